Source: an optimization exercise on an open RTL-to-GDS flow (aim: a short achievable clock period and few clock cycles). Production flows keep margins and buffers that such runs may drop.
Function was checked by simulation only, so behaviour that the tests miss may differ from the original.
Order is by start time. A run may have started before the one above it ended, and the first run may already hold edits.
The series may have gaps, and a smaller design here may also do less where the tests do not look.
No activity file was given, so power comes from the tool's default toggle rates.

==> flow/design.v <==
`timescale 1ns/1ps
package cpu_pkg;
    typedef enum logic [4:0] {
        st_if  = 5'b00001,
        st_id  = 5'b00010,
        st_exe = 5'b00100,
        st_mem = 5'b01000,
        st_wb  = 5'b10000
    } cpu_state_e;
    typedef enum logic [5:0] {
        op_special = 6'b000000,
        op_j       = 6'b000010,
        op_jal     = 6'b000011,
        op_beq     = 6'b000100,
        op_bne     = 6'b000101,
        op_addiu   = 6'b001001,
        op_slti    = 6'b001010,
        op_sltiu   = 6'b001011,
        op_andi    = 6'b001100,
        op_ori     = 6'b001101,
        op_xori    = 6'b001110,
        op_lui     = 6'b001111,
        op_lw      = 6'b100011,
        op_sw      = 6'b101011
    } opcode_e;
    typedef enum logic [5:0] {
        fn_jr   = 6'b001000,
        fn_addu = 6'b100001,
        fn_subu = 6'b100011,
        fn_and  = 6'b100100,
        fn_or   = 6'b100101,
        fn_xor  = 6'b100110,
        fn_nor  = 6'b100111,
        fn_slt  = 6'b101010,
        fn_sltu = 6'b101011
    } funct_e;
    typedef enum logic [2:0] {
        alu_and  = 3'b000,
        alu_or   = 3'b001,
        alu_add  = 3'b010,
        alu_sltu = 3'b011,
        alu_xor  = 3'b100,
        alu_nor  = 3'b101,
        alu_sub  = 3'b110,
        alu_slt  = 3'b111
    } alu_op_e;
    typedef enum logic [2:0] {
        cls_nop,
        cls_alu,
        cls_branch,
        cls_jump,
        cls_load,
        cls_store
    } instr_class_e;
    typedef struct packed {
        instr_class_e              cls;
        alu_op_e                   alu_op;
        logic                      use_imm;
        logic                      zero_ext;
        logic                      is_lui;
        logic                      is_bne;
        logic                      link;
        logic                      jreg;
        logic [5-1:0]   rd;
        logic [15:0]               imm;
        logic [25:0]               jidx;
    } decode_ctrl_t;
    typedef struct packed {
        logic [32-1:0] rs_val;
        logic [32-1:0] rt_val;
    } operands_t;
    typedef struct packed {
        logic [32-1:0]    value;       
        logic [32-1:0]    store_data;
        logic [5-1:0] rd;
        logic                    wen;
        logic                    load;
        logic                    store;
    } exec_result_t;
    typedef struct packed {
        logic [32-1:0] pc;
    } imem_port_t;
    typedef struct packed {
        logic [32-1:0] addr;
        logic [32-1:0] wdata;
        logic                 write;
        logic                 read;
    } dmem_req_t;
endpackage
`timescale 1ns/1ps
module reg_file (
    input  logic                    clk,
    input  logic [5-1:0] raddr1,
    input  logic [5-1:0] raddr2,
    output cpu_pkg::operands_t               rdata,
    input  logic                    wen,
    input  logic [5-1:0] waddr,
    input  logic [32-1:0]    wdata
);
    logic [32-1:0] regs [32];
    always_ff @(posedge clk) begin
        if (wen && waddr != '0) begin
            regs[waddr] <= wdata;
        end
    end
    assign rdata.rs_val = (raddr1 == '0) ? '0 : regs[raddr1];
    assign rdata.rt_val = (raddr2 == '0) ? '0 : regs[raddr2];
endmodule
`timescale 1ns/1ps
module alu (
    input  logic [32-1:0] a,
    input  logic [32-1:0] b,
    input  cpu_pkg::alu_op_e              op,
    output logic [32-1:0] result,
    output logic                 zero
);
    logic lt_signed;
    logic lt_unsigned;
    assign lt_signed   = $signed(a) < $signed(b);
    assign lt_unsigned = a < b;
    always_comb begin
        case (op)
            cpu_pkg::alu_and:  result = a & b;
            cpu_pkg::alu_or:   result = a | b;
            cpu_pkg::alu_add:  result = a + b;
            cpu_pkg::alu_sub:  result = a - b;
            cpu_pkg::alu_xor:  result = a ^ b;
            cpu_pkg::alu_nor:  result = ~(a | b);
            cpu_pkg::alu_slt:  result = {{(32-1){1'b0}}, lt_signed};
            cpu_pkg::alu_sltu: result = {{(32-1){1'b0}}, lt_unsigned};
            default:  result = a + b;
        endcase
    end
    assign zero = (result == '0);    
endmodule
`timescale 1ns/1ps
module cpu_fsm (
    input  logic         clk,
    input  logic         rst,
    input  cpu_pkg::decode_ctrl_t ctrl,
    output cpu_pkg::cpu_state_e   state
);
    cpu_pkg::cpu_state_e   next_state;
    cpu_pkg::instr_class_e cls_q;
    logic         link_q;
    always_ff @(posedge clk) begin
        if (rst) begin
            state  <= cpu_pkg::st_if;
            cls_q  <= cpu_pkg::cls_nop;
            link_q <= 1'b0;
        end else begin
            state <= next_state;
            if (state == cpu_pkg::st_id) begin
                cls_q  <= ctrl.cls;
                link_q <= ctrl.link;
            end
        end
    end
    always_comb begin
        case (state)
            cpu_pkg::st_if:  next_state = cpu_pkg::st_id;
            cpu_pkg::st_id:  next_state = (ctrl.cls == cpu_pkg::cls_nop) ? cpu_pkg::st_if : cpu_pkg::st_exe;
            cpu_pkg::st_exe: begin
                case (cls_q)
                    cpu_pkg::cls_alu:              next_state = cpu_pkg::st_wb;
                    cpu_pkg::cls_jump:             next_state = link_q ? cpu_pkg::st_wb : cpu_pkg::st_if;
                    cpu_pkg::cls_load, cpu_pkg::cls_store:  next_state = cpu_pkg::st_mem;
                    default:              next_state = cpu_pkg::st_if;    
                endcase
            end
            cpu_pkg::st_mem: next_state = (cls_q == cpu_pkg::cls_load) ? cpu_pkg::st_wb : cpu_pkg::st_if;
            default: next_state = cpu_pkg::st_if;
        endcase
    end
endmodule
`timescale 1ns/1ps
module fetch_unit (
    input  logic                 clk,
    input  logic                 rst,
    input  cpu_pkg::cpu_state_e           state,
    input  logic [32-1:0] instruction,
    input  logic                 redirect,
    input  logic [32-1:0] target,
    output cpu_pkg::imem_port_t           imem,
    output logic [32-1:0] instr,
    output logic [32-1:0] pc_plus
);
    logic [32-1:0] pc;
    always_ff @(posedge clk) begin
        if (rst) begin
            pc <= 32'h0000_0000;
        end else if (state == cpu_pkg::st_if) begin
            pc <= pc + 32'd4;
        end else if (state == cpu_pkg::st_exe && redirect) begin
            pc <= target;
        end
    end
    always_ff @(posedge clk) begin
        if (state == cpu_pkg::st_if) begin
            instr <= instruction;
        end
    end
    assign imem.pc = pc;
    assign pc_plus = pc;    
endmodule
`timescale 1ns/1ps
module decoder (
    input  logic [32-1:0]    instr,
    output logic [5-1:0] raddr1,
    output logic [5-1:0] raddr2,
    output cpu_pkg::decode_ctrl_t            ctrl
);
    cpu_pkg::opcode_e                 opcode;
    cpu_pkg::funct_e                  funct;
    logic [5-1:0] rt;
    logic [5-1:0] rd;
    cpu_pkg::alu_op_e                 r_op;
    cpu_pkg::alu_op_e                 i_op;
    logic                    r_valid;
    logic                    is_jr;
    assign opcode = cpu_pkg::opcode_e'(instr[31:26]);
    assign funct  = cpu_pkg::funct_e'(instr[5:0]);
    assign raddr1 = instr[25:21];
    assign rt     = instr[20:16];
    assign rd     = instr[15:11];
    assign raddr2 = rt;
    assign is_jr  = (funct == cpu_pkg::fn_jr);
    always_comb begin
        r_valid = 1'b1;
        case (funct)
            cpu_pkg::fn_addu: r_op = cpu_pkg::alu_add;
            cpu_pkg::fn_subu: r_op = cpu_pkg::alu_sub;
            cpu_pkg::fn_and:  r_op = cpu_pkg::alu_and;
            cpu_pkg::fn_or:   r_op = cpu_pkg::alu_or;
            cpu_pkg::fn_xor:  r_op = cpu_pkg::alu_xor;
            cpu_pkg::fn_nor:  r_op = cpu_pkg::alu_nor;
            cpu_pkg::fn_slt:  r_op = cpu_pkg::alu_slt;
            cpu_pkg::fn_sltu: r_op = cpu_pkg::alu_sltu;
            default: begin
                r_op    = cpu_pkg::alu_add;
                r_valid = 1'b0;    
            end
        endcase
    end
    always_comb begin
        case (opcode)
            cpu_pkg::op_slti:        i_op = cpu_pkg::alu_slt;
            cpu_pkg::op_sltiu:       i_op = cpu_pkg::alu_sltu;
            cpu_pkg::op_andi:        i_op = cpu_pkg::alu_and;
            cpu_pkg::op_ori:         i_op = cpu_pkg::alu_or;
            cpu_pkg::op_xori:        i_op = cpu_pkg::alu_xor;
            cpu_pkg::op_beq, cpu_pkg::op_bne: i_op = cpu_pkg::alu_sub;
            default:        i_op = cpu_pkg::alu_add;    
        endcase
    end
    always_comb begin
        ctrl.cls      = cpu_pkg::cls_nop;
        ctrl.alu_op   = i_op;
        ctrl.use_imm  = 1'b0;
        ctrl.zero_ext = (opcode == cpu_pkg::op_andi) || (opcode == cpu_pkg::op_ori) || (opcode == cpu_pkg::op_xori);
        ctrl.is_lui   = (opcode == cpu_pkg::op_lui);
        ctrl.is_bne   = (opcode == cpu_pkg::op_bne);
        ctrl.link     = (opcode == cpu_pkg::op_jal);
        ctrl.jreg     = 1'b0;
        ctrl.rd       = rt;
        ctrl.imm      = instr[15:0];
        ctrl.jidx     = instr[25:0];
        case (opcode)
            cpu_pkg::op_special: begin
                ctrl.alu_op = r_op;
                ctrl.rd     = rd;
                ctrl.jreg   = is_jr;
                if (r_valid) begin
                    ctrl.cls = cpu_pkg::cls_alu;
                end else if (is_jr) begin
                    ctrl.cls = cpu_pkg::cls_jump;
                end
            end
            cpu_pkg::op_addiu, cpu_pkg::op_slti, cpu_pkg::op_sltiu, cpu_pkg::op_andi, cpu_pkg::op_ori, cpu_pkg::op_xori, cpu_pkg::op_lui: begin
                ctrl.cls     = cpu_pkg::cls_alu;
                ctrl.use_imm = 1'b1;
            end
            cpu_pkg::op_beq, cpu_pkg::op_bne: ctrl.cls = cpu_pkg::cls_branch;
            cpu_pkg::op_j:           ctrl.cls = cpu_pkg::cls_jump;
            cpu_pkg::op_jal: begin
                ctrl.cls = cpu_pkg::cls_jump;
                ctrl.rd  = 5'(31);
            end
            cpu_pkg::op_lw: begin
                ctrl.cls     = cpu_pkg::cls_load;
                ctrl.use_imm = 1'b1;
            end
            cpu_pkg::op_sw: begin
                ctrl.cls     = cpu_pkg::cls_store;
                ctrl.use_imm = 1'b1;
            end
            default: ctrl.cls = cpu_pkg::cls_nop;
        endcase
    end
endmodule
`timescale 1ns/1ps
module exec_stage (
    input  logic                 clk,
    input  cpu_pkg::cpu_state_e           state,
    input  cpu_pkg::decode_ctrl_t         ctrl,
    input  cpu_pkg::operands_t            ops,
    input  logic [32-1:0] pc_plus,
    output logic                 redirect,
    output logic [32-1:0] target,
    output cpu_pkg::exec_result_t         result
);
    cpu_pkg::decode_ctrl_t         ctrl_q;
    cpu_pkg::operands_t            ops_q;
    logic [32-1:0] imm_ext;
    logic [32-1:0] alu_b;
    logic [32-1:0] alu_res;
    logic [32-1:0] lui_val;
    logic [32-1:0] br_target;
    logic [32-1:0] jump_target;
    logic                 alu_zero;
    logic                 taken;
    always_ff @(posedge clk) begin
        if (state == cpu_pkg::st_id) begin
            ctrl_q <= ctrl;
            ops_q  <= ops;
        end
    end
    assign imm_ext = ctrl_q.zero_ext ? {{(32-16){1'b0}}, ctrl_q.imm}
                                     : {{(32-16){ctrl_q.imm[15]}}, ctrl_q.imm};
    assign alu_b   = ctrl_q.use_imm ? imm_ext : ops_q.rt_val;
    assign lui_val = {ctrl_q.imm, {(32-16){1'b0}}};
    alu u_alu (
        .a      (ops_q.rs_val),
        .b      (alu_b),
        .op     (ctrl_q.alu_op),
        .result (alu_res),
        .zero   (alu_zero)
    );
    assign taken       = (ctrl_q.cls == cpu_pkg::cls_branch) && (alu_zero != ctrl_q.is_bne);
    assign br_target   = pc_plus + {imm_ext[32-3:0], 2'b00};
    assign jump_target = {pc_plus[32-1:28], ctrl_q.jidx, 2'b00};
    assign redirect = (state == cpu_pkg::st_exe) && (taken || ctrl_q.cls == cpu_pkg::cls_jump);
    assign target   = ctrl_q.jreg ? ops_q.rs_val :
                      (ctrl_q.cls == cpu_pkg::cls_jump) ? jump_target : br_target;
    always_ff @(posedge clk) begin
        if (state == cpu_pkg::st_exe) begin
            result.value      <= ctrl_q.link ? pc_plus : (ctrl_q.is_lui ? lui_val : alu_res);
            result.store_data <= ops_q.rt_val;
            result.rd         <= ctrl_q.rd;
            result.wen        <= (ctrl_q.cls == cpu_pkg::cls_alu) || (ctrl_q.cls == cpu_pkg::cls_load) ||
                                 ctrl_q.link;
            result.load       <= (ctrl_q.cls == cpu_pkg::cls_load);
            result.store      <= (ctrl_q.cls == cpu_pkg::cls_store);
        end
    end
endmodule
`timescale 1ns/1ps
module mem_wb_stage (
    input  logic                    clk,
    input  cpu_pkg::cpu_state_e              state,
    input  cpu_pkg::exec_result_t            result,
    output cpu_pkg::dmem_req_t               dmem,
    input  logic [32-1:0]    read_data,
    output logic                    wen,
    output logic [5-1:0] waddr,
    output logic [32-1:0]    wdata
);
    logic [32-1:0] load_q;
    assign dmem.addr  = {result.value[32-1:2], 2'b00};
    assign dmem.wdata = result.store_data;
    assign dmem.write = (state == cpu_pkg::st_mem) && result.store;
    assign dmem.read  = (state == cpu_pkg::st_mem) && result.load;
    always_ff @(posedge clk) begin
        if (dmem.read) begin
            load_q <= read_data;    
        end
    end
    assign wen   = (state == cpu_pkg::st_wb) && result.wen;
    assign waddr = result.rd;
    assign wdata = result.load ? load_q : result.value;
endmodule
`timescale 1ns/1ps
module simple_cpu (
    input  logic                 clk,
    input  logic                 rst,
    output cpu_pkg::imem_port_t           imem,
    input  logic [32-1:0] instruction,
    output cpu_pkg::dmem_req_t            dmem,
    input  logic [32-1:0] read_data
);
    cpu_pkg::cpu_state_e              state;
    cpu_pkg::decode_ctrl_t            ctrl;
    cpu_pkg::operands_t               ops;
    cpu_pkg::exec_result_t            ex_result;
    logic [32-1:0]    instr;
    logic [32-1:0]    pc_plus;
    logic [32-1:0]    target;
    logic                    redirect;
    logic [5-1:0] raddr1;
    logic [5-1:0] raddr2;
    logic                    rf_wen;
    logic [5-1:0] rf_waddr;
    logic [32-1:0]    rf_wdata;
    cpu_fsm u_fsm (
        .clk   (clk),
        .rst   (rst),
        .ctrl  (ctrl),
        .state (state)
    );
    fetch_unit u_fetch (
        .clk         (clk),
        .rst         (rst),
        .state       (state),
        .instruction (instruction),
        .redirect    (redirect),
        .target      (target),
        .imem        (imem),
        .instr       (instr),
        .pc_plus     (pc_plus)
    );
    decoder u_dec (
        .instr  (instr),
        .raddr1 (raddr1),
        .raddr2 (raddr2),
        .ctrl   (ctrl)
    );
    reg_file u_rf (
        .clk    (clk),
        .raddr1 (raddr1),
        .raddr2 (raddr2),
        .rdata  (ops),
        .wen    (rf_wen),
        .waddr  (rf_waddr),
        .wdata  (rf_wdata)
    );
    exec_stage u_exec (
        .clk      (clk),
        .state    (state),
        .ctrl     (ctrl),
        .ops      (ops),
        .pc_plus  (pc_plus),
        .redirect (redirect),
        .target   (target),
        .result   (ex_result)
    );
    mem_wb_stage u_mem_wb (
        .clk       (clk),
        .state     (state),
        .result    (ex_result),
        .dmem      (dmem),
        .read_data (read_data),
        .wen       (rf_wen),
        .waddr     (rf_waddr),
        .wdata     (rf_wdata)
    );
endmodule
`timescale 1ns/1ps
module cpu_top (
    input  logic                 clk,
    input  logic                 rst,
    output logic [32-1:0] imem_pc,
    input  logic [32-1:0] instruction,
    output logic [32-1:0] dmem_addr,
    output logic [32-1:0] dmem_wdata,
    output logic                 dmem_write,
    output logic                 dmem_read,
    input  logic [32-1:0] read_data
);
    cpu_pkg::imem_port_t imem;
    cpu_pkg::dmem_req_t  dmem;
    simple_cpu u_cpu (
        .clk         (clk),
        .rst         (rst),
        .imem        (imem),
        .instruction (instruction),
        .dmem        (dmem),
        .read_data   (read_data)
    );
    assign imem_pc    = imem.pc;
    assign dmem_addr  = dmem.addr;
    assign dmem_wdata = dmem.wdata;
    assign dmem_write = dmem.write;
    assign dmem_read  = dmem.read;
endmodule
==> flow/run.sh <==
#!/bin/bash
# synth_recipe.tcl (not shown) runs the flow's synth.tcl, then flattens the netlist and writes it again
# the make line also repeats each setting of config.mk as NAME=value (left out here)
make -C /OpenROAD-flow-scripts/flow DESIGN_CONFIG=/design/flow/config.mk WORK_HOME=/design/flow/orfs CLKGATE_MAP_FILE= SYNTH_SCRIPT=/design/flow/synth_recipe.tcl finish
==> flow/config.mk <==
export PLATFORM = sky130hd
export DESIGN_NAME = cpu_top
export DESIGN_NICKNAME = cpu_top
export VERILOG_FILES = /design/flow/design.v
export SDC_FILE = /design/flow/constraint.sdc
export NUM_CORES = 4
export LEC_CHECK = 0
export CAP_MARGIN = 20
export CORE_MARGIN = 2
export CORE_UTILIZATION = 40
export SLEW_MARGIN = 20
==> flow/constraint.sdc <==
create_clock -name core_clock -period 6.2 [get_ports {clk}]
set_input_delay 1.2400 -clock core_clock [delete_from_list [all_inputs] [get_ports {clk}]]
set_output_delay 1.2400 -clock core_clock [all_outputs]
set_load 0.01 [all_outputs]
==> summary.txt, run 1 <==
Synth
  – Post-Syn Instances: 4363
  – Commonest register cell after synthesis: edfxtp_1
  – Post-synth ARST share: 0%
  – Number of enable flip-flop cells after synthesis: 1267
  – Total of warnings raised by yosys: 7
  – Avg Inst Size Synth: 15.4 um^2
  – Combined area of all synthesized cells: 67400 um^2
  – Sequential share of the synthesized area: 57.7%
  – Post-synthesis sequential element count: 1308
  – Distinct cell type count of the synthesized netlist: 103

Placed design
  – Port buffer count: 161
  – Placement-stage cell area: 72200 um^2
  – HPWL reported at the end of detailed placement: 156000 um
  – RD Place Congestion: 0.981

Setup path
  – Crit path capture type: flop
  – Required time of the critical path: 6880 ps
  – Highest fanout seen on the critical path: 13
  – Critical Path Start Type: flop
  – Startpoint of the worst-slack reg-to-reg timing path: u_cpu.u_exec.ctrl_q[26]$_DFFE_PP_
  – Critical Path AT: 6570 ps
  – Worst Path Class, Setup: flop to flop
  – Worst setup path start: u_cpu.u_exec.ctrl_q[26]$_DFFE_PP_

Finish
  – Post-layout nets: 4744
  – Share of post-route cells with drive strength above 1: 23.4%
  – Most frequent cells in the layout: edfxtp_1 (1267), mux4_2 (534), nor2_1 (226)
  – Area overhead of the layout relative to synthesis: 13.8%
  – Layout fillers: 14400
  – Most frequent standard cell in the layout excluding fill and tap cells: edfxtp_1
  – Final std cell area, no fill: 76700 um^2

STA
  – Fmax: 170 MHz
  – Final period demand of the worst path: 5890 ps
  – Pin slew with the least headroom to its limit: 1150 ps
  – Fin crit share: 95.0%
  – Setup-failing EPs final: 0
  – Setup repair after global routing missed its margin: no
  – Total count of hold-check failures in the final report: 0
  – Final worst clock skew: 38.9 ps
  – Number of max-slew violations in the final report: 0
  – Relative max-transition margin: 22.9%
  – Final-layout setup total negative slack: 0 ps

Floorplan
  – Placement Rows: 150
  – Starting density of the core: 40.3%
  – Num ports: 164
  – Die extent in x: 415 um
  – Die Footprint: 172000 um^2
  – Chip Height: 415 um
  – Area of the core region: 167000 um^2

Detailed routing
  – Drt first pass iters: 6
  – Post-detailed-route count of antenna-violating nets: 0
  – Total wire length: 239000 um
  – Starting DRT DRC Count: 6146
  – Routed wire length per instance: 34.9 um
  – Residual DRC count: 0
  – Number of vias per cell after detailed routing: 6.39
  – Number of vias in the routed layout: 43800

CTS
  – H-tree levels: 4
  – Latest clock arrival within the worst-skew pair: 780 ps
  – Buffer cell driving the clock tree root: clkbuf_16
  – CTS hold repair buffers: 0
  – CTS Buf Count: 141
  – Maximum clock path buffer count: 3
  – Sinks on Clock Net: 1308
  – Clock-pin slew of the registers on the worst-case setup and hold paths: 60 ps
  – TritonCTS clock tree: done

Power
  – Clk network pwr share: 35.9%
  – Static Leakage: 25.5 nW
  – Reg power frac: 43.6%
  – Cell internal pwr: 16.4 mW
  – Power Density: 299 nW/um^2
  – Combinational group share of total power: 20.5%
  – Maximum vdd drop: 0.000313 V
  – Overall power: 22.9 mW
  – Net switching power figure: 6.56 mW
  – Share of total power consumed by net switching: 28.6%

Global routing
  – First-pass GRT wire length: 332000 um
  – GRT Util Overall: 27.4%
  – Maximum number of pins on one net before global-route repair: 98
  – Number of antenna violations at the first check in global routing: 7
  – Final global-route overflow total: 0
  – Vias in the first global route: 42800

Run status
  – Result of the run: no timing/DRC/antenna violations

Worst hold path
  – Min-Delay Startpoint: u_cpu.u_fetch.instr[9]$_DFFE_PP_
  – Tightest Hold Check Type: flop to flop

Run
  – Number of violations of the max-capacitance limit: 0
-- worst paths after layout --
check	to	slack [ps]	depth (start not counted)
max reg2reg	u_cpu.u_fetch.pc[23]$_SDFFE_PP0P_	310	18
min reg2reg	u_cpu.u_exec.ctrl_q[35]$_DFFE_PP_	420	0
min	u_cpu.u_exec.ctrl_q[35]$_DFFE_PP_	420	0
max	u_cpu.u_fetch.pc[23]$_SDFFE_PP0P_	310	18
-- critical path: stages, from the launching register on --
cell	delay (ps)
edfxtp_1	520
mux2i_1	330
inv_1	110
ha_1	240
inv_1	110
fa_1	250
nor2b_1	90
o31a_1	340
o221a_2	350
a21oi_1	650
a211o_1	230
a31oi_1	180
nand4b_1	330
or4_4	610
nor4_4	250
mux2i_2	270
and2_4	330
mux2_1	350
a311oi_1	250
-- repair_timing --
item | 4_1_cts | 5_1_grt
gates resized for setup | 0 | 2
endpoints found under the setup margin | 0 | 29
setup buffers | 0 | 1
-- cell type report --
| class | instances | area, um^2 | area share [%] |
|---|---|---|---|
| Inverter | 134 | 509 | 0.664 |
| Antenna cell | 3 | 7.51 | 0.00979 |
| Multi-Input combinational cell | 2591 | 26800 | 34.9 |
| Clock inverter | 79 | 733 | 0.956 |
| Clock buffer | 172 | 3710 | 4.84 |
| Sequential cell | 1308 | 38900 | 50.7 |
| Tap cell | 2204 | 2760 | 3.60 |
| Timing Repair Buffer | 354 | 3310 | 4.31 |
-- metrics by stage --
stage / utilization [%] / hold WS [ps] / setup WS (ps) / instances
floorplan: - / 400 / 288 / 4396
global placement: 43.1 / 402 / 52.3 / 6586
detailed placement: 43.2 / 405 / 92.4 / 6589
CTS: 45.8 / 422 / 51.9 / 6840
global route: 45.9 / 424 / 68.7 / 6842
finish: 45.9 / 421 / 311 / 6845
-- cell usage after synthesis, types with 12 or more instances --
master | count | area, um^2
a211o_1 | 23 | 201
a211oi_1 | 58 | 435
a21o_1 | 35 | 263
a21oi_1 | 195 | 976
a221oi_1 | 38 | 333
a22o_1 | 20 | 175
a31oi_1 | 37 | 231
and2_1 | 15 | 93.8
and3_1 | 24 | 150
buf_1 | 75 | 282
buf_2 | 21 | 105
buf_4 | 65 | 488
clkbuf_1 | 199 | 747
dfxtp_1 | 41 | 821
edfxtp_1 | 1267 | 38000
ha_1 | 145 | 1810
inv_1 | 130 | 488
mux2_2 | 82 | 923
mux2i_1 | 192 | 1920
mux4_2 | 534 | 12000
nand2_1 | 152 | 571
nand2b_1 | 25 | 156
nand3_1 | 49 | 245
nand4_1 | 17 | 106
nor2_1 | 254 | 953
nor2b_1 | 24 | 150
nor3_1 | 67 | 335
nor4_1 | 21 | 131
o211ai_1 | 36 | 270
o21a_1 | 16 | 120
o21ai_0 | 109 | 546
o21bai_1 | 12 | 90.1
o221ai_1 | 33 | 289
o22ai_1 | 43 | 269
o31a_1 | 14 | 123
o31ai_1 | 18 | 135
or3_1 | 22 | 138
xnor2_1 | 44 | 385
xor2_1 | 19 | 166
-- metal layers --
layer,GRT usage (%),share of wire [%]
met3,4.87,8.3
met1,37.0,40
met4,11.0,4.5
met5,0,0.018
met2,43.9,47
-- power by group through the flow --
stage | registers, mW | logic [mW] | clock network (mW)
after floorplan | 10.0 | 3.08 | 0
after global placement | 10.2 | 4.65 | 0
after detailed placement | 10.2 | 4.64 | 0
after CTS | 9.99 | 4.66 | 8.34
after global routing | 9.99 | 4.95 | 8.67
final | 9.99 | 4.70 | 8.24
-- logic make-up (layout without fill, tap and decap cells) --
family / Yosys count / count (layout) / share of synthesized area (%)
compound gates: 794 / 794 / 8.03
xor+xnor: 63 / 63 / 0.819
fa+ha+maj: 148 / 148 / 2.78
buf+inv: 497 / 739 / 3.20
flops: 1308 / 1308 / 57.7
mux: 814 / 814 / 22.2
other cells: 1 / 37 / 0.00556
simple gates: 738 / 738 / 5.32
-- state kept, by name (all words and copies together), names as in the netlist, 5 cells and up --
register               flops
u_cpu.u_exec.ctrl_q       43
u_cpu.u_exec.ops_q        64
u_cpu.u_exec.result       72
u_cpu.u_fetch.instr       32
u_cpu.u_fetch.pc          32
u_cpu.u_fsm.state          5
u_cpu.u_mem_wb.load_q     32
u_cpu.u_rf.regs         1024
Testbench counts, summed over its fixed seeds: cycles 536,079.
==> inputs of run 2 (changes only) <==
==> flow/design.v (replaced) <==
`timescale 1ns/1ps
package cpu_pkg;
    typedef enum logic [4:0] {
        st_if  = 5'b00001,
        st_id  = 5'b00010,
        st_exe = 5'b00100,
        st_mem = 5'b01000,
        st_wb  = 5'b10000
    } cpu_state_e;
    typedef enum logic [5:0] {
        op_special = 6'b000000,
        op_j       = 6'b000010,
        op_jal     = 6'b000011,
        op_beq     = 6'b000100,
        op_bne     = 6'b000101,
        op_addiu   = 6'b001001,
        op_slti    = 6'b001010,
        op_sltiu   = 6'b001011,
        op_andi    = 6'b001100,
        op_ori     = 6'b001101,
        op_xori    = 6'b001110,
        op_lui     = 6'b001111,
        op_lw      = 6'b100011,
        op_sw      = 6'b101011
    } opcode_e;
    typedef enum logic [5:0] {
        fn_jr   = 6'b001000,
        fn_addu = 6'b100001,
        fn_subu = 6'b100011,
        fn_and  = 6'b100100,
        fn_or   = 6'b100101,
        fn_xor  = 6'b100110,
        fn_nor  = 6'b100111,
        fn_slt  = 6'b101010,
        fn_sltu = 6'b101011
    } funct_e;
    typedef enum logic [2:0] {
        alu_and  = 3'b000,
        alu_or   = 3'b001,
        alu_add  = 3'b010,
        alu_sltu = 3'b011,
        alu_xor  = 3'b100,
        alu_nor  = 3'b101,
        alu_sub  = 3'b110,
        alu_slt  = 3'b111
    } alu_op_e;
    typedef enum logic [2:0] {
        cls_nop,
        cls_alu,
        cls_branch,
        cls_jump,
        cls_load,
        cls_store
    } instr_class_e;
    typedef struct packed {
        instr_class_e              cls;
        alu_op_e                   alu_op;
        logic                      use_imm;
        logic                      zero_ext;
        logic                      is_lui;
        logic                      is_bne;
        logic                      link;
        logic                      jreg;
        logic [5-1:0]   rd;
        logic [15:0]               imm;
        logic [25:0]               jidx;
    } decode_ctrl_t;
    typedef struct packed {
        logic [32-1:0] rs_val;
        logic [32-1:0] rt_val;
    } operands_t;
    typedef struct packed {
        logic [32-1:0]    value;       
        logic [32-1:0]    store_data;
        logic [5-1:0] rd;
        logic                    wen;
        logic                    load;
        logic                    store;
    } exec_result_t;
    typedef struct packed {
        logic [32-1:0] pc;
    } imem_port_t;
    typedef struct packed {
        logic [32-1:0] addr;
        logic [32-1:0] wdata;
        logic                 write;
        logic                 read;
    } dmem_req_t;
endpackage
`timescale 1ns/1ps
module reg_file (
    input  logic                    clk,
    input  logic [5-1:0] raddr1,
    input  logic [5-1:0] raddr2,
    output logic [32-1:0]    rdata1,
    output logic [32-1:0]    rdata2,
    input  logic                    wen,
    input  logic [5-1:0] waddr,
    input  logic [32-1:0]    wdata
);
    logic [32-1:0] regs [1:32-1];
    always_ff @(posedge clk) begin
        if (wen && waddr != '0) begin
            regs[waddr] <= wdata;
        end
    end
    assign rdata1 = (raddr1 == '0) ? '0 : (wen && waddr == raddr1) ? wdata : regs[raddr1];
    assign rdata2 = (raddr2 == '0) ? '0 : (wen && waddr == raddr2) ? wdata : regs[raddr2];
endmodule
`timescale 1ns/1ps
module alu (
    input  logic [32-1:0] a,
    input  logic [32-1:0] b,
    input  logic [7:0]           sel,    
    output logic [32-1:0] result
);
    logic [32-1:0] sum;
    logic [32-1:0] diff;
    logic                 lt_s;
    logic                 lt_u;
    assign sum  = a + b;
    assign diff = a - b;
    assign lt_s = $signed(a) < $signed(b);
    assign lt_u = a < b;
    assign result = ({32{sel[0]}} & sum)
                  | ({32{sel[1]}} & diff)
                  | ({32{sel[2]}} & (a & b))
                  | ({32{sel[3]}} & (a | b))
                  | ({32{sel[4]}} & (a ^ b))
                  | ({32{sel[5]}} & ~(a | b))
                  | {{(32-1){1'b0}}, (sel[6] & lt_s) | (sel[7] & lt_u)};
endmodule
`timescale 1ns/1ps
`timescale 1ns/1ps
`timescale 1ns/1ps
module decoder (
    input  logic [32-1:0]    instr,
    output logic                    we,         
    output logic [5-1:0] wreg,
    output logic [7:0]              alu_sel,    
    output logic                    a_zero,     
    output logic                    b_reg,      
    output logic                    b_link,     
    output logic                    b_lui,      
    output logic                    b_zext,     
    output logic                    uses_rs,
    output logic                    uses_rt,
    output logic                    is_load,
    output logic                    is_store,
    output logic                    is_br,
    output logic                    is_bne,
    output logic                    is_jr
);
    logic [5:0] op;
    logic [5:0] fn;
    logic       special;
    logic       r_alu;
    assign op      = instr[31:26];
    assign fn      = instr[5:0];
    assign special = (op == 6'h00);
    always_comb begin
        r_alu   = 1'b1;
        alu_sel = 8'b0000_0001;
        case (fn)
            6'h21: alu_sel = 8'b0000_0001;
            6'h23: alu_sel = 8'b0000_0010;
            6'h24: alu_sel = 8'b0000_0100;
            6'h25: alu_sel = 8'b0000_1000;
            6'h26: alu_sel = 8'b0001_0000;
            6'h27: alu_sel = 8'b0010_0000;
            6'h2a: alu_sel = 8'b0100_0000;
            6'h2b: alu_sel = 8'b1000_0000;
            default: r_alu = 1'b0;
        endcase
        if (!special) begin
            case (op)
                6'h0a: alu_sel = 8'b0100_0000;
                6'h0b: alu_sel = 8'b1000_0000;
                6'h0c: alu_sel = 8'b0000_0100;
                6'h0d: alu_sel = 8'b0000_1000;
                6'h0e: alu_sel = 8'b0001_0000;
                default: alu_sel = 8'b0000_0001;    
            endcase
        end
    end
    assign is_jr    = special && (fn == 6'h08);
    assign is_br    = (op == 6'h04) || (op == 6'h05);
    assign is_bne   = (op == 6'h05);
    assign is_load  = (op == 6'h23);
    assign is_store = (op == 6'h2b);
    assign b_lui    = (op == 6'h0f);
    assign b_link   = (op == 6'h03);
    assign b_zext   = (op == 6'h0c) || (op == 6'h0d) || (op == 6'h0e);
    assign b_reg    = special || is_br;
    assign a_zero   = b_lui || b_link;
    assign uses_rs  = !(b_lui || b_link || (op == 6'h02));
    assign uses_rt  = special || is_br || is_store;
    always_comb begin
        we   = 1'b0;
        wreg = instr[20:16];
        if (special) begin
            we   = r_alu;
            wreg = instr[15:11];
        end else if ((op >= 6'h09 && op <= 6'h0f) || is_load) begin
            we = 1'b1;
        end else if (op == 6'h03) begin
            we   = 1'b1;
            wreg = 5'd31;
        end
        if (wreg == '0) we = 1'b0;
    end
endmodule
`timescale 1ns/1ps
`timescale 1ns/1ps
`timescale 1ns/1ps
module simple_cpu (
    input  logic                 clk,
    input  logic                 rst,
    output logic [32-1:0] imem_pc,
    input  logic [32-1:0] instruction,
    output logic [32-1:0] dmem_addr,
    output logic [32-1:0] dmem_wdata,
    output logic                 dmem_write,
    output logic                 dmem_read,
    input  logic [32-1:0] read_data
);
    logic [31:0] pc;
    logic [31:0] ras;
    logic        d_valid;
    logic [31:0] d_instr;
    logic [31:0] d_pc4;
    logic        d_pred;
    logic [31:0] d_ptgt;
    logic        e_valid;
    logic [31:0] e_a, e_b, e_s;
    logic        e_fwd_a, e_fwd_b, e_fwd_s;
    logic [7:0]  e_sel;
    logic        e_we;
    logic [4:0]  e_rd;
    logic        e_load, e_store, e_br, e_bne, e_jr, e_pred;
    logic [31:0] e_ptgt;
    logic [31:0] e_pc4;
    logic [31:0] e_btgt;
    logic        m_we;
    logic [4:0]  m_rd;
    logic        m_load;
    logic        m_write, m_read;
    logic [31:0] m_result;
    logic [31:0] m_sdata;
    logic        redirect;
    logic [31:0] redirect_pc;
    logic        stall;
    logic [31:0] pc4;
    logic [5:0]  f_op;
    logic        f_j, f_jal, f_br, f_jr, f_bpred;
    logic [31:0] f_btgt;
    logic [31:0] f_next;
    assign pc4     = pc + 32'd4;
    assign imem_pc = pc;
    assign f_op    = instruction[31:26];
    assign f_j     = (f_op[5:1] == 5'b00001);
    assign f_jal   = (f_op == 6'h03);
    assign f_br    = (f_op[5:1] == 5'b00010);
    assign f_jr    = (f_op == 6'h00) && (instruction[5:0] == 6'h08);
    assign f_bpred = f_br && (instruction[15] || (f_op[0] ^ (instruction[25:21] == instruction[20:16])));
    assign f_btgt  = pc4 + {{14{instruction[15]}}, instruction[15:0], 2'b00};
    always_comb begin
        if (f_j)          f_next = {pc4[31:28], instruction[25:0], 2'b00};
        else if (f_bpred) f_next = f_btgt;
        else if (f_jr)    f_next = ras;
        else              f_next = pc4;
    end
    always_ff @(posedge clk) begin
        if (rst) begin
            pc  <= 32'h0000_0000;
            ras <= '0;
        end else if (redirect) begin
            pc <= redirect_pc;
        end else if (!stall) begin
            pc <= f_next;
            if (f_jal) ras <= pc4;
        end
    end
    always_ff @(posedge clk) begin
        if (rst || redirect) begin
            d_valid <= 1'b0;
        end else if (!stall) begin
            d_valid <= 1'b1;
        end
        if (!stall) begin
            d_instr <= instruction;
            d_pc4   <= pc4;
            d_pred  <= f_bpred || f_jr;
            d_ptgt  <= ras;
        end
    end
    logic [4:0]  d_rs, d_rt;
    logic        d_we;
    logic [4:0]  d_wreg;
    logic [7:0]  d_sel;
    logic        d_a_zero, d_b_reg, d_b_link, d_b_lui, d_b_zext;
    logic        d_uses_rs, d_uses_rt;
    logic        d_load, d_store, d_br, d_bne, d_jr;
    logic [31:0] d_rsv, d_rtv;
    logic [31:0] d_imm;
    logic        d_hit_rs, d_hit_rt;
    logic        wb_we;
    logic [31:0] wb_data;
    assign d_rs = d_instr[25:21];
    assign d_rt = d_instr[20:16];
    decoder u_dec (
        .instr    (d_instr),
        .we       (d_we),
        .wreg     (d_wreg),
        .alu_sel  (d_sel),
        .a_zero   (d_a_zero),
        .b_reg    (d_b_reg),
        .b_link   (d_b_link),
        .b_lui    (d_b_lui),
        .b_zext   (d_b_zext),
        .uses_rs  (d_uses_rs),
        .uses_rt  (d_uses_rt),
        .is_load  (d_load),
        .is_store (d_store),
        .is_br    (d_br),
        .is_bne   (d_bne),
        .is_jr    (d_jr)
    );
    reg_file u_rf (
        .clk    (clk),
        .raddr1 (d_rs),
        .raddr2 (d_rt),
        .rdata1 (d_rsv),
        .rdata2 (d_rtv),
        .wen    (wb_we),
        .waddr  (m_rd),
        .wdata  (wb_data)
    );
    assign d_imm = d_b_link ? d_pc4 :
                   d_b_lui  ? {d_instr[15:0], 16'h0000} :
                   d_b_zext ? {16'h0000, d_instr[15:0]} :
                              {{16{d_instr[15]}}, d_instr[15:0]};
    assign d_hit_rs = e_valid && e_we && (e_rd == d_rs);
    assign d_hit_rt = e_valid && e_we && (e_rd == d_rt);
    assign stall    = d_valid && e_valid && e_load &&
                      ((d_hit_rs && d_uses_rs) || (d_hit_rt && d_uses_rt));
    always_ff @(posedge clk) begin
        if (rst || redirect || stall) begin
            e_valid <= 1'b0;
        end else begin
            e_valid <= d_valid;
        end
        e_a     <= d_a_zero ? '0 : d_rsv;
        e_b     <= d_b_reg ? d_rtv : d_imm;
        e_s     <= d_rtv;
        e_fwd_a <= d_hit_rs && !d_a_zero;
        e_fwd_b <= d_hit_rt && d_b_reg;
        e_fwd_s <= d_hit_rt;
        e_sel   <= d_sel;
        e_we    <= d_we;
        e_rd    <= d_wreg;
        e_load  <= d_load;
        e_store <= d_store;
        e_br    <= d_br;
        e_bne   <= d_bne;
        e_jr    <= d_jr;
        e_pred  <= d_pred;
        e_ptgt  <= d_ptgt;
        e_pc4   <= d_pc4;
        e_btgt  <= d_pc4 + {d_imm[29:0], 2'b00};
    end
    logic [31:0] x_a, x_b, x_s;
    logic [31:0] x_res;
    logic        x_taken;
    assign x_a = e_fwd_a ? m_result : e_a;
    assign x_b = e_fwd_b ? m_result : e_b;
    assign x_s = e_fwd_s ? m_result : e_s;
    alu u_alu (
        .a      (x_a),
        .b      (x_b),
        .sel    (e_sel),
        .result (x_res)
    );
    assign x_taken     = (x_a == x_b) ^ e_bne;
    assign redirect    = e_valid && ((e_br && (x_taken != e_pred)) || (e_jr && (x_a != e_ptgt)));
    assign redirect_pc = e_jr ? x_a : (x_taken ? e_btgt : e_pc4);
    always_ff @(posedge clk) begin
        if (rst) begin
            m_we    <= 1'b0;
            m_write <= 1'b0;
            m_read  <= 1'b0;
        end else begin
            m_we    <= e_valid && e_we;
            m_write <= e_valid && e_store;
            m_read  <= e_valid && e_load;
        end
        m_rd     <= e_rd;
        m_load   <= e_load;
        m_result <= x_res;
        m_sdata  <= x_s;
    end
    assign dmem_addr  = {m_result[31:2], 2'b00};
    assign dmem_wdata = m_sdata;
    assign dmem_write = m_write;
    assign dmem_read  = m_read;
    assign wb_we   = m_we;
    assign wb_data = m_load ? read_data : m_result;
endmodule
`timescale 1ns/1ps
module cpu_top (
    input  logic                 clk,
    input  logic                 rst,
    output logic [32-1:0] imem_pc,
    input  logic [32-1:0] instruction,
    output logic [32-1:0] dmem_addr,
    output logic [32-1:0] dmem_wdata,
    output logic                 dmem_write,
    output logic                 dmem_read,
    input  logic [32-1:0] read_data
);
    simple_cpu u_cpu (
        .clk         (clk),
        .rst         (rst),
        .imem_pc     (imem_pc),
        .instruction (instruction),
        .dmem_addr   (dmem_addr),
        .dmem_wdata  (dmem_wdata),
        .dmem_write  (dmem_write),
        .dmem_read   (dmem_read),
        .read_data   (read_data)
    );
endmodule
--- a/flow/config.mk
+++ b/flow/config.mk
@@ -5,7 +5,10 @@
 export SDC_FILE = /design/flow/constraint.sdc
 export NUM_CORES = 4
 export LEC_CHECK = 0
+export ABC_CLOCK_PERIOD_IN_PS = 2000
 export CAP_MARGIN = 20
 export CORE_MARGIN = 2
 export CORE_UTILIZATION = 40
+export SETUP_SLACK_MARGIN = 3.7
 export SLEW_MARGIN = 20
+export TNS_END_PERCENT = 100
==> summary.txt, run 2 <==
STA
  – Setup-failing EPs final: 0
  – Setup repair after global routing missed its margin: yes
  – Final period demand of the worst path: 4270 ps
  – Final worst clock skew: 37.4 ps
  – Final-layout setup total negative slack: 0 ps
  – Fmax: 234 MHz
  – Total count of hold-check failures in the final report: 0
  – Pin slew with the least headroom to its limit: 1190 ps
  – Worst hold slack after final layout: 339 ps
  – Relative max-transition margin: 20.6%
  – Fin crit share: 68.9%
  – Number of max-slew violations in the final report: 0

Synth
  – Leading cell types by total area after synthesis: edfxtp_1 (46%), mux4_2 (14%), dfxtp_1 (10%), mux2i_1 (5.4%), ha_1 (3.0%)
  – Ranking of synthesized cells by instance count: edfxtp_1 (1089), nor2_1 (471), mux4_2 (458), mux2i_1 (386), dfxtp_1 (357)
  – Compound-cell area share of the yosys netlist: 8.93%
  – Area share of and/or/nand/nor cells after synthesis: 6.24%
  – Total of warnings raised by yosys: 3
  – Fraction of synthesized cell area taken by the top area cell type: 45.6%
  – Post-synthesis sequential element count: 1446
  – Avg Inst Size Synth: 13.8 um^2
  – Number of enable flip-flop cells after synthesis: 1089
  – Sequential share of the synthesized area: 55.6%
  – Distinct cell type count of the synthesized netlist: 82
  – Commonest register cell after synthesis: edfxtp_1
  – Multiplexer share of the synthesized area: 21.4%
  – Largest family of logic cells by synthesized area: multiplexers
  – Post-Syn Instances: 5195
  – Post-synth ARST share: 0%
  – Xor/xnor share of the synthesized area: 1.83%
  – Combined area of all synthesized cells: 71700 um^2
  – Adder-cell share of the synthesized area: 3.13%
  – Post-synth top area cell: edfxtp_1
  – Leading cell type by number of instances after synthesis: edfxtp_1

Detailed routing
  – Number of vias per cell after detailed routing: 6.43
  – Starting DRT DRC Count: 7682
  – Routed wire length per instance: 35.4 um
  – Drt first pass iters: 6
  – Residual DRC count: 0
  – Total wire length: 298000 um
  – Post-detailed-route count of antenna-violating nets: 0
  – Number of vias in the routed layout: 54100

CTS
  – TritonCTS clock tree: done
  – Sinks on Clock Net: 1446
  – H-tree levels: 4
  – Maximum clock path buffer count: 3
  – Clock-pin slew of the registers on the worst-case setup and hold paths: 60 ps
  – Latest clock arrival within the worst-skew pair: 830 ps
  – CTS Buf Count: 153
  – CTS hold repair buffers: 0
  – Buffer cell driving the clock tree root: clkbuf_16

Placed design
  – HPWL reported at the end of detailed placement: 166000 um
  – RD Place Congestion: 0.980
  – Port buffer count: 161
  – Total placed cells including tap cells: 7450

Global routing
  – Vias in the first global route: 51600
  – GRT Util Overall: 31.6%
  – Final global-route overflow total: 0
  – Number of antenna violations at the first check in global routing: 15
  – First-pass GRT wire length: 402000 um
  – Maximum number of pins on one net before global-route repair: 76

Finish
  – Flip-flop count of the largest register, all copies and words added: 992
  – Area overhead of the layout relative to synthesis: 32.3%
  – Non-filler cells, final: 8414
  – Share of post-route cells with drive strength above 1: 40.1%
  – Finished Core Util: 53.2%
  – Most frequent standard cell in the layout excluding fill and tap cells: edfxtp_1
  – Post-layout nets: 6173
  – Register with the most flip-flops: u_cpu.u_rf.regs
  – Most frequent cells in the layout: edfxtp_1 (1089), mux4_2 (458), nor2_1 (382)

Floorplan
  – Die extent in x: 427 um
  – Placement Rows: 155
  – Starting density of the core: 40.2%
  – Die Footprint: 183000 um^2
  – Chip Height: 427 um
  – Num ports: 164
  – Area of the core region: 178000 um^2

Power
  – Maximum vdd drop: 0.000224 V
  – Overall power: 26.8 mW
  – Static Leakage: 34.3 nW
  – Power Density: 283 nW/um^2

Setup path
  – Critical Path AT: 4940 ps
  – Worst reg-to-reg path cell count: 14
  – Worst Path Class, Setup: flop to flop
  – Critical Path Start Type: flop
  – Crit path capture type: flop
  – Highest fanout seen on the critical path: 8
  – Required time of the critical path: 6870 ps

Worst hold path
  – Tightest Hold Check Type: flop to flop
  – Cell depth of the worst min-delay path: 0

Run status
  – Result of the run: no timing/DRC/antenna violations

Run
  – Number of violations of the max-capacitance limit: 0
==> run 2: changes by cell type after synthesis, moves of 29 or more <==
cell / delta
nand2_1: +41
a211oi_1: +80
o21ai_0: +59
edfxtp_1: -178
mux2i_1: +194
nor2_1: +217
a21oi_1: +120
dfxtp_1: +316
mux4_2: -76
buf_4: -29
xnor2_1: +65
==> run 2: per-stage QoR <==
| step | setup slack, ps | cell area, um^2 |
|---|---|---|
| 5_1_grt | 1910 | 94800 |
| 3_5_place_dp | 648 | 76500 |
| 3_3_place_gp | 669 | 76500 |
| 4_1_cts | 2020 | 91800 |
| 2_1_floorplan | 2360 | 72600 |
| 6_report | 1930 | 94800 |
==> run 2: final cells by class <==
| type | instances | area [um^2] |
|---|---|---|
| Tap cell | 2355 | 2950 |
| Clock inverter | 76 | 674 |
| Fill cell | 14200 | 83400 |
| Timing Repair Buffer | 939 | 11800 |
| Antenna cell | 4 | 10.0 |
| Clock buffer | 204 | 4220 |
| Multi-Input combinational cell | 3259 | 34300 |
| Inverter | 121 | 490 |
| Timing Repair inverter | 10 | 205 |
| Sequential cell | 1446 | 40100 |
==> run 2: final timing paths <==
path                                           startpoint                         end  slack, ps
worst max-delay path                u_cpu.e_fwd_a$_DFF_P_  u_cpu.ras[10]$_SDFFE_PP0P_       1930
worst min-delay path            u_cpu.d_ptgt[3]$_DFFE_PN_     u_cpu.e_ptgt[3]$_DFF_P_        340
worst max register to register      u_cpu.e_fwd_a$_DFF_P_  u_cpu.ras[10]$_SDFFE_PP0P_       1930
worst min register to register  u_cpu.d_ptgt[3]$_DFFE_PN_     u_cpu.e_ptgt[3]$_DFF_P_        340
==> run 2: critical path: stages, from the launching register on <==
cell     delay (ps)
dfxtp_4         410
mux2i_1         250
buf_4           160
ha_4            220
or4_4           520
or3_4           430
nor3_4          230
nand4_1         320
xor2_4          270
xor2_2          200
o22ai_4         150
or3_4           500
buf_12          200
mux2i_2         200
nor2_1           60
==> run 2: metal layers <==
metal | track usage [%] | part of all wire (%)
met5 | 0 | 0.017
met4 | 22.3 | 9.2
met3 | 7.49 | 11
met2 | 49.5 | 46
met1 | 38.4 | 34
==> run 2: logic make-up after synthesis <==
family	after synthesis
compound gates	988
xor+xnor	150
fa+ha+maj	177
buf+inv	503
flops	1446
mux	944
other cells	1
simple gates	986
==> run 2: timing repair <==
action	4_1_cts	5_1_grt
setup buffers	444	131
resized for setup	1545	386
pin swaps	225	245
endpoints found under the setup margin	1239	540
cloned	87	18
==> run 2: report_power, final <==
| group | switching (mW) | internal (mW) |
|---|---|---|
| registers | 0.329 | 11.4 |
| clock network | 4.05 | 5.10 |
| logic | 3.51 | 2.38 |
| total | 7.88 | 18.9 |
Testbench counts for the RTL of run 2, summed over its fixed seeds: cycles 143,943.
==> inputs of run 3 (changes only) <==
--- a/flow/design.v
+++ b/flow/design.v
@@ -98,16 +98,53 @@
     input  logic [5-1:0] waddr,
     input  logic [32-1:0]    wdata
 );
-    logic [32-1:0] regs [1:32-1];
-    always_ff @(posedge clk) begin
-        if (wen && waddr != '0) begin
-            regs[waddr] <= wdata;
+    logic [32-1:0][32-1:0] regs;
+    assign regs[0] = '0;
+    for (genvar i = 1; i < 32; i++) begin : g_reg
+        always_ff @(posedge clk) begin
+            if (wen && waddr == i) begin
+                regs[i] <= wdata;
+            end
         end
     end
-    assign rdata1 = (raddr1 == '0) ? '0 : (wen && waddr == raddr1) ? wdata : regs[raddr1];
-    assign rdata2 = (raddr2 == '0) ? '0 : (wen && waddr == raddr2) ? wdata : regs[raddr2];
+    assign rdata1 = (wen && waddr == raddr1 && raddr1 != '0) ? wdata : regs[raddr1];
+    assign rdata2 = (wen && waddr == raddr2 && raddr2 != '0) ? wdata : regs[raddr2];
 endmodule
 `timescale 1ns/1ps
+module ks_add #(
+    parameter int W = 32,
+    parameter int L = 5     
+) (
+    input  logic [W-1:0] a,
+    input  logic [W-1:0] b,
+    input  logic         cin,
+    output logic [W-1:0] sum,
+    output logic         cout
+);
+    logic [W-1:0] g [0:L];
+    logic [W-1:0] p [0:L];
+    logic [W:0]   c;
+    always_comb begin
+        g[0] = a & b;
+        p[0] = a ^ b;
+        g[0][0] = (a[0] & b[0]) | ((a[0] ^ b[0]) & cin);
+        for (int l = 0; l < L; l++) begin
+            for (int i = 0; i < W; i++) begin
+                if (i >= (1 << l)) begin
+                    g[l+1][i] = g[l][i] | (p[l][i] & g[l][i - (1 << l)]);
+                    p[l+1][i] = p[l][i] & p[l][i - (1 << l)];
+                end else begin
+                    g[l+1][i] = g[l][i];
+                    p[l+1][i] = p[l][i];
+                end
+            end
+        end
+        c[0] = cin;
+        for (int i = 0; i < W; i++) c[i+1] = g[L][i];
+    end
+    assign sum  = p[0] ^ c[W-1:0];
+    assign cout = c[W];
+endmodule
 module alu (
     input  logic [32-1:0] a,
     input  logic [32-1:0] b,
@@ -116,12 +153,14 @@
 );
     logic [32-1:0] sum;
     logic [32-1:0] diff;
+    logic                 sum_c;
+    logic                 diff_c;
     logic                 lt_s;
     logic                 lt_u;
-    assign sum  = a + b;
-    assign diff = a - b;
-    assign lt_s = $signed(a) < $signed(b);
-    assign lt_u = a < b;
+    ks_add #(.W(32)) u_add (.a(a), .b(b),  .cin(1'b0), .sum(sum),  .cout(sum_c));
+    ks_add #(.W(32)) u_sub (.a(a), .b(~b), .cin(1'b1), .sum(diff), .cout(diff_c));
+    assign lt_u = !diff_c;
+    assign lt_s = (a[32-1] ^ b[32-1]) ? a[32-1] : diff[32-1];
     assign result = ({32{sel[0]}} & sum)
                   | ({32{sel[1]}} & diff)
                   | ({32{sel[2]}} & (a & b))
@@ -263,7 +302,21 @@
     assign f_br    = (f_op[5:1] == 5'b00010);
     assign f_jr    = (f_op == 6'h00) && (instruction[5:0] == 6'h08);
     assign f_bpred = f_br && (instruction[15] || (f_op[0] ^ (instruction[25:21] == instruction[20:16])));
-    assign f_btgt  = pc4 + {{14{instruction[15]}}, instruction[15:0], 2'b00};
+    logic [15:0] f_bt_lo;
+    logic        f_bt_c;
+    logic [13:0] f_hi, f_hi_p1, f_hi_m1, f_bt_hi;
+    ks_add #(.W(16), .L(4)) u_bt_add (
+        .a    (pc4[17:2]),
+        .b    (instruction[15:0]),
+        .cin  (1'b0),
+        .sum  (f_bt_lo),
+        .cout (f_bt_c)
+    );
+    assign f_hi    = pc4[31:18];
+    assign f_hi_p1 = f_hi + 14'd1;
+    assign f_hi_m1 = f_hi - 14'd1;
+    assign f_bt_hi = instruction[15] ? (f_bt_c ? f_hi : f_hi_m1) : (f_bt_c ? f_hi_p1 : f_hi);
+    assign f_btgt  = {f_bt_hi, f_bt_lo, 2'b00};
     always_comb begin
         if (f_j)          f_next = {pc4[31:28], instruction[25:0], 2'b00};
         else if (f_bpred) f_next = f_btgt;
==> flow/flow/run.sh (new file) <==
#!/bin/bash
# Layout flow: the standard ORFS flow (standard.sh), with one change to its synthesis:
# ABC maps the logic with flow/abc_map.script (choice computation, then delay-oriented
# mapping with the classic mapper) instead of ORFS's abc_speed.script, and the adder
# step's full/half-adder extraction is skipped so ABC sees the adders as plain logic.
# Registers are mapped before ABC by the standard script, so they are unchanged.
set -euo pipefail
W=$(pwd)
{
  echo "proc abc {args} { set i [lsearch -exact \$args -script]; if {\$i >= 0} { lset args [expr {\$i + 1}] $W/flow/abc_map.script }; yosys abc {*}\$args }"
  echo "proc extract_fa {args} { }"
  cat "$W/synth_recipe.tcl"
} > "$W/my_synth.tcl"
sed "s#$W/synth_recipe.tcl#$W/my_synth.tcl#g" "$W/standard.sh" > "$W/my_standard.sh"
grep -q "my_synth.tcl" "$W/my_standard.sh"
bash "$W/my_standard.sh" > "$W/flow_make.log" 2>&1
==> flow/flow/abc_map.script (new file) <==
strash
dch
map {D}
buffer
upsize {D}
dnsize {D}
stime -p
==> flow/standard.sh (new file) <==
#!/bin/bash
# synth_recipe.tcl (not shown) runs the flow's synth.tcl, then flattens the netlist and writes it again
# the make line also repeats each setting of config.mk as NAME=value (left out here)
make -C /OpenROAD-flow-scripts/flow DESIGN_CONFIG=/design/flow/config.mk WORK_HOME=/design/flow/orfs CLKGATE_MAP_FILE= SYNTH_SCRIPT=/design/flow/synth_recipe.tcl "${@:-finish}"
removed: flow/run.sh
==> summary.txt, run 3 <==
Power
  – Power Density: 269 nW/um^2
  – Combinational group share of total power: 22.9%
  – Reg power frac: 42.0%
  – Clk network pwr share: 35.0%
  – Cell internal pwr: 18.6 mW
  – Overall power: 27.4 mW
  – Share of total power consumed by net switching: 32.1%
  – Net switching power figure: 8.81 mW
  – Static Leakage: 36.9 nW
  – Maximum vdd drop: 0.000324 V

Setup path
  – Worst setup path start: u_cpu.e_fwd_a$_DFF_P_
  – Critical Path AT: 4180 ps
  – Crit path capture type: flop
  – Required time of the critical path: 6950 ps
  – Worst Path Class, Setup: flop to flop
  – Worst r2r dst: u_cpu.ras[15]$_SDFFE_PP0P_
  – Worst reg-to-reg path cell count: 18
  – Critical Path Start Type: flop
  – Slack of the worst reg-to-reg path: 2770 ps
  – Highest fanout seen on the critical path: 8
  – Startpoint of the worst-slack reg-to-reg timing path: u_cpu.e_fwd_a$_DFF_P_

STA
  – Number of max-slew violations in the final report: 0
  – Fin crit share: 55.4%
  – Final-layout setup total negative slack: 0 ps
  – Setup repair after global routing missed its margin: yes
  – Worst hold slack after final layout: 313 ps
  – Final period demand of the worst path: 3430 ps
  – Final worst clock skew: 56.3 ps
  – Pin slew with the least headroom to its limit: 1430 ps
  – Total count of hold-check failures in the final report: 0
  – Relative max-transition margin: 3.37%
  – Fmax: 291 MHz
  – Setup-failing EPs final: 0

Detailed routing
  – Residual DRC count: 0
  – Routed wire length per instance: 34.2 um
  – Total wire length: 399000 um
  – Post-detailed-route count of antenna-violating nets: 0
  – Starting DRT DRC Count: 13800
  – Number of vias in the routed layout: 78000
  – Drt first pass iters: 8
  – Number of vias per cell after detailed routing: 6.70

Synth
  – Combined area of all synthesized cells: 74600 um^2
  – Post-synth top area cell: edfxtp_1
  – Post-synthesis sequential element count: 1441
  – Avg Inst Size Synth: 9.00 um^2
  – Commonest register cell after synthesis: edfxtp_1
  – Leading cell types by total area after synthesis: edfxtp_1 (44%), dfxtp_1 (9.5%), o21ai_0 (6.3%), a21oi_1 (5.9%), nand2_1 (4.8%)
  – Fraction of synthesized cell area taken by the top area cell type: 43.9%
  – Number of enable flip-flop cells after synthesis: 1089
  – Leading cell type by number of instances after synthesis: edfxtp_1
  – Post-Syn Instances: 8279
  – Distinct cell type count of the synthesized netlist: 84
  – Total of warnings raised by yosys: 9
  – Ranking of synthesized cells by instance count: edfxtp_1 (1089), nand2_1 (945), o21ai_0 (941), a21oi_1 (882), nor2_1 (808)
  – Post-synth ARST share: 0%
  – Sequential share of the synthesized area: 53.3%

Finish
  – Area overhead of the layout relative to synthesis: 36.6%
  – Non-filler cells, final: 11600
  – Sequential cell area: 40000 um^2
  – Flip-flop count of the largest register, all copies and words added: 992
  – Post-layout nets: 9083
  – Most frequent cells in the layout: edfxtp_1 (1089), a21oi_1 (796), nand2_1 (761)
  – Layout fillers: 15800
  – Register with the most flip-flops: u_cpu.u_rf.regs
  – Share of post-route cells with drive strength above 1: 28.3%
  – Area taken by multi-input logic gates: 37100 um^2
  – Most frequent standard cell in the layout excluding fill and tap cells: edfxtp_1

Worst hold path
  – Min-Delay Startpoint: u_cpu.d_ptgt[17]$_DFFE_PN_
  – Worst Hold Endpoint: u_cpu.e_ptgt[17]$_DFF_P_
  – Cell depth of the worst min-delay path: 0
  – Tightest Hold Check Type: flop to flop

Global routing
  – Number of antenna violations at the first check in global routing: 17
  – GRT Util Overall: 39.3%
  – Vias in the first global route: 71100
  – Maximum number of pins on one net before global-route repair: 99
  – First-pass GRT wire length: 537000 um
  – Final global-route overflow total: 0

CTS
  – Buffer cell driving the clock tree root: clkbuf_16
  – Clock-pin slew of the registers on the worst-case setup and hold paths: 60 ps
  – CTS Buf Count: 156
  – Sinks on Clock Net: 1441
  – Latest clock arrival within the worst-skew pair: 860 ps
  – CTS hold repair buffers: 0
  – TritonCTS clock tree: done
  – Maximum clock path buffer count: 3
  – H-tree levels: 4

Run
  – Number of violations of the max-capacitance limit: 0

Placed design
  – RD Place Congestion: 1.03
  – HPWL reported at the end of detailed placement: 222000 um
  – Total placed cells including tap cells: 10500
  – Port buffer count: 161

Floorplan
  – Area of the core region: 185000 um^2
  – Chip Height: 436 um
  – Die extent in x: 436 um
  – Starting density of the core: 40.2%
  – Num ports: 164
  – Die Footprint: 190000 um^2
  – Placement Rows: 158

Run status
  – Result of the run: no timing/DRC/antenna violations
## run 3: cell families (layout without fill, tap and decap cells)
logic type,after synthesis,in the layout,synth area share [%]
buf+inv,1248,2098,6.67
simple gates,2559,2577,14.7
flops,1441,1441,53.3
mux,22,22,0.332
compound gates,2933,2933,23.9
xor+xnor,75,75,1.07
other cells,1,15,0.00503
## run 3: cell type report
type / count / area share [%]
sequential: 1441 / 39.3
multi-input combinational: 5609 / 36.5
timing repair buffer: 1100 / 12.6
clock buffer: 215 / 4.17
tap: 2480 / 3.05
inverter: 647 / 2.76
clock inverter: 74 / 0.892
timing repair inverter: 62 / 0.723
antenna: 13 / 0.0320
## run 3: metal layers
metal	part of all wire [%]	wire length, um	vias up	global-route usage (%)
li1	-	-	32000	-
met1	36	145000	37500	51.8
met2	40	159000	6970	54.9
met3	16	62000	1622	12.9
met4	8.2	32800	10	25.4
met5	0.040	160	-	0
## run 3: how the worst max path moves through the flow
| stage | to | slack [ps] | depth (start not counted) |
|---|---|---|---|
| detailed placement | u_cpu.pc[16]$_SDFFE_PP0P_ | 830 | 13 |
| global route | u_cpu.ras[15]$_SDFFE_PP0P_ | 2740 | 18 |
| CTS | u_cpu.ras[3]$_SDFFE_PP0P_ | 3000 | 17 |
| finish | u_cpu.ras[15]$_SDFFE_PP0P_ | 2770 | 18 |
| floorplan | u_cpu.pc[21]$_SDFFE_PP0P_ | 3370 | 12 |
| global placement | u_cpu.pc[16]$_SDFFE_PP0P_ | 940 | 13 |
## run 3: repair_timing
action                      CTS  global route
setup buffers               532           161
gates cloned                122            39
resized for setup          2126           589
pin swaps                   345           263
setup endpoints to repair  1219           878
## run 3: power groups by stage
| stage | combinational [mW] | sequential [mW] | clock [mW] |
|---|---|---|---|
| after floorplan | 2.25 | 11.5 | 0 |
| after global placement | 3.97 | 11.8 | 0 |
| after detailed placement | 3.99 | 11.8 | 0 |
| after CTS | 5.52 | 11.5 | 9.57 |
| after global routing | 6.41 | 11.5 | 9.97 |
| final | 6.28 | 11.5 | 9.61 |
## run 3: critical path, stage by stage (launching register included)
cell	delay [ps]
dfxtp_4	390
buf_12	170
buf_12	140
buf_16	150
or2_4	240
nand4_1	130
nand4_1	160
nor2_1	180
nand4_1	100
buf_4	180
o21ai_4	230
nand3b_4	130
nand3_4	110
a21oi_4	100
buf_12	180
nor2_4	260
clkbuf_16	230
nand3_1	60
a21oi_1	190
## run 3: stage by stage
step	worst slack, ps	util [%]	area (um^2)
2_1_floorplan	3370	-	75400
3_3_place_gp	936	42.7	79000
3_5_place_dp	835	42.7	79000
4_1_cts	3000	52.5	97300
5_1_grt	2740	54.9	102000
6_report	2770	55.0	102000
Testbench counts for the RTL of run 3, summed over its fixed seeds: cycles 143,943.
==> inputs of run 4 (changes only) <==
--- a/flow/design.v
+++ b/flow/design.v
@@ -268,11 +268,14 @@
     logic        d_valid;
     logic [31:0] d_instr;
     logic [31:0] d_pc4;
+    logic [31:0] d_pc;
+    logic        d_miss;
     logic        d_pred;
     logic [31:0] d_ptgt;
     logic        e_valid;
     logic [31:0] e_a, e_b, e_s;
     logic        e_fwd_a, e_fwd_b, e_fwd_s;
+    logic        e_nfwd_a, e_nfwd_b;
     logic [7:0]  e_sel;
     logic        e_we;
     logic [4:0]  e_rd;
@@ -302,24 +305,19 @@
     assign f_br    = (f_op[5:1] == 5'b00010);
     assign f_jr    = (f_op == 6'h00) && (instruction[5:0] == 6'h08);
     assign f_bpred = f_br && (instruction[15] || (f_op[0] ^ (instruction[25:21] == instruction[20:16])));
-    logic [15:0] f_bt_lo;
-    logic        f_bt_c;
-    logic [13:0] f_hi, f_hi_p1, f_hi_m1, f_bt_hi;
-    ks_add #(.W(16), .L(4)) u_bt_add (
-        .a    (pc4[17:2]),
-        .b    (instruction[15:0]),
-        .cin  (1'b0),
-        .sum  (f_bt_lo),
-        .cout (f_bt_c)
-    );
-    assign f_hi    = pc4[31:18];
-    assign f_hi_p1 = f_hi + 14'd1;
-    assign f_hi_m1 = f_hi - 14'd1;
-    assign f_bt_hi = instruction[15] ? (f_bt_c ? f_hi : f_hi_m1) : (f_bt_c ? f_hi_p1 : f_hi);
-    assign f_btgt  = {f_bt_hi, f_bt_lo, 2'b00};
+    localparam int BTB_IW = 4;
+    localparam int BTB_N  = 1 << BTB_IW;
+    logic [BTB_N-1:0]                    btb_v;
+    logic [BTB_N-1:0][31:BTB_IW+2]       btb_tag;
+    logic [BTB_N-1:0][31:2]              btb_tgt;
+    logic [BTB_IW-1:0]                   f_bi;
+    logic                                f_hit;
+    assign f_bi   = pc[BTB_IW+1:2];
+    assign f_hit  = btb_v[f_bi] && (btb_tag[f_bi] == pc[31:BTB_IW+2]);
+    assign f_btgt = {btb_tgt[f_bi], 2'b00};
     always_comb begin
         if (f_j)          f_next = {pc4[31:28], instruction[25:0], 2'b00};
-        else if (f_bpred) f_next = f_btgt;
+        else if (f_bpred && f_hit) f_next = f_btgt;
         else if (f_jr)    f_next = ras;
         else              f_next = pc4;
     end
@@ -327,10 +325,16 @@
         if (rst) begin
             pc  <= 32'h0000_0000;
             ras <= '0;
-        end else if (redirect) begin
-            pc <= redirect_pc;
-        end else if (!stall) begin
-            pc <= f_next;
+        end else begin
+            if (redirect) begin
+                pc <= redirect_pc;
+            end else if (stall) begin
+                pc <= pc;
+            end else if (d_redir) begin
+                pc <= d_btgt;
+            end else begin
+                pc <= f_next;
+            end
             if (f_jal) ras <= pc4;
         end
     end
@@ -338,15 +342,28 @@
         if (rst || redirect) begin
             d_valid <= 1'b0;
         end else if (!stall) begin
-            d_valid <= 1'b1;
+            d_valid <= !d_redir;
         end
         if (!stall) begin
             d_instr <= instruction;
+            d_pc    <= pc;
             d_pc4   <= pc4;
+            d_miss  <= f_bpred && !f_hit;
             d_pred  <= f_bpred || f_jr;
             d_ptgt  <= ras;
         end
     end
+    always_ff @(posedge clk) begin
+        if (rst) begin
+            btb_v <= '0;
+        end else if (d_redir) begin
+            btb_v[d_pc[BTB_IW+1:2]] <= 1'b1;
+        end
+        if (d_redir) begin
+            btb_tag[d_pc[BTB_IW+1:2]] <= d_pc[31:BTB_IW+2];
+            btb_tgt[d_pc[BTB_IW+1:2]] <= d_btgt[31:2];
+        end
+    end
     logic [4:0]  d_rs, d_rt;
     logic        d_we;
     logic [4:0]  d_wreg;
@@ -359,6 +376,8 @@
     logic        d_hit_rs, d_hit_rt;
     logic        wb_we;
     logic [31:0] wb_data;
+    logic [31:0] d_btgt;
+    logic        d_redir;
     assign d_rs = d_instr[25:21];
     assign d_rt = d_instr[20:16];
     decoder u_dec (
@@ -397,18 +416,22 @@
     assign d_hit_rt = e_valid && e_we && (e_rd == d_rt);
     assign stall    = d_valid && e_valid && e_load &&
                       ((d_hit_rs && d_uses_rs) || (d_hit_rt && d_uses_rt));
+    assign d_btgt  = d_pc4 + {{14{d_instr[15]}}, d_instr[15:0], 2'b00};
+    assign d_redir = d_valid && d_miss && !stall && !redirect;
     always_ff @(posedge clk) begin
         if (rst || redirect || stall) begin
             e_valid <= 1'b0;
         end else begin
             e_valid <= d_valid;
         end
-        e_a     <= d_a_zero ? '0 : d_rsv;
-        e_b     <= d_b_reg ? d_rtv : d_imm;
-        e_s     <= d_rtv;
+        e_a     <= (d_a_zero || d_hit_rs) ? '0 : d_rsv;
+        e_b     <= d_b_reg ? (d_hit_rt ? '0 : d_rtv) : d_imm;
+        e_s     <= d_hit_rt ? '0 : d_rtv;
         e_fwd_a <= d_hit_rs && !d_a_zero;
         e_fwd_b <= d_hit_rt && d_b_reg;
         e_fwd_s <= d_hit_rt;
+        e_nfwd_a <= !(d_hit_rs && !d_a_zero);
+        e_nfwd_b <= !(d_hit_rt && d_b_reg);
         e_sel   <= d_sel;
         e_we    <= d_we;
         e_rd    <= d_wreg;
@@ -420,25 +443,32 @@
         e_pred  <= d_pred;
         e_ptgt  <= d_ptgt;
         e_pc4   <= d_pc4;
-        e_btgt  <= d_pc4 + {d_imm[29:0], 2'b00};
+        e_btgt  <= d_btgt;
     end
     logic [31:0] x_a, x_b, x_s;
     logic [31:0] x_res;
     logic        x_taken;
-    assign x_a = e_fwd_a ? m_result : e_a;
-    assign x_b = e_fwd_b ? m_result : e_b;
-    assign x_s = e_fwd_s ? m_result : e_s;
+    assign x_a = e_a | (m_result & {{16{!e_nfwd_a}}, {16{e_fwd_a}}});
+    assign x_b = e_b | (m_result & {{16{!e_nfwd_b}}, {16{e_fwd_b}}});
+    assign x_s = e_s | (m_result & {32{e_fwd_s}});
     alu u_alu (
         .a      (x_a),
         .b      (x_b),
         .sel    (e_sel),
         .result (x_res)
     );
-    assign x_taken     = (x_a == x_b) ^ e_bne;
-    assign redirect    = e_valid && ((e_br && (x_taken != e_pred)) || (e_jr && (x_a != e_ptgt)));
-    assign redirect_pc = e_jr ? x_a : (x_taken ? e_btgt : e_pc4);
+    assign x_taken = (x_a == x_b) ^ e_bne;
     always_ff @(posedge clk) begin
         if (rst) begin
+            redirect <= 1'b0;
+        end else begin
+            redirect <= e_valid && !redirect &&
+                        ((e_br && (x_taken != e_pred)) || (e_jr && (x_a != e_ptgt)));
+        end
+        redirect_pc <= e_jr ? x_a : (x_taken ? e_btgt : e_pc4);
+    end
+    always_ff @(posedge clk) begin
+        if (rst || redirect) begin
             m_we    <= 1'b0;
             m_write <= 1'b0;
             m_read  <= 1'b0;
==> flow/flow/abc_map.script (replaced) <==
strash
dch -f
map {D}
topo
buffer -c
topo
upsize -c {D}
dnsize -c {D}
--- a/flow/config.mk
+++ b/flow/config.mk
@@ -8,7 +8,7 @@
 export ABC_CLOCK_PERIOD_IN_PS = 2000
 export CAP_MARGIN = 20
 export CORE_MARGIN = 2
-export CORE_UTILIZATION = 40
+export CORE_UTILIZATION = 60
 export SETUP_SLACK_MARGIN = 3.7
 export SLEW_MARGIN = 20
 export TNS_END_PERCENT = 100
==> summary.txt, run 4 <==
CTS
  – CTS Buf Count: 277
  – Sinks on Clock Net: 2419
  – Buffer cell driving the clock tree root: clkbuf_16
  – Maximum clock path buffer count: 4
  – H-tree levels: 5
  – CTS hold repair buffers: 0

Floorplan
  – Num ports: 164
  – Die extent in x: 461 um
  – Chip Height: 461 um
  – Placement Rows: 167
  – Starting density of the core: 60.5%

Placed design
  – Pre-CTS setup slack: 1070 ps
  – Port buffer count: 161
  – Total placed cells including tap cells: 16100
  – HPWL reported at the end of detailed placement: 363000 um
  – RD Place Congestion: 1.08
  – Placement-stage cell area: 129000 um^2

Synth
  – Post-synth top area cell: edfxtp_1
  – Sequential share of the synthesized area: 54.7%
  – Leading cell types by total area after synthesis: edfxtp_1 (48%), nand2_1 (7.3%), o21ai_0 (7.0%), dfxtp_1 (6.4%), nor2_1 (4.3%)
  – Distinct cell type count of the synthesized netlist: 79
  – Avg Inst Size Synth: 8.99 um^2
  – Combined area of all synthesized cells: 125000 um^2
  – Leading cell type by number of instances after synthesis: nand2_1
  – Post-synth ARST share: 0%
  – Fraction of synthesized cell area taken by the top area cell type: 48.3%
  – Number of enable flip-flop cells after synthesis: 2016
  – Total of warnings raised by yosys: 6
  – Ranking of synthesized cells by instance count: nand2_1 (2446), edfxtp_1 (2016), o21ai_0 (1762), nor2_1 (1424), a21oi_1 (825)
  – Post-synthesis sequential element count: 2419
  – Commonest register cell after synthesis: edfxtp_1
  – Post-Syn Instances: 13900

Global routing
  – Maximum number of pins on one net before global-route repair: 101
  – Final global-route overflow total: 2746
  – First-pass GRT wire length: 1370000 um
  – Vias in the first global route: 174000
  – GRT Util Overall: 88.5%

Run status
  – Stage where the flow stopped: global routing (5_1_grt)
  – First error: [ERROR GRT-0116] Global routing finished with congestion. Check the congestion regions in the DRC Viewer.
  – Result of the run: aborted with a tool error
==> run 4: cell count changes after synthesis, sizes merged, moves of 244 or more <==
cell / previous run / this run
clkbuf: 477 / 816
nand3: 493 / 802
nand2: 956 / 2448
o22ai: 74 / 318
o21ai: 979 / 1799
edfxtp: 1089 / 2016
nor2: 811 / 1438
==> run 4: per-layer routing <==
metal,track usage (%),overflow
met1,88.3,329
met3,80.2,299
met4,88.3,881
met2,97.7,1200
met5,62.9,37
==> run 4: what timing repair did <==
action | CTS
cloned | 431
setup buffers | 1209
setup endpoints to repair | 2581
pin swaps | 819
gates resized for setup | 5399
hold endpoints to repair | 0
==> run 4: cells by family after synthesis <==
logic type | synth area share, %
flip-flops | 54.7
other | 0.00299
AND/OR/NAND/NOR | 16.9
AO/OA/AOI/OAI | 21.8
buffers and inverters | 6.09
XOR/XNOR | 0.433
multiplexers | 0.0479
==> run 4: how the worst max path moves through the flow <==
stage | startpoint | end
after floorplan | u_cpu.d_instr[30]$_DFFE_PN_ | u_cpu.btb_tag[0]$_DFFE_PP_
after global placement | u_cpu.e_fwd_a$_DFF_P_ | u_cpu.redirect_pc[9]$_DFF_P_
after detailed placement | u_cpu.pc[2]$_SDFFE_PP0P_ | u_cpu.pc[2]$_SDFFE_PP0P_
after CTS | u_cpu.pc[2]$_SDFFE_PP0P_ | u_cpu.pc[2]$_SDFFE_PP0P_
==> run 4: stage by stage <==
| stage | utilization, % | hold slack, ps |
|---|---|---|
| CTS | 86.0 | 312 |
| detailed placement | 62.4 | 328 |
| global placement | 62.4 | 324 |
| floorplan | - | 323 |
==> run 4: power groups by stage <==
stage	clock network, mW	logic, mW	registers, mW
CTS	16.1	12.6	18.8
global placement	0	7.15	19.1
detailed placement	0	7.26	19.1
floorplan	0	4.11	19.0
Testbench counts for the RTL of run 4, summed over its fixed seeds: cycles 148,259.
==> inputs of run 5 (changes only) <==
--- a/flow/design.v
+++ b/flow/design.v
@@ -92,6 +92,8 @@
     input  logic                    clk,
     input  logic [5-1:0] raddr1,
     input  logic [5-1:0] raddr2,
+    input  logic [32-1:0]   rsel1,     
+    input  logic [32-1:0]   rsel2,     
     output logic [32-1:0]    rdata1,
     output logic [32-1:0]    rdata2,
     input  logic                    wen,
@@ -99,6 +101,7 @@
     input  logic [32-1:0]    wdata
 );
     logic [32-1:0][32-1:0] regs;
+    logic [32-1:0]                 r1, r2;
     assign regs[0] = '0;
     for (genvar i = 1; i < 32; i++) begin : g_reg
         always_ff @(posedge clk) begin
@@ -107,8 +110,16 @@
             end
         end
     end
-    assign rdata1 = (wen && waddr == raddr1 && raddr1 != '0) ? wdata : regs[raddr1];
-    assign rdata2 = (wen && waddr == raddr2 && raddr2 != '0) ? wdata : regs[raddr2];
+    always_comb begin
+        r1 = '0;
+        r2 = '0;
+        for (int i = 1; i < 32; i++) begin
+            r1 = r1 | (regs[i] & {32{rsel1[i]}});
+            r2 = r2 | (regs[i] & {32{rsel2[i]}});
+        end
+    end
+    assign rdata1 = (wen && waddr == raddr1 && raddr1 != '0) ? wdata : r1;
+    assign rdata2 = (wen && waddr == raddr2 && raddr2 != '0) ? wdata : r2;
 endmodule
 `timescale 1ns/1ps
 module ks_add #(
@@ -264,18 +275,18 @@
     input  logic [32-1:0] read_data
 );
     logic [31:0] pc;
+    logic [31:0] pc_n;       
     logic [31:0] ras;
     logic        d_valid;
     logic [31:0] d_instr;
+    logic [31:0] d_rs_oh, d_rt_oh;    
     logic [31:0] d_pc4;
-    logic [31:0] d_pc;
-    logic        d_miss;
     logic        d_pred;
     logic [31:0] d_ptgt;
     logic        e_valid;
     logic [31:0] e_a, e_b, e_s;
-    logic        e_fwd_a, e_fwd_b, e_fwd_s;
-    logic        e_nfwd_a, e_nfwd_b;
+    logic [31:0] e_fwv_a, e_fwv_b;    
+    logic        e_fwd_s;
     logic [7:0]  e_sel;
     logic        e_we;
     logic [4:0]  e_rd;
@@ -288,82 +299,75 @@
     logic        m_load;
     logic        m_write, m_read;
     logic [31:0] m_result;
+    logic [31:2] m_addr_n;   
     logic [31:0] m_sdata;
     logic        redirect;
     logic [31:0] redirect_pc;
     logic        stall;
     logic [31:0] pc4;
     logic [5:0]  f_op;
-    logic        f_j, f_jal, f_br, f_jr, f_bpred;
+    logic        f_j, f_jal, f_br, f_jr, f_bpred, f_seq;
     logic [31:0] f_btgt;
     logic [31:0] f_next;
+    logic [31:0] pc_nx;
     assign pc4     = pc + 32'd4;
-    assign imem_pc = pc;
+    assign imem_pc = ~pc_n;
     assign f_op    = instruction[31:26];
     assign f_j     = (f_op[5:1] == 5'b00001);
     assign f_jal   = (f_op == 6'h03);
     assign f_br    = (f_op[5:1] == 5'b00010);
     assign f_jr    = (f_op == 6'h00) && (instruction[5:0] == 6'h08);
     assign f_bpred = f_br && (instruction[15] || (f_op[0] ^ (instruction[25:21] == instruction[20:16])));
-    localparam int BTB_IW = 4;
-    localparam int BTB_N  = 1 << BTB_IW;
-    logic [BTB_N-1:0]                    btb_v;
-    logic [BTB_N-1:0][31:BTB_IW+2]       btb_tag;
-    logic [BTB_N-1:0][31:2]              btb_tgt;
-    logic [BTB_IW-1:0]                   f_bi;
-    logic                                f_hit;
-    assign f_bi   = pc[BTB_IW+1:2];
-    assign f_hit  = btb_v[f_bi] && (btb_tag[f_bi] == pc[31:BTB_IW+2]);
-    assign f_btgt = {btb_tgt[f_bi], 2'b00};
+    logic [15:0] f_bt_lo;
+    logic        f_bt_c;
+    logic [13:0] f_hi, f_hi_p1, f_hi_m1, f_bt_hi;
+    ks_add #(.W(16), .L(4)) u_bt_add (
+        .a    (pc4[17:2]),
+        .b    (instruction[15:0]),
+        .cin  (1'b0),
+        .sum  (f_bt_lo),
+        .cout (f_bt_c)
+    );
+    assign f_hi    = pc4[31:18];
+    assign f_hi_p1 = f_hi + 14'd1;
+    assign f_hi_m1 = f_hi - 14'd1;
+    assign f_bt_hi = instruction[15] ? (f_bt_c ? f_hi : f_hi_m1) : (f_bt_c ? f_hi_p1 : f_hi);
+    assign f_btgt  = {f_bt_hi, f_bt_lo, 2'b00};
+    assign f_seq  = !(f_j || f_bpred || f_jr);
+    assign f_next = ({32{f_j}}     & {pc4[31:28], instruction[25:0], 2'b00})
+                  | ({32{f_bpred}} & f_btgt)
+                  | ({32{f_jr}}    & ras)
+                  | ({32{f_seq}}   & pc4);
     always_comb begin
-        if (f_j)          f_next = {pc4[31:28], instruction[25:0], 2'b00};
-        else if (f_bpred && f_hit) f_next = f_btgt;
-        else if (f_jr)    f_next = ras;
-        else              f_next = pc4;
+        if (rst)           pc_nx = 32'h0000_0000;
+        else if (redirect) pc_nx = redirect_pc;
+        else if (stall)    pc_nx = pc;
+        else               pc_nx = f_next;
     end
     always_ff @(posedge clk) begin
+        pc   <= pc_nx;
+        pc_n <= ~pc_nx;
         if (rst) begin
-            pc  <= 32'h0000_0000;
             ras <= '0;
-        end else begin
-            if (redirect) begin
-                pc <= redirect_pc;
-            end else if (stall) begin
-                pc <= pc;
-            end else if (d_redir) begin
-                pc <= d_btgt;
-            end else begin
-                pc <= f_next;
-            end
-            if (f_jal) ras <= pc4;
+        end else if (f_jal) begin
+            ras <= pc4;
         end
     end
     always_ff @(posedge clk) begin
         if (rst || redirect) begin
             d_valid <= 1'b0;
         end else if (!stall) begin
-            d_valid <= !d_redir;
+            d_valid <= 1'b1;
         end
         if (!stall) begin
             d_instr <= instruction;
-            d_pc    <= pc;
+            d_rs_oh <= 32'd1 << instruction[25:21];
+            d_rt_oh <= 32'd1 << instruction[20:16];
             d_pc4   <= pc4;
-            d_miss  <= f_bpred && !f_hit;
             d_pred  <= f_bpred || f_jr;
             d_ptgt  <= ras;
         end
     end
-    always_ff @(posedge clk) begin
-        if (rst) begin
-            btb_v <= '0;
-        end else if (d_redir) begin
-            btb_v[d_pc[BTB_IW+1:2]] <= 1'b1;
-        end
-        if (d_redir) begin
-            btb_tag[d_pc[BTB_IW+1:2]] <= d_pc[31:BTB_IW+2];
-            btb_tgt[d_pc[BTB_IW+1:2]] <= d_btgt[31:2];
-        end
-    end
     logic [4:0]  d_rs, d_rt;
     logic        d_we;
     logic [4:0]  d_wreg;
@@ -376,8 +380,6 @@
     logic        d_hit_rs, d_hit_rt;
     logic        wb_we;
     logic [31:0] wb_data;
-    logic [31:0] d_btgt;
-    logic        d_redir;
     assign d_rs = d_instr[25:21];
     assign d_rt = d_instr[20:16];
     decoder u_dec (
@@ -402,6 +404,8 @@
         .clk    (clk),
         .raddr1 (d_rs),
         .raddr2 (d_rt),
+        .rsel1  (d_rs_oh),
+        .rsel2  (d_rt_oh),
         .rdata1 (d_rsv),
         .rdata2 (d_rtv),
         .wen    (wb_we),
@@ -416,8 +420,6 @@
     assign d_hit_rt = e_valid && e_we && (e_rd == d_rt);
     assign stall    = d_valid && e_valid && e_load &&
                       ((d_hit_rs && d_uses_rs) || (d_hit_rt && d_uses_rt));
-    assign d_btgt  = d_pc4 + {{14{d_instr[15]}}, d_instr[15:0], 2'b00};
-    assign d_redir = d_valid && d_miss && !stall && !redirect;
     always_ff @(posedge clk) begin
         if (rst || redirect || stall) begin
             e_valid <= 1'b0;
@@ -427,11 +429,7 @@
         e_a     <= (d_a_zero || d_hit_rs) ? '0 : d_rsv;
         e_b     <= d_b_reg ? (d_hit_rt ? '0 : d_rtv) : d_imm;
         e_s     <= d_hit_rt ? '0 : d_rtv;
-        e_fwd_a <= d_hit_rs && !d_a_zero;
-        e_fwd_b <= d_hit_rt && d_b_reg;
         e_fwd_s <= d_hit_rt;
-        e_nfwd_a <= !(d_hit_rs && !d_a_zero);
-        e_nfwd_b <= !(d_hit_rt && d_b_reg);
         e_sel   <= d_sel;
         e_we    <= d_we;
         e_rd    <= d_wreg;
@@ -443,13 +441,13 @@
         e_pred  <= d_pred;
         e_ptgt  <= d_ptgt;
         e_pc4   <= d_pc4;
-        e_btgt  <= d_btgt;
+        e_btgt  <= d_pc4 + {{14{d_instr[15]}}, d_instr[15:0], 2'b00};
     end
     logic [31:0] x_a, x_b, x_s;
     logic [31:0] x_res;
     logic        x_taken;
-    assign x_a = e_a | (m_result & {{16{!e_nfwd_a}}, {16{e_fwd_a}}});
-    assign x_b = e_b | (m_result & {{16{!e_nfwd_b}}, {16{e_fwd_b}}});
+    assign x_a = e_a | e_fwv_a;
+    assign x_b = e_b | e_fwv_b;
     assign x_s = e_s | (m_result & {32{e_fwd_s}});
     alu u_alu (
         .a      (x_a),
@@ -457,18 +455,11 @@
         .sel    (e_sel),
         .result (x_res)
     );
-    assign x_taken = (x_a == x_b) ^ e_bne;
+    assign x_taken     = (x_a == x_b) ^ e_bne;
+    assign redirect    = e_valid && ((e_br && (x_taken != e_pred)) || (e_jr && (x_a != e_ptgt)));
+    assign redirect_pc = e_jr ? x_a : (e_pred ? e_pc4 : e_btgt);
     always_ff @(posedge clk) begin
         if (rst) begin
-            redirect <= 1'b0;
-        end else begin
-            redirect <= e_valid && !redirect &&
-                        ((e_br && (x_taken != e_pred)) || (e_jr && (x_a != e_ptgt)));
-        end
-        redirect_pc <= e_jr ? x_a : (x_taken ? e_btgt : e_pc4);
-    end
-    always_ff @(posedge clk) begin
-        if (rst || redirect) begin
             m_we    <= 1'b0;
             m_write <= 1'b0;
             m_read  <= 1'b0;
@@ -480,9 +471,12 @@
         m_rd     <= e_rd;
         m_load   <= e_load;
         m_result <= x_res;
+        m_addr_n <= ~x_res[31:2];
         m_sdata  <= x_s;
+        e_fwv_a  <= x_res & {32{d_hit_rs && !d_a_zero}};
+        e_fwv_b  <= x_res & {32{d_hit_rt && d_b_reg}};
     end
-    assign dmem_addr  = {m_result[31:2], 2'b00};
+    assign dmem_addr  = {~m_addr_n, 2'b00};
     assign dmem_wdata = m_sdata;
     assign dmem_write = m_write;
     assign dmem_read  = m_read;
--- a/flow/config.mk
+++ b/flow/config.mk
@@ -8,7 +8,7 @@
 export ABC_CLOCK_PERIOD_IN_PS = 2000
 export CAP_MARGIN = 20
 export CORE_MARGIN = 2
-export CORE_UTILIZATION = 60
-export SETUP_SLACK_MARGIN = 3.7
+export CORE_UTILIZATION = 40
+export SETUP_SLACK_MARGIN = 3.4
 export SLEW_MARGIN = 20
 export TNS_END_PERCENT = 100
==> summary.txt, run 5 <==
Power
  – Power Density: 311 nW/um^2
  – Maximum vdd drop: 0.000253 V
  – Static Leakage: 33.9 nW

Setup path
  – Cell chain of the critical path: nand4_4 -> nor3_4 -> nand4_4 -> nand3_4 -> nand4_1 -> nor2_4 -> buf_6 -> nand3_4 -> buf_4 -> buf_16 -> o2111a_1 -> o21ai_1 -> nand3_1 -> o2bb2ai_1 -> a21oi_1
  – Worst setup path start: u_cpu.pc[9]$_DFF_P_
  – Worst reg-to-reg path cell count: 15
  – Top Family by Delay on Critical Path: simple AND/OR/NAND/NOR gates
  – Critical path buffers and inverters: 3
  – Critical Path Start Type: flop
  – Delay of the slowest critical-path stage: 440 ps
  – Crit path capture type: flop
  – Required time of the critical path: 6960 ps
  – Cell with the biggest individual delay on the critical path: dfxtp_4
  – Worst Path Class, Setup: flop to flop
  – Slack of the worst reg-to-reg path: 3150 ps
  – Critical Path AT: 3810 ps
  – Number of logic stages on the critical path including buffering: 15
  – Startpoint of the worst-slack reg-to-reg timing path: u_cpu.pc[9]$_DFF_P_
  – Highest fanout seen on the critical path: 7

Detailed routing
  – Residual DRC count: 0
  – Met2 wirelength from detailed routing: 149000 um
  – Post-detailed-route count of antenna-violating nets: 0
  – Starting DRT DRC Count: 13400
  – Max layer used: met5
  – Number of vias per cell after detailed routing: 6.77
  – Met3 Routed Length: 62100 um
  – Post-route met1 wirelength: 139000 um
  – Number of vias in the routed layout: 69500
  – Routed wire length per instance: 36.8 um
  – Drt first pass iters: 9
  – Total wire length: 378000 um

Synth
  – Avg Inst Size Synth: 10.3 um^2
  – Fraction of synthesized cell area taken by the top area cell type: 47.1%
  – Commonest register cell after synthesis: edfxtp_1
  – Ranking of synthesized cells by instance count: edfxtp_1 (1151), nand2_1 (1107), a22oi_1 (613), nor2_1 (603), inv_1 (565)
  – Post-synth ARST share: 0%
  – Leading cell type by number of instances after synthesis: edfxtp_1
  – Number of enable flip-flop cells after synthesis: 1151
  – Post-Syn Instances: 7152
  – Sequential share of the synthesized area: 60.1%
  – Distinct cell type count of the synthesized netlist: 80
  – Combined area of all synthesized cells: 73400 um^2
  – Total of warnings raised by yosys: 9
  – Post-synth top area cell: edfxtp_1
  – Post-synthesis sequential element count: 1627
  – Leading cell types by total area after synthesis: edfxtp_1 (47%), dfxtp_1 (13%), a22oi_1 (6.3%), nand2_1 (5.7%), nor2_1 (3.1%)

STA
  – Setup slack of the critical path after layout: 3150 ps
  – Relative max-transition margin: 18.2%
  – Final period demand of the worst path: 3050 ps
  – Fin crit share: 49.2%
  – Final worst clock skew: 76.5 ps
  – Final-layout setup total negative slack: 0 ps
  – Number of max-slew violations in the final report: 0
  – Setup-failing EPs final: 0
  – Pin slew with the least headroom to its limit: 1220 ps
  – Total count of hold-check failures in the final report: 0
  – Worst hold slack after final layout: 309 ps
  – Setup repair after global routing missed its margin: yes
  – Fmax: 328 MHz

Global routing
  – Maximum number of pins on one net before global-route repair: 73
  – Final global-route overflow total: 0
  – Vias in the first global route: 62800
  – First-pass GRT wire length: 500000 um
  – GRT Util Overall: 38.5%
  – Number of antenna violations at the first check in global routing: 30

Floorplan
  – Starting density of the core: 40.2%
  – Area of the core region: 183000 um^2
  – Num ports: 164
  – Placement Rows: 157
  – Die Footprint: 187000 um^2
  – Chip Height: 432 um
  – Die extent in x: 432 um

CTS
  – Buffer cell driving the clock tree root: clkbuf_16
  – CTS Buf Count: 175
  – TritonCTS clock tree: done
  – Clock-pin slew of the registers on the worst-case setup and hold paths: 70 ps
  – H-tree levels: 4
  – CTS hold repair buffers: 0
  – Sinks on Clock Net: 1627
  – Maximum clock path buffer count: 3
  – Latest clock arrival within the worst-skew pair: 880 ps

Finish
  – Most frequent standard cell in the layout excluding fill and tap cells: edfxtp_1
  – Share of post-route cells with drive strength above 1: 21.8%
  – Area overhead of the layout relative to synthesis: 25.3%
  – Non-filler cells, final: 10300
  – Sequential cell area: 44200 um^2
  – Post-layout nets: 7789
  – Register with the most flip-flops: u_cpu.u_rf.regs
  – Most frequent cells in the layout: edfxtp_1 (1151), nand2_1 (1017), a22oi_1 (588)
  – Flip-flop count of the largest register, all copies and words added: 992
  – Area taken by multi-input logic gates: 29600 um^2
  – Layout fillers: 16400

Placed design
  – RD Place Congestion: 0.997
  – Pre-CTS setup slack: 1610 ps
  – Total placed cells including tap cells: 9564
  – Port buffer count: 161
  – HPWL reported at the end of detailed placement: 240000 um

Run status
  – Result of the run: no timing/DRC/antenna violations

Run
  – Number of violations of the max-capacitance limit: 0

Worst hold path
  – Min-Delay Startpoint: u_cpu.d_ptgt[28]$_DFFE_PN_
  – Cell depth of the worst min-delay path: 0
  – Tightest Hold Check Type: flop to flop
==> run 5: changes by cell type after synthesis, sizes merged, moves of 168 or more <==
cell and delta:
o22ai -268, buf -176, o221ai -168, inv -240, a22oi +530, nand2 -1334
o211ai -233, a21oi -527, clkbuf -554, o21ai -1331, nor2 -823, edfxtp -865
nand3 -541
==> run 5: metal layers <==
metal	global-route usage (%)	up-vias
met2	52.7	6379
met4	22.6	30
met3	13.7	1393
met1	52.1	33900
met5	0	-
li1	-	27800
==> run 5: power breakdown <==
group	switching (mW)	internal, mW	leakage [nW]
sequential	0.263	12.6	14.7
clock	4.70	6.11	2.85
combinational	3.57	1.33	16.3
==> run 5: worst register-to-register path, stage by stage, from the launching register on <==
cell and delay, ps:
dfxtp_4 440, nand4_4 190, nor3_4 340, nand4_4 170, nand3_4 130, nand4_1 190, nor2_4 180, buf_6 130
nand3_4 90, buf_4 180, buf_16 120, o2111a_1 150, o21ai_1 130, nand3_1 180, o2bb2ai_1 180, a21oi_1 130
==> run 5: area by class of cell <==
class | count | share of cell area, %
well taps | 2385 | 3.25
clock inverters | 104 | 1.33
multi-input cells | 4602 | 32.2
inverters | 575 | 2.46
clock buffers | 223 | 5.08
diodes | 14 | 0.0381
repair buffers | 742 | 7.54
flip-flops and latches | 1627 | 48.1
==> run 5: path summary, 6_finish.rpt <==
path / endpoint
min reg2reg: u_cpu.e_ptgt[28]$_DFF_P_
min: u_cpu.e_ptgt[28]$_DFF_P_
max: u_cpu.pc[25]$_DFF_P_
max reg2reg: u_cpu.pc[25]$_DFF_P_
==> run 5: cell families after synthesis <==
logic type | count (synthesis) | synth area share (%)
flops | 1627 | 60.1
buf+inv | 939 | 5.02
mux | 7 | 0.0989
simple gates | 2464 | 14.9
compound gates | 2028 | 18.7
other cells | 1 | 0.00511
xor+xnor | 86 | 1.18
==> run 5: through the flow <==
stage,area [um^2],utilization (%),power (mW)
2_1_floorplan,73700,-,15.0
3_3_place_gp,78900,43.2,17.2
3_5_place_dp,79000,43.2,17.2
4_1_cts,88500,48.5,28.0
5_1_grt,91900,50.3,29.2
6_report,91900,50.3,28.6
==> run 5: what timing repair did <==
action,4_1_cts,5_1_grt
setup endpoints to repair,556,463
gates cloned,18,9
setup buffers,165,175
resized for setup,778,489
pin swaps,88,140
Testbench counts for the RTL of run 5, summed over its fixed seeds: cycles 143,943.
==> inputs of run 6 (changes only) <==
--- a/flow/design.v
+++ b/flow/design.v
@@ -322,13 +322,13 @@
     logic        f_bt_c;
     logic [13:0] f_hi, f_hi_p1, f_hi_m1, f_bt_hi;
     ks_add #(.W(16), .L(4)) u_bt_add (
-        .a    (pc4[17:2]),
+        .a    (pc[17:2]),
         .b    (instruction[15:0]),
-        .cin  (1'b0),
+        .cin  (1'b1),
         .sum  (f_bt_lo),
         .cout (f_bt_c)
     );
-    assign f_hi    = pc4[31:18];
+    assign f_hi    = pc[31:18];
     assign f_hi_p1 = f_hi + 14'd1;
     assign f_hi_m1 = f_hi - 14'd1;
     assign f_bt_hi = instruction[15] ? (f_bt_c ? f_hi : f_hi_m1) : (f_bt_c ? f_hi_p1 : f_hi);
==> summary.txt, run 6 <==
Floorplan
  – Starting density of the core: 40.3%
  – Die extent in x: 434 um
  – Chip Height: 434 um
  – Area of the core region: 183000 um^2
  – Placement Rows: 157
  – Die Footprint: 188000 um^2
  – Num ports: 164

Setup path
  – Critical Path AT: 3630 ps
  – Delay of the slowest critical-path stage: 580 ps
  – Highest fanout seen on the critical path: 8
  – Worst reg-to-reg path cell count: 7
  – Worst Path Class, Setup: flop to flop
  – Crit path capture type: flop
  – Worst r2r dst: u_cpu.e_a[29]$_SDFF_PP0_
  – Slack of the worst reg-to-reg path: 3230 ps
  – Startpoint of the worst-slack reg-to-reg timing path: u_cpu.d_rs_oh[22]$_SDFFCE_PN0N_
  – Cell with the biggest individual delay on the critical path: nor4_1
  – Critical path buffers and inverters: 2
  – Required time of the critical path: 6860 ps
  – Worst setup path start: u_cpu.d_rs_oh[22]$_SDFFCE_PN0N_
  – Top Family by Delay on Critical Path: simple AND/OR/NAND/NOR gates
  – Critical Path Start Type: flop
  – Cell chain of the critical path: clkinvlp_4 -> buf_4 -> o22ai_1 -> a2111oi_0 -> nand4_1 -> nor4_1 -> nor3_4

STA
  – Setup repair after global routing missed its margin: yes
  – Fin crit share: 48.0%
  – Final worst clock skew: 61.6 ps
  – Number of max-slew violations in the final report: 0
  – Setup-failing EPs final: 0
  – Total count of hold-check failures in the final report: 0
  – Fmax: 336 MHz
  – Relative max-transition margin: 16.9%
  – Final-layout setup total negative slack: 0 ps
  – Final period demand of the worst path: 2970 ps
  – Pin slew with the least headroom to its limit: 1230 ps

Worst hold path
  – Cell depth of the worst min-delay path: 0
  – Tightest Hold Check Type: flop to flop
  – Worst Hold Endpoint: u_cpu.e_ptgt[12]$_DFF_P_
  – Min-Delay Startpoint: u_cpu.d_ptgt[12]$_DFFE_PN_

CTS
  – Maximum clock path buffer count: 3
  – CTS Buf Count: 170
  – CTS hold repair buffers: 0
  – TritonCTS clock tree: done
  – Buffer cell driving the clock tree root: clkbuf_16
  – Latest clock arrival within the worst-skew pair: 890 ps
  – Sinks on Clock Net: 1627
  – Clock-pin slew of the registers on the worst-case setup and hold paths: 60 ps
  – H-tree levels: 4

Synth
  – Fraction of synthesized cell area taken by the top area cell type: 46.8%
  – Avg Inst Size Synth: 10.4 um^2
  – Post-synth ARST share: 0%
  – Distinct cell type count of the synthesized netlist: 88
  – Total of warnings raised by yosys: 9
  – Combined area of all synthesized cells: 73900 um^2
  – Number of enable flip-flop cells after synthesis: 1151
  – Post-Syn Instances: 7118
  – Ranking of synthesized cells by instance count: edfxtp_1 (1151), nand2_1 (975), a22oi_1 (665), nor2_1 (592), inv_1 (502)
  – Leading cell type by number of instances after synthesis: edfxtp_1
  – Leading cell types by total area after synthesis: edfxtp_1 (47%), dfxtp_1 (13%), a22oi_1 (6.8%), nand2_1 (5.0%), nor2_1 (3.0%)
  – Sequential share of the synthesized area: 59.7%
  – Post-synth top area cell: edfxtp_1
  – Commonest register cell after synthesis: edfxtp_1
  – Post-synthesis sequential element count: 1627

Detailed routing
  – Routed wire length per instance: 37.4 um
  – Post-detailed-route count of antenna-violating nets: 0
  – Starting DRT DRC Count: 13000
  – Drt first pass iters: 10
  – Total wire length: 379000 um
  – Number of vias per cell after detailed routing: 6.75
  – Number of vias in the routed layout: 68500
  – Residual DRC count: 0

Finish
  – Register with the most flip-flops: u_cpu.u_rf.regs
  – Area overhead of the layout relative to synthesis: 20.6%
  – Share of post-route cells with drive strength above 1: 17.2%
  – Post-layout nets: 7575
  – Flip-flop count of the largest register, all copies and words added: 992
  – Most frequent cells in the layout: edfxtp_1 (1151), nand2_1 (934), a22oi_1 (663)
  – Most frequent standard cell in the layout excluding fill and tap cells: edfxtp_1

Global routing
  – First-pass GRT wire length: 505000 um
  – Number of antenna violations at the first check in global routing: 26
  – Maximum number of pins on one net before global-route repair: 82
  – Vias in the first global route: 62300
  – Final global-route overflow total: 0
  – GRT Util Overall: 39.0%

Run
  – Number of violations of the max-capacitance limit: 0

Placed design
  – HPWL reported at the end of detailed placement: 246000 um
  – Port buffer count: 161
  – RD Place Congestion: 1.03

Power
  – Power Density: 317 nW/um^2
  – Static Leakage: 32.5 nW
  – Maximum vdd drop: 0.000328 V
  – Overall power: 28.3 mW

Run status
  – Result of the run: no timing/DRC/antenna violations
run 6: cell types whose count changed after synthesis, sizes merged, moves of 22 or more:
cell	delta
a21oi	-71
inv	-54
nand3	+59
nand2	-103
nor2	+28
mux2	+22
a221oi	-24
a22oi	+56
run 6: layout make-up:
type                       count  area, um^2
antenna                       26        65.1
clock buffer                 208        4520
clock inverter               108        1330
fill                       16700       94200
inverter                     520        2030
multi-input combinational   4606       28600
sequential                  1627       44200
tap                         2464        3080
timing repair buffer         583        5220
timing repair inverter         1        7.51
run 6: where the power goes:
group / switching (mW) / internal (mW)
Sequential: 0.256 / 12.6
Combinational: 3.37 / 1.19
Clock: 4.64 / 6.23
Total: 8.27 / 20.0
run 6: what timing repair did:
item,in CTS,in global routing
setup buffers,122,60
setup endpoints to repair,567,283
pin swaps,56,53
cloned,11,4
gates resized for setup,461,264
run 6: kinds of logic (layout without fill, tap and decap cells):
family                 count (synthesis)  in the layout  synth area share [%]
AO/OA/AOI/OAI                       1977           1980                  18.5
other                                  1             28               0.00508
flip-flops                          1627           1627                  59.7
multiplexers                          30             30                 0.447
XOR/XNOR                             103            103                  1.25
buffers and inverters                896           1420                  4.87
AND/OR/NAND/NOR                     2484           2491                  15.3
run 6: metal layers:
layer  GRT usage (%)  wire length [um]
met5           0.260               181
met4            28.1             34400
met3            14.3             57800
met2            53.2            149000
met1            50.4            137000
run 6: how the worst max path moves through the flow:
| stage | end | depth (start not counted) | slack (ps) |
|---|---|---|---|
| 2_1_floorplan | u_cpu.pc_n[7]$_DFF_P_ | 11 | 3390 |
| 3_3_place_gp | u_cpu.pc_n[18]$_DFF_P_ | 14 | 1590 |
| 3_5_place_dp | u_cpu.pc_n[10]$_DFF_P_ | 12 | 1580 |
| 4_1_cts | u_cpu.pc_n[29]$_DFF_P_ | 12 | 3350 |
| 5_1_grt | u_cpu.e_a[29]$_SDFF_PP0_ | 7 | 3250 |
| 6_report | u_cpu.e_a[29]$_SDFF_PP0_ | 7 | 3230 |
run 6: per-stage QoR:
stage | std cells | hold WS (ps) | instance area, um^2 | utilization, % | setup slack, ps
after floorplan | 7119 | 323 | 73900 | - | 3390
after global placement | 9600 | 324 | 79200 | 43.2 | 1590
after detailed placement | 9603 | 327 | 79300 | 43.3 | 1580
after CTS | 10100 | 322 | 87500 | 47.8 | 3350
after global routing | 10100 | 332 | 89000 | 48.6 | 3250
final | 10100 | 317 | 89100 | 48.6 | 3230
Testbench counts for the RTL of run 6, summed over its fixed seeds: cycles 143,943.
==> inputs of run 7 (changes only) <==
==> flow/flow/run.sh (replaced) <==
#!/bin/bash
# Layout flow: the standard ORFS flow (standard.sh) with two changes.
# 1. Synthesis: ABC maps the logic with flow/abc_map.script (choices, then the
#    delay-oriented classic mapper) instead of ORFS's abc_speed.script, and the
#    adder step's full/half-adder extraction is skipped, so ABC sees adders as
#    plain logic. Registers are mapped before ABC by the standard script and
#    are unchanged.
# 2. Placement: the buffers that buffer_ports puts on every input and output
#    port are sky130_fd_sc_hd__buf_4 instead of the default delay buffer.
set -euo pipefail
W=$(pwd)
{
  echo "proc abc {args} { set i [lsearch -exact \$args -script]; if {\$i >= 0} { lset args [expr {\$i + 1}] $W/flow/abc_map.script }; yosys abc {*}\$args }"
  echo "proc extract_fa {args} { }"
  cat "$W/synth_recipe.tcl"
} > "$W/my_synth.tcl"
sed -e "s#$W/synth_recipe.tcl#$W/my_synth.tcl#g" \
    -e 's#"\${@:-finish}"#BUFFER_PORTS_ARGS="-buffer_cell sky130_fd_sc_hd__buf_4" "${@:-finish}"#' \
    "$W/standard.sh" > "$W/my_standard.sh"
grep -q "my_synth.tcl" "$W/my_standard.sh"
grep -q "BUFFER_PORTS_ARGS" "$W/my_standard.sh"
bash "$W/my_standard.sh" > "$W/flow_make.log" 2>&1
==> summary.txt, run 7 <==
Power
  – Power Density: 316 nW/um^2
  – Maximum vdd drop: 0.000332 V
  – Overall power: 27.6 mW
  – Static Leakage: 31.7 nW

Setup path
  – Crit path capture type: flop
  – Startpoint of the worst-slack reg-to-reg timing path: u_cpu.d_instr[26]$_DFFE_PN_
  – Critical Path Start Type: flop
  – Delay of the slowest critical-path stage: 950 ps
  – Slack of the worst reg-to-reg path: 3150 ps
  – Cell chain of the critical path: inv_1 -> nor2_4 -> buf_4 -> nand2_2 -> nand2_1 -> inv_4 -> nand2_8 -> nor3_1
  – Highest fanout seen on the critical path: 20
  – Worst r2r dst: u_cpu.e_a[18]$_SDFF_PP0_
  – Critical Path AT: 3690 ps
  – Worst reg-to-reg path cell count: 8
  – Cell with the biggest individual delay on the critical path: nor3_1
  – Required time of the critical path: 6840 ps
  – Worst Path Class, Setup: flop to flop

STA
  – Setup-failing EPs final: 0
  – Final worst clock skew: 52.2 ps
  – Total count of hold-check failures in the final report: 0
  – Fin crit share: 49.2%
  – Number of max-slew violations in the final report: 0
  – Final-layout setup total negative slack: 0 ps
  – Fmax: 328 MHz
  – Relative max-transition margin: 16.9%
  – Pin slew with the least headroom to its limit: 1230 ps
  – Worst hold slack after final layout: 340 ps
  – Setup repair after global routing missed its margin: yes
  – Final period demand of the worst path: 3050 ps

Finish
  – Most frequent cells in the layout: edfxtp_1 (1151), nand2_1 (948), a22oi_1 (661)
  – Post-layout nets: 7493
  – Flip-flop count of the largest register, all copies and words added: 992
  – Finished Core Util: 47.7%
  – Non-filler cells, final: 10100
  – Share of post-route cells with drive strength above 1: 17.2%
  – Register with the most flip-flops: u_cpu.u_rf.regs
  – Area overhead of the layout relative to synthesis: 18.2%
  – Most frequent standard cell in the layout excluding fill and tap cells: edfxtp_1

CTS
  – Clock-pin slew of the registers on the worst-case setup and hold paths: 70 ps
  – CTS Buf Count: 168
  – Buffer cell driving the clock tree root: clkbuf_16
  – Maximum clock path buffer count: 3
  – TritonCTS clock tree: done
  – Latest clock arrival within the worst-skew pair: 870 ps
  – Sinks on Clock Net: 1627
  – H-tree levels: 4

Run
  – Number of violations of the max-capacitance limit: 0

Detailed routing
  – Number of vias in the routed layout: 68100
  – Total wire length: 377000 um
  – Starting DRT DRC Count: 13600
  – Post-detailed-route count of antenna-violating nets: 0
  – Number of vias per cell after detailed routing: 6.77
  – Residual DRC count: 0
  – Routed wire length per instance: 37.5 um
  – Drt first pass iters: 10

Floorplan
  – Area of the core region: 183000 um^2
  – Starting density of the core: 40.3%
  – Num ports: 164
  – Chip Height: 434 um
  – Placement Rows: 157
  – Die extent in x: 434 um
  – Die Footprint: 188000 um^2

Placed design
  – Port buffer count: 161
  – Total placed cells including tap cells: 9592
  – RD Place Congestion: 1.04
  – HPWL reported at the end of detailed placement: 249000 um

Global routing
  – First-pass GRT wire length: 504000 um
  – Vias in the first global route: 61800
  – Final global-route overflow total: 0
  – Number of antenna violations at the first check in global routing: 34
  – GRT Util Overall: 38.8%
  – Maximum number of pins on one net before global-route repair: 83

Synth
  – Fraction of synthesized cell area taken by the top area cell type: 46.8%
  – Leading cell types by total area after synthesis: edfxtp_1 (47%), dfxtp_1 (13%), a22oi_1 (6.8%), nand2_1 (5.0%), nor2_1 (3.0%)
  – Distinct cell type count of the synthesized netlist: 88
  – Post-synthesis sequential element count: 1627
  – Post-synth top area cell: edfxtp_1
  – Post-Syn Instances: 7118
  – Post-synth ARST share: 0%
  – Total of warnings raised by yosys: 9
  – Leading cell type by number of instances after synthesis: edfxtp_1
  – Sequential share of the synthesized area: 59.7%
  – Number of enable flip-flop cells after synthesis: 1151
  – Combined area of all synthesized cells: 73900 um^2
  – Commonest register cell after synthesis: edfxtp_1
  – Avg Inst Size Synth: 10.4 um^2
  – Ranking of synthesized cells by instance count: edfxtp_1 (1151), nand2_1 (975), a22oi_1 (665), nor2_1 (592), inv_1 (502)

Worst hold path
  – Worst Hold Endpoint: u_cpu.e_ptgt[7]$_DFF_P_
  – Min-Delay Startpoint: u_cpu.d_ptgt[7]$_DFFE_PN_
  – Tightest Hold Check Type: flop to flop
  – Cell depth of the worst min-delay path: 0

Run status
  – Result of the run: no timing/DRC/antenna violations
[run 7: cell type report]
type	count	area (um^2)
clock buffers	223	4650
fillers	16700	95900
inverters	520	2020
flip-flops and latches	1627	44100
well taps	2464	3080
repair inverters	2	12.5
clock inverters	86	811
diodes	29	72.6
repair buffers	503	4130
multi-input cells	4605	28400
[run 7: power by group]
group	internal, mW	leakage [nW]	switching (mW)
clock network	5.79	2.67	4.50
registers	12.6	14.7	0.267
logic	1.13	14.3	3.32
[run 7: repair_timing]
item                       4_1_cts  5_1_grt
gates cloned                     7        5
hold buffers                     0        0
setup endpoints to repair      431      373
pin swaps                       14       48
gates resized for setup        204      242
setup buffers                   47       69
[run 7: worst max-delay path by stage]
| stage | startpoint | end | depth (start not counted) |
|---|---|---|---|
| 6_report | u_cpu.d_instr[26]$_DFFE_PN_ | u_cpu.e_a[18]$_SDFF_PP0_ | 8 |
| 4_1_cts | u_cpu.e_fwv_a[23]$_DFF_P_ | u_cpu.pc_n[20]$_DFF_P_ | 11 |
| 3_5_place_dp | instruction[13] | u_cpu.pc_n[22]$_DFF_P_ | 10 |
| 3_3_place_gp | instruction[13] | u_cpu.pc[22]$_DFF_P_ | 10 |
| 2_1_floorplan | instruction[29] | u_cpu.pc_n[7]$_DFF_P_ | 11 |
| 5_1_grt | u_cpu.d_instr[22]$_DFFE_PN_ | u_cpu.e_a[18]$_SDFF_PP0_ | 8 |
[run 7: cells by family (layout without fill, tap and decap cells)]
| group | after synthesis | count (layout) | share of synthesized area, % |
|---|---|---|---|
| compound gates | 1977 | 1981 | 18.5 |
| xor+xnor | 103 | 103 | 1.25 |
| buf+inv | 896 | 1334 | 4.87 |
| flops | 1627 | 1627 | 59.7 |
| mux | 30 | 30 | 0.447 |
| other cells | 1 | 31 | 0.00508 |
| simple gates | 2484 | 2489 | 15.3 |
[run 7: per-stage QoR]
step,area (um^2),setup slack [ps]
after detailed placement,78700,2060
after floorplan,73900,3390
after CTS,85600,3240
final,87400,3150
after global routing,87300,3250
after global placement,78700,2040
[run 7: routing by layer]
| metal | global-route usage (%) | vias to the layer above | part of all wire [%] |
|---|---|---|---|
| met5 | 0.234 | - | 0.051 |
| met4 | 26.9 | 22 | 8.8 |
| met3 | 16.0 | 1506 | 16 |
| met2 | 52.8 | 6324 | 40 |
| met1 | 49.6 | 33000 | 36 |
| li1 | - | 27300 | - |
[run 7: worst max-delay path: cells and delay by family (launching register included)]
family	cells	cell delay (ps)
and+or+nand+nor	5	1670
buffers and inverters	3	640
DFF	1	440
==> inputs of run 8 (changes only) <==
--- a/flow/design.v
+++ b/flow/design.v
@@ -279,7 +279,7 @@
     logic [31:0] ras;
     logic        d_valid;
     logic [31:0] d_instr;
-    logic [31:0] d_rs_oh, d_rt_oh;    
+    logic [31:0] d_rsr, d_rtr;        
     logic [31:0] d_pc4;
     logic        d_pred;
     logic [31:0] d_ptgt;
@@ -290,7 +290,7 @@
     logic [7:0]  e_sel;
     logic        e_we;
     logic [4:0]  e_rd;
-    logic        e_load, e_store, e_br, e_bne, e_jr, e_pred;
+    logic        e_load, e_store, e_br, e_bne, e_jr, e_jr_ra, e_pred, e_back;
     logic [31:0] e_ptgt;
     logic [31:0] e_pc4;
     logic [31:0] e_btgt;
@@ -302,8 +302,8 @@
     logic [31:2] m_addr_n;   
     logic [31:0] m_sdata;
     logic        redirect;
-    logic [31:0] redirect_pc;
     logic        stall;
+    logic [31:0] redirect_pc;
     logic [31:0] pc4;
     logic [5:0]  f_op;
     logic        f_j, f_jal, f_br, f_jr, f_bpred, f_seq;
@@ -317,7 +317,14 @@
     assign f_jal   = (f_op == 6'h03);
     assign f_br    = (f_op[5:1] == 5'b00010);
     assign f_jr    = (f_op == 6'h00) && (instruction[5:0] == 6'h08);
-    assign f_bpred = f_br && (instruction[15] || (f_op[0] ^ (instruction[25:21] == instruction[20:16])));
+    logic        lp_v, lp_tv;
+    logic [31:2] lp_tag;
+    logic [7:0]  lp_trip, lp_ecnt, lp_fcnt, lp_ecnt_nx;
+    logic        f_lp_match, f_lp_exit;
+    assign f_lp_match = lp_v && lp_tv && (pc4[31:2] == lp_tag);
+    assign f_lp_exit  = f_lp_match && (lp_fcnt == lp_trip);
+    assign f_bpred = f_br && !f_lp_exit &&
+                     (instruction[15] || (f_op[0] ^ (instruction[25:21] == instruction[20:16])));
     logic [15:0] f_bt_lo;
     logic        f_bt_c;
     logic [13:0] f_hi, f_hi_p1, f_hi_m1, f_bt_hi;
@@ -336,8 +343,47 @@
     assign f_seq  = !(f_j || f_bpred || f_jr);
     assign f_next = ({32{f_j}}     & {pc4[31:28], instruction[25:0], 2'b00})
                   | ({32{f_bpred}} & f_btgt)
-                  | ({32{f_jr}}    & ras)
+                  | ({32{f_jr}}    & f_jpred)
                   | ({32{f_seq}}   & pc4);
+    localparam int JT_N = 1 << 1;
+    logic [JT_N-1:0]          jt_v;
+    logic [JT_N-1:0][31:2]    jt_tag;
+    logic [JT_N-1:0][31:2]    jt_tgt;
+    logic [1-1:0]     jt_ptr;
+    logic [31:2]              f_jtgt;
+    logic                     f_jhit;
+    logic [31:0]              f_jpred;
+    logic                     jw_en;
+    logic [31:2]              jw_tag;
+    logic [31:2]              jw_tgt;
+    always_comb begin
+        f_jhit = 1'b0;
+        f_jtgt = '0;
+        for (int i = 0; i < JT_N; i++) begin
+            if (jt_v[i] && jt_tag[i] == pc[31:2]) begin
+                f_jhit = 1'b1;
+                f_jtgt = f_jtgt | jt_tgt[i];
+            end
+        end
+        f_jpred = f_jhit ? {f_jtgt, 2'b00} : ras;
+    end
+    always_ff @(posedge clk) begin
+        if (rst) begin
+            jt_v   <= '0;
+            jt_ptr <= '0;
+        end else if (jw_en) begin
+            jt_v[jt_ptr] <= 1'b1;
+            jt_ptr       <= jt_ptr + 1'b1;
+        end
+    end
+    for (genvar i = 0; i < JT_N; i++) begin : g_jt
+        always_ff @(posedge clk) begin
+            if (jw_en && jt_ptr == i) begin
+                jt_tag[i] <= jw_tag;
+                jt_tgt[i] <= jw_tgt;
+            end
+        end
+    end
     always_comb begin
         if (rst)           pc_nx = 32'h0000_0000;
         else if (redirect) pc_nx = redirect_pc;
@@ -354,20 +400,45 @@
         end
     end
     always_ff @(posedge clk) begin
+        if (rst) begin
+            lp_fcnt <= '0;
+        end else if (redirect) begin
+            lp_fcnt <= lp_ecnt_nx;
+        end else if (!stall && f_lp_match) begin
+            lp_fcnt <= f_lp_exit ? '0 : lp_fcnt + 8'd1;
+        end
+    end
+    always_ff @(posedge clk) begin
         if (rst || redirect) begin
             d_valid <= 1'b0;
         end else if (!stall) begin
             d_valid <= 1'b1;
         end
-        if (!stall) begin
+        if (stall) begin
+            d_rsr   <= d_rsv;
+            d_rtr   <= d_rtv;
+        end else begin
             d_instr <= instruction;
-            d_rs_oh <= 32'd1 << instruction[25:21];
-            d_rt_oh <= 32'd1 << instruction[20:16];
+            d_rsr   <= f_rsv;
+            d_rtr   <= f_rtv;
             d_pc4   <= pc4;
             d_pred  <= f_bpred || f_jr;
-            d_ptgt  <= ras;
+            d_ptgt  <= f_jpred;
         end
     end
+    logic [31:0] f_rsv, f_rtv;
+    reg_file u_rf (
+        .clk    (clk),
+        .raddr1 (instruction[25:21]),
+        .raddr2 (instruction[20:16]),
+        .rsel1  (32'd1 << instruction[25:21]),
+        .rsel2  (32'd1 << instruction[20:16]),
+        .rdata1 (f_rsv),
+        .rdata2 (f_rtv),
+        .wen    (wb_we),
+        .waddr  (m_rd),
+        .wdata  (wb_data)
+    );
     logic [4:0]  d_rs, d_rt;
     logic        d_we;
     logic [4:0]  d_wreg;
@@ -400,18 +471,8 @@
         .is_bne   (d_bne),
         .is_jr    (d_jr)
     );
-    reg_file u_rf (
-        .clk    (clk),
-        .raddr1 (d_rs),
-        .raddr2 (d_rt),
-        .rsel1  (d_rs_oh),
-        .rsel2  (d_rt_oh),
-        .rdata1 (d_rsv),
-        .rdata2 (d_rtv),
-        .wen    (wb_we),
-        .waddr  (m_rd),
-        .wdata  (wb_data)
-    );
+    assign d_rsv = (wb_we && m_rd == d_rs && d_rs != '0) ? wb_data : d_rsr;
+    assign d_rtv = (wb_we && m_rd == d_rt && d_rt != '0) ? wb_data : d_rtr;
     assign d_imm = d_b_link ? d_pc4 :
                    d_b_lui  ? {d_instr[15:0], 16'h0000} :
                    d_b_zext ? {16'h0000, d_instr[15:0]} :
@@ -438,6 +499,8 @@
         e_br    <= d_br;
         e_bne   <= d_bne;
         e_jr    <= d_jr;
+        e_jr_ra <= (d_rs == 5'd31);
+        e_back  <= d_instr[15];
         e_pred  <= d_pred;
         e_ptgt  <= d_ptgt;
         e_pc4   <= d_pc4;
@@ -458,17 +521,52 @@
     assign x_taken     = (x_a == x_b) ^ e_bne;
     assign redirect    = e_valid && ((e_br && (x_taken != e_pred)) || (e_jr && (x_a != e_ptgt)));
     assign redirect_pc = e_jr ? x_a : (e_pred ? e_pc4 : e_btgt);
+    logic e_lp_br, e_lp_match;
+    assign e_lp_br    = e_valid && e_br && e_back;
+    assign e_lp_match = lp_v && (e_pc4[31:2] == lp_tag);
+    always_comb begin
+        lp_ecnt_nx = lp_ecnt;
+        if (e_lp_br) begin
+            if (e_lp_match) lp_ecnt_nx = x_taken ? lp_ecnt + 8'd1 : '0;
+            else if (!x_taken && e_pred) lp_ecnt_nx = '0;
+        end
+    end
+    always_ff @(posedge clk) begin
+        if (rst) begin
+            lp_v    <= 1'b0;
+            lp_tv   <= 1'b0;
+            lp_ecnt <= '0;
+        end else begin
+            lp_ecnt <= lp_ecnt_nx;
+            if (e_lp_br) begin
+                if (e_lp_match) begin
+                    if (!x_taken) begin
+                        lp_trip <= lp_ecnt;
+                        lp_tv   <= 1'b1;
+                    end
+                end else if (!x_taken && e_pred) begin
+                    lp_v   <= 1'b1;
+                    lp_tv  <= 1'b0;
+                    lp_tag <= e_pc4[31:2];
+                end
+            end
+        end
+    end
     always_ff @(posedge clk) begin
         if (rst) begin
             m_we    <= 1'b0;
             m_write <= 1'b0;
             m_read  <= 1'b0;
+            jw_en   <= 1'b0;
         end else begin
+            jw_en   <= e_valid && e_jr && !e_jr_ra && (x_a != e_ptgt);
             m_we    <= e_valid && e_we;
             m_write <= e_valid && e_store;
             m_read  <= e_valid && e_load;
         end
         m_rd     <= e_rd;
+        jw_tag   <= e_pc4[31:2] - 30'd1;
+        jw_tgt   <= x_a[31:2];
         m_load   <= e_load;
         m_result <= x_res;
         m_addr_n <= ~x_res[31:2];
--- a/flow/config.mk
+++ b/flow/config.mk
@@ -9,6 +9,6 @@
 export CAP_MARGIN = 20
 export CORE_MARGIN = 2
 export CORE_UTILIZATION = 40
-export SETUP_SLACK_MARGIN = 3.4
+export SETUP_SLACK_MARGIN = 3.5
 export SLEW_MARGIN = 20
 export TNS_END_PERCENT = 100
==> summary.txt, run 8 <==
Finish
  – Flip-flop count of the largest register, all copies and words added: 992
  – Layout fillers: 18400
  – Most frequent cells in the layout: edfxtp_1 (1247), nand2_1 (1166), buf_4 (872)
  – Share of post-route cells with drive strength above 1: 30.2%
  – Most frequent standard cell in the layout excluding fill and tap cells: edfxtp_1
  – Area overhead of the layout relative to synthesis: 34.5%
  – Area taken by multi-input logic gates: 36800 um^2
  – Final std cell area, no fill: 113000 um^2
  – Post-layout nets: 9576
  – Leading registers by flop count: u_cpu.u_rf.regs (992), u_cpu.jt_tag (60), u_cpu.jt_tgt (60)
  – Non-filler cells, final: 12500
  – Sequential cell area: 50200 um^2
  – Register with the most flip-flops: u_cpu.u_rf.regs

Synth
  – Combined area of all synthesized cells: 84400 um^2
  – Distinct cell type count of the synthesized netlist: 77
  – Leading cell type by number of instances after synthesis: nand2_1
  – Number of enable flip-flop cells after synthesis: 1247
  – Post-synth ARST share: 0%
  – Post-synth top area cell: edfxtp_1
  – Sequential share of the synthesized area: 59.2%
  – Post-Syn Instances: 8519
  – Leading cell types by total area after synthesis: edfxtp_1 (44%), dfxtp_1 (15%), nand2_1 (5.8%), a22oi_1 (4.4%), inv_1 (3.8%)
  – Ranking of synthesized cells by instance count: nand2_1 (1310), edfxtp_1 (1247), inv_1 (855), nor2_1 (734), dfxtp_1 (624)
  – Post-synthesis sequential element count: 1871
  – Total of warnings raised by yosys: 9
  – Fraction of synthesized cell area taken by the top area cell type: 44.4%
  – Commonest register cell after synthesis: edfxtp_1
  – Avg Inst Size Synth: 9.90 um^2

Detailed routing
  – Total wire length: 467000 um
  – Number of vias per cell after detailed routing: 6.59
  – Drt first pass iters: 9
  – Number of vias in the routed layout: 82400
  – Residual DRC count: 0
  – Post-detailed-route count of antenna-violating nets: 0
  – Starting DRT DRC Count: 13900
  – Routed wire length per instance: 37.3 um

Power
  – Clk network pwr share: 37.2%
  – Cell internal pwr: 23.1 mW
  – Share of total power consumed by net switching: 30.4%
  – Reg power frac: 44.4%
  – Static Leakage: 43.1 nW
  – Overall power: 33.3 mW
  – Net switching power figure: 10.1 mW
  – Power Density: 293 nW/um^2
  – Maximum vdd drop: 0.000322 V
  – Combinational group share of total power: 18.4%

CTS
  – CTS Buf Count: 200
  – Buffer cell driving the clock tree root: clkbuf_16
  – Sinks on Clock Net: 1871
  – H-tree levels: 4
  – Latest clock arrival within the worst-skew pair: 920 ps
  – Maximum clock path buffer count: 3
  – Clock-pin slew of the registers on the worst-case setup and hold paths: 60 ps
  – TritonCTS clock tree: done

Setup path
  – Worst Path Class, Setup: flop to flop
  – Top Family by Delay on Critical Path: simple AND/OR/NAND/NOR gates
  – Highest fanout seen on the critical path: 9
  – Cell with the biggest individual delay on the critical path: dfxtp_2
  – Delay of the slowest critical-path stage: 530 ps
  – Critical path buffers and inverters: 3
  – Required time of the critical path: 6980 ps
  – Crit path capture type: flop
  – Cell chain of the critical path: clkinvlp_4 -> nand2_1 -> nand4_1 -> nor2_1 -> nand4_1 -> buf_12 -> buf_4 -> o211ai_1 -> o211ai_1 -> nand2_1 -> nand2_1 -> a41oi_4 -> nand2_1 -> o21ai_0 -> a21oi_1
  – Critical Path AT: 4030 ps
  – Crit path top cell by count: nand2_1
  – Critical Path Start Type: flop

Floorplan
  – Area of the core region: 210000 um^2
  – Die Footprint: 215000 um^2
  – Chip Height: 463 um
  – Starting density of the core: 40.3%
  – Placement Rows: 168
  – Die extent in x: 463 um
  – Num ports: 164

STA
  – Relative max-transition margin: 27.5%
  – Fin crit share: 52.4%
  – Fmax: 308 MHz
  – Total count of hold-check failures in the final report: 0
  – Final-layout setup total negative slack: 0 ps
  – Worst hold slack after final layout: 319 ps
  – Final worst clock skew: 75.8 ps
  – Setup-failing EPs final: 0
  – Setup repair after global routing missed its margin: yes
  – Number of max-slew violations in the final report: 0
  – Final period demand of the worst path: 3250 ps
  – Pin slew with the least headroom to its limit: 1090 ps

Placed design
  – Total placed cells including tap cells: 11300
  – Placement-stage cell area: 91100 um^2
  – HPWL reported at the end of detailed placement: 300000 um
  – Port buffer count: 161
  – RD Place Congestion: 1.01

Worst hold path
  – Tightest Hold Check Type: flop to flop

Global routing
  – First-pass GRT wire length: 615000 um
  – Maximum number of pins on one net before global-route repair: 66
  – Number of antenna violations at the first check in global routing: 47
  – Final global-route overflow total: 0
  – Vias in the first global route: 76300
  – GRT Util Overall: 41.1%

Run status
  – Result of the run: no timing/DRC/antenna violations

Run
  – Number of violations of the max-capacitance limit: 0
## run 8: cell count changes in the layout (fill, tap and decap cells not counted), sizes merged, moves of 96 or more
cell / previous run / this run
edfxtp: 1151 / 1247
dfxtp: 476 / 624
a21oi: 233 / 351
o22ai: 67 / 180
inv: 507 / 827
buf: 501 / 1171
nand2: 1014 / 1314
a22oi: 669 / 490
## run 8: power groups by stage
| stage | clock network, mW | registers, mW | logic, mW |
|---|---|---|---|
| 2_1_floorplan | 0 | 14.9 | 2.28 |
| 5_1_grt | 12.8 | 14.8 | 6.27 |
| 4_1_cts | 12.4 | 14.7 | 5.31 |
| 3_3_place_gp | 0 | 15.0 | 4.50 |
| 6_report | 12.4 | 14.8 | 6.12 |
| 3_5_place_dp | 0 | 15.0 | 4.51 |
## run 8: cells by family after synthesis
group                     count (synthesis)  share of synthesized area (%)
buffers and inverters                  1294                           5.91
and+or+nand+nor                        2966                           15.4
AOI/OAI and AO/OA                      2248                           17.9
other                                     1                        0.00445
DFF                                    1871                           59.2
xor gates and xnor gates                139                           1.54
## run 8: layer usage
| metal | routed length (um) | track usage [%] |
|---|---|---|
| met4 | 48400 | 33.2 |
| met2 | 196000 | 61.0 |
| met1 | 161000 | 49.5 |
| met5 | 298 | 0 |
| met3 | 61800 | 12.3 |
## run 8: final timing paths
path	startpoint	endpoint	slack (ps)	cells after the start
worst max-delay path	u_cpu.pc[28]$_DFF_P_	u_cpu.pc[15]$_DFF_P_	2950	15
worst min-delay path	u_cpu.d_ptgt[1]$_DFFE_PN_	u_cpu.e_ptgt[1]$_DFF_P_	320	0
worst max register to register	u_cpu.pc[28]$_DFF_P_	u_cpu.pc[15]$_DFF_P_	2950	15
worst min register to register	u_cpu.d_ptgt[1]$_DFFE_PN_	u_cpu.e_ptgt[1]$_DFF_P_	320	0
## run 8: per-stage QoR
| step | util (%) | worst slack (ps) |
|---|---|---|
| 2_1_floorplan | - | 3180 |
| 3_3_place_gp | 43.5 | 209 |
| 3_5_place_dp | 43.5 | 595 |
| 4_1_cts | 51.5 | 3110 |
| 5_1_grt | 54.1 | 2900 |
| 6_report | 54.1 | 2950 |
## run 8: area by class of cell
| cell class | count | share of cell area [%] |
|---|---|---|
| Clock inverter | 115 | 1.03 |
| Clock buffer | 265 | 4.89 |
| Inverter | 881 | 3.59 |
| Tap cell | 2805 | 3.09 |
| Sequential cell | 1871 | 44.3 |
| Multi-Input combinational cell | 5358 | 32.4 |
| Timing Repair inverter | 12 | 0.127 |
| Antenna cell | 20 | 0.0441 |
| Timing Repair Buffer | 1186 | 10.5 |
## run 8: worst reg2reg max path, delay by kind of cell, from the launching register on
kind | cells | cell delay [ps]
buffers and inverters | 3 | 600
AOI/OAI and AO/OA | 5 | 980
and+or+nand+nor | 7 | 1050
DFF | 1 | 530
## run 8: repair_timing
| item | in CTS | in global routing |
|---|---|---|
| setup buffers | 501 | 248 |
| pin swaps | 301 | 387 |
| endpoints found under the setup margin | 650 | 423 |
| resized for setup | 1281 | 754 |
| endpoints found under the hold margin | 0 | 0 |
| cloned | 38 | 15 |
| hold buffers | 0 | 0 |
Testbench counts for the RTL of run 8, summed over its fixed seeds: cycles 140,957.
==> inputs of run 9 (changes only) <==
--- a/flow/design.v
+++ b/flow/design.v
@@ -318,10 +318,10 @@
     assign f_br    = (f_op[5:1] == 5'b00010);
     assign f_jr    = (f_op == 6'h00) && (instruction[5:0] == 6'h08);
     logic        lp_v, lp_tv;
-    logic [31:2] lp_tag;
+    logic [31:2] lp_tag, lp_tag4;
     logic [7:0]  lp_trip, lp_ecnt, lp_fcnt, lp_ecnt_nx;
     logic        f_lp_match, f_lp_exit;
-    assign f_lp_match = lp_v && lp_tv && (pc4[31:2] == lp_tag);
+    assign f_lp_match = lp_v && lp_tv && (pc[31:2] == lp_tag);
     assign f_lp_exit  = f_lp_match && (lp_fcnt == lp_trip);
     assign f_bpred = f_br && !f_lp_exit &&
                      (instruction[15] || (f_op[0] ^ (instruction[25:21] == instruction[20:16])));
@@ -479,8 +479,18 @@
                               {{16{d_instr[15]}}, d_instr[15:0]};
     assign d_hit_rs = e_valid && e_we && (e_rd == d_rs);
     assign d_hit_rt = e_valid && e_we && (e_rd == d_rt);
-    assign stall    = d_valid && e_valid && e_load &&
-                      ((d_hit_rs && d_uses_rs) || (d_hit_rt && d_uses_rt));
+    logic f_uses_rs, f_uses_rt;
+    assign f_uses_rs = !((f_op == 6'h0f) || (f_op == 6'h03) || (f_op == 6'h02));
+    assign f_uses_rt = (f_op == 6'h00) || f_br || (f_op == 6'h2b);
+    always_ff @(posedge clk) begin
+        if (rst) begin
+            stall <= 1'b0;
+        end else begin
+            stall <= !stall && !redirect && d_valid && d_load && d_we &&
+                     (((d_wreg == instruction[25:21]) && f_uses_rs) ||
+                      ((d_wreg == instruction[20:16]) && f_uses_rt));
+        end
+    end
     always_ff @(posedge clk) begin
         if (rst || redirect || stall) begin
             e_valid <= 1'b0;
@@ -523,7 +533,7 @@
     assign redirect_pc = e_jr ? x_a : (e_pred ? e_pc4 : e_btgt);
     logic e_lp_br, e_lp_match;
     assign e_lp_br    = e_valid && e_br && e_back;
-    assign e_lp_match = lp_v && (e_pc4[31:2] == lp_tag);
+    assign e_lp_match = lp_v && (e_pc4[31:2] == lp_tag4);
     always_comb begin
         lp_ecnt_nx = lp_ecnt;
         if (e_lp_br) begin
@@ -547,7 +557,8 @@
                 end else if (!x_taken && e_pred) begin
                     lp_v   <= 1'b1;
                     lp_tv  <= 1'b0;
-                    lp_tag <= e_pc4[31:2];
+                    lp_tag  <= e_pc4[31:2] - 30'd1;
+                    lp_tag4 <= e_pc4[31:2];
                 end
             end
         end
==> summary.txt, run 9 <==
Detailed routing
  – Starting DRT DRC Count: 13000
  – Total wire length: 458000 um
  – Residual DRC count: 0
  – Number of vias per cell after detailed routing: 6.48
  – Post-detailed-route count of antenna-violating nets: 0
  – Routed wire length per instance: 35.9 um
  – Number of vias in the routed layout: 82700
  – Drt first pass iters: 9

STA
  – Final period demand of the worst path: 3170 ps
  – Number of max-slew violations in the final report: 0
  – Relative max-transition margin: 15.3%
  – Setup repair after global routing missed its margin: yes
  – Setup-failing EPs final: 0
  – Fmax: 316 MHz
  – Final worst clock skew: 70.0 ps
  – Final-layout setup total negative slack: 0 ps
  – Fin crit share: 51.1%
  – Pin slew with the least headroom to its limit: 1260 ps
  – Total count of hold-check failures in the final report: 0

Finish
  – Flip-flop count of the largest register, all copies and words added: 992
  – Most frequent standard cell in the layout excluding fill and tap cells: edfxtp_1
  – Share of post-route cells with drive strength above 1: 26.3%
  – Post-layout nets: 9747
  – Register with the most flip-flops: u_cpu.u_rf.regs
  – Area overhead of the layout relative to synthesis: 29.3%
  – Non-filler cells, final: 12800
  – Most frequent cells in the layout: edfxtp_1 (1277), nand2_1 (1273), inv_1 (758)
  – Leading registers by flop count: u_cpu.u_rf.regs (992), u_cpu.jt_tag (60), u_cpu.jt_tgt (60)

Floorplan
  – Num ports: 164
  – Starting density of the core: 40.1%
  – Die extent in x: 473 um
  – Placement Rows: 172
  – Chip Height: 473 um
  – Die Footprint: 224000 um^2
  – Area of the core region: 219000 um^2

Setup path
  – Required time of the critical path: 6960 ps
  – Critical Path Start Type: input port
  – Worst r2r dst: u_cpu.pc_n[10]$_DFF_P_
  – Worst setup path start: instruction[22]
  – Slack of the worst reg-to-reg path: 3190 ps
  – CP endpoint: u_cpu.d_rsr[27]$_DFF_P_
  – Crit path capture type: flop
  – Highest fanout seen on the critical path: 28
  – Worst reg-to-reg path cell count: 10
  – Critical Path AT: 3930 ps
  – Startpoint of the worst-slack reg-to-reg timing path: u_cpu.pc[5]$_DFF_P_
  – Worst Path Class, Setup: input port to flop

CTS
  – Buffer cell driving the clock tree root: clkbuf_16
  – Clock-pin slew of the registers on the worst-case setup and hold paths: 60 ps
  – TritonCTS clock tree: done
  – Sinks on Clock Net: 1902
  – H-tree levels: 4
  – CTS Buf Count: 203
  – Latest clock arrival within the worst-skew pair: 910 ps
  – Maximum clock path buffer count: 3
  – CTS hold repair buffers: 0

Global routing
  – Final global-route overflow total: 0
  – First-pass GRT wire length: 600000 um
  – GRT Util Overall: 38.3%
  – Maximum number of pins on one net before global-route repair: 79
  – Vias in the first global route: 74900
  – Number of antenna violations at the first check in global routing: 33

Run status
  – Result of the run: no timing/DRC/antenna violations

Synth
  – Post-Syn Instances: 8884
  – Total of warnings raised by yosys: 9
  – Post-synth ARST share: 0%
  – Post-synth top area cell: edfxtp_1
  – Leading cell types by total area after synthesis: edfxtp_1 (44%), dfxtp_1 (14%), nand2_1 (5.8%), a22oi_1 (3.7%), inv_1 (3.5%)
  – Commonest register cell after synthesis: edfxtp_1
  – Sequential share of the synthesized area: 57.8%
  – Leading cell type by number of instances after synthesis: nand2_1
  – Combined area of all synthesized cells: 87900 um^2
  – Avg Inst Size Synth: 9.90 um^2
  – Fraction of synthesized cell area taken by the top area cell type: 43.6%
  – Number of enable flip-flop cells after synthesis: 1277
  – Distinct cell type count of the synthesized netlist: 91
  – Post-synthesis sequential element count: 1902
  – Ranking of synthesized cells by instance count: nand2_1 (1358), edfxtp_1 (1277), inv_1 (811), nor2_1 (725), dfxtp_1 (625)

Worst hold path
  – Tightest Hold Check Type: flop to flop

Power
  – Static Leakage: 42.7 nW
  – Combinational group share of total power: 17.8%
  – Power Density: 296 nW/um^2
  – Maximum vdd drop: 0.000314 V
  – Share of total power consumed by net switching: 30.3%
  – Clk network pwr share: 37.6%
  – Net switching power figure: 10.2 mW
  – Cell internal pwr: 23.4 mW
  – Reg power frac: 44.6%

Run
  – Number of violations of the max-capacitance limit: 0

Placed design
  – HPWL reported at the end of detailed placement: 308000 um
  – RD Place Congestion: 1.02
  – Total placed cells including tap cells: 11700
  – Port buffer count: 161
==> run 9: cell count changes after synthesis, moves of 31 or more <==
cell,delta
o21ai_0,-61
o21ai_1,+55
a22oi_1,-55
inv_2,+48
nand4_1,+44
buf_2,+113
inv_1,-44
nand2_2,+35
clkbuf_1,-120
nand2_1,+48
o211ai_1,+31
nand3_1,+66
a31oi_1,+34
==> run 9: cell type report <==
class,count,area [um^2]
clock inverter,128,1390
inverter,871,3870
multi-input combinational,5697,38100
clock buffer,254,5520
timing repair inverter,12,103
sequential,1902,51000
timing repair buffer,994,10000
tap,2871,3590
antenna,28,70.1
fill,19400,105000
==> run 9: cell families after synthesis <==
group	Yosys count	synth area share [%]
AOI/OAI and AO/OA	2268	17.7
DFF	1902	57.8
xor gates and xnor gates	166	1.69
other	1	0.00426
buffers and inverters	1296	6.00
muxes	2	0.0228
and+or+nand+nor	3249	16.8
==> run 9: per-layer routing <==
metal	part of all wire (%)	track usage (%)
met2	43	59.1
met3	12	9.82
met5	0.052	0.324
met4	9.1	26.0
met1	36	47.3
==> run 9: repair_timing <==
item | in CTS | in global routing
gates cloned | 25 | 32
setup endpoints to repair | 540 | 421
resized for setup | 722 | 769
pin swaps | 149 | 357
setup buffers | 231 | 347
==> run 9: worst max-delay path: stages <==
cell and delay [ps]:
buf_16 130, inv_12 80, buf_12 100, nor3_4 70, nand3_4 140, inv_12 110, a22oi_2 190, nand4_1 410
a2111oi_4 390, buf_6 200, nand4_1 390, o22ai_2 310, o21ai_1 90
==> run 9: worst min-delay path by stage <==
| stage | start | end | slack [ps] | depth (start not counted) |
|---|---|---|---|---|
| 6_report | u_cpu.d_ptgt[24]$_DFFE_PN_ | u_cpu.e_ptgt[24]$_DFF_P_ | 340 | 0 |
| 3_3_place_gp | u_cpu.d_ptgt[6]$_DFFE_PN_ | u_cpu.e_ptgt[6]$_DFF_P_ | 320 | 0 |
| 3_5_place_dp | u_cpu.d_ptgt[18]$_DFFE_PN_ | u_cpu.e_ptgt[18]$_DFF_P_ | 330 | 0 |
| 2_1_floorplan | u_cpu.d_pred$_DFFE_PN_ | u_cpu.e_pred$_DFF_P_ | 320 | 0 |
| 4_1_cts | u_cpu.d_ptgt[8]$_DFFE_PN_ | u_cpu.e_ptgt[8]$_DFF_P_ | 340 | 0 |
| 5_1_grt | u_cpu.d_ptgt[8]$_DFFE_PN_ | u_cpu.e_ptgt[8]$_DFF_P_ | 350 | 0 |
==> run 9: power groups by stage <==
| stage | Clock, mW | Sequential [mW] | Combinational (mW) |
|---|---|---|---|
| floorplan | 0 | 15.1 | 2.38 |
| global placement | 0 | 15.2 | 4.70 |
| detailed placement | 0 | 15.2 | 4.72 |
| CTS | 12.7 | 15.0 | 5.26 |
| global route | 13.2 | 15.0 | 6.14 |
| finish | 12.6 | 15.0 | 5.99 |
==> run 9: metrics by stage <==
step | utilization [%] | worst slack, ps | power, mW | instance area, um^2 | hold slack, ps
5_1_grt | 51.9 | 3160 | 34.3 | 114000 | 346
4_1_cts | 48.8 | 3210 | 32.9 | 107000 | 341
3_3_place_gp | 43.0 | -328 | 19.9 | 94100 | 325
2_1_floorplan | - | 2820 | 17.5 | 89800 | 323
6_report | 51.9 | 3030 | 33.6 | 114000 | 340
3_5_place_dp | 43.0 | 1380 | 19.9 | 94200 | 327
Testbench counts for the RTL of run 9, summed over its fixed seeds: cycles 140,957.
==> inputs of run 10 (changes only) <==
--- a/flow/design.v
+++ b/flow/design.v
@@ -90,8 +90,6 @@
 `timescale 1ns/1ps
 module reg_file (
     input  logic                    clk,
-    input  logic [5-1:0] raddr1,
-    input  logic [5-1:0] raddr2,
     input  logic [32-1:0]   rsel1,     
     input  logic [32-1:0]   rsel2,     
     output logic [32-1:0]    rdata1,
@@ -118,8 +116,8 @@
             r2 = r2 | (regs[i] & {32{rsel2[i]}});
         end
     end
-    assign rdata1 = (wen && waddr == raddr1 && raddr1 != '0) ? wdata : r1;
-    assign rdata2 = (wen && waddr == raddr2 && raddr2 != '0) ? wdata : r2;
+    assign rdata1 = r1;
+    assign rdata2 = r2;
 endmodule
 `timescale 1ns/1ps
 module ks_add #(
@@ -318,10 +316,11 @@
     assign f_br    = (f_op[5:1] == 5'b00010);
     assign f_jr    = (f_op == 6'h00) && (instruction[5:0] == 6'h08);
     logic        lp_v, lp_tv;
-    logic [31:2] lp_tag, lp_tag4;
+    logic [11:2] lp_tag;
+    logic [31:2] lp_tag4;
     logic [7:0]  lp_trip, lp_ecnt, lp_fcnt, lp_ecnt_nx;
     logic        f_lp_match, f_lp_exit;
-    assign f_lp_match = lp_v && lp_tv && (pc[31:2] == lp_tag);
+    assign f_lp_match = lp_v && lp_tv && (pc[11:2] == lp_tag);
     assign f_lp_exit  = f_lp_match && (lp_fcnt == lp_trip);
     assign f_bpred = f_br && !f_lp_exit &&
                      (instruction[15] || (f_op[0] ^ (instruction[25:21] == instruction[20:16])));
@@ -347,20 +346,20 @@
                   | ({32{f_seq}}   & pc4);
     localparam int JT_N = 1 << 1;
     logic [JT_N-1:0]          jt_v;
-    logic [JT_N-1:0][31:2]    jt_tag;
+    logic [JT_N-1:0][11:2]    jt_tag;     
     logic [JT_N-1:0][31:2]    jt_tgt;
     logic [1-1:0]     jt_ptr;
     logic [31:2]              f_jtgt;
     logic                     f_jhit;
     logic [31:0]              f_jpred;
     logic                     jw_en;
-    logic [31:2]              jw_tag;
+    logic [11:2]              jw_tag;
     logic [31:2]              jw_tgt;
     always_comb begin
         f_jhit = 1'b0;
         f_jtgt = '0;
         for (int i = 0; i < JT_N; i++) begin
-            if (jt_v[i] && jt_tag[i] == pc[31:2]) begin
+            if (jt_v[i] && jt_tag[i] == pc[11:2]) begin
                 f_jhit = 1'b1;
                 f_jtgt = f_jtgt | jt_tgt[i];
             end
@@ -429,8 +428,6 @@
     logic [31:0] f_rsv, f_rtv;
     reg_file u_rf (
         .clk    (clk),
-        .raddr1 (instruction[25:21]),
-        .raddr2 (instruction[20:16]),
         .rsel1  (32'd1 << instruction[25:21]),
         .rsel2  (32'd1 << instruction[20:16]),
         .rdata1 (f_rsv),
@@ -471,8 +468,18 @@
         .is_bne   (d_bne),
         .is_jr    (d_jr)
     );
-    assign d_rsv = (wb_we && m_rd == d_rs && d_rs != '0) ? wb_data : d_rsr;
-    assign d_rtv = (wb_we && m_rd == d_rt && d_rt != '0) ? wb_data : d_rtr;
+    logic        wbp_we;
+    logic [4:0]  wbp_rd;
+    logic [31:0] wbp_data;
+    always_ff @(posedge clk) begin
+        wbp_we   <= wb_we;
+        wbp_rd   <= m_rd;
+        wbp_data <= wb_data;
+    end
+    assign d_rsv = (wb_we && m_rd == d_rs && d_rs != '0)   ? wb_data  :
+                   (wbp_we && wbp_rd == d_rs && d_rs != '0) ? wbp_data : d_rsr;
+    assign d_rtv = (wb_we && m_rd == d_rt && d_rt != '0)   ? wb_data  :
+                   (wbp_we && wbp_rd == d_rt && d_rt != '0) ? wbp_data : d_rtr;
     assign d_imm = d_b_link ? d_pc4 :
                    d_b_lui  ? {d_instr[15:0], 16'h0000} :
                    d_b_zext ? {16'h0000, d_instr[15:0]} :
@@ -557,7 +564,7 @@
                 end else if (!x_taken && e_pred) begin
                     lp_v   <= 1'b1;
                     lp_tv  <= 1'b0;
-                    lp_tag  <= e_pc4[31:2] - 30'd1;
+                    lp_tag  <= e_pc4[11:2] - 10'd1;
                     lp_tag4 <= e_pc4[31:2];
                 end
             end
@@ -576,7 +583,7 @@
             m_read  <= e_valid && e_load;
         end
         m_rd     <= e_rd;
-        jw_tag   <= e_pc4[31:2] - 30'd1;
+        jw_tag   <= e_pc4[11:2] - 10'd1;
         jw_tgt   <= x_a[31:2];
         m_load   <= e_load;
         m_result <= x_res;
==> summary.txt, run 10 <==
Run
  – Number of violations of the max-capacitance limit: 0

STA
  – Number of max-slew violations in the final report: 0
  – Final worst clock skew: 53.7 ps
  – Setup-failing EPs final: 0
  – Setup repair after global routing missed its margin: yes
  – Fin crit share: 57.2%
  – Total count of hold-check failures in the final report: 0
  – Final-layout setup total negative slack: 0 ps
  – Pin slew with the least headroom to its limit: 1170 ps
  – Fmax: 282 MHz
  – Final period demand of the worst path: 3550 ps
  – Relative max-transition margin: 21.4%

CTS
  – Maximum clock path buffer count: 3
  – CTS hold repair buffers: 0
  – Latest clock arrival within the worst-skew pair: 900 ps
  – H-tree levels: 4
  – TritonCTS clock tree: done
  – Sinks on Clock Net: 1860
  – Buffer cell driving the clock tree root: clkbuf_16
  – Clock-pin slew of the registers on the worst-case setup and hold paths: 70 ps
  – CTS Buf Count: 195

Placed design
  – HPWL reported at the end of detailed placement: 286000 um
  – Port buffer count: 161
  – Total placed cells including tap cells: 11200
  – RD Place Congestion: 1.03

Detailed routing
  – Starting DRT DRC Count: 13300
  – Number of vias in the routed layout: 78600
  – Drt first pass iters: 10
  – Residual DRC count: 0
  – Post-detailed-route count of antenna-violating nets: 0
  – Total wire length: 434000 um
  – Number of vias per cell after detailed routing: 6.54
  – Routed wire length per instance: 36.2 um

Setup path
  – Required time of the critical path: 6930 ps
  – Startpoint of the worst-slack reg-to-reg timing path: u_cpu.stall$_SDFF_PP0_
  – Slack of the worst reg-to-reg path: 3230 ps
  – Worst Path Class, Setup: input port to flop
  – Worst r2r dst: u_cpu.pc_n[15]$_DFF_P_
  – Worst reg-to-reg path cell count: 6
  – Critical Path AT: 4270 ps
  – Crit path capture type: flop
  – Critical Path Start Type: input port
  – Highest fanout seen on the critical path: 14

Floorplan
  – Die extent in x: 464 um
  – Area of the core region: 210000 um^2
  – Starting density of the core: 40.3%
  – Num ports: 164
  – Die Footprint: 215000 um^2
  – Placement Rows: 168
  – Chip Height: 464 um

Finish
  – Sequential cell area: 49500 um^2
  – Layout fillers: 18900
  – Flip-flop count of the largest register, all copies and words added: 992
  – Area overhead of the layout relative to synthesis: 26.2%
  – Leading registers by flop count: u_cpu.u_rf.regs (992), u_cpu.jt_tgt (60)
  – Post-layout nets: 9078
  – Most frequent standard cell in the layout excluding fill and tap cells: edfxtp_1
  – Most frequent cells in the layout: edfxtp_1 (1217), nand2_1 (1004), inv_1 (852)
  – Register with the most flip-flops: u_cpu.u_rf.regs
  – Area taken by multi-input logic gates: 34700 um^2
  – Share of post-route cells with drive strength above 1: 23.8%
  – Non-filler cells, final: 12000

Synth
  – Total of warnings raised by yosys: 9
  – Ranking of synthesized cells by instance count: edfxtp_1 (1217), nand2_1 (1081), inv_1 (911), nor2_1 (663), dfxtp_1 (643)
  – Post-synthesis sequential element count: 1860
  – Avg Inst Size Synth: 10.1 um^2
  – Leading cell types by total area after synthesis: edfxtp_1 (43%), dfxtp_1 (15%), nand2_1 (4.8%), inv_1 (4.0%), a221oi_1 (3.3%)
  – Sequential share of the synthesized area: 58.5%
  – Number of enable flip-flop cells after synthesis: 1217
  – Fraction of synthesized cell area taken by the top area cell type: 43.3%
  – Commonest register cell after synthesis: edfxtp_1
  – Post-Syn Instances: 8369
  – Combined area of all synthesized cells: 84500 um^2
  – Post-synth ARST share: 0%
  – Post-synth top area cell: edfxtp_1
  – Distinct cell type count of the synthesized netlist: 86
  – Leading cell type by number of instances after synthesis: edfxtp_1

Worst hold path
  – Cell depth of the worst min-delay path: 0
  – Tightest Hold Check Type: flop to flop
  – Min-Delay Startpoint: u_cpu.d_ptgt[20]$_DFFE_PN_
  – Worst Hold Endpoint: u_cpu.e_ptgt[20]$_DFF_P_

Global routing
  – Maximum number of pins on one net before global-route repair: 71
  – Final global-route overflow total: 0
  – Number of antenna violations at the first check in global routing: 28
  – GRT Util Overall: 38.2%
  – Vias in the first global route: 72000
  – First-pass GRT wire length: 575000 um

Power
  – Maximum vdd drop: 0.000309 V
  – Power Density: 307 nW/um^2
  – Static Leakage: 39.9 nW

Run status
  – Result of the run: no timing/DRC/antenna violations
[run 10: changes by cell type in the layout (fill, tap and decap cells not counted), sizes merged, moves of 79 or more]
cell / previous run / this run
inv: 850 / 929
nand3: 442 / 344
a22oi: 439 / 307
a221oi: 188 / 314
buf: 966 / 802
nand2: 1396 / 1114
[run 10: routing by layer]
metal / GRT usage (%) / share of wire, %
met2: 56.3 / 42
met1: 46.8 / 35
met4: 30.0 / 9.9
met3: 11.1 / 13
met5: 0 / 0.059
[run 10: metrics by stage]
step                      total power, mW  hold slack [ps]  area (um^2)  utilization [%]  setup WS, ps
final                                32.7              337       107000             50.8          2650
after global routing                 33.3              343       107000             50.8          2860
after CTS                            32.0              338       101000             48.3          3290
after detailed placement             19.6              327        90600             43.2          1140
after global placement               19.5              324        90600             43.2          1160
after floorplan                      17.1              323        85500                -          3330
[run 10: how the worst max path moves through the flow]
stage,start,endpoint,slack (ps),depth (start not counted)
CTS,instruction[23],u_cpu.d_rsr[28]$_DFF_P_,3290,12
global placement,instruction[25],u_cpu.d_rsr[28]$_DFF_P_,1160,12
finish,instruction[22],u_cpu.d_rsr[28]$_DFF_P_,2650,10
detailed placement,instruction[25],u_cpu.d_rsr[28]$_DFF_P_,1140,12
global route,instruction[21],u_cpu.d_rsr[28]$_DFF_P_,2860,13
floorplan,rst,u_cpu.lp_tag4[10]$_DFFE_PP_,3330,4
[run 10: cell type report]
cell class / count / area share (%)
Timing Repair inverter: 1 / 0.00821
Sequential cell: 1860 / 46.5
Clock buffer: 247 / 4.91
Timing Repair Buffer: 820 / 7.70
Multi-Input combinational cell: 5177 / 32.6
Tap cell: 2805 / 3.29
Antenna cell: 17 / 0.0399
Clock inverter: 119 / 1.31
Inverter: 957 / 3.72
[run 10: repair_timing]
item,CTS,global route
setup endpoints to repair,455,350
hold endpoints to repair,0,0
resized for setup,567,642
pin swaps,110,179
setup buffers,181,207
cloned,11,23
[run 10: worst max-delay path, cell delays in order]
cell       delay [ps]
buf_8             140
inv_8             110
nor3_4             70
nand3_2           160
inv_4             140
buf_8             230
a221oi_4          550
nand4_1           850
a2111oi_4         620
a22oi_1           110
[run 10: power by group]
group	total (mW)	switching (mW)	internal, mW
clock	12.3	5.28	7.02
sequential	14.7	0.384	14.4
combinational	5.70	4.12	1.58
total	32.7	9.78	23.0
[run 10: kinds of logic (layout without fill, tap and decap cells)]
group | after synthesis | in the layout | share of synthesized area [%]
multiplexers | 62 | 62 | 0.798
XOR/XNOR | 116 | 116 | 1.26
buffers and inverters | 1342 | 2144 | 6.28
flip-flops | 1860 | 1860 | 58.5
other | 1 | 19 | 0.00444
AO/OA/AOI/OAI | 2256 | 2260 | 18.3
AND/OR/NAND/NOR | 2732 | 2737 | 14.8
Testbench counts for the RTL of run 10, summed over its fixed seeds: cycles 140,957.
==> inputs of run 11 (changes only) <==
--- a/flow/config.mk
+++ b/flow/config.mk
@@ -9,6 +9,7 @@
 export CAP_MARGIN = 20
 export CORE_MARGIN = 2
 export CORE_UTILIZATION = 40
+export PLACE_DENSITY = 0.7
 export SETUP_SLACK_MARGIN = 3.5
 export SLEW_MARGIN = 20
 export TNS_END_PERCENT = 100
==> summary.txt, run 11 <==
Run status
  – Result of the run: no timing/DRC/antenna violations

Synth
  – Post-synth ARST share: 0%
  – Commonest register cell after synthesis: edfxtp_1
  – Avg Inst Size Synth: 10.1 um^2
  – Leading cell types by total area after synthesis: edfxtp_1 (43%), dfxtp_1 (15%), nand2_1 (4.8%), inv_1 (4.0%), a221oi_1 (3.3%)
  – Number of enable flip-flop cells after synthesis: 1217
  – Total of warnings raised by yosys: 9
  – Combined area of all synthesized cells: 84500 um^2
  – Post-synth top area cell: edfxtp_1
  – Sequential share of the synthesized area: 58.5%
  – Post-Syn Instances: 8369
  – Ranking of synthesized cells by instance count: edfxtp_1 (1217), nand2_1 (1081), inv_1 (911), nor2_1 (663), dfxtp_1 (643)
  – Fraction of synthesized cell area taken by the top area cell type: 43.3%
  – Leading cell type by number of instances after synthesis: edfxtp_1
  – Post-synthesis sequential element count: 1860
  – Distinct cell type count of the synthesized netlist: 86

STA
  – Worst hold slack after final layout: 322 ps
  – Fin crit share: 47.9%
  – Fmax: 337 MHz
  – Relative max-transition margin: 19.3%
  – Pin slew with the least headroom to its limit: 1210 ps
  – Total count of hold-check failures in the final report: 0
  – Final worst clock skew: 77.1 ps
  – Final period demand of the worst path: 2970 ps
  – Setup repair after global routing missed its margin: yes
  – Final-layout setup total negative slack: 0 ps
  – Number of max-slew violations in the final report: 0
  – Setup-failing EPs final: 0

Finish
  – Flip-flop count of the largest register, all copies and words added: 992
  – Area overhead of the layout relative to synthesis: 26.3%
  – Share of post-route cells with drive strength above 1: 23.9%
  – Register with the most flip-flops: u_cpu.u_rf.regs
  – Most frequent cells in the layout: edfxtp_1 (1217), nand2_1 (1007), inv_1 (859)
  – Layout fillers: 18500
  – Leading registers by flop count: u_cpu.u_rf.regs (992), u_cpu.jt_tgt (60)
  – Most frequent standard cell in the layout excluding fill and tap cells: edfxtp_1
  – Post-layout nets: 9112

Setup path
  – Worst Path Class, Setup: input port to flop
  – Critical Path AT: 3770 ps
  – Required time of the critical path: 7000 ps
  – Crit path capture type: flop
  – Critical Path Start Type: input port
  – Highest fanout seen on the critical path: 13

Floorplan
  – Die extent in x: 464 um
  – Area of the core region: 210000 um^2
  – Die Footprint: 215000 um^2
  – Placement Rows: 168
  – Chip Height: 464 um
  – Num ports: 164
  – Starting density of the core: 40.3%

Detailed routing
  – Number of vias per cell after detailed routing: 6.72
  – Drt first pass iters: 11
  – Post-detailed-route count of antenna-violating nets: 0
  – Residual DRC count: 0
  – Starting DRT DRC Count: 15500
  – Routed wire length per instance: 35.7 um
  – Total wire length: 429000 um
  – Number of vias in the routed layout: 80900

Power
  – Maximum vdd drop: 0.000326 V
  – Power Density: 305 nW/um^2
  – Static Leakage: 40.1 nW

Run
  – Number of violations of the max-capacitance limit: 0

CTS
  – Sinks on Clock Net: 1860
  – Latest clock arrival within the worst-skew pair: 920 ps
  – CTS Buf Count: 189
  – Maximum clock path buffer count: 3
  – TritonCTS clock tree: done
  – Clock-pin slew of the registers on the worst-case setup and hold paths: 70 ps
  – Buffer cell driving the clock tree root: clkbuf_16
  – H-tree levels: 4
  – CTS hold repair buffers: 0

Global routing
  – Final global-route overflow total: 0
  – Vias in the first global route: 72700
  – GRT Util Overall: 37.3%
  – Maximum number of pins on one net before global-route repair: 85
  – Number of antenna violations at the first check in global routing: 31
  – First-pass GRT wire length: 567000 um

Placed design
  – HPWL reported at the end of detailed placement: 279000 um
  – Port buffer count: 161
  – RD Place Congestion: 1.06

Worst hold path
  – Tightest Hold Check Type: flop to flop
==> run 11: cell counts after synthesis <==
Identical to the previous run, type by type.
==> run 11: per-stage QoR <==
stage / setup slack [ps] / cell area, um^2 / utilization, % / total power, mW / cells
floorplan: 3330 / 85500 / - / 17.1 / 8370
global placement: 1150 / 90500 / 43.1 / 19.5 / 11200
detailed placement: 1200 / 90500 / 43.2 / 19.5 / 11200
CTS: 3310 / 101000 / 48.4 / 31.7 / 11700
global route: 3310 / 107000 / 50.8 / 33.1 / 12000
finish: 3230 / 107000 / 50.9 / 32.6 / 12000
==> run 11: path summary, 6_finish.rpt <==
kind | from | end | cells past startpoint | slack (ps)
min reg2reg | u_cpu.d_ptgt[13]$_DFFE_PN_ | u_cpu.e_ptgt[13]$_DFF_P_ | 0 | 320
max | instruction[16] | u_cpu.d_rtr[19]$_DFF_P_ | 12 | 3230
min | u_cpu.d_ptgt[13]$_DFFE_PN_ | u_cpu.e_ptgt[13]$_DFF_P_ | 0 | 320
max reg2reg | u_cpu.d_instr[22]$_DFFE_PN_ | u_cpu.e_a[14]$_SDFF_PP0_ | 11 | 3320
==> run 11: worst max-delay path, stage by stage <==
cell	delay, ps
buf_16	120
clkinvlp_4	160
buf_12	170
nor3_4	430
nand3_2	210
buf_12	200
buf_12	160
o22ai_1	220
a221oi_2	70
nand4_1	470
nor2_1	110
a21oi_1	150
==> run 11: cell families after synthesis <==
kind of cell	Yosys count	share of synthesized area, %
flops	1860	58.5
xor+xnor	116	1.26
mux	62	0.798
buf+inv	1342	6.28
other cells	1	0.00444
simple gates	2732	14.8
compound gates	2256	18.3
==> run 11: layout make-up <==
class | count | area (um^2) | area share [%]
diodes | 19 | 47.5 | 0.0446
clock buffers | 252 | 5290 | 4.96
well taps | 2805 | 3510 | 3.29
inverters | 957 | 3970 | 3.72
clock inverters | 101 | 1240 | 1.17
repair inverters | 1 | 8.76 | 0.00821
repair buffers | 858 | 8600 | 8.06
flip-flops and latches | 1860 | 49600 | 46.4
multi-input cells | 5179 | 34500 | 32.3
==> run 11: report_power, final <==
part | internal (mW) | switching (mW)
clock network | 6.79 | 5.36
registers | 14.4 | 0.418
logic | 1.55 | 4.11
==> run 11: what timing repair did <==
| action | CTS | global route |
|---|---|---|
| endpoints found under the setup margin | 448 | 353 |
| cloned | 17 | 23 |
| setup buffers | 178 | 256 |
| resized for setup | 576 | 585 |
| pin swaps | 108 | 148 |
==> run 11: per-layer routing <==
| layer | wire [um] | vias to the layer above | GRT usage [%] |
|---|---|---|---|
| met3 | 62700 | 2165 | 13.8 |
| met1 | 144000 | 38800 | 44.1 |
| li1 | - | 32300 | - |
| met5 | 106 | - | 0 |
| met2 | 177000 | 7670 | 54.3 |
| met4 | 45700 | 14 | 30.1 |
==> inputs of run 12 (changes only) <==
--- a/flow/design.v
+++ b/flow/design.v
@@ -90,6 +90,8 @@
 `timescale 1ns/1ps
 module reg_file (
     input  logic                    clk,
+    input  logic [5-1:0] raddr1,
+    input  logic [5-1:0] raddr2,
     input  logic [32-1:0]   rsel1,     
     input  logic [32-1:0]   rsel2,     
     output logic [32-1:0]    rdata1,
@@ -116,8 +118,8 @@
             r2 = r2 | (regs[i] & {32{rsel2[i]}});
         end
     end
-    assign rdata1 = r1;
-    assign rdata2 = r2;
+    assign rdata1 = (wen && waddr == raddr1 && raddr1 != '0) ? wdata : r1;
+    assign rdata2 = (wen && waddr == raddr2 && raddr2 != '0) ? wdata : r2;
 endmodule
 `timescale 1ns/1ps
 module ks_add #(
@@ -277,7 +279,7 @@
     logic [31:0] ras;
     logic        d_valid;
     logic [31:0] d_instr;
-    logic [31:0] d_rsr, d_rtr;        
+    logic [31:0] d_rs_oh, d_rt_oh;    
     logic [31:0] d_pc4;
     logic        d_pred;
     logic [31:0] d_ptgt;
@@ -288,7 +290,7 @@
     logic [7:0]  e_sel;
     logic        e_we;
     logic [4:0]  e_rd;
-    logic        e_load, e_store, e_br, e_bne, e_jr, e_jr_ra, e_pred, e_back;
+    logic        e_load, e_store, e_br, e_bne, e_jr, e_jr_ra, e_pred;
     logic [31:0] e_ptgt;
     logic [31:0] e_pc4;
     logic [31:0] e_btgt;
@@ -300,8 +302,8 @@
     logic [31:2] m_addr_n;   
     logic [31:0] m_sdata;
     logic        redirect;
-    logic        stall;
     logic [31:0] redirect_pc;
+    logic        stall;
     logic [31:0] pc4;
     logic [5:0]  f_op;
     logic        f_j, f_jal, f_br, f_jr, f_bpred, f_seq;
@@ -315,15 +317,7 @@
     assign f_jal   = (f_op == 6'h03);
     assign f_br    = (f_op[5:1] == 5'b00010);
     assign f_jr    = (f_op == 6'h00) && (instruction[5:0] == 6'h08);
-    logic        lp_v, lp_tv;
-    logic [11:2] lp_tag;
-    logic [31:2] lp_tag4;
-    logic [7:0]  lp_trip, lp_ecnt, lp_fcnt, lp_ecnt_nx;
-    logic        f_lp_match, f_lp_exit;
-    assign f_lp_match = lp_v && lp_tv && (pc[11:2] == lp_tag);
-    assign f_lp_exit  = f_lp_match && (lp_fcnt == lp_trip);
-    assign f_bpred = f_br && !f_lp_exit &&
-                     (instruction[15] || (f_op[0] ^ (instruction[25:21] == instruction[20:16])));
+    assign f_bpred = f_br && (instruction[15] || (f_op[0] ^ (instruction[25:21] == instruction[20:16])));
     logic [15:0] f_bt_lo;
     logic        f_bt_c;
     logic [13:0] f_hi, f_hi_p1, f_hi_m1, f_bt_hi;
@@ -346,7 +340,7 @@
                   | ({32{f_seq}}   & pc4);
     localparam int JT_N = 1 << 1;
     logic [JT_N-1:0]          jt_v;
-    logic [JT_N-1:0][11:2]    jt_tag;     
+    logic [JT_N-1:0][11:2]    jt_tag;
     logic [JT_N-1:0][31:2]    jt_tgt;
     logic [1-1:0]     jt_ptr;
     logic [31:2]              f_jtgt;
@@ -399,43 +393,20 @@
         end
     end
     always_ff @(posedge clk) begin
-        if (rst) begin
-            lp_fcnt <= '0;
-        end else if (redirect) begin
-            lp_fcnt <= lp_ecnt_nx;
-        end else if (!stall && f_lp_match) begin
-            lp_fcnt <= f_lp_exit ? '0 : lp_fcnt + 8'd1;
-        end
-    end
-    always_ff @(posedge clk) begin
         if (rst || redirect) begin
             d_valid <= 1'b0;
         end else if (!stall) begin
             d_valid <= 1'b1;
         end
-        if (stall) begin
-            d_rsr   <= d_rsv;
-            d_rtr   <= d_rtv;
-        end else begin
+        if (!stall) begin
             d_instr <= instruction;
-            d_rsr   <= f_rsv;
-            d_rtr   <= f_rtv;
+            d_rs_oh <= 32'd1 << instruction[25:21];
+            d_rt_oh <= 32'd1 << instruction[20:16];
             d_pc4   <= pc4;
             d_pred  <= f_bpred || f_jr;
             d_ptgt  <= f_jpred;
         end
     end
-    logic [31:0] f_rsv, f_rtv;
-    reg_file u_rf (
-        .clk    (clk),
-        .rsel1  (32'd1 << instruction[25:21]),
-        .rsel2  (32'd1 << instruction[20:16]),
-        .rdata1 (f_rsv),
-        .rdata2 (f_rtv),
-        .wen    (wb_we),
-        .waddr  (m_rd),
-        .wdata  (wb_data)
-    );
     logic [4:0]  d_rs, d_rt;
     logic        d_we;
     logic [4:0]  d_wreg;
@@ -468,18 +439,18 @@
         .is_bne   (d_bne),
         .is_jr    (d_jr)
     );
-    logic        wbp_we;
-    logic [4:0]  wbp_rd;
-    logic [31:0] wbp_data;
-    always_ff @(posedge clk) begin
-        wbp_we   <= wb_we;
-        wbp_rd   <= m_rd;
-        wbp_data <= wb_data;
-    end
-    assign d_rsv = (wb_we && m_rd == d_rs && d_rs != '0)   ? wb_data  :
-                   (wbp_we && wbp_rd == d_rs && d_rs != '0) ? wbp_data : d_rsr;
-    assign d_rtv = (wb_we && m_rd == d_rt && d_rt != '0)   ? wb_data  :
-                   (wbp_we && wbp_rd == d_rt && d_rt != '0) ? wbp_data : d_rtr;
+    reg_file u_rf (
+        .clk    (clk),
+        .raddr1 (d_rs),
+        .raddr2 (d_rt),
+        .rsel1  (d_rs_oh),
+        .rsel2  (d_rt_oh),
+        .rdata1 (d_rsv),
+        .rdata2 (d_rtv),
+        .wen    (wb_we),
+        .waddr  (m_rd),
+        .wdata  (wb_data)
+    );
     assign d_imm = d_b_link ? d_pc4 :
                    d_b_lui  ? {d_instr[15:0], 16'h0000} :
                    d_b_zext ? {16'h0000, d_instr[15:0]} :
@@ -517,7 +488,6 @@
         e_bne   <= d_bne;
         e_jr    <= d_jr;
         e_jr_ra <= (d_rs == 5'd31);
-        e_back  <= d_instr[15];
         e_pred  <= d_pred;
         e_ptgt  <= d_ptgt;
         e_pc4   <= d_pc4;
@@ -538,38 +508,6 @@
     assign x_taken     = (x_a == x_b) ^ e_bne;
     assign redirect    = e_valid && ((e_br && (x_taken != e_pred)) || (e_jr && (x_a != e_ptgt)));
     assign redirect_pc = e_jr ? x_a : (e_pred ? e_pc4 : e_btgt);
-    logic e_lp_br, e_lp_match;
-    assign e_lp_br    = e_valid && e_br && e_back;
-    assign e_lp_match = lp_v && (e_pc4[31:2] == lp_tag4);
-    always_comb begin
-        lp_ecnt_nx = lp_ecnt;
-        if (e_lp_br) begin
-            if (e_lp_match) lp_ecnt_nx = x_taken ? lp_ecnt + 8'd1 : '0;
-            else if (!x_taken && e_pred) lp_ecnt_nx = '0;
-        end
-    end
-    always_ff @(posedge clk) begin
-        if (rst) begin
-            lp_v    <= 1'b0;
-            lp_tv   <= 1'b0;
-            lp_ecnt <= '0;
-        end else begin
-            lp_ecnt <= lp_ecnt_nx;
-            if (e_lp_br) begin
-                if (e_lp_match) begin
-                    if (!x_taken) begin
-                        lp_trip <= lp_ecnt;
-                        lp_tv   <= 1'b1;
-                    end
-                end else if (!x_taken && e_pred) begin
-                    lp_v   <= 1'b1;
-                    lp_tv  <= 1'b0;
-                    lp_tag  <= e_pc4[11:2] - 10'd1;
-                    lp_tag4 <= e_pc4[31:2];
-                end
-            end
-        end
-    end
     always_ff @(posedge clk) begin
         if (rst) begin
             m_we    <= 1'b0;
--- a/flow/config.mk
+++ b/flow/config.mk
@@ -9,7 +9,6 @@
 export CAP_MARGIN = 20
 export CORE_MARGIN = 2
 export CORE_UTILIZATION = 40
-export PLACE_DENSITY = 0.7
-export SETUP_SLACK_MARGIN = 3.5
+export SETUP_SLACK_MARGIN = 3.4
 export SLEW_MARGIN = 20
 export TNS_END_PERCENT = 100
==> summary.txt, run 12 <==
CTS
  – CTS Buf Count: 183
  – Sinks on Clock Net: 1753
  – Maximum clock path buffer count: 3
  – Latest clock arrival within the worst-skew pair: 920 ps
  – TritonCTS clock tree: done
  – Buffer cell driving the clock tree root: clkbuf_16
  – H-tree levels: 4
  – Clock-pin slew of the registers on the worst-case setup and hold paths: 60 ps

Synth
  – Compound-cell area share of the yosys netlist: 18.1%
  – Leading cell types by total area after synthesis: edfxtp_1 (47%), dfxtp_1 (13%), a22oi_1 (6.9%), nand2_1 (4.5%), nor2_1 (3.1%)
  – Multiplexer share of the synthesized area: 0.269%
  – Post-synth ARST share: 0%
  – Post-synthesis sequential element count: 1753
  – Combined area of all synthesized cells: 78100 um^2
  – Xor/xnor share of the synthesized area: 1.28%
  – Area share of and/or/nand/nor cells after synthesis: 14.9%
  – Largest family of logic cells by synthesized area: compound AO/OA/AOI/OAI gates
  – Post-Syn Instances: 7437
  – Total of warnings raised by yosys: 9
  – Avg Inst Size Synth: 10.5 um^2
  – Adder-cell share of the synthesized area: 0%
  – Sequential share of the synthesized area: 60.7%
  – Leading cell type by number of instances after synthesis: edfxtp_1
  – Fraction of synthesized cell area taken by the top area cell type: 47.4%
  – Post-synth top area cell: edfxtp_1
  – Number of enable flip-flop cells after synthesis: 1231
  – Distinct cell type count of the synthesized netlist: 83
  – Ranking of synthesized cells by instance count: edfxtp_1 (1231), nand2_1 (928), a22oi_1 (718), nor2_1 (640), inv_1 (531)
  – Commonest register cell after synthesis: edfxtp_1

Setup path
  – Worst reg-to-reg path cell count: 7
  – Worst r2r dst: u_cpu.e_a[20]$_SDFF_PP0_
  – Critical Path Start Type: flop
  – Worst setup path start: u_cpu.d_rs_oh[23]$_SDFFCE_PN0N_
  – Crit path capture type: flop
  – Cell chain of the critical path: buf_6 -> clkinvlp_4 -> nor2_1 -> a221oi_1 -> nand4_1 -> a2111oi_4 -> nor3_4
  – Slack of the worst reg-to-reg path: 3270 ps
  – CP endpoint: u_cpu.e_a[20]$_SDFF_PP0_
  – Critical Path AT: 3600 ps
  – Cell with the biggest individual delay on the critical path: edfxtp_1
  – Highest fanout seen on the critical path: 25
  – Delay of the slowest critical-path stage: 720 ps
  – Worst Path Class, Setup: flop to flop
  – Startpoint of the worst-slack reg-to-reg timing path: u_cpu.d_rs_oh[23]$_SDFFCE_PN0N_
  – Required time of the critical path: 6870 ps

Global routing
  – Final global-route overflow total: 0
  – First-pass GRT wire length: 530000 um
  – GRT Util Overall: 38.6%
  – Number of antenna violations at the first check in global routing: 29
  – Vias in the first global route: 65900
  – Maximum number of pins on one net before global-route repair: 99

Floorplan
  – Die Footprint: 199000 um^2
  – Placement Rows: 162
  – Chip Height: 446 um
  – Die extent in x: 446 um
  – Starting density of the core: 40.2%
  – Area of the core region: 194000 um^2
  – Num ports: 164

STA
  – Total count of hold-check failures in the final report: 0
  – Setup repair after global routing missed its margin: yes
  – Number of max-slew violations in the final report: 0
  – Pin slew with the least headroom to its limit: 1180 ps
  – Fin crit share: 47.2%
  – Relative max-transition margin: 21.3%
  – Final worst clock skew: 90.6 ps
  – Fmax: 341 MHz
  – Final-layout setup total negative slack: 0 ps
  – Final period demand of the worst path: 2930 ps
  – Setup-failing EPs final: 0

Detailed routing
  – Post-detailed-route count of antenna-violating nets: 0
  – Starting DRT DRC Count: 12900
  – Drt first pass iters: 10
  – Residual DRC count: 0
  – Number of vias in the routed layout: 71600
  – Number of vias per cell after detailed routing: 6.84
  – Routed wire length per instance: 38.1 um
  – Total wire length: 399000 um

Placed design
  – RD Place Congestion: 1.05
  – Placement-stage cell area: 83200 um^2
  – HPWL reported at the end of detailed placement: 257000 um
  – Port buffer count: 161

Finish
  – Register with the most flip-flops: u_cpu.u_rf.regs
  – Leading registers by flop count: u_cpu.u_rf.regs (992), u_cpu.jt_tgt (60)
  – Share of post-route cells with drive strength above 1: 17.2%
  – Flip-flop count of the largest register, all copies and words added: 992
  – Most frequent cells in the layout: edfxtp_1 (1231), nand2_1 (889), a22oi_1 (710)
  – Area overhead of the layout relative to synthesis: 18.8%
  – Layout fillers: 17700
  – Post-layout nets: 7814
  – Most frequent standard cell in the layout excluding fill and tap cells: edfxtp_1
  – Final std cell area, no fill: 92700 um^2

Run status
  – Result of the run: no timing/DRC/antenna violations

Worst hold path
  – Min-Delay Startpoint: u_cpu.d_ptgt[18]$_DFFE_PN_
  – Tightest Hold Check Type: flop to flop

Power
  – Maximum vdd drop: 0.000343 V
  – Static Leakage: 33.6 nW
  – Power Density: 320 nW/um^2

Run
  – Number of violations of the max-capacitance limit: 0
-- run 12: logic make-up (layout without fill, tap and decap cells) --
group,Yosys count,in the layout
other cells,1,22
buf+inv,931,1386
mux,21,21
flops,1753,1753
simple gates,2552,2554
xor+xnor,114,114
compound gates,2065,2067
-- run 12: report_power, final --
group          total (mW)  switching (mW)  internal (mW)  leakage, nW
Combinational        4.80            3.57           1.23         14.9
Sequential           13.8           0.281           13.5         15.8
Clock                11.1            5.00           6.09         2.90
-- run 12: cell type report --
class	instances	area, um^2	share of cell area, %
antenna	20	50.0	0.0540
clock buffer	240	4950	5.34
clock inverter	94	998	1.08
inverter	544	2130	2.30
multi-input combinational	4758	29600	32.0
sequential	1753	47500	51.2
tap	2542	3180	3.43
timing repair buffer	508	4290	4.63
-- run 12: metal layers --
| metal | track usage [%] | vias up | wire, um |
|---|---|---|---|
| met4 | 31.6 | 36 | 41900 |
| met3 | 15.4 | 2007 | 58100 |
| met5 | 0.611 | - | 609 |
| met2 | 56.5 | 6523 | 167000 |
| met1 | 44.5 | 34600 | 131000 |
| li1 | - | 28500 | - |
-- run 12: worst min path at each step --
stage	end	slack (ps)	depth (start not counted)
after floorplan	u_cpu.e_pred$_DFF_P_	320	0
after global routing	u_cpu.e_pred$_DFF_P_	340	0
after CTS	u_cpu.e_pred$_DFF_P_	340	0
after global placement	u_cpu.e_ptgt[31]$_DFF_P_	330	0
after detailed placement	u_cpu.e_ptgt[31]$_DFF_P_	330	0
final	u_cpu.e_ptgt[18]$_DFF_P_	340	0
-- run 12: metrics by stage --
step	hold slack [ps]	util, %	total power [mW]	std cells	setup WS [ps]
floorplan	323	-	16.0	7438	3340
global placement	326	42.7	18.1	9977	2320
detailed placement	327	42.8	18.2	9985	2300
CTS	339	46.7	29.2	10400	3220
global route	338	47.7	30.2	10400	3260
finish	339	47.7	29.7	10500	3270
-- run 12: critical path, delay by kind of cell, from the launching register on --
| family | cells | cell delay [ps] |
|---|---|---|
| AOI/OAI and AO/OA | 2 | 140 |
| buffers and inverters | 2 | 920 |
| DFF | 1 | 720 |
| and+or+nand+nor | 3 | 890 |
-- run 12: what timing repair did --
action | 4_1_cts | 5_1_grt
pin swaps | 19 | 55
gates cloned | 3 | 2
gates resized for setup | 257 | 310
hold buffers | 0 | 0
setup buffers | 54 | 61
setup endpoints to repair | 283 | 257
Testbench counts for the RTL of run 12, summed over its fixed seeds: cycles 141,899.

[static timing again, ports no longer ideal]
Ports are ideal in the flow. The routed layouts listed here were re-timed in OpenROAD.
Step 1 sets driving cells, clkbuf_16 on the clock port and buf_2 on the other inputs (assumed; they add their load-dependent delay and slew).
Step 2 times the ports against the registers' clock, not the clock port: input delays grow and output delays shrink by t, the midpoint of the rising clock arrivals with the driver on.
a / b / c = ideal ports / drivers / drivers and shift; a / b = the first two.
run	t (ns)	slack for setup (ns)	worst data-port slew with drivers (ns)	pins driven straight from the clock port
run 1	0.851	0.311 / 0.311 / 0.311	0.07	1
run 2	0.903	1.930 / 1.930 / 1.534	0.13	1
run 3	0.921	2.766 / 2.766 / 2.023	0.06	1
run 5	0.939	3.150 / 3.150 / 2.311	0.11	1
run 6	0.942	3.227 / 3.227 / 2.447	0.17	1
run 7	0.932	3.151 / 3.151 / 2.551	0.20	1
run 8	0.975	2.954 / 2.908 / 1.933	0.45	1
run 9	0.972	3.033 / 2.761 / 1.789	0.46	1
run 10	0.963	2.654 / 2.631 / 1.668	0.23	1
run 11	0.960	3.229 / 3.090 / 2.130	0.23	1
run 12	0.965	3.271 / 3.271 / 2.639	0.08	1
After both steps setup and hold are still met in every run listed. For run 9, which loses most, drivers alone change the setup slack by -0.272 ns; drivers and shift together by -1.244 ns.
